What follows belongs to an exercise in optimizing a design on an open flow for small area; a production flow would make more cautious choices.
RTL that was checked went through simulation tests only; none was proved equivalent to the original.
Runs are listed by start time; runs that overlapped did not see each other's results, and the first one shown may already differ from the original design.
Some runs may be left out. An edit can pass the tests and still lose a function that they never use.
Only the layout flow was run in runs 1 to 3, 9, 11 and 18; the RTL was not checked for function there.
Power is estimated from default activity; no workload was simulated.

### design/flow/design.v
package cam_cfg_pkg;
    typedef enum logic [5-1:0] {
        REG_GLOB      = 0,
        REG_LL        = 1,
        REG_UR        = 2,
        REG_SIZE      = 3,
        REG_FILTER    = 4,
        REG_VSYNC_POL = 5,
        REG_STATUS    = 6    
    } cfg_addr_e;
    typedef logic [16-1:0]       cnt_t;
    typedef logic [8-1:0]     coeff_t;
    typedef logic [4-1:0]     shift_t;
    typedef logic [6-1:0] frdrop_t;
    typedef logic [31:0]                 cfg_word_t;
endpackage
package cam_pix_pkg;
    typedef enum logic [2:0] {
        RGB565 = 3'b000,
        RGB555 = 3'b001,
        RGB444 = 3'b010,
        BYP_LE = 3'b100,    
        BYP_BE = 3'b101
    } pix_format_e;
    typedef logic [8-1:0] pix_byte_t;
    typedef logic [7:0]             chan_t;
    typedef logic [16:0]            filt_t;    
    typedef logic [32-1:0] out_word_t;
endpackage
module cam_if_top (
    input  logic                   s_cam_clk_dft,
    input  logic                   rstn_i,
    input  logic                   cfg_valid_i,
    input  logic                   cfg_rwn_i,
    input  cam_cfg_pkg::cfg_addr_e cfg_addr_i,
    input  cam_cfg_pkg::cfg_word_t cfg_data_i,
    output cam_cfg_pkg::cfg_word_t cfg_data_o,
    output logic                   cfg_ready_o,
    input  cam_pix_pkg::pix_byte_t cam_data_i,
    input  logic                   cam_hsync_i,
    input  logic                   cam_vsync_i,
    output cam_pix_pkg::out_word_t data_o,
    output logic                   data_valid_o,
    input  logic                   data_ready_i,
    output logic                   frame_evt_o
);
    logic [31:0] r_glob;
    logic [31:0] r_ll;
    logic [31:0] r_ur;
    logic [31:0] r_size;
    logic [31:0] r_filter;
    logic        r_vsync_pol;
    logic [2:0]  r_rsel;      
    logic [15:0] r_dcl;       
    logic        s_wr;
    assign s_wr = cfg_valid_i & ~cfg_rwn_i;
    always_ff @(posedge s_cam_clk_dft or negedge rstn_i) begin
        if (!rstn_i) begin
            r_glob      <= '0;
            r_ll        <= '0;
            r_ur        <= '0;
            r_size      <= '0;
            r_filter    <= '0;
            r_vsync_pol <= 1'b0;
        end else if (s_wr) begin
            case (cfg_addr_i)
                5'd0: r_glob      <= cfg_data_i;
                5'd1: r_ll        <= cfg_data_i;
                5'd2: r_ur        <= cfg_data_i;
                5'd3: r_size      <= cfg_data_i;
                5'd4: r_filter    <= cfg_data_i;
                5'd5: r_vsync_pol <= cfg_data_i[0];
                default: ;
            endcase
        end
    end
    always_ff @(posedge s_cam_clk_dft or negedge rstn_i) begin
        if (!rstn_i) begin
            cfg_ready_o <= 1'b0;
            r_rsel      <= 3'd0;
        end else begin
            cfg_ready_o <= cfg_valid_i;
            if (cfg_valid_i && cfg_rwn_i && cfg_addr_i[4:3] == 2'b00 && cfg_addr_i[2:0] != 3'd7)
                r_rsel <= (cfg_addr_i[2:0] == 3'd0) ? 3'd7 : cfg_addr_i[2:0];
            else
                r_rsel <= 3'd0;
        end
    end
    always_comb begin
        case (r_rsel)
            3'd7:    cfg_data_o = r_glob;
            3'd1:    cfg_data_o = r_ll;
            3'd2:    cfg_data_o = r_ur;
            3'd3:    cfg_data_o = r_size;
            3'd4:    cfg_data_o = r_filter;
            3'd5:    cfg_data_o = {31'b0, r_vsync_pol};
            3'd6:    cfg_data_o = {16'b0, r_dcl};
            default: cfg_data_o = '0;
        endcase
    end
    logic        capture_en;
    logic        r_vsync;
    logic        r_cap_d;     
    logic        r_enable;
    logic [5:0]  r_framecnt;
    logic        r_lsb_ph;    
    logic [7:0]  r_data_msb;
    logic [15:0] r_col;
    logic [15:0] r_row;
    logic        s_vsync, s_sof, s_eof, s_second, s_in_window, s_pair_valid, s_flush;
    assign capture_en = r_glob[31];
    assign s_flush    = ~r_cap_d;
    assign s_vsync    = r_vsync_pol ? ~cam_vsync_i : cam_vsync_i;
    assign s_sof      = s_vsync & ~r_vsync;
    assign s_eof      = ~s_vsync & r_vsync;
    assign s_second   = cam_hsync_i & r_enable & r_lsb_ph;
    always_ff @(posedge s_cam_clk_dft or negedge rstn_i) begin
        if (!rstn_i) begin
            r_vsync     <= 1'b0;
            frame_evt_o <= 1'b0;
            r_cap_d     <= 1'b0;
            r_enable    <= 1'b0;
            r_framecnt  <= '0;
            r_lsb_ph    <= 1'b0;
        end else begin
            r_vsync     <= s_vsync;
            frame_evt_o <= s_eof;
            r_cap_d     <= capture_en;
            if (s_sof)
                r_enable <= capture_en;
            else if (!capture_en)
                r_enable <= 1'b0;
            if (!capture_en)
                r_framecnt <= '0;
            else if (s_sof && r_enable) begin
                if (!r_glob[0] || r_framecnt == r_glob[6:1])
                    r_framecnt <= '0;
                else
                    r_framecnt <= r_framecnt + 1'b1;
            end
            r_lsb_ph <= r_enable & cam_hsync_i & ~r_lsb_ph;
        end
    end
    always_ff @(posedge s_cam_clk_dft) begin
        if (cam_hsync_i && r_enable && !r_lsb_ph)
            r_data_msb <= cam_data_i;
    end
    always_ff @(posedge s_cam_clk_dft or negedge rstn_i) begin
        if (!rstn_i) begin
            r_col <= '0;
            r_row <= '0;
        end else if (s_sof || !capture_en) begin
            r_col <= '0;
            r_row <= '0;
        end else if (s_second && r_glob[7]) begin
            if (r_col == r_size[31:16]) begin
                r_col <= '0;
                r_row <= r_row + 1'b1;
            end else begin
                r_col <= r_col + 1'b1;
            end
        end
    end
    assign s_in_window = !r_glob[7] ||
                         (r_row >= r_ll[31:16] && r_row <= r_ur[31:16] &&
                          r_col >= r_ll[15:0]  && r_col <= r_ur[15:0]);
    assign s_pair_valid = s_second && (r_framecnt == '0) && s_in_window;
    logic [14:0] r_px;
    logic        r_rgbv, r_bypv, r_filtv, r_wv;
    logic [7:0]  s_m, s_l;
    logic [1:0]  s_f;
    logic [4:0]  s_r5, s_b5;
    logic [5:0]  s_g6;
    logic [14:0] s_sum;
    logic [16:0] s_full_sum;
    logic [15:0] s_filt_word, s_byp_word, s_wdata;
    logic [3:0]  s_shift;
    assign s_m = r_data_msb;
    assign s_l = r_px[7:0];
    assign s_f = r_px[9:8];
    always_comb begin
        s_r5 = '0;
        s_g6 = '0;
        s_b5 = '0;
        case (s_f)
            2'd0: begin
                s_r5 = s_m[7:3];
                s_g6 = {s_m[2:0], s_l[7:5]};
                s_b5 = s_l[4:0];
            end
            2'd1: begin
                s_r5 = s_m[6:2];
                s_g6 = {s_m[1:0], s_l[7:5], 1'b0};
                s_b5 = s_l[4:0];
            end
            2'd2: begin
                s_r5 = {s_m[3:0], 1'b0};
                s_g6 = {s_l[7:4], 2'b00};
                s_b5 = {s_l[3:0], 1'b0};
            end
            default: ;
        endcase
    end
    assign s_sum = 15'(({10'b0, s_r5} * {7'b0, r_filter[23:16]} +
                        {10'b0, s_b5} * {7'b0, r_filter[7:0]}) << 1) +
                   15'({9'b0, s_g6} * {7'b0, r_filter[15:8]});
    always_ff @(posedge s_cam_clk_dft) begin
        if (s_pair_valid)
            r_px <= {5'b0, r_glob[9:8], cam_data_i};
        else
            r_px <= s_sum;
    end
    always_ff @(posedge s_cam_clk_dft or negedge rstn_i) begin
        if (!rstn_i) begin
            r_rgbv  <= 1'b0;
            r_bypv  <= 1'b0;
            r_filtv <= 1'b0;
            r_wv    <= 1'b0;
        end else begin
            r_rgbv  <= s_pair_valid & ~r_glob[10];
            r_bypv  <= s_pair_valid & r_glob[10];
            r_filtv <= r_rgbv;
            r_wv    <= r_filtv | r_bypv;
        end
    end
    assign s_shift     = r_glob[14:11];
    assign s_full_sum  = {r_px, 2'b00};
    assign s_filt_word = (s_shift > 4'd9) ? s_full_sum[15:0] : 16'(s_full_sum >> s_shift);
    assign s_byp_word  = (s_f == 2'd1) ? {s_l, s_m} : {s_m, s_l};
    assign s_wdata     = r_filtv ? s_filt_word : s_byp_word;
    logic [15:0] mem [4];
    logic [1:0]  r_wr_ptr, r_rd_ptr;
    logic [2:0]  r_count;
    logic        s_full, s_push, s_pop;
    logic [1:0]  s_wr_ptr_n;
    logic [2:0]  s_count_n;
    logic        r_inc_d, r_clr_d;
    assign s_full       = r_count[2];
    assign s_push       = r_wv & ~s_full;
    assign data_valid_o = (r_count != 3'd0);
    assign s_pop        = data_valid_o & data_ready_i;
    assign data_o       = {16'b0, mem[r_rd_ptr]};
    assign s_wr_ptr_n = s_flush ? 2'd0 : r_wr_ptr + {1'b0, s_push};
    assign s_count_n  = s_flush ? 3'd0 : r_count + {2'b0, s_push} - {2'b0, s_pop};
    always_ff @(posedge s_cam_clk_dft or negedge rstn_i) begin
        if (!rstn_i) begin
            r_wr_ptr <= '0;
            r_rd_ptr <= '0;
            r_count  <= '0;
        end else begin
            r_wr_ptr <= s_wr_ptr_n;
            r_count  <= s_count_n;
            if (s_flush)
                r_rd_ptr <= '0;
            else if (s_pop)
                r_rd_ptr <= r_rd_ptr + 1'b1;
        end
    end
    always_ff @(posedge s_cam_clk_dft) begin
        if ((r_filtv | r_bypv) && !s_count_n[2])
            mem[s_wr_ptr_n] <= s_wdata;
    end
    always_ff @(posedge s_cam_clk_dft or negedge rstn_i) begin
        if (!rstn_i) begin
            r_inc_d <= 1'b0;
            r_clr_d <= 1'b0;
            r_dcl   <= '0;
        end else begin
            r_inc_d <= r_wv & s_full;
            r_clr_d <= s_flush;
            if (r_clr_d)
                r_dcl <= '0;
            else if (r_inc_d && r_dcl != 16'hffff)
                r_dcl <= r_dcl + 1'b1;
        end
    end
endmodule
### design/flow/run.sh
#!/bin/bash
# synth_recipe.tcl (not shown) runs the flow's synth.tcl, then flattens the netlist and writes it again
# the make line also repeats each setting of config.mk as NAME=value (left out here)
make -C /OpenROAD-flow-scripts/flow DESIGN_CONFIG=/design/flow/config.mk WORK_HOME=/design/flow/orfs CLKGATE_MAP_FILE= SYNTH_SCRIPT=/design/flow/synth_recipe.tcl finish
### design/flow/config.mk
export PLATFORM = sky130hd
export DESIGN_NAME = cam_if_top
export DESIGN_NICKNAME = cam_if_top
export VERILOG_FILES = /design/flow/design.v
export SDC_FILE = /design/flow/constraint.sdc
export NUM_CORES = 4
export LEC_CHECK = 0
export CAP_MARGIN = 20
export CORE_MARGIN = 2
export CORE_UTILIZATION = 40
export SLEW_MARGIN = 20
### design/flow/constraint.sdc
create_clock -name core_clock -period 8.0 [get_ports {s_cam_clk_dft}]
set_input_delay 1.6000 -clock core_clock [delete_from_list [all_inputs] [get_ports {s_cam_clk_dft}]]
set_output_delay 1.6000 -clock core_clock [all_outputs]
set_load 0.01 [all_outputs]
==> results of run 1 <==
-- flip-flops by register name, summed over array words and instances (netlist names), 6 cells and up --
register and count:
mem 64, r_filter 32, r_glob 32, r_ll 32
r_size 32, r_ur 32, r_col 16, r_dcl 16
r_row 16, r_px 15, r_data_msb 8, r_framecnt 6
-- power by group through the flow --
stage	logic [W]	clock network (W)	registers (W)
floorplan	0.00174	0	0.00203
global placement	0.00236	0	0.00214
detailed placement	0.00239	0	0.00214
CTS	0.00241	0.00188	0.00212
global route	0.00271	0.00195	0.00214
finish	0.00241	0.00184	0.00213
-- cells by family after synthesis --
| kind of cell | after synthesis |
|---|---|
| other | 1 |
| adders and majority gates | 227 |
| AOI/OAI and AO/OA | 387 |
| and+or+nand+nor | 584 |
| buffers and inverters | 290 |
| xor gates and xnor gates | 78 |
| muxes | 188 |
| DFF | 324 |
-- worst max-delay path by stage --
stage,from,endpoint,cells past startpoint
finish,r_px[8],r_px[14],30
global route,r_px[8],r_px[14],30
CTS,r_px[9],r_px[14],27
detailed placement,r_px[9],r_px[14],27
global placement,r_px[9],r_px[14],27
floorplan,r_px[9],r_px[14],28
-- cells in the final DEF (no fill, tap or decap), drive strengths merged, types with 28 or more instances in the layout --
master and instances:
mux2i 39, xnor2 31, dfrtp 237, inv 187
mux2 128, nor2b 52, nand3 44, a21oi 80
ha 135, clkdlybuf4s50 101, buf 30, and2 56
clkbuf 55, o21ai 156, fa 92, xor2 47
a22oi 28, nand2 215, edfxtp 72, nor2 100
-- critical path, delay by kind of cell (launching register included) --
family / cells / cell delay [ns]
AO/OA/AOI/OAI: 6 / 1.04
XOR/XNOR: 2 / 0.29
adder cells (fa/ha/maj): 8 / 3.70
buffers and inverters: 5 / 0.38
flip-flops: 1 / 0.38
AND/OR/NAND/NOR: 9 / 1.58
-- Yosys cell counts (4+ instances only) --
cell       instances
buf_4             16
o21ai_1            8
o21ai_0          147
xor2_1            47
o31ai_1            8
nand2b_1          18
inv_1            184
dfxtp_1           15
mux2i_1           39
and3_1            21
a31oi_1            7
a22oi_1           28
nor4_2             4
nor2b_1           52
a21o_1            11
o21a_1             6
a211oi_1           7
o2111ai_1          4
mux4_2            21
nor2_1           100
clkbuf_1          66
xnor2_1           31
o311ai_0           4
ha_1             135
nor3_1            20
buf_1             14
a21oi_1           79
nor4_1             6
o211ai_1          16
a22o_1             4
dfrtp_1          237
buf_2              7
a21boi_0           6
nand2_1          214
and2_1            55
mux2_2           128
nand3_1           44
a221o_1            5
a221oi_1          23
nand4_1           22
or3_1             10
fa_1              92
edfxtp_1          72
-- metal layers --
metal  vias up  wire (µm)  GRT usage
met3        94       2620     0.0263
met5         -          0          0
met2       417      28300      0.359
met1      8000      27100      0.297
met4         0       1640     0.0662
li1       7389          -          -
-- through the flow --
stage | power [W] | std cells
2_1_floorplan | 0.00377 | 2094
3_3_place_gp | 0.00450 | 2808
3_5_place_dp | 0.00453 | 2808
4_1_cts | 0.00641 | 2877
5_1_grt | 0.00680 | 2877
6_report | 0.00637 | 2877
-- final cells by class --
class | count | share of cell area
multi-input cells | 1480 | 0.488
flip-flops and latches | 324 | 0.343
repair buffers | 131 | 0.0510
clock buffers | 55 | 0.0460
well taps | 688 | 0.0352
inverters | 185 | 0.0284
clock inverters | 14 | 0.00798
-- timing repair --
action                                  CTS  global route
endpoints found under the setup margin    0             2
resized for setup                         0             8
hold buffers                              0             0
==> results.cfg, run 1 <==
[logic_synthesis]
seq_area_frac_synth = 0.393
ys_ff_latch = 324
synthSimpleGateAreaFrac = 0.134
netlist_area_mm2 = 0.0214
synth_xor_area_frac = 0.0320
synthDistinctLibCells = 77
synth-main-ff-cell = dfrtp_1
yosysTopAreaCell = dfrtp_1
synth.avg_cell_area_um2 = 10.3
synth_edf_count = 72
yosysTopAreaCellShare = 0.278
ys_warn_count = 1
synth_comb_area_leader = adder cells
synth_compound_area_frac = 0.114
synth.area.top_cells = dfrtp_1 (28%), edfxtp_1 (10%), fa_1 (8.6%), ha_1 (7.9%), mux2_2 (6.8%)
syn_inst = 2079
synth_fa_ha_area_frac = 0.165
muxShareOfSynthArea = 0.108
async_reset_ff_frac = 0.731

[global_route]
grt_pass1_vias = 16000
antenna_found_initial = 2
grt_max_degree = 92
grt_pass1_wl_mm = 93.9
grt-ovfl-total = 0
grt_usage = 0.217

[place]
port_buffers = 102
place_area_mm2 = 0.0231
place_hpwl_mm = 44.6
place_worst_setup_slack_ns = 0.224
gp_congestion = 0.918

[route]
detail_route.drc_violations = 0
first_pass_iters = 5
routedWlPerCell_um = 20.7
drt_iter0_markers = 1197
vias_per_cell = 5.53
vias = 15900
wl_mm = 59.7
ant_nets = 0

[clocking]
cts.clk_slew.worst_paths_ns = 0.06
cts-buffers-inserted = 38
htree_num_levels = 2
clkLatencyLatePin_ns = 0.57
numClockSinks = 324
postCtsSetupBuffers = 0
cts-root-buf = clkbuf_16
clockBufferDepth = 3
cts_tree = built

[critical_path]
rrSetupSlack_ns = 0.45
crit_path_frequent_cell = fa_1
end_kind = flop
critPathKind = reg2reg
timing.rr.end = r_px[14]
cpPeakStageDelay_ns = 0.55
rr_startpoint = r_px[8]
cp.required_ns = 8.42
slowest_stage = fa_1
arrival_ns = 7.97
critical_path_peak_fanout = 6
r2r_cells = 30
worst_setup_path_start_kind = flop

[sta]
worst_slack_ns = 0.449
setup_viol = 0
worst_pin_slew_ns = 1.11
report.final.hold_viol_count = 0
rsz0062_at_grt = no
slew-limit-headroom = 0.248
fin_setup_tns_ns = 0
post-route-min-period_ns = 7.55
fmax_mhz = 132
timing.hold.ws_ns = 0.349
finClkSkew_ns = 0.0210
slew_violations = 0
period_share = 0.944

[cells_and_area]
multi_input_comb_area_mm2 = 0.0119
areaGrowthSynthToFinish_pct = 14.5
diodes = 0
final_cell_area_mm2 = 0.0245
layout-drive-gt1-share = 0.127
ff_latch_area_mm2 = 0.00840
layout.nets = 2439
fin_util = 0.464
nFillCells = 4876

[power_and_ir_drop]
ir_worst_vdd_mv = 0.191
p_switching_w = 0.00235
switching_share = 0.369
p_int_w = 0.00402
seqPwrFrac = 0.334
p_comb_frac = 0.378
p_clk_frac = 0.288
leakage_nw = 11.0
power.density_mw_per_mm2 = 261

[min_path]
hp-class = reg2reg
hp-start = r_rgbv
holdPathEnd = r_filtv
whs_path_depth = 0

[floorplan]
dieArea_mm2 = 0.0552
start_util = 0.406
dieWidth_um = 235
design.portCount = 119
fp.coreArea_mm2 = 0.0527
die_height_um = 235
row_count = 84

[outcome]
status = complete, no violations

[run]
drv_cap = 0
==> run 2, diff against run 1 <==
--- a/design/flow/config.mk
+++ b/design/flow/config.mk
@@ -9,3 +9,4 @@
 export CORE_MARGIN = 2
 export CORE_UTILIZATION = 40
+export CTS_BUF_LIST = sky130_fd_sc_hd__clkbuf_4
 export SLEW_MARGIN = 20
==> results.cfg, run 2 <==
[critical_path]
cp.required_ns = 8.63
rrSetupSlack_ns = 0.39
crit_path_frequent_cell = fa_1
r2r_cells = 29
arrival_ns = 8.24
crit_end = r_px[14]
slowest_stage = fa_1
end_kind = flop
cp-startpoint = r_px[8]
timing.rr.end = r_px[14]
worst_setup_path_start_kind = flop
rr_startpoint = r_px[8]
critical_path_peak_fanout = 13
critPathKind = reg2reg
cpPeakStageDelay_ns = 0.55

[route]
vias_per_cell = 5.45
dr_wl_met3_mm = 3.37
ant_nets = 0
first_pass_iters = 8
detail_route.drc_violations = 0
drt_iter0_markers = 1217
vias = 16200
wl_mm = 59.9
routedWlPerCell_um = 20.2
top_layer_used = met4
met2_length_mm = 27.7
wl_met1_mm = 26.4

[sta]
report.final.hold_viol_count = 0
slew_violations = 0
setup_viol = 0
fmax_mhz = 131
finClkSkew_ns = 0.0714
worst_slack_ns = 0.394
fin_setup_tns_ns = 0
worst_pin_slew_ns = 1.12
post-route-min-period_ns = 7.61
period_share = 0.951
slew-limit-headroom = 0.247

[cells_and_area]
fin_util = 0.461
final_common_cell = dfrtp_1
final_cell_mix = dfrtp_1 (233), nand2_1 (214), inv_1 (184)
areaGrowthSynthToFinish_pct = 13.7
nFillCells = 4940
largest_reg_flops = 64
layout.nets = 2491
layout-drive-gt1-share = 0.160
regMostFlops = mem

[clocking]
cts_hold_buffers = 0
postCtsSetupBuffers = 0
clkLatencyLatePin_ns = 0.84
cts_resized = 0
cts-buffers-inserted = 89
cts_tree = built
htree_num_levels = 3
clockBufferDepth = 3
numClockSinks = 324
cts.clk_slew.worst_paths_ns = 0.07
cts-root-buf = clkbuf_4

[floorplan]
start_util = 0.406
dieArea_mm2 = 0.0552
row_count = 84
dieWidth_um = 235
fp.coreArea_mm2 = 0.0527
design.portCount = 119
die_height_um = 235

[logic_synthesis]
netlist_area_mm2 = 0.0214
synthDistinctLibCells = 77
ys_warn_count = 1
synth-main-ff-cell = dfrtp_1
syn_inst = 2079
synth_common_cells = dfrtp_1 (237), nand2_1 (214), inv_1 (184)
yosysTopAreaCellShare = 0.278
synth.most_common_cell = dfrtp_1
synth.avg_cell_area_um2 = 10.3
async_reset_ff_frac = 0.731
synth.area.top_cells = dfrtp_1 (28%), edfxtp_1 (10%), fa_1 (8.6%), ha_1 (7.9%), mux2_2 (6.8%)
ys_ff_latch = 324
synth_edf_count = 72
yosysTopAreaCell = dfrtp_1
seq_area_frac_synth = 0.393

[power_and_ir_drop]
leakage_nw = 11.0
ir_worst_vdd_mv = 0.193
total_power_w = 0.00605
power.density_mw_per_mm2 = 249

[global_route]
grt_max_degree = 92
grt_pass1_vias = 16400
grt_pass1_wl_mm = 94.1
grt_usage = 0.219
grt-ovfl-total = 0
antenna_found_initial = 5

[min_path]
hp-class = reg2reg
whs_path_depth = 0

[run]
drv_cap = 0

[place]
gp_congestion = 0.918
port_buffers = 102
place_worst_setup_slack_ns = 0.224
place_hpwl_mm = 44.6

[outcome]
status = complete, no violations
-- run 2: cell count changes in the layout (fill, tap and decap cells not counted), moves of 2 or more --
| cell | delta |
|---|---|
| clkbuf_4 | +138 |
| clkbuf_16 | -39 |
| clkbuf_8 | -9 |
| clkinv_1 | +8 |
| clkbuf_1 | -7 |
| bufinv_16 | -4 |
| inv_2 | +4 |
| clkinv_2 | -2 |
| diode_2 | +2 |
-- run 2: where the power goes --
part	internal (W)	switching, W
Clock	0.000783	0.000725
Combinational	0.000998	0.00142
Sequential	0.00191	0.000211
-- run 2: worst max-delay path, delay by kind of cell (launching register included) --
kind | cells | cell delay [ns]
AOI/OAI and AO/OA | 6 | 1.12
xor gates and xnor gates | 2 | 0.29
adders and majority gates | 8 | 3.72
and+or+nand+nor | 8 | 1.31
DFF | 1 | 0.40
buffers and inverters | 5 | 0.58
-- run 2: area by class of cell --
cell class | instances | area [µm²] | area share
antenna | 2 | 5.00 | 0.000206
clock buffer | 138 | 1040 | 0.0427
clock inverter | 19 | 88.8 | 0.00366
inverter | 185 | 694 | 0.0286
multi-input combinational | 1480 | 11900 | 0.491
sequential | 324 | 8400 | 0.346
tap | 688 | 861 | 0.0354
timing repair buffer | 132 | 1270 | 0.0522
-- run 2: how the worst min path moves through the flow --
stage	from	slack, ns	endpoint
global placement	r_rgbv	0.34	r_filtv
floorplan	r_rgbv	0.33	r_filtv
detailed placement	r_rgbv	0.34	r_filtv
CTS	r_rgbv	0.35	r_filtv
finish	r_rgbv	0.35	r_filtv
global route	r_rgbv	0.36	r_filtv
-- run 2: through the flow --
stage | cell area (µm²) | std cells | hold WS (ns)
after floorplan | 21400 | 2094 | 0.331
after global placement | 23100 | 2808 | 0.335
after detailed placement | 23100 | 2808 | 0.337
after CTS | 24200 | 2965 | 0.352
after global routing | 24300 | 2968 | 0.360
final | 24300 | 2968 | 0.350
-- run 2: logic make-up after synthesis --
kind of cell,after synthesis,share of synthesized area
AND/OR/NAND/NOR,584,0.134
AO/OA/AOI/OAI,387,0.114
flip-flops,324,0.393
buffers and inverters,290,0.0543
adder cells (fa/ha/maj),227,0.165
multiplexers,188,0.108
XOR/XNOR,78,0.0320
other,1,0.000176
-- run 2: per-layer routing --
layer | vias to the layer above | GRT usage
met1 | 7999 | 0.290
met3 | 130 | 0.0412
li1 | 7555 | -
met4 | 0 | 0.0959
met5 | - | 0
met2 | 501 | 0.349
==> run 3, diff against run 2 <==
--- a/design/flow/config.mk
+++ b/design/flow/config.mk
@@ -8,5 +8,5 @@
 export CAP_MARGIN = 20
 export CORE_MARGIN = 2
-export CORE_UTILIZATION = 40
-export CTS_BUF_LIST = sky130_fd_sc_hd__clkbuf_4
+export CORE_UTILIZATION = 60
+export CTS_BUF_LIST = sky130_fd_sc_hd__clkbuf_2 sky130_fd_sc_hd__clkbuf_4 sky130_fd_sc_hd__clkbuf_8
 export SLEW_MARGIN = 20
==> results.cfg, run 3 <==
[route]
vias = 16100
detail_route.drc_violations = 0
drt_iter0_markers = 1221
ant_nets = 0
wl_mm = 58.2
vias_per_cell = 6.03
first_pass_iters = 5
routedWlPerCell_um = 21.8

[cells_and_area]
regMostFlops = mem
largest_reg_flops = 64
areaGrowthSynthToFinish_pct = 12.1
final_cell_mix = dfrtp_1 (233), nand2_1 (214), inv_1 (184)
final_common_cell = dfrtp_1
layout-drive-gt1-share = 0.137
fin_util = 0.678
layout.nets = 2456
diodes = 0
final_cell_area_mm2 = 0.0239
nFillCells = 2824

[clocking]
numClockSinks = 324
cts-buffers-inserted = 55
cts_tree = built
cts.clk_slew.worst_paths_ns = 0.07
htree_num_levels = 2
clkLatencyLatePin_ns = 0.68
clockBufferDepth = 3
cts-root-buf = clkbuf_8
postCtsSetupBuffers = 0

[critical_path]
crit_path_frequent_cell = fa_1
r2r_cells = 29
critPathKind = reg2reg
end_kind = flop
arrival_ns = 8.14
worst_setup_path_start_kind = flop
slowest_stage = fa_1
cp.required_ns = 8.52
cpPeakStageDelay_ns = 0.54
critical_path_peak_fanout = 12

[sta]
post-route-min-period_ns = 7.62
fmax_mhz = 131
fin_setup_tns_ns = 0
slew-limit-headroom = 0.332
setup_viol = 0
worst_pin_slew_ns = 1.00
slew_violations = 0
finClkSkew_ns = 0.0617
period_share = 0.952
report.final.hold_viol_count = 0
rsz0062_at_grt = no

[global_route]
grt_usage = 0.324
met3_usage = 0.0438
grt_max_degree = 94
antenna_found_initial = 0
met2_usage = 0.523
grt_pass1_wl_mm = 90.6
grt-ovfl-total = 0
grtUsageMet1 = 0.447
grt_pass1_vias = 15900
grt.busiest_layer = met2

[logic_synthesis]
async_reset_ff_frac = 0.731
netlist_area_mm2 = 0.0214
synth.avg_cell_area_um2 = 10.3
synth-main-ff-cell = dfrtp_1
synth_common_cells = dfrtp_1 (237), nand2_1 (214), inv_1 (184)
yosysTopAreaCellShare = 0.278
synth.area.top_cells = dfrtp_1 (28%), edfxtp_1 (10%), fa_1 (8.6%), ha_1 (7.9%), mux2_2 (6.8%)
synth_edf_count = 72
seq_area_frac_synth = 0.393
ys_ff_latch = 324
synth.most_common_cell = dfrtp_1
yosysTopAreaCell = dfrtp_1
ys_warn_count = 1
syn_inst = 2079
synthDistinctLibCells = 77

[power_and_ir_drop]
leakage_nw = 10.9
total_power_w = 0.00604
ir_worst_vdd_mv = 0.356
power.density_mw_per_mm2 = 252

[floorplan]
row_count = 69
dieArea_mm2 = 0.0371
design.portCount = 119
start_util = 0.605
die_height_um = 193
fp.coreArea_mm2 = 0.0353
dieWidth_um = 193

[place]
place_area_mm2 = 0.0228
place_hpwl_mm = 42.6
gp_congestion = 0.912
port_buffers = 102

[outcome]
status = complete, no violations

[min_path]
whs_path_depth = 0
hp-class = reg2reg

[run]
drv_cap = 0
==> run 3: cell counts after synthesis <==
Identical to the previous run, type by type.
==> run 3: path summary, 6_finish.rpt <==
path                         start           to  slack (ns)
max in group asynchronous   rstn_i  r_rd_ptr[0]        5.63
hold reg to reg             r_rgbv      r_filtv        0.34
hold / removal              r_rgbv      r_filtv        0.34
setup / recovery           r_px[9]     r_px[14]        0.38
min in group asynchronous   rstn_i    r_rsel[2]        0.91
setup reg to reg           r_px[9]     r_px[14]        0.38
==> run 3: kinds of logic (layout without fill, tap and decap cells) <==
logic type	count (synthesis)	after routing	synth area share
adder cells (fa/ha/maj)	227	227	0.165
buffers and inverters	290	412	0.0543
flip-flops	324	324	0.393
other	1	16	0.000176
AO/OA/AOI/OAI	387	387	0.114
multiplexers	188	188	0.108
XOR/XNOR	78	78	0.0320
AND/OR/NAND/NOR	584	584	0.134
==> run 3: worst max-delay path, delay by kind of cell (launching register included) <==
kind,cells,cell delay [ns]
adders and majority gates,8,3.74
and+or+nand+nor,8,1.23
AOI/OAI and AO/OA,6,1.11
buffers and inverters,5,0.57
DFF,1,0.48
xor gates and xnor gates,2,0.30
==> run 3: area by class of cell <==
cell class | count | area, µm² | area share
sequential | 324 | 8400 | 0.351
timing repair buffer | 131 | 1250 | 0.0521
clock inverter | 15 | 82.6 | 0.00345
multi-input combinational | 1480 | 11900 | 0.498
tap | 461 | 577 | 0.0241
inverter | 185 | 694 | 0.0290
clock buffer | 81 | 1000 | 0.0419
==> run 3: per-stage QoR <==
step | std cells | hold WS, ns | setup WS (ns)
final | 2677 | 0.344 | 0.383
after global routing | 2677 | 0.357 | 0.00262
after CTS | 2677 | 0.345 | 0.218
after detailed placement | 2581 | 0.337 | 0.268
after global placement | 2581 | 0.337 | 0.364
after floorplan | 2094 | 0.331 | 0.262
==> run 3: what timing repair did <==
item                                    in CTS  in global routing
endpoints found under the setup margin       0                  2
resized for setup                            0                  4
hold buffers                                 0                  0
==> run 3: power breakdown <==
group	switching, W	internal [W]	total [W]
registers	0.000215	0.00191	0.00213
logic	0.00142	0.000997	0.00242
clock network	0.000693	0.000800	0.00149
==> run 3: routing by layer <==
layer | part of all wire | wire length [µm]
met1 | 0.43 | 25300
met2 | 0.48 | 27800
met3 | 0.054 | 3140
met4 | 0.035 | 2030
met5 | 0 | 0
==> run 4, diff against run 3 <==
--- a/design/flow/design.v
+++ b/design/flow/design.v
@@ -28,4 +28,519 @@
     typedef logic [32-1:0] out_word_t;
 endpackage
+module cam_ge16 (
+    input  logic [15:0] a,
+    input  logic [15:0] b,
+    output logic        ge
+);
+    logic [16:0] c;
+    assign c[0] = 1'b1;
+    for (genvar i = 0; i < 16; i++) begin : g_bit
+        assign c[i+1] = (a[i] & ~b[i]) | (a[i] & c[i]) | (~b[i] & c[i]);
+    end
+    assign ge = c[16];
+endmodule
+module cam_filt_sum (
+    input  logic [4:0]  s_r5,
+    input  logic [4:0]  s_b5,
+    input  logic [5:0]  s_g6,
+    input  logic [7:0]  cr,
+    input  logic [7:0]  cg,
+    input  logic [7:0]  cb,
+    output logic [14:0] s_sum
+);
+wire t_1 = s_r5[0] & cr[0];
+wire t_2 = s_b5[0] & cb[0];
+wire t_3 = s_r5[0] & cr[1];
+wire t_4 = s_b5[0] & cb[1];
+wire t_5 = s_r5[0] & cr[2];
+wire t_6 = s_b5[0] & cb[2];
+wire t_7 = s_r5[0] & cr[3];
+wire t_8 = s_b5[0] & cb[3];
+wire t_9 = s_r5[0] & cr[4];
+wire t_10 = s_b5[0] & cb[4];
+wire t_11 = s_r5[0] & cr[5];
+wire t_12 = s_b5[0] & cb[5];
+wire t_13 = s_r5[0] & cr[6];
+wire t_14 = s_b5[0] & cb[6];
+wire t_15 = s_r5[0] & cr[7];
+wire t_16 = s_b5[0] & cb[7];
+wire t_17 = s_r5[1] & cr[0];
+wire t_18 = s_b5[1] & cb[0];
+wire t_19 = s_r5[1] & cr[1];
+wire t_20 = s_b5[1] & cb[1];
+wire t_21 = s_r5[1] & cr[2];
+wire t_22 = s_b5[1] & cb[2];
+wire t_23 = s_r5[1] & cr[3];
+wire t_24 = s_b5[1] & cb[3];
+wire t_25 = s_r5[1] & cr[4];
+wire t_26 = s_b5[1] & cb[4];
+wire t_27 = s_r5[1] & cr[5];
+wire t_28 = s_b5[1] & cb[5];
+wire t_29 = s_r5[1] & cr[6];
+wire t_30 = s_b5[1] & cb[6];
+wire t_31 = s_r5[1] & cr[7];
+wire t_32 = s_b5[1] & cb[7];
+wire t_33 = s_r5[2] & cr[0];
+wire t_34 = s_b5[2] & cb[0];
+wire t_35 = s_r5[2] & cr[1];
+wire t_36 = s_b5[2] & cb[1];
+wire t_37 = s_r5[2] & cr[2];
+wire t_38 = s_b5[2] & cb[2];
+wire t_39 = s_r5[2] & cr[3];
+wire t_40 = s_b5[2] & cb[3];
+wire t_41 = s_r5[2] & cr[4];
+wire t_42 = s_b5[2] & cb[4];
+wire t_43 = s_r5[2] & cr[5];
+wire t_44 = s_b5[2] & cb[5];
+wire t_45 = s_r5[2] & cr[6];
+wire t_46 = s_b5[2] & cb[6];
+wire t_47 = s_r5[2] & cr[7];
+wire t_48 = s_b5[2] & cb[7];
+wire t_49 = s_r5[3] & cr[0];
+wire t_50 = s_b5[3] & cb[0];
+wire t_51 = s_r5[3] & cr[1];
+wire t_52 = s_b5[3] & cb[1];
+wire t_53 = s_r5[3] & cr[2];
+wire t_54 = s_b5[3] & cb[2];
+wire t_55 = s_r5[3] & cr[3];
+wire t_56 = s_b5[3] & cb[3];
+wire t_57 = s_r5[3] & cr[4];
+wire t_58 = s_b5[3] & cb[4];
+wire t_59 = s_r5[3] & cr[5];
+wire t_60 = s_b5[3] & cb[5];
+wire t_61 = s_r5[3] & cr[6];
+wire t_62 = s_b5[3] & cb[6];
+wire t_63 = s_r5[3] & cr[7];
+wire t_64 = s_b5[3] & cb[7];
+wire t_65 = s_r5[4] & cr[0];
+wire t_66 = s_b5[4] & cb[0];
+wire t_67 = s_r5[4] & cr[1];
+wire t_68 = s_b5[4] & cb[1];
+wire t_69 = s_r5[4] & cr[2];
+wire t_70 = s_b5[4] & cb[2];
+wire t_71 = s_r5[4] & cr[3];
+wire t_72 = s_b5[4] & cb[3];
+wire t_73 = s_r5[4] & cr[4];
+wire t_74 = s_b5[4] & cb[4];
+wire t_75 = s_r5[4] & cr[5];
+wire t_76 = s_b5[4] & cb[5];
+wire t_77 = s_r5[4] & cr[6];
+wire t_78 = s_b5[4] & cb[6];
+wire t_79 = s_r5[4] & cr[7];
+wire t_80 = s_b5[4] & cb[7];
+wire t_81 = s_g6[0] & cg[0];
+wire t_82 = s_g6[0] & cg[1];
+wire t_83 = s_g6[0] & cg[2];
+wire t_84 = s_g6[0] & cg[3];
+wire t_85 = s_g6[0] & cg[4];
+wire t_86 = s_g6[0] & cg[5];
+wire t_87 = s_g6[0] & cg[6];
+wire t_88 = s_g6[0] & cg[7];
+wire t_89 = s_g6[1] & cg[0];
+wire t_90 = s_g6[1] & cg[1];
+wire t_91 = s_g6[1] & cg[2];
+wire t_92 = s_g6[1] & cg[3];
+wire t_93 = s_g6[1] & cg[4];
+wire t_94 = s_g6[1] & cg[5];
+wire t_95 = s_g6[1] & cg[6];
+wire t_96 = s_g6[1] & cg[7];
+wire t_97 = s_g6[2] & cg[0];
+wire t_98 = s_g6[2] & cg[1];
+wire t_99 = s_g6[2] & cg[2];
+wire t_100 = s_g6[2] & cg[3];
+wire t_101 = s_g6[2] & cg[4];
+wire t_102 = s_g6[2] & cg[5];
+wire t_103 = s_g6[2] & cg[6];
+wire t_104 = s_g6[2] & cg[7];
+wire t_105 = s_g6[3] & cg[0];
+wire t_106 = s_g6[3] & cg[1];
+wire t_107 = s_g6[3] & cg[2];
+wire t_108 = s_g6[3] & cg[3];
+wire t_109 = s_g6[3] & cg[4];
+wire t_110 = s_g6[3] & cg[5];
+wire t_111 = s_g6[3] & cg[6];
+wire t_112 = s_g6[3] & cg[7];
+wire t_113 = s_g6[4] & cg[0];
+wire t_114 = s_g6[4] & cg[1];
+wire t_115 = s_g6[4] & cg[2];
+wire t_116 = s_g6[4] & cg[3];
+wire t_117 = s_g6[4] & cg[4];
+wire t_118 = s_g6[4] & cg[5];
+wire t_119 = s_g6[4] & cg[6];
+wire t_120 = s_g6[4] & cg[7];
+wire t_121 = s_g6[5] & cg[0];
+wire t_122 = s_g6[5] & cg[1];
+wire t_123 = s_g6[5] & cg[2];
+wire t_124 = s_g6[5] & cg[3];
+wire t_125 = s_g6[5] & cg[4];
+wire t_126 = s_g6[5] & cg[5];
+wire t_127 = s_g6[5] & cg[6];
+wire t_128 = s_g6[5] & cg[7];
+wire t_131 = t_9 ^ t_10;
+wire t_129 = t_131 ^ t_23;
+wire t_130 = (t_9 & t_10) | (t_131 & t_23);
+wire t_132 = t_24 ^ t_37;
+wire t_133 = t_24 & t_37;
+wire t_136 = t_11 ^ t_12;
+wire t_134 = t_136 ^ t_25;
+wire t_135 = (t_11 & t_12) | (t_136 & t_25);
+wire t_139 = t_26 ^ t_39;
+wire t_137 = t_139 ^ t_40;
+wire t_138 = (t_26 & t_39) | (t_139 & t_40);
+wire t_140 = t_53 ^ t_54;
+wire t_141 = t_53 & t_54;
+wire t_144 = t_13 ^ t_14;
+wire t_142 = t_144 ^ t_27;
+wire t_143 = (t_13 & t_14) | (t_144 & t_27);
+wire t_147 = t_28 ^ t_41;
+wire t_145 = t_147 ^ t_42;
+wire t_146 = (t_28 & t_41) | (t_147 & t_42);
+wire t_150 = t_55 ^ t_56;
+wire t_148 = t_150 ^ t_69;
+wire t_149 = (t_55 & t_56) | (t_150 & t_69);
+wire t_153 = t_15 ^ t_16;
+wire t_151 = t_153 ^ t_29;
+wire t_152 = (t_15 & t_16) | (t_153 & t_29);
+wire t_156 = t_30 ^ t_43;
+wire t_154 = t_156 ^ t_44;
+wire t_155 = (t_30 & t_43) | (t_156 & t_44);
+wire t_157 = t_57 ^ t_58;
+wire t_158 = t_57 & t_58;
+wire t_161 = t_31 ^ t_32;
+wire t_159 = t_161 ^ t_45;
+wire t_160 = (t_31 & t_32) | (t_161 & t_45);
+wire t_162 = t_5 ^ t_6;
+wire t_163 = t_5 & t_6;
+wire t_166 = t_7 ^ t_8;
+wire t_164 = t_166 ^ t_21;
+wire t_165 = (t_7 & t_8) | (t_166 & t_21);
+wire t_169 = t_22 ^ t_35;
+wire t_167 = t_169 ^ t_36;
+wire t_168 = (t_22 & t_35) | (t_169 & t_36);
+wire t_170 = t_49 ^ t_50;
+wire t_171 = t_49 & t_50;
+wire t_174 = t_129 ^ t_132;
+wire t_172 = t_174 ^ t_38;
+wire t_173 = (t_129 & t_132) | (t_174 & t_38);
+wire t_177 = t_51 ^ t_52;
+wire t_175 = t_177 ^ t_65;
+wire t_176 = (t_51 & t_52) | (t_177 & t_65);
+wire t_180 = t_66 ^ t_86;
+wire t_178 = t_180 ^ t_93;
+wire t_179 = (t_66 & t_86) | (t_180 & t_93);
+wire t_181 = t_100 ^ t_107;
+wire t_182 = t_100 & t_107;
+wire t_185 = t_130 ^ t_133;
+wire t_183 = t_185 ^ t_134;
+wire t_184 = (t_130 & t_133) | (t_185 & t_134);
+wire t_188 = t_137 ^ t_140;
+wire t_186 = t_188 ^ t_67;
+wire t_187 = (t_137 & t_140) | (t_188 & t_67);
+wire t_191 = t_68 ^ t_87;
+wire t_189 = t_191 ^ t_94;
+wire t_190 = (t_68 & t_87) | (t_191 & t_94);
+wire t_194 = t_101 ^ t_108;
+wire t_192 = t_194 ^ t_115;
+wire t_193 = (t_101 & t_108) | (t_194 & t_115);
+wire t_197 = t_135 ^ t_138;
+wire t_195 = t_197 ^ t_141;
+wire t_196 = (t_135 & t_138) | (t_197 & t_141);
+wire t_200 = t_142 ^ t_145;
+wire t_198 = t_200 ^ t_148;
+wire t_199 = (t_142 & t_145) | (t_200 & t_148);
+wire t_203 = t_70 ^ t_88;
+wire t_201 = t_203 ^ t_95;
+wire t_202 = (t_70 & t_88) | (t_203 & t_95);
+wire t_206 = t_102 ^ t_109;
+wire t_204 = t_206 ^ t_116;
+wire t_205 = (t_102 & t_109) | (t_206 & t_116);
+wire t_209 = t_143 ^ t_146;
+wire t_207 = t_209 ^ t_149;
+wire t_208 = (t_143 & t_146) | (t_209 & t_149);
+wire t_212 = t_151 ^ t_154;
+wire t_210 = t_212 ^ t_157;
+wire t_211 = (t_151 & t_154) | (t_212 & t_157);
+wire t_215 = t_71 ^ t_72;
+wire t_213 = t_215 ^ t_96;
+wire t_214 = (t_71 & t_72) | (t_215 & t_96);
+wire t_218 = t_103 ^ t_110;
+wire t_216 = t_218 ^ t_117;
+wire t_217 = (t_103 & t_110) | (t_218 & t_117);
+wire t_221 = t_152 ^ t_155;
+wire t_219 = t_221 ^ t_158;
+wire t_220 = (t_152 & t_155) | (t_221 & t_158);
+wire t_224 = t_159 ^ t_46;
+wire t_222 = t_224 ^ t_59;
+wire t_223 = (t_159 & t_46) | (t_224 & t_59);
+wire t_227 = t_60 ^ t_73;
+wire t_225 = t_227 ^ t_74;
+wire t_226 = (t_60 & t_73) | (t_227 & t_74);
+wire t_230 = t_104 ^ t_111;
+wire t_228 = t_230 ^ t_118;
+wire t_229 = (t_104 & t_111) | (t_230 & t_118);
+wire t_233 = t_160 ^ t_47;
+wire t_231 = t_233 ^ t_48;
+wire t_232 = (t_160 & t_47) | (t_233 & t_48);
+wire t_236 = t_61 ^ t_62;
+wire t_234 = t_236 ^ t_75;
+wire t_235 = (t_61 & t_62) | (t_236 & t_75);
+wire t_237 = t_76 ^ t_112;
+wire t_238 = t_76 & t_112;
+wire t_239 = t_3 ^ t_4;
+wire t_240 = t_3 & t_4;
+wire t_243 = t_162 ^ t_19;
+wire t_241 = t_243 ^ t_20;
+wire t_242 = (t_162 & t_19) | (t_243 & t_20);
+wire t_246 = t_33 ^ t_34;
+wire t_244 = t_246 ^ t_84;
+wire t_245 = (t_33 & t_34) | (t_246 & t_84);
+wire t_249 = t_163 ^ t_164;
+wire t_247 = t_249 ^ t_167;
+wire t_248 = (t_163 & t_164) | (t_249 & t_167);
+wire t_252 = t_170 ^ t_85;
+wire t_250 = t_252 ^ t_92;
+wire t_251 = (t_170 & t_85) | (t_252 & t_92);
+wire t_253 = t_99 ^ t_106;
+wire t_254 = t_99 & t_106;
+wire t_257 = t_165 ^ t_168;
+wire t_255 = t_257 ^ t_171;
+wire t_256 = (t_165 & t_168) | (t_257 & t_171);
+wire t_260 = t_172 ^ t_175;
+wire t_258 = t_260 ^ t_178;
+wire t_259 = (t_172 & t_175) | (t_260 & t_178);
+wire t_263 = t_181 ^ t_114;
+wire t_261 = t_263 ^ t_121;
+wire t_262 = (t_181 & t_114) | (t_263 & t_121);
+wire t_266 = t_173 ^ t_176;
+wire t_264 = t_266 ^ t_179;
+wire t_265 = (t_173 & t_176) | (t_266 & t_179);
+wire t_269 = t_182 ^ t_183;
+wire t_267 = t_269 ^ t_186;
+wire t_268 = (t_182 & t_183) | (t_269 & t_186);
+wire t_272 = t_189 ^ t_192;
+wire t_270 = t_272 ^ t_122;
+wire t_271 = (t_189 & t_192) | (t_272 & t_122);
+wire t_275 = t_184 ^ t_187;
+wire t_273 = t_275 ^ t_190;
+wire t_274 = (t_184 & t_187) | (t_275 & t_190);
+wire t_278 = t_193 ^ t_195;
+wire t_276 = t_278 ^ t_198;
+wire t_277 = (t_193 & t_195) | (t_278 & t_198);
+wire t_281 = t_201 ^ t_204;
+wire t_279 = t_281 ^ t_123;
+wire t_280 = (t_201 & t_204) | (t_281 & t_123);
+wire t_284 = t_196 ^ t_199;
+wire t_282 = t_284 ^ t_202;
+wire t_283 = (t_196 & t_199) | (t_284 & t_202);
+wire t_287 = t_205 ^ t_207;
+wire t_285 = t_287 ^ t_210;
+wire t_286 = (t_205 & t_207) | (t_287 & t_210);
+wire t_290 = t_213 ^ t_216;
+wire t_288 = t_290 ^ t_124;
+wire t_289 = (t_213 & t_216) | (t_290 & t_124);
+wire t_293 = t_208 ^ t_211;
+wire t_291 = t_293 ^ t_214;
+wire t_292 = (t_208 & t_211) | (t_293 & t_214);
+wire t_296 = t_217 ^ t_219;
+wire t_294 = t_296 ^ t_222;
+wire t_295 = (t_217 & t_219) | (t_296 & t_222);
+wire t_299 = t_225 ^ t_228;
+wire t_297 = t_299 ^ t_125;
+wire t_298 = (t_225 & t_228) | (t_299 & t_125);
+wire t_302 = t_220 ^ t_223;
+wire t_300 = t_302 ^ t_226;
+wire t_301 = (t_220 & t_223) | (t_302 & t_226);
+wire t_305 = t_229 ^ t_231;
+wire t_303 = t_305 ^ t_234;
+wire t_304 = (t_229 & t_231) | (t_305 & t_234);
+wire t_308 = t_237 ^ t_119;
+wire t_306 = t_308 ^ t_126;
+wire t_307 = (t_237 & t_119) | (t_308 & t_126);
+wire t_311 = t_232 ^ t_235;
+wire t_309 = t_311 ^ t_238;
+wire t_310 = (t_232 & t_235) | (t_311 & t_238);
+wire t_314 = t_63 ^ t_64;
+wire t_312 = t_314 ^ t_77;
+wire t_313 = (t_63 & t_64) | (t_314 & t_77);
+wire t_317 = t_78 ^ t_120;
+wire t_315 = t_317 ^ t_127;
+wire t_316 = (t_78 & t_120) | (t_317 & t_127);
+wire t_320 = t_239 ^ t_17;
+wire t_318 = t_320 ^ t_18;
+wire t_319 = (t_239 & t_17) | (t_320 & t_18);
+wire t_323 = t_240 ^ t_241;
+wire t_321 = t_323 ^ t_244;
+wire t_322 = (t_240 & t_241) | (t_323 & t_244);
+wire t_324 = t_91 ^ t_98;
+wire t_325 = t_91 & t_98;
+wire t_328 = t_242 ^ t_245;
+wire t_326 = t_328 ^ t_247;
+wire t_327 = (t_242 & t_245) | (t_328 & t_247);
+wire t_331 = t_250 ^ t_253;
+wire t_329 = t_331 ^ t_113;
+wire t_330 = (t_250 & t_253) | (t_331 & t_113);
+wire t_334 = t_248 ^ t_251;
+wire t_332 = t_334 ^ t_254;
+wire t_333 = (t_248 & t_251) | (t_334 & t_254);
+wire t_337 = t_255 ^ t_258;
+wire t_335 = t_337 ^ t_261;
+wire t_336 = (t_255 & t_258) | (t_337 & t_261);
+wire t_340 = t_256 ^ t_259;
+wire t_338 = t_340 ^ t_262;
+wire t_339 = (t_256 & t_259) | (t_340 & t_262);
+wire t_343 = t_264 ^ t_267;
+wire t_341 = t_343 ^ t_270;
+wire t_342 = (t_264 & t_267) | (t_343 & t_270);
+wire t_346 = t_265 ^ t_268;
+wire t_344 = t_346 ^ t_271;
+wire t_345 = (t_265 & t_268) | (t_346 & t_271);
+wire t_349 = t_273 ^ t_276;
+wire t_347 = t_349 ^ t_279;
+wire t_348 = (t_273 & t_276) | (t_349 & t_279);
+wire t_352 = t_274 ^ t_277;
+wire t_350 = t_352 ^ t_280;
+wire t_351 = (t_274 & t_277) | (t_352 & t_280);
+wire t_355 = t_282 ^ t_285;
+wire t_353 = t_355 ^ t_288;
+wire t_354 = (t_282 & t_285) | (t_355 & t_288);
+wire t_358 = t_283 ^ t_286;
+wire t_356 = t_358 ^ t_289;
+wire t_357 = (t_283 & t_286) | (t_358 & t_289);
+wire t_361 = t_291 ^ t_294;
+wire t_359 = t_361 ^ t_297;
+wire t_360 = (t_291 & t_294) | (t_361 & t_297);
+wire t_364 = t_292 ^ t_295;
+wire t_362 = t_364 ^ t_298;
+wire t_363 = (t_292 & t_295) | (t_364 & t_298);
+wire t_367 = t_300 ^ t_303;
+wire t_365 = t_367 ^ t_306;
+wire t_366 = (t_300 & t_303) | (t_367 & t_306);
+wire t_370 = t_301 ^ t_304;
+wire t_368 = t_370 ^ t_307;
+wire t_369 = (t_301 & t_304) | (t_370 & t_307);
+wire t_373 = t_309 ^ t_312;
+wire t_371 = t_373 ^ t_315;
+wire t_372 = (t_309 & t_312) | (t_373 & t_315);
+wire t_376 = t_310 ^ t_313;
+wire t_374 = t_376 ^ t_316;
+wire t_375 = (t_310 & t_313) | (t_376 & t_316);
+wire t_379 = t_79 ^ t_80;
+wire t_377 = t_379 ^ t_128;
+wire t_378 = (t_79 & t_80) | (t_379 & t_128);
+wire t_380 = t_1 ^ t_2;
+wire t_381 = t_1 & t_2;
+wire t_384 = t_318 ^ t_83;
+wire t_382 = t_384 ^ t_90;
+wire t_383 = (t_318 & t_83) | (t_384 & t_90);
+wire t_387 = t_319 ^ t_321;
+wire t_385 = t_387 ^ t_324;
+wire t_386 = (t_319 & t_321) | (t_387 & t_324);
+wire t_390 = t_322 ^ t_325;
+wire t_388 = t_390 ^ t_326;
+wire t_389 = (t_322 & t_325) | (t_390 & t_326);
+wire t_393 = t_327 ^ t_330;
+wire t_391 = t_393 ^ t_332;
+wire t_392 = (t_327 & t_330) | (t_393 & t_332);
+wire t_396 = t_333 ^ t_336;
+wire t_394 = t_396 ^ t_338;
+wire t_395 = (t_333 & t_336) | (t_396 & t_338);
+wire t_399 = t_339 ^ t_342;
+wire t_397 = t_399 ^ t_344;
+wire t_398 = (t_339 & t_342) | (t_399 & t_344);
+wire t_402 = t_345 ^ t_348;
+wire t_400 = t_402 ^ t_350;
+wire t_401 = (t_345 & t_348) | (t_402 & t_350);
+wire t_405 = t_351 ^ t_354;
+wire t_403 = t_405 ^ t_356;
+wire t_404 = (t_351 & t_354) | (t_405 & t_356);
+wire t_408 = t_357 ^ t_360;
+wire t_406 = t_408 ^ t_362;
+wire t_407 = (t_357 & t_360) | (t_408 & t_362);
+wire t_411 = t_363 ^ t_366;
+wire t_409 = t_411 ^ t_368;
+wire t_410 = (t_363 & t_366) | (t_411 & t_368);
+wire t_414 = t_369 ^ t_372;
+wire t_412 = t_414 ^ t_374;
+wire t_413 = (t_369 & t_372) | (t_414 & t_374);
+wire t_415 = t_380 ^ t_82;
+wire t_416 = t_380 & t_82;
+wire t_419 = t_381 ^ t_382;
+wire t_417 = t_419 ^ t_97;
+wire t_418 = (t_381 & t_382) | (t_419 & t_97);
+wire t_422 = t_383 ^ t_385;
+wire t_420 = t_422 ^ t_105;
+wire t_421 = (t_383 & t_385) | (t_422 & t_105);
+wire t_425 = t_386 ^ t_388;
+wire t_423 = t_425 ^ t_329;
+wire t_424 = (t_386 & t_388) | (t_425 & t_329);
+wire t_428 = t_389 ^ t_391;
+wire t_426 = t_428 ^ t_335;
+wire t_427 = (t_389 & t_391) | (t_428 & t_335);
+wire t_431 = t_392 ^ t_394;
+wire t_429 = t_431 ^ t_341;
+wire t_430 = (t_392 & t_394) | (t_431 & t_341);
+wire t_434 = t_395 ^ t_397;
+wire t_432 = t_434 ^ t_347;
+wire t_433 = (t_395 & t_397) | (t_434 & t_347);
+wire t_437 = t_398 ^ t_400;
+wire t_435 = t_437 ^ t_353;
+wire t_436 = (t_398 & t_400) | (t_437 & t_353);
+wire t_440 = t_401 ^ t_403;
+wire t_438 = t_440 ^ t_359;
+wire t_439 = (t_401 & t_403) | (t_440 & t_359);
+wire t_443 = t_404 ^ t_406;
+wire t_441 = t_443 ^ t_365;
+wire t_442 = (t_404 & t_406) | (t_443 & t_365);
+wire t_446 = t_407 ^ t_409;
+wire t_444 = t_446 ^ t_371;
+wire t_445 = (t_407 & t_409) | (t_446 & t_371);
+wire t_449 = t_410 ^ t_412;
+wire t_447 = t_449 ^ t_377;
+wire t_448 = (t_410 & t_412) | (t_449 & t_377);
+wire t_452 = t_413 ^ t_375;
+wire t_450 = t_452 ^ t_378;
+wire t_451 = (t_413 & t_375) | (t_452 & t_378);
+wire t_453 = t_415 ^ t_89;
+wire t_454 = t_415 & t_89;
+wire t_457 = t_416 ^ t_417;
+wire t_455 = t_457 ^ t_454;
+wire t_456 = (t_416 & t_417) | (t_457 & t_454);
+wire t_460 = t_418 ^ t_420;
+wire t_458 = t_460 ^ t_456;
+wire t_459 = (t_418 & t_420) | (t_460 & t_456);
+wire t_463 = t_421 ^ t_423;
+wire t_461 = t_463 ^ t_459;
+wire t_462 = (t_421 & t_423) | (t_463 & t_459);
+wire t_466 = t_424 ^ t_426;
+wire t_464 = t_466 ^ t_462;
+wire t_465 = (t_424 & t_426) | (t_466 & t_462);
+wire t_469 = t_427 ^ t_429;
+wire t_467 = t_469 ^ t_465;
+wire t_468 = (t_427 & t_429) | (t_469 & t_465);
+wire t_472 = t_430 ^ t_432;
+wire t_470 = t_472 ^ t_468;
+wire t_471 = (t_430 & t_432) | (t_472 & t_468);
+wire t_475 = t_433 ^ t_435;
+wire t_473 = t_475 ^ t_471;
+wire t_474 = (t_433 & t_435) | (t_475 & t_471);
+wire t_478 = t_436 ^ t_438;
+wire t_476 = t_478 ^ t_474;
+wire t_477 = (t_436 & t_438) | (t_478 & t_474);
+wire t_481 = t_439 ^ t_441;
+wire t_479 = t_481 ^ t_477;
+wire t_480 = (t_439 & t_441) | (t_481 & t_477);
+wire t_484 = t_442 ^ t_444;
+wire t_482 = t_484 ^ t_480;
+wire t_483 = (t_442 & t_444) | (t_484 & t_480);
+wire t_487 = t_445 ^ t_447;
+wire t_485 = t_487 ^ t_483;
+wire t_486 = (t_445 & t_447) | (t_487 & t_483);
+wire t_490 = t_448 ^ t_450;
+wire t_488 = t_490 ^ t_486;
+wire t_489 = (t_448 & t_450) | (t_490 & t_486);
+wire t_491 = t_451 ^ t_489;
+wire t_492 = t_451 & t_489;
+assign s_sum = {t_491, t_488, t_485, t_482, t_479, t_476, t_473, t_470, t_467, t_464, t_461, t_458, t_455, t_453, t_81};
+endmodule
 module cam_if_top (
     input  logic                   s_cam_clk_dft,
@@ -162,7 +677,10 @@
         end
     end
-    assign s_in_window = !r_glob[7] ||
-                         (r_row >= r_ll[31:16] && r_row <= r_ur[31:16] &&
-                          r_col >= r_ll[15:0]  && r_col <= r_ur[15:0]);
+    logic s_row_ge, s_row_le, s_col_ge, s_col_le;
+    cam_ge16 i_row_ge (.a(r_row),       .b(r_ll[31:16]), .ge(s_row_ge));
+    cam_ge16 i_row_le (.a(r_ur[31:16]), .b(r_row),       .ge(s_row_le));
+    cam_ge16 i_col_ge (.a(r_col),       .b(r_ll[15:0]),  .ge(s_col_ge));
+    cam_ge16 i_col_le (.a(r_ur[15:0]),  .b(r_col),       .ge(s_col_le));
+    assign s_in_window = !r_glob[7] || (s_row_ge && s_row_le && s_col_ge && s_col_le);
     assign s_pair_valid = s_second && (r_framecnt == '0) && s_in_window;
     logic [14:0] r_px;
@@ -202,7 +720,13 @@
         endcase
     end
-    assign s_sum = 15'(({10'b0, s_r5} * {7'b0, r_filter[23:16]} +
-                        {10'b0, s_b5} * {7'b0, r_filter[7:0]}) << 1) +
-                   15'({9'b0, s_g6} * {7'b0, r_filter[15:8]});
+    cam_filt_sum i_filt_sum (
+        .s_r5  ( s_r5            ),
+        .s_b5  ( s_b5            ),
+        .s_g6  ( s_g6            ),
+        .cr    ( r_filter[23:16] ),
+        .cg    ( r_filter[15:8]  ),
+        .cb    ( r_filter[7:0]   ),
+        .s_sum ( s_sum           )
+    );
     always_ff @(posedge s_cam_clk_dft) begin
         if (s_pair_valid)
--- a/design/flow/config.mk
+++ b/design/flow/config.mk
@@ -9,4 +9,5 @@
 export CORE_MARGIN = 2
 export CORE_UTILIZATION = 60
-export CTS_BUF_LIST = sky130_fd_sc_hd__clkbuf_2 sky130_fd_sc_hd__clkbuf_4 sky130_fd_sc_hd__clkbuf_8
+export CTS_CLUSTER_DIAMETER = 100
+export CTS_CLUSTER_SIZE = 24
 export SLEW_MARGIN = 20
==> results.cfg, run 4 <==
[logic_synthesis]
synth_comb_area_leader = multiplexers
muxShareOfSynthArea = 0.145
ys_warn_count = 1
syn_inst = 1858
synth.area.top_cells = dfrtp_1 (29%), fa_1 (11%), edfxtp_1 (11%), mux2_2 (9.8%), inv_1 (2.9%)
yosysTopAreaCell = dfrtp_1
synth_fa_ha_area_frac = 0.134
synth.most_common_cell = dfrtp_1
ys_ff_latch = 324
synth_common_cells = dfrtp_1 (237), mux2_2 (176), inv_1 (158)
yosysTopAreaCellShare = 0.293
synthDistinctLibCells = 72
synth.avg_cell_area_um2 = 10.9
synth_compound_area_frac = 0.0996
synth_edf_count = 72
synthSimpleGateAreaFrac = 0.129
seq_area_frac_synth = 0.415
async_reset_ff_frac = 0.731
netlist_area_mm2 = 0.0202
synth-main-ff-cell = dfrtp_1
synth_xor_area_frac = 0.0260

[sta]
fin_setup_tns_ns = 0
rsz0062_at_grt = no
setup_viol = 0
fmax_mhz = 129
timing.hold.ws_ns = 0.363
report.final.hold_viol_count = 0
period_share = 0.966
post-route-min-period_ns = 7.73
finClkSkew_ns = 0.0254
slew_violations = 0
slew-limit-headroom = 0.244
worst_pin_slew_ns = 1.13

[place]
port_buffers = 102
dp_cells = 2393
place_hpwl_mm = 41.6
gp_congestion = 0.972
place_area_mm2 = 0.0220

[clocking]
cts-buffers-inserted = 18
clkLatencyLatePin_ns = 0.54
cts_hold_buffers = 0
clockBufferDepth = 3
cts_tree = built
htree_num_levels = 1
cts.clk_slew.worst_paths_ns = 0.10
cts-root-buf = clkbuf_16
numClockSinks = 324

[cells_and_area]
regMostFlops = mem
largest_reg_flops = 64
final_cell_mix = dfrtp_1 (234), mux2_2 (176), inv_1 (158)
diodes = 0
areaGrowthSynthToFinish_pct = 11.7
fin_util = 0.677
layout-drive-gt1-share = 0.164
final_cell_area_mm2 = 0.0226
final_common_cell = dfrtp_1
fin_cells = 2422
layout.nets = 2153

[floorplan]
dieWidth_um = 188
dieArea_mm2 = 0.0352
fp.coreArea_mm2 = 0.0334
design.portCount = 119
die_height_um = 188
start_util = 0.606
row_count = 67

[min_path]
hp-start = r_rgbv
holdPathEnd = r_filtv
hp-class = reg2reg
whs_path_depth = 0

[critical_path]
worst_setup_path_start_kind = flop
r2r_cells = 25
arrival_ns = 8.16
cp.required_ns = 8.43
critPathKind = reg2reg
rrSetupSlack_ns = 0.27
end_kind = flop
critical_path_peak_fanout = 14
timing.rr.end = r_px[14]
rr_startpoint = r_px[9]

[power_and_ir_drop]
leakage_nw = 9.34
power.density_mw_per_mm2 = 226
ir_worst_vdd_mv = 0.161

[route]
detail_route.drc_violations = 0
ant_nets = 0
first_pass_iters = 8
vias_per_cell = 6.10
vias = 14800
routedWlPerCell_um = 23.2
drt_iter0_markers = 1110
wl_mm = 56.1

[global_route]
grt_max_degree = 144
met2_usage = 0.543
grtUsageMet1 = 0.417
grt_pass1_vias = 15000
grt.busiest_layer = met2
grt_usage = 0.322
grt-ovfl-total = 0
antenna_found_initial = 2
grt_pass1_wl_mm = 86.9
met3_usage = 0.0533

[run]
drv_cap = 0

[outcome]
status = complete, no violations
## run 4: cell types whose count changed after synthesis, moves of 14 or more
cell,previous run,this run
o21ai_0,147,89
and2_1,55,90
a21oi_1,79,61
a221oi_1,23,41
nand2_1,214,116
xor2_1,47,31
fa_1,92,113
ha_1,135,21
inv_1,184,158
maj3_1,0,14
nand3_1,44,29
mux2_2,128,176
nor2_1,100,123
nor2b_1,52,68
## run 4: worst max-delay path by stage
stage	start	slack, ns	to	cells past startpoint
finish	r_px[9]	0.27	r_px[14]	25
global route	r_px[8]	0.01	r_px[14]	25
CTS	r_px[8]	0.02	r_px[14]	25
detailed placement	r_px[8]	-0.24	r_px[14]	25
global placement	r_px[8]	-0.11	r_px[14]	25
floorplan	r_px[8]	0.008	r_px[14]	26
## run 4: repair_timing
action / CTS / global route
resized for setup: 8 / 9
hold endpoints to repair: 0 / 0
endpoints found under the setup margin: 2 / 2
setup buffers: 0 / 2
pin swaps: 0 / 3
## run 4: final cells by class
cell class	instances	area, µm²
flip-flops and latches	324	8400
repair buffers	169	1570
well taps	448	561
inverters	162	608
clock inverters	4	60.1
clock buffers	23	479
multi-input cells	1292	10900
fillers	2635	10800
## run 4: per-layer routing
metal  routed length, µm  share of wire  up-vias
li1                    -              -     6635
met1               22600           0.40     7504
met2               27500           0.49      512
met3                3560          0.063      114
met4                2530          0.045        2
met5                  13        0.00023        -
## run 4: through the flow
stage / setup WS, ns / total power, W
CTS: 0.0198 / 0.00511
floorplan: 0.00804 / 0.00329
detailed placement: -0.242 / 0.00409
global route: 0.0128 / 0.00542
global placement: -0.108 / 0.00404
finish: 0.269 / 0.00510
## run 4: where the power goes
group,internal (W),total [W],switching [W]
combinational,0.000896,0.00200,0.00111
sequential,0.00189,0.00209,0.000199
clock,0.000438,0.00101,0.000570
total,0.00323,0.00510,0.00187
## run 4: critical path: stages, from the launching register on
cell and delay (ns):
dfxtp_2 0.36, buf_6 0.15, nor2b_2 0.17, a21oi_1 0.24
nor2b_1 0.10, fa_1 0.51, fa_1 0.49, inv_1 0.05
fa_1 0.48, inv_1 0.05, fa_1 0.48, inv_1 0.05
fa_1 0.51, inv_1 0.06, fa_2 0.35, fa_1 0.39
fa_2 0.35, fa_2 0.36, fa_2 0.36, fa_2 0.40
fa_1 0.39, fa_2 0.36, fa_2 0.35, fa_2 0.34
xnor2_1 0.13, and2_1 0.15
## run 4: cell families (layout without fill, tap and decap cells)
kind of cell / Yosys count / count (layout)
simple gates: 515 / 515
flops: 324 / 324
compound gates: 305 / 305
buf+inv: 257 / 358
mux: 244 / 244
fa+ha+maj: 152 / 152
xor+xnor: 60 / 60
other cells: 1 / 16
==> run 5, diff against run 4 <==
--- a/design/flow/config.mk
+++ b/design/flow/config.mk
@@ -6,8 +6,10 @@
 export NUM_CORES = 4
 export LEC_CHECK = 0
-export CAP_MARGIN = 20
+export ABC_AREA = 1
+export CAP_MARGIN = 0
 export CORE_MARGIN = 2
 export CORE_UTILIZATION = 60
 export CTS_CLUSTER_DIAMETER = 100
 export CTS_CLUSTER_SIZE = 24
-export SLEW_MARGIN = 20
+export GPL_TIMING_DRIVEN = 0
+export SLEW_MARGIN = 0
==> results.cfg, run 5 <==
[route]
vias_per_cell = 5.89
drt_iter0_markers = 1626
wl_mm = 62.2
vias = 17700
first_pass_iters = 6
routedWlPerCell_um = 20.7
detail_route.drc_violations = 0
ant_nets = 0

[sta]
slew_violations = 0
period_share = 0.981
report.final.hold_viol_count = 0
fmax_mhz = 127
finClkSkew_ns = 0.0192
worst_slack_ns = 0.150
worst_pin_slew_ns = 1.33
post-route-min-period_ns = 7.85
setup_viol = 0
slew-limit-headroom = 0.111

[cells_and_area]
ff_latch_area_mm2 = 0.00840
final_cell_mix = nand2_1 (535), inv_1 (435), o21ai_0 (300)
largest_reg_flops = 64
layout-drive-gt1-share = 0.0548
regMostFlops = mem
final_cell_area_mm2 = 0.0222
final_common_cell = nand2_1
nFillCells = 2693
areaGrowthSynthToFinish_pct = 12.8
multi_input_comb_area_mm2 = 0.00936
layout.nets = 2739

[clocking]
cts_tree = built
cts-buffers-inserted = 17
clkLatencyLatePin_ns = 0.52
cts.clk_slew.worst_paths_ns = 0.09
cts_hold_buffers = 0
numClockSinks = 324
clockBufferDepth = 3
htree_num_levels = 1
cts-root-buf = clkbuf_16

[logic_synthesis]
synthDistinctLibCells = 53
synth.area.top_cells = dfrtp_1 (30%), fa_1 (11%), edfxtp_1 (11%), nand2_1 (10%), inv_1 (8.4%)
netlist_area_mm2 = 0.0197
async_reset_ff_frac = 0.731
seq_area_frac_synth = 0.426
yosysTopAreaCellShare = 0.301
synth.avg_cell_area_um2 = 8.24
synth_common_cells = nand2_1 (538), inv_1 (443), o21ai_0 (303)
synth.most_common_cell = nand2_1
ys_warn_count = 1
yosysTopAreaCell = dfrtp_1
syn_inst = 2392
synth_edf_count = 72
synth-main-ff-cell = dfrtp_1
ys_ff_latch = 324

[place]
place_worst_setup_slack_ns = -0.950
port_buffers = 101
place_hpwl_mm = 48.0
place_area_mm2 = 0.0215
gp_congestion = 0.990

[power_and_ir_drop]
total_power_w = 0.00493
leakage_nw = 9.74
ir_worst_vdd_mv = 0.167
power.density_mw_per_mm2 = 221

[critical_path]
critPathKind = reg2reg
end_kind = flop
cp.required_ns = 8.44
arrival_ns = 8.29
worst_setup_path_start_kind = flop
crit_path_frequent_cell = fa_2
cpPeakStageDelay_ns = 0.56
critical_path_peak_fanout = 8
slowest_stage = fa_2

[floorplan]
design.portCount = 119
row_count = 66
fp.coreArea_mm2 = 0.0325
dieWidth_um = 185
dieArea_mm2 = 0.0343
start_util = 0.608
die_height_um = 185

[global_route]
grt_pass1_vias = 17300
antenna_found_initial = 1
grt_usage = 0.370
grt_pass1_wl_mm = 96.3
grt_max_degree = 128
grt-ovfl-total = 0

[min_path]
hp-class = reg2reg

[outcome]
status = complete, no violations

[run]
drv_cap = 0
## run 5: cell count changes in the layout (fill, tap and decap cells not counted), sizes merged, moves of 68 or more
cell	before	now
o21ai	93	307
nand2	116	545
and2	90	1
nor2b	68	0
inv	160	454
mux2	177	0
## run 5: logic make-up (layout without fill, tap and decap cells)
group                      Yosys count  in the layout  share of synthesized area
AOI/OAI and AO/OA                  526            526                      0.155
xor gates and xnor gates            17             17                    0.00793
adders and majority gates          134            134                      0.128
and+or+nand+nor                    838            838                      0.173
buffers and inverters              549            699                      0.109
DFF                                324            324                      0.426
other                                1             17                   0.000190
muxes                                3              3                    0.00152
## run 5: final timing paths
path,start,to,slack [ns],cells after the start
max in group asynchronous,rstn_i,r_glob[12],5.71,2
worst min-delay path,r_rgbv,r_filtv,0.36,0
min in group asynchronous,rstn_i,r_framecnt[2],1.12,1
worst max-delay path,r_px[9],r_px[13],0.15,28
worst max register to register,r_px[9],r_px[13],0.15,28
worst min register to register,r_rgbv,r_filtv,0.36,0
## run 5: critical path, delay by kind of cell (launching register included)
kind	cells	cell delay, ns
simple gates	3	0.26
fa+ha+maj	15	6.20
buf+inv	8	0.71
compound gates	2	0.26
flops	1	0.36
## run 5: repair_timing
item	4_1_cts	5_1_grt
setup buffers	8	10
resized for setup	24	23
setup endpoints to repair	4	2
gates cloned	0	1
endpoints found under the hold margin	0	0
pin swaps	5	5
## run 5: report_power, final
part	total [W]	internal [W]	leakage [nW]	switching, W
clock	0.000967	0.000427	0.233	0.000540
combinational	0.00191	0.000697	5.52	0.00121
sequential	0.00205	0.00189	3.98	0.000167
## run 5: stage by stage
stage / cells / hold WS, ns / setup TNS [ns] / util
finish: 3000 / 0.357 / 0 / 0.685
global route: 2999 / 0.380 / -0.0157 / 0.685
CTS: 2987 / 0.358 / 0 / 0.681
detailed placement: 2956 / 0.336 / -2.44 / 0.662
global placement: 2950 / 0.334 / -1094.22 / 0.659
floorplan: 2407 / 0.331 / 0 / -
## run 5: final cells by class
| cell class | count | share of cell area |
|---|---|---|
| Inverter | 455 | 0.0772 |
| Timing Repair Buffer | 127 | 0.0570 |
| Clock buffer | 21 | 0.0198 |
| Sequential cell | 324 | 0.378 |
| Antenna cell | 1 | 0.000112 |
| Clock inverter | 2 | 0.00174 |
| Buffer | 94 | 0.0207 |
| Tap cell | 442 | 0.0249 |
| Multi-Input combinational cell | 1534 | 0.421 |
## run 5: layer usage
layer / share of wire / up-vias / GRT usage
li1: - / 8013 / -
met1: 0.38 / 8564 / 0.471
met2: 0.48 / 894 / 0.616
met3: 0.079 / 190 / 0.0566
met4: 0.057 / 0 / 0.190
met5: 0 / - / 0
==> run 6, diff against run 5 <==
==> design/flow/flow/run.sh (new file) <==
#!/bin/bash
set -euo pipefail
export BUFFER_PORTS_ARGS="-buffer_cell sky130_fd_sc_hd__buf_1"
export CTS_ARGS="-sink_clustering_enable -repair_clock_nets -dont_use_dummy_load -sink_clustering_size 24 -sink_clustering_max_diameter 100"
export RECOVER_POWER=100
bash standard.sh > flow_make.log 2>&1
==> design/flow/standard.sh (new file) <==
#!/bin/bash
# synth_recipe.tcl (not shown) runs the flow's synth.tcl, then flattens the netlist and writes it again
# the make line also repeats each setting of config.mk as NAME=value (left out here)
make -C /OpenROAD-flow-scripts/flow DESIGN_CONFIG=/design/flow/config.mk WORK_HOME=/design/flow/orfs CLKGATE_MAP_FILE= SYNTH_SCRIPT=/design/flow/synth_recipe.tcl "${@:-finish}"
--- a/design/flow/config.mk
+++ b/design/flow/config.mk
@@ -7,9 +7,8 @@
 export LEC_CHECK = 0
 export ABC_AREA = 1
-export CAP_MARGIN = 0
+export CAP_MARGIN = 20
 export CORE_MARGIN = 2
 export CORE_UTILIZATION = 60
 export CTS_CLUSTER_DIAMETER = 100
 export CTS_CLUSTER_SIZE = 24
-export GPL_TIMING_DRIVEN = 0
-export SLEW_MARGIN = 0
+export SLEW_MARGIN = 20
removed: design/flow/run.sh
==> results.cfg, run 6 <==
[outcome]
status = failed layout checks
so_faults = capacitance limit, slew limit

[cells_and_area]
regMostFlops = mem
areaGrowthSynthToFinish_pct = 7.44
nFillCells = 2840
layout-drive-gt1-share = 0.0445
final_cell_mix = nand2_1 (541), inv_1 (444), o21ai_0 (305)
final_cell_area_mm2 = 0.0212
final_common_cell = nand2_1
layout.nets = 2683
fin_cells = 2938
largest_reg_flops = 64

[route]
wl_mm = 58.0
drt_iter0_markers = 1632
first_pass_iters = 6
vias_per_cell = 5.73
routedWlPerCell_um = 19.7
ant_nets = 0
detail_route.drc_violations = 0
vias = 16800

[sta]
fmax_mhz = 129
finClkSkew_ns = 0.0798
fin_setup_tns_ns = 0
slew-limit-headroom = -1.26
worst_slack_ns = 0.262
setup_viol = 0
period_share = 0.967
rsz0062_at_grt = no
slew_violations = 553
report.final.hold_viol_count = 0
worst_pin_slew_ns = 3.39
post-route-min-period_ns = 7.74

[floorplan]
start_util = 0.608
dieArea_mm2 = 0.0343
row_count = 66
fp.coreArea_mm2 = 0.0325
design.portCount = 119
dieWidth_um = 185
die_height_um = 185

[power_and_ir_drop]
seqPwrFrac = 0.433
total_power_w = 0.00475
leakage_nw = 9.34
p_comb_frac = 0.373
power.density_mw_per_mm2 = 224
p_clk_frac = 0.194
switching_share = 0.385
p_switching_w = 0.00183
p_int_w = 0.00292
ir_worst_vdd_mv = 0.196

[clocking]
htree_num_levels = 1
clockBufferDepth = 3
cts.clk_slew.worst_paths_ns = 0.09
cts-buffers-inserted = 18
numClockSinks = 324
cts-root-buf = clkbuf_16
clkLatencyLatePin_ns = 0.54
cts_tree = built

[min_path]
hp-class = reg2reg
whs_path_depth = 0

[critical_path]
crit_path_frequent_cell = fa_2
path_delay_family = adder cells
r2r_cells = 28
slowest_stage = fa_1
end_kind = flop
worst_setup_path_start_kind = flop
cp_num_buf_inv = 6
arrival_ns = 8.08
worst-path-stages = 28
cp.required_ns = 8.34
critPathKind = reg2reg
cpPeakStageDelay_ns = 0.52
critical_path_peak_fanout = 3

[global_route]
grt_max_degree = 139
grt_pass1_wl_mm = 89.9
antenna_found_initial = 1
grt_pass1_vias = 16400
grt_usage = 0.343
grt-ovfl-total = 0

[logic_synthesis]
synthDistinctLibCells = 53
async_reset_ff_frac = 0.731
netlist_area_mm2 = 0.0197
synth.most_common_cell = nand2_1
synth-main-ff-cell = dfrtp_1
ys_warn_count = 1
synth_edf_count = 72
synth_common_cells = nand2_1 (538), inv_1 (443), o21ai_0 (303)
ys_ff_latch = 324
synth.area.top_cells = dfrtp_1 (30%), fa_1 (11%), edfxtp_1 (11%), nand2_1 (10%), inv_1 (8.4%)
seq_area_frac_synth = 0.426
yosysTopAreaCellShare = 0.301
synth.avg_cell_area_um2 = 8.24
yosysTopAreaCell = dfrtp_1
syn_inst = 2392

[place]
place_hpwl_mm = 44.1
place_area_mm2 = 0.0208
dp_cells = 2916
port_buffers = 102
place_worst_setup_slack_ns = -0.240
gp_congestion = 0.956

[run]
drv_cap = 9
run 6: worst paths after layout:
check                              from            end  slack (ns)
worst max-delay path            r_px[8]       r_px[14]        0.26
worst min-delay path             r_rgbv        r_filtv        0.36
worst max register to register  r_px[8]       r_px[14]        0.26
worst min register to register   r_rgbv        r_filtv        0.36
max in group asynchronous        rstn_i     r_glob[13]        1.82
min in group asynchronous        rstn_i  r_framecnt[0]        1.78
run 6: logic make-up after synthesis:
group	Yosys count	synth area share
simple gates	838	0.173
buf+inv	549	0.109
compound gates	526	0.155
flops	324	0.426
fa+ha+maj	134	0.128
xor+xnor	17	0.00793
mux	3	0.00152
other cells	1	0.000190
run 6: cell type report:
class	instances	area, µm²	share of cell area
diodes	1	2.50	0.000118
inverters	455	1710	0.0807
repair buffers	164	791	0.0373
flip-flops and latches	324	8400	0.396
well taps	442	553	0.0261
clock buffers	18	450	0.0213
multi-input cells	1534	9290	0.438
run 6: repair_timing:
item | in CTS | in global routing
hold buffers | 0 | 0
endpoints found under the setup margin | 2 | 2
resized for setup | 6 | 6
pin swaps | 0 | 2
setup buffers | 2 | 0
run 6: routing by layer:
layer | up-vias | GRT usage | part of all wire
li1 | 7867 | - | -
met1 | 8162 | 0.464 | 0.42
met4 | 0 | 0.116 | 0.037
met5 | - | 0 | 0
met3 | 116 | 0.0346 | 0.062
met2 | 686 | 0.582 | 0.48
run 6: through the flow:
step | hold slack (ns) | utilization
after floorplan | 0.331 | -
after global placement | 0.337 | 0.641
after detailed placement | 0.341 | 0.641
after CTS | 0.362 | 0.656
after global routing | 0.368 | 0.653
final | 0.364 | 0.653
run 6: power by group through the flow:
stage / sequential [W] / combinational (W) / clock, W
after floorplan: 0.00201 / 0.00113 / 0
after global placement: 0.00208 / 0.00171 / 0
after detailed placement: 0.00208 / 0.00175 / 0
after CTS: 0.00205 / 0.00177 / 0.000935
after global routing: 0.00207 / 0.00199 / 0.000995
final: 0.00206 / 0.00177 / 0.000922
==> run 7, diff against run 6 <==
==> design/flow/run.sh (new file) <==
#!/bin/bash
# synth_recipe.tcl (not shown) runs the flow's synth.tcl, then flattens the netlist and writes it again
# the make line also repeats each setting of config.mk as NAME=value (left out here)
make -C /OpenROAD-flow-scripts/flow DESIGN_CONFIG=/design/flow/config.mk WORK_HOME=/design/flow/orfs CLKGATE_MAP_FILE= SYNTH_SCRIPT=/design/flow/synth_recipe.tcl finish
removed: design/flow/flow/run.sh
removed: design/flow/standard.sh
==> results.cfg, run 7 <==
[clocking]
cts-root-buf = clkbuf_16
cts_hold_buffers = 0
clockBufferDepth = 3
cts-buffers-inserted = 18
cts_tree = built
htree_num_levels = 1
cts.clk_slew.worst_paths_ns = 0.10
clkLatencyLatePin_ns = 0.55
numClockSinks = 324

[cells_and_area]
final_common_cell = nand2_1
areaGrowthSynthToFinish_pct = 12.0
final_cell_mix = nand2_1 (538), inv_1 (442), o21ai_0 (302)
multi_input_comb_area_mm2 = 0.00935
layout-drive-gt1-share = 0.0586
largest_reg_flops = 64
nFillCells = 2710
fin_cells = 2949
ff_latch_area_mm2 = 0.00840
layout.nets = 2687
regMostFlops = mem
diodes = 0

[logic_synthesis]
yosysTopAreaCell = dfrtp_1
netlist_area_mm2 = 0.0197
synth_common_cells = nand2_1 (538), inv_1 (443), o21ai_0 (303)
synthDistinctLibCells = 53
yosysTopAreaCellShare = 0.301
synth-main-ff-cell = dfrtp_1
synth.avg_cell_area_um2 = 8.24
synth.area.top_cells = dfrtp_1 (30%), fa_1 (11%), edfxtp_1 (11%), nand2_1 (10%), inv_1 (8.4%)
synth.most_common_cell = nand2_1
ys_ff_latch = 324
async_reset_ff_frac = 0.731
ys_warn_count = 1
syn_inst = 2392
seq_area_frac_synth = 0.426
synth_edf_count = 72

[global_route]
antenna_found_initial = 0
grt_max_degree = 116
grt-ovfl-total = 0
grt_usage = 0.345
grt_pass1_wl_mm = 90.6
grt_pass1_vias = 16400

[sta]
report.final.hold_viol_count = 0
finClkSkew_ns = 0.0444
period_share = 0.970
rsz0062_at_grt = no
slew-limit-headroom = 0.310
setup_viol = 0
worst_pin_slew_ns = 1.04
fin_setup_tns_ns = 0
fmax_mhz = 129
slew_violations = 0
post-route-min-period_ns = 7.76

[route]
vias_per_cell = 5.74
routedWlPerCell_um = 19.7
first_pass_iters = 6
wl_mm = 58.1
drt_iter0_markers = 1659
ant_nets = 0
detail_route.drc_violations = 0
vias = 16900

[place]
gp_congestion = 0.954
dp_cells = 2919
place_hpwl_mm = 44.0
port_buffers = 102

[power_and_ir_drop]
p_comb_frac = 0.372
switching_share = 0.386
p_clk_frac = 0.205
ir_worst_vdd_mv = 0.181
seqPwrFrac = 0.423
power.density_mw_per_mm2 = 221
p_switching_w = 0.00188
p_int_w = 0.00299
leakage_nw = 9.74

[floorplan]
design.portCount = 119
dieArea_mm2 = 0.0343
die_height_um = 185
row_count = 66
start_util = 0.608
dieWidth_um = 185
fp.coreArea_mm2 = 0.0325

[critical_path]
arrival_ns = 8.14
cpPeakStageDelay_ns = 0.53
path_delay_family = adder cells
critPathKind = reg2reg
crit_path_frequent_cell = fa_1
worst_setup_path_start_kind = flop
cp_num_buf_inv = 6
slowest_stage = fa_1
cp.required_ns = 8.38
critical_path_peak_fanout = 5
end_kind = flop

[run]
drv_cap = 0

[min_path]
hp-class = reg2reg

[outcome]
status = complete, no violations
==> run 7: timing repair <==
action                     in CTS  in global routing
pin swaps                       0                  3
gates resized for setup        10                  9
cloned                          0                  0
setup buffers                   2                  2
setup endpoints to repair       2                  2
==> run 7: worst reg2reg max path: cells and delay by family (launching register included) <==
family          cells  cell delay (ns)
buf+inv             6             0.42
compound gates      2             0.13
fa+ha+maj          16             6.35
flops               1             0.35
simple gates        3             0.20
xor+xnor            1             0.16
==> run 7: kinds of logic (layout without fill, tap and decap cells) <==
logic type,count (synthesis),in the layout,synth area share
mux,3,3,0.00152
compound gates,526,526,0.155
buf+inv,549,649,0.109
xor+xnor,17,17,0.00793
other cells,1,16,0.000190
flops,324,324,0.426
fa+ha+maj,134,134,0.128
simple gates,838,838,0.173
==> run 7: power by group through the flow <==
stage               logic (W)  registers, W  clock network [W]
floorplan             0.00113       0.00201                  0
global placement      0.00172       0.00208                  0
detailed placement    0.00176       0.00208                  0
CTS                   0.00179       0.00205            0.00101
global route          0.00204       0.00207            0.00107
finish                0.00181       0.00206           0.000998
==> run 7: worst paths after layout <==
| path | depth (start not counted) | endpoint | slack, ns | from |
|---|---|---|---|---|
| max | 28 | r_px[14] | 0.24 | r_px[8] |
| max in group asynchronous | 2 | r_filter[1] | 5.46 | rstn_i |
| min reg2reg | 0 | r_filtv | 0.36 | r_rgbv |
| max reg2reg | 28 | r_px[14] | 0.24 | r_px[8] |
| min in group asynchronous | 1 | r_framecnt[0] | 1.04 | rstn_i |
| min | 0 | r_filtv | 0.36 | r_rgbv |
==> run 7: per-layer routing <==
layer,vias to the layer above,share of wire,GRT usage
li1,7891,-,-
met1,8180,0.41,0.462
met2,716,0.48,0.578
met3,134,0.069,0.0413
met4,0,0.041,0.130
met5,-,0,0
==> run 7: cell type report <==
class,instances,area share
Timing Repair Buffer,168,0.0698
Clock buffer,21,0.0209
Multi-Input combinational cell,1534,0.424
Sequential cell,324,0.380
Tap cell,442,0.0250
Clock inverter,5,0.00283
Inverter,455,0.0774
==> run 7: stage by stage <==
step	hold WS [ns]	setup WS, ns	cell area [µm²]	util	total power (W)
6_report	0.356	0.238	22100	0.680	0.00487
5_1_grt	0.379	0.0154	22100	0.680	0.00518
4_1_cts	0.357	0.0442	22000	0.679	0.00485
3_5_place_dp	0.335	-0.206	21500	0.661	0.00384
3_3_place_gp	0.335	-0.141	21500	0.661	0.00380
2_1_floorplan	0.331	0.0187	19800	-	0.00314
==> run 8, diff against run 7 <==
==> design/flow/flow/run.sh (new file) <==
#!/bin/bash
set -euo pipefail
export BUFFER_PORTS_ARGS="-buffer_cell sky130_fd_sc_hd__buf_1"
export CTS_ARGS="-sink_clustering_enable -repair_clock_nets -dont_use_dummy_load -sink_clustering_size 24 -sink_clustering_max_diameter 100"
bash standard.sh > flow_make.log 2>&1
==> design/flow/standard.sh (new file) <==
#!/bin/bash
# synth_recipe.tcl (not shown) runs the flow's synth.tcl, then flattens the netlist and writes it again
# the make line also repeats each setting of config.mk as NAME=value (left out here)
make -C /OpenROAD-flow-scripts/flow DESIGN_CONFIG=/design/flow/config.mk WORK_HOME=/design/flow/orfs CLKGATE_MAP_FILE= SYNTH_SCRIPT=/design/flow/synth_recipe.tcl "${@:-finish}"
removed: design/flow/run.sh
==> results.cfg, run 8 <==
[outcome]
status = complete, no violations

[logic_synthesis]
synth-main-ff-cell = dfrtp_1
netlist_area_mm2 = 0.0197
syn_inst = 2392
synth_common_cells = nand2_1 (538), inv_1 (443), o21ai_0 (303)
ys_ff_latch = 324
synth.area.top_cells = dfrtp_1 (30%), fa_1 (11%), edfxtp_1 (11%), nand2_1 (10%), inv_1 (8.4%)
synthSimpleGateAreaFrac = 0.173
synth_edf_count = 72
synth.avg_cell_area_um2 = 8.24
seq_area_frac_synth = 0.426
yosysTopAreaCellShare = 0.301
synthDistinctLibCells = 53
synth_fa_ha_area_frac = 0.128
synth_comb_area_leader = simple AND/OR/NAND/NOR gates
async_reset_ff_frac = 0.731
synth_compound_area_frac = 0.155
yosysTopAreaCell = dfrtp_1
synth.most_common_cell = nand2_1
ys_warn_count = 1
muxShareOfSynthArea = 0.00152
synth_xor_area_frac = 0.00793

[global_route]
grt_pass1_vias = 16400
grt_max_degree = 139
antenna_found_initial = 1
grt-ovfl-total = 0
grt_usage = 0.343
grt_pass1_wl_mm = 89.9

[place]
gp_congestion = 0.956
place_area_mm2 = 0.0208
place_worst_setup_slack_ns = -0.240
place_hpwl_mm = 44.1
port_buffers = 102

[clocking]
clkLatencyLatePin_ns = 0.54
clockBufferDepth = 3
cts.clk_slew.worst_paths_ns = 0.09
numClockSinks = 324
htree_num_levels = 1
cts-buffers-inserted = 18
cts_hold_buffers = 0
cts-root-buf = clkbuf_16
cts_tree = built

[sta]
period_share = 0.969
report.final.hold_viol_count = 0
worst_pin_slew_ns = 1.02
setup_viol = 0
slew-limit-headroom = 0.320
finClkSkew_ns = 0.0826
fmax_mhz = 129
worst_slack_ns = 0.249
post-route-min-period_ns = 7.75
rsz0062_at_grt = no
slew_violations = 0

[critical_path]
worst-path-stages = 28
crit_path_frequent_cell = fa_2
end_kind = flop
cp.required_ns = 8.34
arrival_ns = 8.09
critical_path_peak_fanout = 3
slowest_stage = fa_1
path_delay_family = adder cells
cp_num_buf_inv = 6
r2r_cells = 28
worst_setup_path_start_kind = flop
critPathKind = reg2reg
cpPeakStageDelay_ns = 0.52

[route]
routedWlPerCell_um = 19.7
vias = 16900
wl_mm = 58.0
detail_route.drc_violations = 0
first_pass_iters = 6
ant_nets = 0
drt_iter0_markers = 1673
vias_per_cell = 5.75

[cells_and_area]
layout-drive-gt1-share = 0.0545
fin_util = 0.657
largest_reg_flops = 64
regMostFlops = mem
final_cell_area_mm2 = 0.0213
final_cell_mix = nand2_1 (538), inv_1 (443), o21ai_0 (303)
areaGrowthSynthToFinish_pct = 8.12
final_common_cell = nand2_1
layout.nets = 2683

[floorplan]
fp.coreArea_mm2 = 0.0325
start_util = 0.608
dieWidth_um = 185
die_height_um = 185
dieArea_mm2 = 0.0343
row_count = 66
design.portCount = 119

[min_path]
hp-class = reg2reg
whs_path_depth = 0

[power_and_ir_drop]
total_power_w = 0.00476
ir_worst_vdd_mv = 0.196
power.density_mw_per_mm2 = 223
leakage_nw = 9.42

[run]
drv_cap = 0
## run 8: cell counts after synthesis
No cell type changed its count.
## run 8: logic make-up after synthesis
| group | Yosys count |
|---|---|
| flip-flops | 324 |
| other | 1 |
| multiplexers | 3 |
| adder cells (fa/ha/maj) | 134 |
| XOR/XNOR | 17 |
| buffers and inverters | 549 |
| AND/OR/NAND/NOR | 838 |
| AO/OA/AOI/OAI | 526 |
## run 8: cell type report
class / count / area (µm²)
fillers: 2813 / 11100
multi-input cells: 1534 / 9340
flip-flops and latches: 324 / 8400
inverters: 455 / 1710
repair buffers: 164 / 868
well taps: 442 / 553
clock buffers: 18 / 450
diodes: 1 / 2.50
## run 8: power breakdown
group	switching [W]	internal, W	total, W
clock network	0.000516	0.000403	0.000920
logic	0.00114	0.000640	0.00178
registers	0.000174	0.00188	0.00206
total	0.00183	0.00293	0.00476
## run 8: final timing paths
check / end / slack (ns) / start
max reg2reg: r_px[14] / 0.25 / r_px[8]
min in group asynchronous: r_framecnt[0] / 1.09 / rstn_i
min: r_filtv / 0.36 / r_rgbv
min reg2reg: r_filtv / 0.36 / r_rgbv
max: r_px[14] / 0.25 / r_px[8]
max in group asynchronous: r_glob[13] / 5.70 / rstn_i
## run 8: repair_timing
item                                   CTS  global route
setup endpoints to repair                2             2
setup buffers                            2             0
gates resized for setup                  6             6
cloned                                   0             0
endpoints found under the hold margin    0             0
pin swaps                                0             2
## run 8: through the flow
step,TNS (ns),hold slack [ns],std cells
floorplan,0,0.331,2407
global route,0,0.368,2937
finish,0,0.361,2938
detailed placement,-0.460,0.341,2916
global placement,-0.161,0.337,2915
CTS,0,0.362,2936
## run 8: routing by layer
| metal | vias up | wire, µm | GRT usage |
|---|---|---|---|
| met5 | - | 0 | 0 |
| met4 | 0 | 2110 | 0.116 |
| met2 | 732 | 28100 | 0.582 |
| met3 | 116 | 3930 | 0.0346 |
| met1 | 8166 | 23800 | 0.464 |
| li1 | 7872 | - | - |
==> run 9, diff against run 8 <==
--- a/design/flow/design.v
+++ b/design/flow/design.v
@@ -501,45 +501,7 @@
 wire t_450 = t_452 ^ t_378;
 wire t_451 = (t_413 & t_375) | (t_452 & t_378);
-wire t_453 = t_415 ^ t_89;
-wire t_454 = t_415 & t_89;
-wire t_457 = t_416 ^ t_417;
-wire t_455 = t_457 ^ t_454;
-wire t_456 = (t_416 & t_417) | (t_457 & t_454);
-wire t_460 = t_418 ^ t_420;
-wire t_458 = t_460 ^ t_456;
-wire t_459 = (t_418 & t_420) | (t_460 & t_456);
-wire t_463 = t_421 ^ t_423;
-wire t_461 = t_463 ^ t_459;
-wire t_462 = (t_421 & t_423) | (t_463 & t_459);
-wire t_466 = t_424 ^ t_426;
-wire t_464 = t_466 ^ t_462;
-wire t_465 = (t_424 & t_426) | (t_466 & t_462);
-wire t_469 = t_427 ^ t_429;
-wire t_467 = t_469 ^ t_465;
-wire t_468 = (t_427 & t_429) | (t_469 & t_465);
-wire t_472 = t_430 ^ t_432;
-wire t_470 = t_472 ^ t_468;
-wire t_471 = (t_430 & t_432) | (t_472 & t_468);
-wire t_475 = t_433 ^ t_435;
-wire t_473 = t_475 ^ t_471;
-wire t_474 = (t_433 & t_435) | (t_475 & t_471);
-wire t_478 = t_436 ^ t_438;
-wire t_476 = t_478 ^ t_474;
-wire t_477 = (t_436 & t_438) | (t_478 & t_474);
-wire t_481 = t_439 ^ t_441;
-wire t_479 = t_481 ^ t_477;
-wire t_480 = (t_439 & t_441) | (t_481 & t_477);
-wire t_484 = t_442 ^ t_444;
-wire t_482 = t_484 ^ t_480;
-wire t_483 = (t_442 & t_444) | (t_484 & t_480);
-wire t_487 = t_445 ^ t_447;
-wire t_485 = t_487 ^ t_483;
-wire t_486 = (t_445 & t_447) | (t_487 & t_483);
-wire t_490 = t_448 ^ t_450;
-wire t_488 = t_490 ^ t_486;
-wire t_489 = (t_448 & t_450) | (t_490 & t_486);
-wire t_491 = t_451 ^ t_489;
-wire t_492 = t_451 & t_489;
-assign s_sum = {t_491, t_488, t_485, t_482, t_479, t_476, t_473, t_470, t_467, t_464, t_461, t_458, t_455, t_453, t_81};
+wire [14:0] row_a = {t_451, t_448, t_445, t_442, t_439, t_436, t_433, t_430, t_427, t_424, t_421, t_418, t_416, t_415, t_81};
+wire [14:0] row_b = {1'b0, t_450, t_447, t_444, t_441, t_438, t_435, t_432, t_429, t_426, t_423, t_420, t_417, t_89, 1'b0};
+assign s_sum = (row_a + row_b);
 endmodule
 module cam_if_top (
==> design/flow/run.sh (new file) <==
#!/bin/bash
# synth_recipe.tcl (not shown) runs the flow's synth.tcl, then flattens the netlist and writes it again
# the make line also repeats each setting of config.mk as NAME=value (left out here)
make -C /OpenROAD-flow-scripts/flow DESIGN_CONFIG=/design/flow/config.mk WORK_HOME=/design/flow/orfs CLKGATE_MAP_FILE= SYNTH_SCRIPT=/design/flow/synth_recipe.tcl finish
removed: design/flow/flow/run.sh
removed: design/flow/standard.sh
==> results.cfg, run 9 <==
[logic_synthesis]
yosysTopAreaCell = dfrtp_1
synth-main-ff-cell = dfrtp_1
synth_common_cells = nand2_1 (544), inv_1 (431), o21ai_0 (300)
ys_warn_count = 1
netlist_area_mm2 = 0.0200
synth.area.top_cells = dfrtp_1 (30%), edfxtp_1 (11%), fa_1 (10%), nand2_1 (10%), inv_1 (8.1%)
synthDistinctLibCells = 57
synth.avg_cell_area_um2 = 8.16
yosysTopAreaCellShare = 0.296
seq_area_frac_synth = 0.420
ys_ff_latch = 324
async_reset_ff_frac = 0.731
synth.most_common_cell = nand2_1
syn_inst = 2452
synth_edf_count = 72

[power_and_ir_drop]
p_clk_frac = 0.200
switching_share = 0.409
ir_worst_vdd_mv = 0.228
p_int_w = 0.00299
p_switching_w = 0.00206
seqPwrFrac = 0.410
p_comb_frac = 0.391
leakage_nw = 9.67
power.density_mw_per_mm2 = 230

[cells_and_area]
regMostFlops = mem
fin_util = 0.672
nFillCells = 2828
diodes = 0
layout.nets = 2704
areaGrowthSynthToFinish_pct = 9.83
layout-drive-gt1-share = 0.0436
final_cell_mix = nand2_1 (544), inv_1 (431), o21ai_0 (300)
largest_reg_flops = 64
final_common_cell = nand2_1

[clocking]
cts_resized = 0
cts-root-buf = clkbuf_16
htree_num_levels = 1
cts_hold_buffers = 0
postCtsSetupBuffers = 0
numClockSinks = 324
clockBufferDepth = 3
cts_tree = built
cts.clk_slew.worst_paths_ns = 0.10
clkLatencyLatePin_ns = 0.55
cts-buffers-inserted = 18

[min_path]
hp-class = reg2reg
whs_path_depth = 0
hp-start = r_rgbv
holdPathEnd = r_filtv

[outcome]
status = complete, no violations

[place]
place_hpwl_mm = 44.6
port_buffers = 102
gp_congestion = 0.960

[floorplan]
dieArea_mm2 = 0.0348
fp.coreArea_mm2 = 0.0327
design.portCount = 119
die_height_um = 187
start_util = 0.612
dieWidth_um = 187
row_count = 66

[critical_path]
r2r_cells = 26
arrival_ns = 7.41
rrSetupSlack_ns = 1.03
cp.required_ns = 8.44
timing.rr.end = r_px[13]
critPathKind = reg2reg
critical_path_peak_fanout = 9
rr_startpoint = r_px[9]
end_kind = flop
worst_setup_path_start_kind = flop

[global_route]
grt_pass1_vias = 16700
antenna_found_initial = 0
grt_pass1_wl_mm = 92.4
grt-ovfl-total = 0
grt_max_degree = 102
grt_usage = 0.339

[sta]
slew-limit-headroom = 0.344
worst_pin_slew_ns = 0.984
slew_violations = 0
finClkSkew_ns = 0.0425
post-route-min-period_ns = 6.97
fin_setup_tns_ns = 0
setup_viol = 0
fmax_mhz = 144
report.final.hold_viol_count = 0
rsz0062_at_grt = no
period_share = 0.871

[route]
detail_route.drc_violations = 0
wl_mm = 58.4
first_pass_iters = 8
vias = 17200
drt_iter0_markers = 1622
routedWlPerCell_um = 19.7
vias_per_cell = 5.81
ant_nets = 0

[run]
drv_cap = 0
run 9: cell types whose count changed after synthesis, moves of 8 or more:
cell,change
inv_2,+12
o21ai_1,+14
fa_1,-11
o2111ai_1,+10
a21oi_1,+19
ha_1,+12
inv_1,-12
o221ai_1,-8
run 9: power by group through the flow:
stage                     clock (W)  sequential, W  combinational, W
after floorplan                   0        0.00201           0.00138
after global placement            0        0.00209           0.00189
after detailed placement          0        0.00209           0.00195
after CTS                   0.00102        0.00206           0.00195
after global routing        0.00108        0.00208           0.00223
final                       0.00101        0.00207           0.00197
run 9: worst max-delay path by stage:
| stage | cells past startpoint | from | endpoint | slack (ns) |
|---|---|---|---|---|
| 6_report | 26 | r_px[9] | r_px[13] | 1.03 |
| 4_1_cts | 26 | r_px[9] | r_px[13] | 1.12 |
| 5_1_grt | 26 | r_px[9] | r_px[13] | 0.44 |
| 3_3_place_gp | 26 | r_px[9] | r_px[13] | 1.33 |
| 2_1_floorplan | 27 | r_px[9] | r_px[13] | 1.85 |
| 3_5_place_dp | 26 | r_px[9] | r_px[13] | 1.18 |
run 9: final cells by class:
cell class / instances / area, µm² / area share
repair buffers: 124 / 1190 / 0.0544
clock buffers: 24 / 483 / 0.0220
flip-flops and latches: 324 / 8390 / 0.382
inverters: 457 / 1720 / 0.0781
clock inverters: 4 / 56.3 / 0.00256
well taps: 442 / 553 / 0.0252
multi-input cells: 1592 / 9580 / 0.436
run 9: cell families after synthesis:
family          after synthesis  synth area share
simple gates                861             0.177
buf+inv                     551             0.107
compound gates              548             0.158
flops                       324             0.420
fa+ha+maj                   135             0.123
xor+xnor                     29            0.0131
mux                           3           0.00150
other cells                   1          0.000187
run 9: routing by layer:
layer	part of all wire	track usage	routed length [µm]	vias to the layer above
li1	-	-	-	8019
met1	0.42	0.478	24400	8322
met2	0.46	0.534	26600	766
met3	0.082	0.0472	4780	127
met4	0.045	0.138	2620	0
met5	0	0	0	-
run 9: through the flow:
| stage | hold WS [ns] | cell area, µm² | std cells | setup slack (ns) | total power, W |
|---|---|---|---|---|---|
| after floorplan | 0.331 | 20100 | 2467 | 1.85 | 0.00339 |
| after detailed placement | 0.336 | 21400 | 2939 | 1.18 | 0.00404 |
| after global routing | 0.397 | 22000 | 2967 | 0.441 | 0.00540 |
| after global placement | 0.335 | 21400 | 2938 | 1.33 | 0.00399 |
| final | 0.386 | 22000 | 2967 | 1.03 | 0.00505 |
| after CTS | 0.395 | 22000 | 2967 | 1.12 | 0.00504 |
run 9: critical path: stages (launching register included):
cell and delay (ns):
dfxtp_1 0.49, inv_1 0.11, nor2_1 0.22, clkinv_1 0.26, o221ai_1 0.80, nand2_1 0.10, inv_1 0.12, fa_1 0.42
inv_1 0.09, fa_1 0.45, fa_1 0.45, fa_1 0.50, fa_1 0.51, fa_1 0.51, inv_1 0.04, ha_1 0.35
a21oi_1 0.14, o21ai_0 0.09, a21oi_1 0.21, o21ai_0 0.12, a21oi_1 0.20, inv_1 0.07, a21oi_1 0.14, nor2_1 0.06
nor2_1 0.11, xor2_1 0.15, a21boi_0 0.17
==> run 10, diff against run 9 <==
--- a/design/flow/design.v
+++ b/design/flow/design.v
@@ -501,7 +501,45 @@
 wire t_450 = t_452 ^ t_378;
 wire t_451 = (t_413 & t_375) | (t_452 & t_378);
-wire [14:0] row_a = {t_451, t_448, t_445, t_442, t_439, t_436, t_433, t_430, t_427, t_424, t_421, t_418, t_416, t_415, t_81};
-wire [14:0] row_b = {1'b0, t_450, t_447, t_444, t_441, t_438, t_435, t_432, t_429, t_426, t_423, t_420, t_417, t_89, 1'b0};
-assign s_sum = (row_a + row_b);
+wire t_453 = t_415 ^ t_89;
+wire t_454 = t_415 & t_89;
+wire t_457 = t_416 ^ t_417;
+wire t_455 = t_457 ^ t_454;
+wire t_456 = (t_416 & t_417) | (t_457 & t_454);
+wire t_460 = t_418 ^ t_420;
+wire t_458 = t_460 ^ t_456;
+wire t_459 = (t_418 & t_420) | (t_460 & t_456);
+wire t_463 = t_421 ^ t_423;
+wire t_461 = t_463 ^ t_459;
+wire t_462 = (t_421 & t_423) | (t_463 & t_459);
+wire t_466 = t_424 ^ t_426;
+wire t_464 = t_466 ^ t_462;
+wire t_465 = (t_424 & t_426) | (t_466 & t_462);
+wire t_469 = t_427 ^ t_429;
+wire t_467 = t_469 ^ t_465;
+wire t_468 = (t_427 & t_429) | (t_469 & t_465);
+wire t_472 = t_430 ^ t_432;
+wire t_470 = t_472 ^ t_468;
+wire t_471 = (t_430 & t_432) | (t_472 & t_468);
+wire t_475 = t_433 ^ t_435;
+wire t_473 = t_475 ^ t_471;
+wire t_474 = (t_433 & t_435) | (t_475 & t_471);
+wire t_478 = t_436 ^ t_438;
+wire t_476 = t_478 ^ t_474;
+wire t_477 = (t_436 & t_438) | (t_478 & t_474);
+wire t_481 = t_439 ^ t_441;
+wire t_479 = t_481 ^ t_477;
+wire t_480 = (t_439 & t_441) | (t_481 & t_477);
+wire t_484 = t_442 ^ t_444;
+wire t_482 = t_484 ^ t_480;
+wire t_483 = (t_442 & t_444) | (t_484 & t_480);
+wire t_487 = t_445 ^ t_447;
+wire t_485 = t_487 ^ t_483;
+wire t_486 = (t_445 & t_447) | (t_487 & t_483);
+wire t_490 = t_448 ^ t_450;
+wire t_488 = t_490 ^ t_486;
+wire t_489 = (t_448 & t_450) | (t_490 & t_486);
+wire t_491 = t_451 ^ t_489;
+wire t_492 = t_451 & t_489;
+assign s_sum = {t_491, t_488, t_485, t_482, t_479, t_476, t_473, t_470, t_467, t_464, t_461, t_458, t_455, t_453, t_81};
 endmodule
 module cam_if_top (
==> design/flow/flow/run.sh (new file) <==
#!/bin/bash
set -euo pipefail
export BUFFER_PORTS_ARGS="-buffer_cell sky130_fd_sc_hd__buf_1"
export CTS_ARGS="-sink_clustering_enable -repair_clock_nets -dont_use_dummy_load -sink_clustering_size 24 -sink_clustering_max_diameter 100"
bash standard.sh > flow_make.log 2>&1
==> design/flow/standard.sh (new file) <==
#!/bin/bash
# synth_recipe.tcl (not shown) runs the flow's synth.tcl, then flattens the netlist and writes it again
# the make line also repeats each setting of config.mk as NAME=value (left out here)
make -C /OpenROAD-flow-scripts/flow DESIGN_CONFIG=/design/flow/config.mk WORK_HOME=/design/flow/orfs CLKGATE_MAP_FILE= SYNTH_SCRIPT=/design/flow/synth_recipe.tcl "${@:-finish}"
removed: design/flow/run.sh
==> results.cfg, run 10 <==
[outcome]
status = complete, no violations

[power_and_ir_drop]
total_power_w = 0.00476
ir_worst_vdd_mv = 0.196
power.density_mw_per_mm2 = 223
leakage_nw = 9.42

[sta]
period_share = 0.969
slew-limit-headroom = 0.320
rsz0062_at_grt = no
fin_setup_tns_ns = 0
setup_viol = 0
fmax_mhz = 129
report.final.hold_viol_count = 0
finClkSkew_ns = 0.0826
post-route-min-period_ns = 7.75
worst_pin_slew_ns = 1.02
timing.hold.ws_ns = 0.361
slew_violations = 0

[critical_path]
path_delay_family = adder cells
critical_path_peak_fanout = 3
cp.required_ns = 8.34
critPathKind = reg2reg
worst_setup_path_start_kind = flop
cpPeakStageDelay_ns = 0.52
arrival_ns = 8.09
crit_path_frequent_cell = fa_2
end_kind = flop
cp_num_buf_inv = 6
slowest_stage = fa_1

[clocking]
cts-root-buf = clkbuf_16
cts-buffers-inserted = 18
clkLatencyLatePin_ns = 0.54
cts.clk_slew.worst_paths_ns = 0.09
cts_tree = built
htree_num_levels = 1
clockBufferDepth = 3
numClockSinks = 324

[floorplan]
row_count = 66
start_util = 0.608
die_height_um = 185
dieWidth_um = 185
fp.coreArea_mm2 = 0.0325
design.portCount = 119
dieArea_mm2 = 0.0343

[cells_and_area]
final_common_cell = nand2_1
largest_reg_flops = 64
regMostFlops = mem
areaGrowthSynthToFinish_pct = 8.12
fin_cells = 2938
layout.nets = 2683
layout-drive-gt1-share = 0.0545
nFillCells = 2813
final_cell_mix = nand2_1 (538), inv_1 (443), o21ai_0 (303)

[logic_synthesis]
synth_edf_count = 72
synth_common_cells = nand2_1 (538), inv_1 (443), o21ai_0 (303)
netlist_area_mm2 = 0.0197
synth.avg_cell_area_um2 = 8.24
yosysTopAreaCell = dfrtp_1
async_reset_ff_frac = 0.731
ys_warn_count = 1
ys_ff_latch = 324
synth.area.top_cells = dfrtp_1 (30%), fa_1 (11%), edfxtp_1 (11%), nand2_1 (10%), inv_1 (8.4%)
syn_inst = 2392
synth.most_common_cell = nand2_1
seq_area_frac_synth = 0.426
synth-main-ff-cell = dfrtp_1
synthDistinctLibCells = 53
yosysTopAreaCellShare = 0.301

[route]
drt_iter0_markers = 1673
vias = 16900
ant_nets = 0
wl_mm = 58.0
detail_route.drc_violations = 0
routedWlPerCell_um = 19.7
first_pass_iters = 6
vias_per_cell = 5.75

[place]
port_buffers = 102
gp_congestion = 0.956
dp_cells = 2916
place_hpwl_mm = 44.1

[global_route]
grt-ovfl-total = 0
grtUsageMet1 = 0.464
grt_pass1_vias = 16400
antenna_found_initial = 1
grt_usage = 0.343
grt_pass1_wl_mm = 89.9
grt_max_degree = 139
grt.busiest_layer = met2
met2_usage = 0.582
met3_usage = 0.0346

[run]
drv_cap = 0

[min_path]
hp-class = reg2reg
-- run 10: changes by cell type after synthesis, moves of 8 or more --
cell	delta
a21oi_1	-19
o2111ai_1	-10
o21ai_1	-14
inv_2	-12
fa_1	+11
inv_1	+12
o221ai_1	+8
ha_1	-12
-- run 10: kinds of logic (layout without fill, tap and decap cells) --
| logic type | after synthesis | after routing | share of synthesized area |
|---|---|---|---|
| AOI/OAI and AO/OA | 526 | 526 | 0.155 |
| adders and majority gates | 134 | 134 | 0.128 |
| other | 1 | 17 | 0.000190 |
| and+or+nand+nor | 838 | 838 | 0.173 |
| buffers and inverters | 549 | 637 | 0.109 |
| muxes | 3 | 3 | 0.00152 |
| xor gates and xnor gates | 17 | 17 | 0.00793 |
| DFF | 324 | 324 | 0.426 |
-- run 10: worst paths after layout --
path / startpoint / endpoint / slack [ns] / depth (start not counted)
worst max-delay path: r_px[8] / r_px[14] / 0.25 / 28
worst min-delay path: r_rgbv / r_filtv / 0.36 / 0
worst max register to register: r_px[8] / r_px[14] / 0.25 / 28
worst min register to register: r_rgbv / r_filtv / 0.36 / 0
max in group asynchronous: rstn_i / r_glob[13] / 5.70 / 2
min in group asynchronous: rstn_i / r_framecnt[0] / 1.09 / 1
-- run 10: timing repair --
item	in CTS	in global routing
setup buffers	2	0
resized for setup	6	6
endpoints found under the setup margin	2	2
gates cloned	0	0
pin swaps	0	2
hold buffers	0	0
endpoints found under the hold margin	0	0
-- run 10: layer usage --
metal / share of wire / vias to the layer above
li1: - / 7872
met1: 0.41 / 8166
met2: 0.48 / 732
met3: 0.068 / 116
met4: 0.036 / 0
met5: 0 / -
-- run 10: metrics by stage --
stage                util  cell area, µm²  worst slack (ns)
floorplan               -           19800            0.0187
global placement    0.641           20800           -0.0940
detailed placement  0.641           20800            -0.240
CTS                 0.656           21300            0.0571
global route        0.657           21300           0.00659
finish              0.657           21300             0.249
-- run 10: power breakdown --
| group | total, W | internal, W | switching, W |
|---|---|---|---|
| sequential | 0.00206 | 0.00188 | 0.000174 |
| clock | 0.000920 | 0.000403 | 0.000516 |
| combinational | 0.00178 | 0.000640 | 0.00114 |
-- run 10: area by class of cell --
class | count | area, µm² | area share
multi-input cells | 1534 | 9340 | 0.438
flip-flops and latches | 324 | 8400 | 0.394
inverters | 455 | 1710 | 0.0802
repair buffers | 164 | 868 | 0.0407
well taps | 442 | 553 | 0.0259
clock buffers | 18 | 450 | 0.0211
diodes | 1 | 2.50 | 0.000117
==> run 11, diff against run 10 <==
--- a/design/flow/design.v
+++ b/design/flow/design.v
@@ -687,5 +687,5 @@
     logic        r_rgbv, r_bypv, r_filtv, r_wv;
     logic [7:0]  s_m, s_l;
-    logic [1:0]  s_f;
+    logic [2:0]  s_f;         
     logic [4:0]  s_r5, s_b5;
     logic [5:0]  s_g6;
@@ -696,27 +696,24 @@
     assign s_m = r_data_msb;
     assign s_l = r_px[7:0];
-    assign s_f = r_px[9:8];
+    assign s_f = r_px[10:8];
     always_comb begin
         s_r5 = '0;
         s_g6 = '0;
         s_b5 = '0;
-        case (s_f)
-            2'd0: begin
-                s_r5 = s_m[7:3];
-                s_g6 = {s_m[2:0], s_l[7:5]};
-                s_b5 = s_l[4:0];
-            end
-            2'd1: begin
-                s_r5 = s_m[6:2];
-                s_g6 = {s_m[1:0], s_l[7:5], 1'b0};
-                s_b5 = s_l[4:0];
-            end
-            2'd2: begin
-                s_r5 = {s_m[3:0], 1'b0};
-                s_g6 = {s_l[7:4], 2'b00};
-                s_b5 = {s_l[3:0], 1'b0};
-            end
-            default: ;
-        endcase
+        if (s_f[0]) begin
+            s_r5 = s_m[7:3];
+            s_g6 = {s_m[2:0], s_l[7:5]};
+            s_b5 = s_l[4:0];
+        end
+        if (s_f[1]) begin
+            s_r5 = s_m[6:2];
+            s_g6 = {s_m[1:0], s_l[7:5], 1'b0};
+            s_b5 = s_l[4:0];
+        end
+        if (s_f[2]) begin
+            s_r5 = {s_m[3:0], 1'b0};
+            s_g6 = {s_l[7:4], 2'b00};
+            s_b5 = {s_l[3:0], 1'b0};
+        end
     end
     cam_filt_sum i_filt_sum (
@@ -731,5 +728,5 @@
     always_ff @(posedge s_cam_clk_dft) begin
         if (s_pair_valid)
-            r_px <= {5'b0, r_glob[9:8], cam_data_i};
+            r_px <= {4'b0, r_glob[9:8] == 2'd2, r_glob[9:8] == 2'd1, r_glob[9:8] == 2'd0, cam_data_i};
         else
             r_px <= s_sum;
@@ -751,5 +748,5 @@
     assign s_full_sum  = {r_px, 2'b00};
     assign s_filt_word = (s_shift > 4'd9) ? s_full_sum[15:0] : 16'(s_full_sum >> s_shift);
-    assign s_byp_word  = (s_f == 2'd1) ? {s_l, s_m} : {s_m, s_l};
+    assign s_byp_word  = s_f[1] ? {s_l, s_m} : {s_m, s_l};
     assign s_wdata     = r_filtv ? s_filt_word : s_byp_word;
     logic [15:0] mem [4];
==> design/flow/run.sh (new file) <==
#!/bin/bash
# synth_recipe.tcl (not shown) runs the flow's synth.tcl, then flattens the netlist and writes it again
# the make line also repeats each setting of config.mk as NAME=value (left out here)
make -C /OpenROAD-flow-scripts/flow DESIGN_CONFIG=/design/flow/config.mk WORK_HOME=/design/flow/orfs CLKGATE_MAP_FILE= SYNTH_SCRIPT=/design/flow/synth_recipe.tcl finish
removed: design/flow/flow/run.sh
removed: design/flow/standard.sh
==> results.cfg, run 11 <==
[global_route]
antenna_found_initial = 1
grt_pass1_wl_mm = 92.6
grt_usage = 0.356
grt_max_degree = 92
grt-ovfl-total = 0
grt_pass1_vias = 16600

[logic_synthesis]
yosysTopAreaCellShare = 0.302
syn_inst = 2342
synth.area.top_cells = dfrtp_1 (30%), fa_1 (12%), edfxtp_1 (11%), nand2_1 (8.8%), inv_1 (7.7%)
netlist_area_mm2 = 0.0196
yosysTopAreaCell = dfrtp_1
synthDistinctLibCells = 55
ys_warn_count = 1
synth-main-ff-cell = dfrtp_1
seq_area_frac_synth = 0.427
async_reset_ff_frac = 0.731
synth.most_common_cell = nand2_1
synth_common_cells = nand2_1 (462), inv_1 (403), o21ai_0 (295)
ys_ff_latch = 324
synth_edf_count = 72
synth.avg_cell_area_um2 = 8.38

[sta]
finClkSkew_ns = 0.0266
rsz0062_at_grt = no
period_share = 0.968
worst_pin_slew_ns = 1.05
report.final.hold_viol_count = 0
slew-limit-headroom = 0.301
slew_violations = 0
fmax_mhz = 129
setup_viol = 0
post-route-min-period_ns = 7.74

[clocking]
cts_tree = built
numClockSinks = 324
htree_num_levels = 1
cts-root-buf = clkbuf_16
postCtsSetupBuffers = 0
clkLatencyLatePin_ns = 0.53
clockBufferDepth = 3
cts-buffers-inserted = 17
cts.clk_slew.worst_paths_ns = 0.10

[critical_path]
cpPeakStageDelay_ns = 0.53
cp.required_ns = 8.45
rr_startpoint = r_px[9]
crit_path_frequent_cell = fa_2
path_delay_family = adder cells
critical_path_peak_fanout = 10
critPathKind = reg2reg
rrSetupSlack_ns = 0.26
cp_num_buf_inv = 6
arrival_ns = 8.19
end_kind = flop
worst_setup_path_start_kind = flop
slowest_stage = fa_2
r2r_cells = 26
timing.rr.end = r_px[13]

[route]
vias_per_cell = 5.84
ant_nets = 0
routedWlPerCell_um = 20.5
first_pass_iters = 6
wl_mm = 59.5
drt_iter0_markers = 1673
detail_route.drc_violations = 0
vias = 17000

[floorplan]
start_util = 0.607
row_count = 66
die_height_um = 185
design.portCount = 119
dieArea_mm2 = 0.0342
dieWidth_um = 185
fp.coreArea_mm2 = 0.0324

[cells_and_area]
final_common_cell = nand2_1
layout.nets = 2642
layout-drive-gt1-share = 0.0650
final_cell_mix = nand2_1 (462), inv_1 (402), o21ai_0 (293)
areaGrowthSynthToFinish_pct = 12.2
regMostFlops = mem
fin_util = 0.681
largest_reg_flops = 64
nFillCells = 2682

[min_path]
whs_path_depth = 0
hp-start = r_rgbv
holdPathEnd = r_filtv
hp-class = reg2reg

[outcome]
status = complete, no violations

[place]
gp_congestion = 0.971
place_hpwl_mm = 45.1
port_buffers = 102

[run]
drv_cap = 0
-- run 11: changes by cell type in the layout (fill, tap and decap cells not counted), moves of 14 or more --
cell,before,now
inv_1,443,402
buf_1,101,0
a22oi_1,4,18
nor2_1,161,225
nand2_1,538,462
clkdlybuf4s50_1,0,101
-- run 11: worst max path at each step --
stage,from,endpoint,slack (ns),depth (start not counted)
floorplan,r_px[9],r_px[14],0.02,28
global placement,r_px[9],r_px[14],-0.06,27
detailed placement,r_px[9],r_px[14],-0.14,27
CTS,r_px[9],r_px[14],0.003,27
global route,r_px[9],r_px[13],0.03,26
finish,r_px[9],r_px[13],0.26,26
-- run 11: through the flow --
stage	area (µm²)	hold slack [ns]	cells	setup slack, ns	TNS [ns]
floorplan	19700	0.331	2357	0.0240	0
global placement	21400	0.331	2879	-0.0585	-0.0910
detailed placement	21400	0.343	2879	-0.143	-0.275
CTS	22000	0.364	2903	0.00312	0
global route	22000	0.368	2903	0.0312	0
finish	22000	0.364	2906	0.256	0
-- run 11: cell type report --
class	instances	area [µm²]	area share
multi-input combinational	1526	9420	0.428
timing repair buffer	174	1570	0.0713
clock buffer	21	462	0.0210
inverter	413	1560	0.0706
sequential	324	8400	0.381
tap	442	553	0.0251
antenna	3	7.51	0.000341
clock inverter	3	68.8	0.00312
-- run 11: what timing repair did --
item	CTS	global route
gates resized for setup	6	15
pin swaps	1	5
endpoints found under the setup margin	2	2
hold buffers	0	0
-- run 11: cells by family (layout without fill, tap and decap cells) --
logic type	count (synthesis)	count (layout)	share of synthesized area
DFF	324	324	0.427
buffers and inverters	507	611	0.101
xor gates and xnor gates	25	25	0.0115
muxes	7	7	0.00357
AOI/OAI and AO/OA	532	532	0.159
other	1	19	0.000191
adders and majority gates	134	134	0.129
and+or+nand+nor	812	812	0.168
-- run 11: per-layer routing --
layer	part of all wire	track usage	vias to the layer above
li1	-	-	7807
met1	0.41	0.481	8208
met4	0.040	0.140	0
met2	0.48	0.588	804
met3	0.074	0.0444	160
met5	0	0	-
Power of run 11 is not shown: the default activity estimate is doubtful for this run.
==> run 12, diff against run 11 <==
--- a/design/flow/design.v
+++ b/design/flow/design.v
@@ -501,45 +501,7 @@
 wire t_450 = t_452 ^ t_378;
 wire t_451 = (t_413 & t_375) | (t_452 & t_378);
-wire t_453 = t_415 ^ t_89;
-wire t_454 = t_415 & t_89;
-wire t_457 = t_416 ^ t_417;
-wire t_455 = t_457 ^ t_454;
-wire t_456 = (t_416 & t_417) | (t_457 & t_454);
-wire t_460 = t_418 ^ t_420;
-wire t_458 = t_460 ^ t_456;
-wire t_459 = (t_418 & t_420) | (t_460 & t_456);
-wire t_463 = t_421 ^ t_423;
-wire t_461 = t_463 ^ t_459;
-wire t_462 = (t_421 & t_423) | (t_463 & t_459);
-wire t_466 = t_424 ^ t_426;
-wire t_464 = t_466 ^ t_462;
-wire t_465 = (t_424 & t_426) | (t_466 & t_462);
-wire t_469 = t_427 ^ t_429;
-wire t_467 = t_469 ^ t_465;
-wire t_468 = (t_427 & t_429) | (t_469 & t_465);
-wire t_472 = t_430 ^ t_432;
-wire t_470 = t_472 ^ t_468;
-wire t_471 = (t_430 & t_432) | (t_472 & t_468);
-wire t_475 = t_433 ^ t_435;
-wire t_473 = t_475 ^ t_471;
-wire t_474 = (t_433 & t_435) | (t_475 & t_471);
-wire t_478 = t_436 ^ t_438;
-wire t_476 = t_478 ^ t_474;
-wire t_477 = (t_436 & t_438) | (t_478 & t_474);
-wire t_481 = t_439 ^ t_441;
-wire t_479 = t_481 ^ t_477;
-wire t_480 = (t_439 & t_441) | (t_481 & t_477);
-wire t_484 = t_442 ^ t_444;
-wire t_482 = t_484 ^ t_480;
-wire t_483 = (t_442 & t_444) | (t_484 & t_480);
-wire t_487 = t_445 ^ t_447;
-wire t_485 = t_487 ^ t_483;
-wire t_486 = (t_445 & t_447) | (t_487 & t_483);
-wire t_490 = t_448 ^ t_450;
-wire t_488 = t_490 ^ t_486;
-wire t_489 = (t_448 & t_450) | (t_490 & t_486);
-wire t_491 = t_451 ^ t_489;
-wire t_492 = t_451 & t_489;
-assign s_sum = {t_491, t_488, t_485, t_482, t_479, t_476, t_473, t_470, t_467, t_464, t_461, t_458, t_455, t_453, t_81};
+wire [14:0] row_a = {t_451, t_448, t_445, t_442, t_439, t_436, t_433, t_430, t_427, t_424, t_421, t_418, t_416, t_415, t_81};
+wire [14:0] row_b = {1'b0, t_450, t_447, t_444, t_441, t_438, t_435, t_432, t_429, t_426, t_423, t_420, t_417, t_89, 1'b0};
+assign s_sum = (row_a + row_b);
 endmodule
 module cam_if_top (
==> results.cfg, run 12 <==
[outcome]
status = complete, no violations

[logic_synthesis]
async_reset_ff_frac = 0.731
synth_compound_area_frac = 0.157
ys_ff_latch = 324
synthDistinctLibCells = 53
synth_common_cells = nand2_1 (483), inv_1 (388), o21ai_0 (288)
synth.most_common_cell = nand2_1
ys_warn_count = 1
netlist_area_mm2 = 0.0198
synth-main-ff-cell = dfrtp_1
synth_comb_area_leader = simple AND/OR/NAND/NOR gates
synth_xor_area_frac = 0.0159
synth_edf_count = 72
synth_fa_ha_area_frac = 0.124
yosysTopAreaCellShare = 0.299
syn_inst = 2403
synth.area.top_cells = dfrtp_1 (30%), edfxtp_1 (11%), fa_1 (10%), nand2_1 (9.1%), inv_1 (7.3%)
muxShareOfSynthArea = 0.00354
synth.avg_cell_area_um2 = 8.25
yosysTopAreaCell = dfrtp_1
seq_area_frac_synth = 0.424
synthSimpleGateAreaFrac = 0.178

[place]
place_hpwl_mm = 43.1
port_buffers = 102
place_worst_setup_slack_ns = 1.08
gp_congestion = 0.972

[sta]
rsz0062_at_grt = no
slew_violations = 0
setup_viol = 0
finClkSkew_ns = 0.0404
slew-limit-headroom = 0.271
worst_pin_slew_ns = 1.09
timing.hold.ws_ns = 0.357
fin_setup_tns_ns = 0
period_share = 0.880
post-route-min-period_ns = 7.04
report.final.hold_viol_count = 0
fmax_mhz = 142
worst_slack_ns = 0.963

[clocking]
cts_tree = built
cts-buffers-inserted = 18
postCtsSetupBuffers = 0
htree_num_levels = 1
numClockSinks = 324
cts_resized = 0
clockBufferDepth = 3
cts-root-buf = clkbuf_16
cts.clk_slew.worst_paths_ns = 0.10
cts_hold_buffers = 0
clkLatencyLatePin_ns = 0.54

[global_route]
antenna_found_initial = 1
grt_max_degree = 86
grt_pass1_vias = 16700
grt-ovfl-total = 0
grt_pass1_wl_mm = 91.8
grt_usage = 0.348

[floorplan]
start_util = 0.609
dieWidth_um = 186
dieArea_mm2 = 0.0345
design.portCount = 119
row_count = 66
fp.coreArea_mm2 = 0.0325
die_height_um = 186

[cells_and_area]
regMostFlops = mem
layout-drive-gt1-share = 0.0324
ff_latch_area_mm2 = 0.00839
nFillCells = 2720
final_cell_mix = nand2_1 (483), inv_1 (388), o21ai_0 (288)
areaGrowthSynthToFinish_pct = 9.74
final_common_cell = nand2_1
layout.nets = 2651
diodes = 0
multi_input_comb_area_mm2 = 0.00959
largest_reg_flops = 64

[critical_path]
critPathKind = reg2reg
critical_path_peak_fanout = 22
crit_path_frequent_cell = inv_1
rrSetupSlack_ns = 0.96
cp.required_ns = 8.41
arrival_ns = 7.44
slowest_stage = a21oi_1
worst_setup_path_start_kind = flop
cpPeakStageDelay_ns = 0.70
end_kind = flop

[min_path]
hp-class = reg2reg

[route]
detail_route.drc_violations = 0
drt_iter0_markers = 1747
vias = 17200
routedWlPerCell_um = 20.1
ant_nets = 0
wl_mm = 58.5
first_pass_iters = 6
vias_per_cell = 5.90

[run]
drv_cap = 0
==> run 12: changes by cell type after synthesis, moves of 11 or more <==
cell,previous run,this run
nor2_1,226,237
nor3_1,34,50
o22ai_1,79,58
o21ai_1,6,25
nand2_1,462,483
nand3_1,37,52
fa_1,113,102
ha_1,21,33
a21oi_1,40,51
inv_1,403,388
==> run 12: worst max-delay path: cells and delay by family (launching register included) <==
family                   cells  cell delay (ns)
AND/OR/NAND/NOR              6             0.65
buffers and inverters        8             1.04
flip-flops                   1             0.32
AO/OA/AOI/OAI                7             1.89
adder cells (fa/ha/maj)      6             2.92
XOR/XNOR                     1             0.12
==> run 12: per-layer routing <==
layer,global-route usage,share of wire,wire length [µm],vias up
li1,-,-,-,7921
met1,0.465,0.41,23900,8392
met2,0.588,0.48,28300,717
met3,0.0401,0.068,3970,135
met4,0.127,0.040,2310,0
met5,0,0,0,-
==> run 12: path summary, 6_finish.rpt <==
kind                       startpoint             to  cells after the start
max                           r_px[9]       r_px[13]                     28
min                            r_rgbv        r_filtv                      0
min reg2reg                    r_rgbv        r_filtv                      0
min in group asynchronous      rstn_i  r_framecnt[3]                      1
max reg2reg                   r_px[9]       r_px[13]                     28
max in group asynchronous      rstn_i       r_col[9]                      2
==> run 12: area by class of cell <==
class,instances,area share
Clock buffer,21,0.0212
Clock inverter,4,0.00270
Inverter,401,0.0692
Multi-Input combinational cell,1597,0.441
Sequential cell,324,0.386
Tap cell,442,0.0254
Timing Repair Buffer,122,0.0543
==> run 12: metrics by stage <==
| step | instance area, µm² | instances | utilization |
|---|---|---|---|
| after global placement | 21200 | 2886 | 0.652 |
| final | 21700 | 2911 | 0.668 |
| after floorplan | 19900 | 2418 | - |
| after global routing | 21700 | 2911 | 0.668 |
| after detailed placement | 21200 | 2886 | 0.652 |
| after CTS | 21700 | 2911 | 0.668 |
==> run 12: cells by family (layout without fill, tap and decap cells) <==
| family | count (synthesis) | in the layout |
|---|---|---|
| AOI/OAI and AO/OA | 535 | 535 |
| and+or+nand+nor | 868 | 868 |
| xor gates and xnor gates | 36 | 36 |
| adders and majority gates | 135 | 135 |
| DFF | 324 | 324 |
| muxes | 7 | 7 |
| other | 1 | 16 |
| buffers and inverters | 497 | 548 |
Power of run 12 is not shown: the default activity estimate is doubtful for this run.
==> run 13, diff against run 12 <==
==> design/flow/design.v: back to that of run 4 <==
==> design/flow/flow/run.sh (new file) <==
#!/bin/bash
set -euo pipefail
export BUFFER_PORTS_ARGS="-buffer_cell sky130_fd_sc_hd__buf_1"
export CTS_ARGS="-sink_clustering_enable -repair_clock_nets -dont_use_dummy_load -sink_clustering_size 14 -sink_clustering_max_diameter 60 -buf_list sky130_fd_sc_hd__clkbuf_8"
bash standard.sh > flow_make.log 2>&1
==> design/flow/standard.sh (new file) <==
#!/bin/bash
# synth_recipe.tcl (not shown) runs the flow's synth.tcl, then flattens the netlist and writes it again
# the make line also repeats each setting of config.mk as NAME=value (left out here)
make -C /OpenROAD-flow-scripts/flow DESIGN_CONFIG=/design/flow/config.mk WORK_HOME=/design/flow/orfs CLKGATE_MAP_FILE= SYNTH_SCRIPT=/design/flow/synth_recipe.tcl "${@:-finish}"
removed: design/flow/run.sh
==> results.cfg, run 13 <==
[global_route]
grt_pass1_wl_mm = 89.9
grt_usage = 0.346
antenna_found_initial = 2
grt-ovfl-total = 0
grt_max_degree = 139
grt_pass1_vias = 16500

[critical_path]
worst_setup_path_start_kind = flop
arrival_ns = 8.22
crit_path_frequent_cell = fa_2
critical_path_peak_fanout = 3
path_delay_family = adder cells
cp_num_buf_inv = 6
slowest_stage = fa_1
cp.required_ns = 8.49
critPathKind = reg2reg
end_kind = flop
cpPeakStageDelay_ns = 0.52

[cells_and_area]
regMostFlops = mem
largest_reg_flops = 64
areaGrowthSynthToFinish_pct = 7.95
layout.nets = 2695
final_cell_area_mm2 = 0.0213
final_cell_mix = nand2_1 (538), inv_1 (443), o21ai_0 (303)
diodes = 0
final_common_cell = nand2_1
layout-drive-gt1-share = 0.0590
nFillCells = 2829

[power_and_ir_drop]
total_power_w = 0.00472
ir_worst_vdd_mv = 0.199
switching_share = 0.393
p_switching_w = 0.00186
p_int_w = 0.00286
power.density_mw_per_mm2 = 222
p_comb_frac = 0.378
p_clk_frac = 0.186
leakage_nw = 9.41
seqPwrFrac = 0.436

[route]
drt_iter0_markers = 1504
wl_mm = 58.2
detail_route.drc_violations = 0
vias = 17000
vias_per_cell = 5.77
ant_nets = 0
routedWlPerCell_um = 19.7
first_pass_iters = 6

[sta]
worst_pin_slew_ns = 1.14
rsz0062_at_grt = no
post-route-min-period_ns = 7.73
timing.hold.ws_ns = 0.357
report.final.hold_viol_count = 0
slew-limit-headroom = 0.234
setup_viol = 0
fmax_mhz = 129
slew_violations = 0
period_share = 0.966
finClkSkew_ns = 0.0692
fin_setup_tns_ns = 0

[place]
gp_congestion = 0.956
port_buffers = 102
place_hpwl_mm = 44.1
place_area_mm2 = 0.0208

[clocking]
cts-buffers-inserted = 31
numClockSinks = 324
cts.clk_slew.worst_paths_ns = 0.08
cts_tree = built
htree_num_levels = 1
clockBufferDepth = 3
cts_hold_buffers = 0
clkLatencyLatePin_ns = 0.65
cts-root-buf = clkbuf_8

[logic_synthesis]
netlist_area_mm2 = 0.0197
synth.avg_cell_area_um2 = 8.24
yosysTopAreaCell = dfrtp_1
syn_inst = 2392
async_reset_ff_frac = 0.731
synth.most_common_cell = nand2_1
synth_common_cells = nand2_1 (538), inv_1 (443), o21ai_0 (303)
ys_warn_count = 1
seq_area_frac_synth = 0.426
ys_ff_latch = 324
synthDistinctLibCells = 53
synth.area.top_cells = dfrtp_1 (30%), fa_1 (11%), edfxtp_1 (11%), nand2_1 (10%), inv_1 (8.4%)
yosysTopAreaCellShare = 0.301
synth_edf_count = 72
synth-main-ff-cell = dfrtp_1

[floorplan]
row_count = 66
dieWidth_um = 185
dieArea_mm2 = 0.0343
start_util = 0.608
fp.coreArea_mm2 = 0.0325
die_height_um = 185
design.portCount = 119

[min_path]
hp-class = reg2reg

[outcome]
status = complete, no violations

[run]
drv_cap = 0
run 13: cell types whose count changed after synthesis, sizes merged, moves of 9 or more:
cell	previous run	this run
ha	33	21
nand2	484	545
xor2	29	13
a211oi	1	10
fa	102	113
o221ai	7	18
nor2	240	168
a21oi	51	41
a22oi	16	4
inv	399	452
o22ai	58	70
run 13: what timing repair did:
action | in CTS | in global routing
setup buffers | 2 | 0
pin swaps | 0 | 2
resized for setup | 5 | 7
setup endpoints to repair | 2 | 3
run 13: worst paths after layout:
check / end / slack, ns / cells past startpoint / start
min: r_filtv / 0.36 / 0 / r_rgbv
min reg2reg: r_filtv / 0.36 / 0 / r_rgbv
max reg2reg: r_px[14] / 0.27 / 28 / r_px[8]
max: r_px[14] / 0.27 / 28 / r_px[8]
min in group asynchronous: r_glob[0] / 0.98 / 1 / rstn_i
max in group asynchronous: r_filter[13] / 5.77 / 2 / rstn_i
run 13: kinds of logic (layout without fill, tap and decap cells):
family	count (synthesis)	after routing	synth area share
buf+inv	549	649	0.109
compound gates	526	526	0.155
fa+ha+maj	134	134	0.128
xor+xnor	17	17	0.00793
flops	324	324	0.426
other cells	1	16	0.000190
simple gates	838	838	0.173
mux	3	3	0.00152
run 13: area by class of cell:
class	instances	area, µm²	share of cell area
clock buffer	31	427	0.0200
inverter	455	1710	0.0803
multi-input combinational	1534	9340	0.439
sequential	324	8400	0.394
tap	442	553	0.0260
timing repair buffer	163	861	0.0404
run 13: layer usage:
| metal | up-vias | track usage | routed length (µm) |
|---|---|---|---|
| met5 | - | 0 | 13 |
| met4 | 2 | 0.159 | 2930 |
| met3 | 154 | 0.0578 | 4220 |
| met2 | 753 | 0.570 | 27400 |
| met1 | 8205 | 0.449 | 23600 |
| li1 | 7887 | - | - |
run 13: stage by stage:
step	worst slack [ns]	utilization	std cells
6_report	0.269	0.656	2949
3_5_place_dp	-0.240	0.641	2916
3_3_place_gp	-0.0940	0.641	2915
4_1_cts	0.00173	0.655	2949
5_1_grt	0.0130	0.656	2949
2_1_floorplan	0.0187	-	2407
run 13: power by group through the flow:
stage / clock, W / sequential, W / combinational (W)
after floorplan: 0 / 0.00201 / 0.00113
after global placement: 0 / 0.00208 / 0.00171
after detailed placement: 0 / 0.00208 / 0.00175
after CTS: 0.000893 / 0.00205 / 0.00176
after global routing: 0.000951 / 0.00207 / 0.00200
final: 0.000878 / 0.00206 / 0.00179
==> run 14, diff against run 13 <==
==> design/flow/design.v: back to that of run 12 <==
==> design/flow/flow/run.sh (replaced) <==
#!/bin/bash
set -euo pipefail
export BUFFER_PORTS_ARGS="-buffer_cell sky130_fd_sc_hd__buf_1"
export CTS_ARGS="-sink_clustering_enable -repair_clock_nets -dont_use_dummy_load -sink_clustering_size 24 -sink_clustering_max_diameter 100"
bash standard.sh > flow_make.log 2>&1
--- a/design/flow/config.mk
+++ b/design/flow/config.mk
@@ -9,5 +9,5 @@
 export CAP_MARGIN = 20
 export CORE_MARGIN = 2
-export CORE_UTILIZATION = 60
+export CORE_UTILIZATION = 75
 export CTS_CLUSTER_DIAMETER = 100
 export CTS_CLUSTER_SIZE = 24
==> results.cfg, run 14 <==
[critical_path]
critPathKind = reg2reg
rr_startpoint = r_px[9]
worst_setup_path_start_kind = flop
end_kind = flop
arrival_ns = 7.80
critical_path_peak_fanout = 22
cp-startpoint = r_px[9]
r2r_cells = 22
cp.required_ns = 8.34
rrSetupSlack_ns = 0.54
crit_end = r_px[12]
timing.rr.end = r_px[12]

[logic_synthesis]
yosysTopAreaCell = dfrtp_1
syn_inst = 2403
synth.area.top_cells = dfrtp_1 (30%), edfxtp_1 (11%), fa_1 (10%), nand2_1 (9.1%), inv_1 (7.3%)
yosysTopAreaCellShare = 0.299
seq_area_frac_synth = 0.424
synth_common_cells = nand2_1 (483), inv_1 (388), o21ai_0 (288)
synth_edf_count = 72
ys_ff_latch = 324
synthDistinctLibCells = 53
synth.most_common_cell = nand2_1
async_reset_ff_frac = 0.731
ys_warn_count = 1
netlist_area_mm2 = 0.0198
synth.avg_cell_area_um2 = 8.25
synth-main-ff-cell = dfrtp_1

[sta]
post-route-min-period_ns = 7.46
fin_setup_tns_ns = 0
slew-limit-headroom = 0.262
setup_viol = 0
slew_violations = 0
period_share = 0.933
finClkSkew_ns = 0.0527
worst_pin_slew_ns = 1.11
rsz0062_at_grt = no
report.final.hold_viol_count = 0
timing.hold.ws_ns = 0.373
fmax_mhz = 134

[global_route]
grt_max_degree = 72
grt_pass1_wl_mm = 94.7
antenna_found_initial = 0
grt_usage = 0.434
grt_pass1_vias = 18100
grt-ovfl-total = 0

[cells_and_area]
layout.nets = 2654
regMostFlops = mem
layout-drive-gt1-share = 0.0320
areaGrowthSynthToFinish_pct = 5.49
largest_reg_flops = 64
final_common_cell = nand2_1
fin_util = 0.804
final_cell_mix = nand2_1 (483), inv_1 (388), o21ai_0 (288)
final_cell_area_mm2 = 0.0209
diodes = 0

[place]
place_hpwl_mm = 44.0
port_buffers = 102
gp_congestion = 1.01
place_area_mm2 = 0.0205

[floorplan]
start_util = 0.763
design.portCount = 119
die_height_um = 167
row_count = 59
dieArea_mm2 = 0.0277
fp.coreArea_mm2 = 0.0260
dieWidth_um = 167

[run]
drv_cap = 0

[route]
first_pass_iters = 6
drt_iter0_markers = 2543
vias_per_cell = 6.44
detail_route.drc_violations = 0
vias = 18000
wl_mm = 59.3
ant_nets = 0
routedWlPerCell_um = 21.2

[outcome]
status = complete, no violations

[min_path]
hp-start = r_rgbv
hp-class = reg2reg

[clocking]
cts_resized = 0
htree_num_levels = 1
postCtsSetupBuffers = 0
cts_tree = built
cts-root-buf = clkbuf_16
clockBufferDepth = 3
numClockSinks = 324
clkLatencyLatePin_ns = 0.53
cts-buffers-inserted = 17
cts.clk_slew.worst_paths_ns = 0.09
cts_hold_buffers = 0
-- run 14: cell types whose count changed after synthesis, moves of 11 or more --
cell      previous run  this run
o21ai_1              3        25
ha_1                21        33
fa_1               113       102
a22oi_1              4        16
nand2_1            538       483
o221ai_1            18         7
inv_1              443       388
o22ai_1             69        58
xor2_1              12        29
o21ai_0            303       288
nor2_1             165       237
-- run 14: through the flow --
stage,instances,worst slack [ns]
2_1_floorplan,2418,2.11
3_3_place_gp,2783,1.01
3_5_place_dp,2783,0.730
4_1_cts,2800,0.717
5_1_grt,2800,0.114
6_report,2800,0.538
-- run 14: final cells by class --
cell class                 instances  area (µm²)
inverter                         401        1510
sequential                       324        8390
tap                              335         419
clock buffer                      17         425
timing repair buffer             126         567
fill                            1688        5080
multi-input combinational       1597        9590
-- run 14: worst min path at each step --
stage | endpoint | slack, ns | depth (start not counted)
finish | r_filtv | 0.37 | 0
floorplan | r_filtv | 0.33 | 0
CTS | r_filtv | 0.37 | 0
global route | r_filtv | 0.39 | 0
global placement | r_filtv | 0.34 | 0
detailed placement | r_filtv | 0.35 | 0
-- run 14: logic make-up (layout without fill, tap and decap cells) --
logic type / count (synthesis) / count (layout) / synth area share
compound gates: 535 / 535 / 0.157
xor+xnor: 36 / 36 / 0.0159
fa+ha+maj: 135 / 135 / 0.124
buf+inv: 497 / 544 / 0.0981
flops: 324 / 324 / 0.424
mux: 7 / 7 / 0.00354
other cells: 1 / 16 / 0.000189
simple gates: 868 / 868 / 0.178
-- run 14: routing by layer --
metal / global-route usage / routed length [µm] / up-vias
li1: - / - / 7908
met1: 0.561 / 21400 / 8567
met2: 0.709 / 27800 / 1269
met3: 0.0760 / 6270 / 286
met4: 0.233 / 3870 / 0
met5: 0 / 0 / -
-- run 14: worst max-delay path, cell delays in order, from the launching register on --
cell,delay (ns)
dfxtp_1,0.77
inv_1,0.41
a21oi_1,0.70
inv_1,0.12
o21ai_0,0.32
inv_1,0.22
nor2_1,0.16
fa_1,0.44
fa_1,0.49
inv_1,0.05
fa_1,0.46
fa_1,0.51
fa_1,0.52
fa_1,0.52
inv_1,0.05
ha_1,0.33
a21oi_1,0.20
a21boi_0,0.37
o21ai_1,0.15
a21oi_1,0.17
o21ai_1,0.09
xor2_1,0.14
a21boi_0,0.12
Power of run 14 is not shown: the default activity estimate is doubtful for this run.
==> run 15, diff against run 14 <==
--- a/design/flow/config.mk
+++ b/design/flow/config.mk
@@ -9,5 +9,5 @@
 export CAP_MARGIN = 20
 export CORE_MARGIN = 2
-export CORE_UTILIZATION = 75
+export CORE_UTILIZATION = 60
 export CTS_CLUSTER_DIAMETER = 100
 export CTS_CLUSTER_SIZE = 24
==> results.cfg, run 15 <==
[clocking]
postCtsSetupBuffers = 0
htree_num_levels = 1
cts-root-buf = clkbuf_16
cts_tree = built
cts-buffers-inserted = 18
numClockSinks = 324
clockBufferDepth = 3
clkLatencyLatePin_ns = 0.54
cts.clk_slew.worst_paths_ns = 0.09
cts_hold_buffers = 0
cts_resized = 0

[floorplan]
dieWidth_um = 186
dieArea_mm2 = 0.0345
row_count = 66
start_util = 0.609
design.portCount = 119
fp.coreArea_mm2 = 0.0325
die_height_um = 186

[outcome]
status = complete, no violations

[critical_path]
critical_path_peak_fanout = 22
timing.rr.end = r_px[12]
crit_end = r_px[12]
worst_setup_path_start_kind = flop
worstPathCellList = inv_1 -> a21oi_1 -> buf_4 -> inv_1 -> o21ai_0 -> inv_1 -> nor2_1 -> fa_1 -> fa_1 -> inv_1 -> fa_1 -> fa_1 -> fa_1 -> fa_1 -> inv_1 -> ha_1 -> a21oi_1 -> a21boi_0 -> o21ai_1 -> a21oi_1 -> o21ai_1 -> xor2_1 -> a21boi_0
cp.required_ns = 8.35
cp_num_buf_inv = 6
cp-startpoint = r_px[9]
path_delay_family = adder cells
rr_startpoint = r_px[9]
slowest_stage = dfxtp_1
worst-path-stages = 23
arrival_ns = 7.35
rrSetupSlack_ns = 1.0
end_kind = flop
r2r_cells = 23
crit_path_frequent_cell = fa_1
cpPeakStageDelay_ns = 0.76
critPathKind = reg2reg

[sta]
slew_violations = 0
report.final.hold_viol_count = 0
fin_setup_tns_ns = 0
setup_viol = 0
worst_pin_slew_ns = 1.09
slew-limit-headroom = 0.269
period_share = 0.875
fmax_mhz = 143
rsz0062_at_grt = no
post-route-min-period_ns = 7.00
finClkSkew_ns = 0.0478

[logic_synthesis]
synthDistinctLibCells = 53
seq_area_frac_synth = 0.424
synth.area.top_cells = dfrtp_1 (30%), edfxtp_1 (11%), fa_1 (10%), nand2_1 (9.1%), inv_1 (7.3%)
synth_edf_count = 72
ys_warn_count = 1
yosysTopAreaCell = dfrtp_1
synth.most_common_cell = nand2_1
yosysTopAreaCellShare = 0.299
synth-main-ff-cell = dfrtp_1
synth_common_cells = nand2_1 (483), inv_1 (388), o21ai_0 (288)
async_reset_ff_frac = 0.731
synth.avg_cell_area_um2 = 8.25
ys_ff_latch = 324
syn_inst = 2403
netlist_area_mm2 = 0.0198

[route]
detail_route.drc_violations = 0
wl_mm = 58.5
vias_per_cell = 5.87
wl_met1_mm = 23.8
top_layer_used = met4
routedWlPerCell_um = 20.1
first_pass_iters = 6
dr_wl_met3_mm = 4.24
ant_nets = 0
vias = 17100
met2_length_mm = 27.9
drt_iter0_markers = 1641

[cells_and_area]
areaGrowthSynthToFinish_pct = 6.25
layout.nets = 2653
final_common_cell = nand2_1
final_cell_mix = nand2_1 (483), inv_1 (388), o21ai_0 (288)
ff_latch_area_mm2 = 0.00839
largest_reg_flops = 64
multi_input_comb_area_mm2 = 0.00959
regMostFlops = mem
nFillCells = 2858
layout-drive-gt1-share = 0.0317

[global_route]
grt-ovfl-total = 0
antenna_found_initial = 0
grt_pass1_vias = 16700
grt_pass1_wl_mm = 91.7
grt_max_degree = 83
grt_usage = 0.349

[min_path]
hp-class = reg2reg
hp-start = r_rgbv

[place]
gp_congestion = 0.956
port_buffers = 102
place_hpwl_mm = 43.5

[run]
drv_cap = 0
run 15: changes by cell type in the layout (fill, tap and decap cells not counted):
| cell | before | now |
|---|---|---|
| buf_4 | 24 | 21 |
| buf_6 | 0 | 1 |
| diode_2 | 0 | 1 |
| clkbuf_16 | 17 | 18 |
run 15: metal layers:
layer  global-route usage  vias to the layer above
li1                     -                     7899
met5                    0                        -
met4                0.133                        0
met1                0.462                     8307
met2                0.583                      711
met3               0.0534                      148
run 15: area by class of cell:
class                   instances  share of cell area
diodes                          1            0.000119
clock buffers                  18              0.0214
inverters                     401              0.0715
multi-input cells            1597               0.456
flip-flops and latches        324               0.399
well taps                     442              0.0263
repair buffers                124              0.0264
run 15: cells by family (layout without fill, tap and decap cells):
kind of cell,after synthesis,count (layout),share of synthesized area
AO/OA/AOI/OAI,535,535,0.157
XOR/XNOR,36,36,0.0159
adder cells (fa/ha/maj),135,135,0.124
buffers and inverters,497,543,0.0981
flip-flops,324,324,0.424
multiplexers,7,7,0.00354
other,1,17,0.000189
AND/OR/NAND/NOR,868,868,0.178
run 15: worst min path at each step:
stage,to,slack [ns],cells after the start
after global placement,r_filtv,0.33,0
after floorplan,r_filtv,0.33,0
after global routing,r_filtv,0.37,0
final,r_filtv,0.37,0
after detailed placement,r_filtv,0.35,0
after CTS,r_filtv,0.38,0
run 15: through the flow:
step	utilization	instances	cell area [µm²]	worst slack [ns]	hold slack, ns
2_1_floorplan	-	2418	19900	2.11	0.331
3_3_place_gp	0.633	2888	20600	1.29	0.333
3_5_place_dp	0.633	2888	20600	1.13	0.352
4_1_cts	0.647	2906	21000	1.11	0.376
5_1_grt	0.647	2906	21100	0.318	0.374
6_report	0.647	2907	21100	0.999	0.370
run 15: worst reg2reg max path: cells and delay by family, from the launching register on:
| family | cells | cell delay [ns] |
|---|---|---|
| AO/OA/AOI/OAI | 8 | 1.56 |
| AND/OR/NAND/NOR | 1 | 0.19 |
| XOR/XNOR | 1 | 0.14 |
| adder cells (fa/ha/maj) | 7 | 3.21 |
| buffers and inverters | 6 | 1.00 |
| flip-flops | 1 | 0.76 |
Power of run 15 is not shown: the default activity estimate is doubtful for this run.
==> run 16, diff against run 15 <==
==> design/flow/flow/run.sh (replaced) <==
#!/bin/bash
set -euo pipefail
here="$PWD"
mk() { make -s -C "$FLOW_HOME" DESIGN_CONFIG="$here/config.mk" WORK_HOME="$here/orfs" "$@"; }
dont_use=$(mk print-DONT_USE_CELLS | sed 's/^DONT_USE_CELLS *[:=] *//')
lib=$(mk print-LIB_FILES | sed 's/^LIB_FILES *[:=] *//' | awk '{print $1}')
echo "liberty: $lib" > restructure_lib.log
echo "dont use: $dont_use" >> restructure_lib.log
python3 flow/libfilter.py "$lib" "$here/restructure.lib" $dont_use >> restructure_lib.log 2>&1
mkdir -p "$here/restructure_work"
export RESTRUCT_LIB="$here/restructure.lib"
export RESTRUCT_DIR="$here/restructure_work"
export PRE_FLOORPLAN_TCL="$here/flow/restructure.tcl"
export BUFFER_PORTS_ARGS="-buffer_cell sky130_fd_sc_hd__buf_1"
export CTS_ARGS="-sink_clustering_enable -repair_clock_nets -dont_use_dummy_load -sink_clustering_size 24 -sink_clustering_max_diameter 100"
bash standard.sh > flow_make.log 2>&1
==> design/flow/flow/libfilter.py (new file) <==
#!/usr/bin/env python3
"""Copy a liberty file without the cells whose names are given: libfilter.py IN OUT NAME..."""
import re, sys
src, dst, drop = sys.argv[1], sys.argv[2], set(sys.argv[3:])
text = open(src).read()
out = []
pos = 0
for m in re.finditer(r'\n\s*cell\s*\(\s*"?([\w]+)"?\s*\)\s*\{', text):
    if m.start() < pos:
        continue
    if m.group(1) not in drop:
        continue
    # find the matching closing brace
    depth, i = 0, m.end() - 1
    while True:
        c = text[i]
        if c == '{':
            depth += 1
        elif c == '}':
            depth -= 1
            if depth == 0:
                break
        i += 1
    out.append(text[pos:m.start()])
    pos = i + 1
out.append(text[pos:])
open(dst, 'w').write(''.join(out))
==> design/flow/flow/restructure.tcl (new file) <==
# Run before floorplanning (PRE_FLOORPLAN_TCL): re-map the synthesized
# combinational logic for area with OpenROAD's restructure (ABC). Registers are
# not touched. The liberty file given to ABC is the platform's without its
# don't-use cells.
restructure -target area \
  -liberty_file $::env(RESTRUCT_LIB) \
  -tielo_port sky130_fd_sc_hd__conb_1/LO \
  -tiehi_port sky130_fd_sc_hd__conb_1/HI \
  -work_dir $::env(RESTRUCT_DIR) \
  -abc_logfile $::env(RESTRUCT_DIR)/abc.log
report_design_area
==> results.cfg, run 16 <==
[floorplan]
row_count = 64
start_util = 0.606
dieWidth_um = 179
die_height_um = 179

[logic_synthesis]
synth.avg_cell_area_um2 = 8.73
ys_warn_count = 1
netlist_area_mm2 = 0.0184
syn_inst = 2106

[outcome]
first-error = [ERROR EST-0104] inconsistent parasitics state
stop_stage = 2_1_floorplan
status = did not finish
==> run 17, diff against run 16 <==
--- a/design/flow/flow/run.sh
+++ b/design/flow/flow/run.sh
@@ -11,5 +11,5 @@
 export RESTRUCT_LIB="$here/restructure.lib"
 export RESTRUCT_DIR="$here/restructure_work"
-export PRE_FLOORPLAN_TCL="$here/flow/restructure.tcl"
+export POST_FLOORPLAN_TCL="$here/flow/restructure.tcl"
 export BUFFER_PORTS_ARGS="-buffer_cell sky130_fd_sc_hd__buf_1"
 export CTS_ARGS="-sink_clustering_enable -repair_clock_nets -dont_use_dummy_load -sink_clustering_size 24 -sink_clustering_max_diameter 100"
--- a/design/flow/flow/restructure.tcl
+++ b/design/flow/flow/restructure.tcl
@@ -1,3 +1,3 @@
-# Run before floorplanning (PRE_FLOORPLAN_TCL): re-map the synthesized
+# Run at the end of floorplanning (POST_FLOORPLAN_TCL): re-map the synthesized
 # combinational logic for area with OpenROAD's restructure (ABC). Registers are
 # not touched. The liberty file given to ABC is the platform's without its
==> results.cfg, run 17 <==
[outcome]
status = complete, no violations

[logic_synthesis]
synth_compound_area_frac = 0.157
synthDistinctLibCells = 53
synth_comb_area_leader = simple AND/OR/NAND/NOR gates
syn_inst = 2403
synth_xor_area_frac = 0.0159
ys_ff_latch = 324
synthSimpleGateAreaFrac = 0.178
ys_warn_count = 1
yosysTopAreaCellShare = 0.299
synth.avg_cell_area_um2 = 8.25
synth.area.top_cells = dfrtp_1 (30%), edfxtp_1 (11%), fa_1 (10%), nand2_1 (9.1%), inv_1 (7.3%)
synth_common_cells = nand2_1 (483), inv_1 (388), o21ai_0 (288)
async_reset_ff_frac = 0.731
muxShareOfSynthArea = 0.00354
seq_area_frac_synth = 0.424
synth_edf_count = 72
synth-main-ff-cell = dfrtp_1
synth_fa_ha_area_frac = 0.124
yosysTopAreaCell = dfrtp_1
synth.most_common_cell = nand2_1
netlist_area_mm2 = 0.0198

[floorplan]
design.portCount = 119
start_util = 0.609
fp.coreArea_mm2 = 0.0325
row_count = 66
die_height_um = 186
dieArea_mm2 = 0.0345
dieWidth_um = 186

[cells_and_area]
diodes = 0
layout-drive-gt1-share = 0.0273
regMostFlops = mem
final_common_cell = clkinv_1
areaGrowthSynthToFinish_pct = 1.67
final_cell_mix = clkinv_1 (294), nor2_1 (286), dfrtp_1 (236)
layout.nets = 2328
largest_reg_flops = 64

[sta]
fin_setup_tns_ns = 0
finClkSkew_ns = 0.0903
slew_violations = 0
worst_pin_slew_ns = 1.04
period_share = 0.864
slew-limit-headroom = 0.306
setup_viol = 0
rsz0062_at_grt = no
post-route-min-period_ns = 6.91
fmax_mhz = 145
report.final.hold_viol_count = 0

[global_route]
grt_pass1_vias = 16600
grt_pass1_wl_mm = 91.4
grt_max_degree = 79
antenna_found_initial = 1
grt-ovfl-total = 0
grt_usage = 0.343

[min_path]
hp-start = r_rgbv
hp-class = reg2reg

[clocking]
clockBufferDepth = 3
postCtsSetupBuffers = 0
cts_hold_buffers = 0
cts-buffers-inserted = 18
cts_tree = built
cts.clk_slew.worst_paths_ns = 0.09
numClockSinks = 324
htree_num_levels = 1
cts-root-buf = clkbuf_16
clkLatencyLatePin_ns = 0.55
cts_resized = 0

[route]
routedWlPerCell_um = 21.6
vias = 17700
first_pass_iters = 6
ant_nets = 0
wl_mm = 58.6
vias_per_cell = 6.53
detail_route.drc_violations = 0
drt_iter0_markers = 1728

[critical_path]
path_delay_family = simple AND/OR/NAND/NOR gates
critPathKind = reg2reg
worst_setup_path_start_kind = flop
cpPeakStageDelay_ns = 0.68
end_kind = flop
cp.required_ns = 8.35
arrival_ns = 7.26
rr_startpoint = r_px[10]
critical_path_peak_fanout = 16
cp_num_buf_inv = 3
cp-startpoint = r_px[10]
crit_path_frequent_cell = nor2_1
slowest_stage = or2_0

[place]
gp_congestion = 0.964
place_hpwl_mm = 42.2
port_buffers = 102

[run]
drv_cap = 0
==> run 17: kinds of logic after synthesis <==
logic type               after synthesis
multiplexers                           7
AND/OR/NAND/NOR                      868
XOR/XNOR                              36
flip-flops                           324
buffers and inverters                497
other                                  1
AO/OA/AOI/OAI                        535
adder cells (fa/ha/maj)              135
==> run 17: layout make-up <==
type                            count  area [µm²]
Fill cell                        2909       12400
Multi-Input combinational cell   1505        9010
Sequential cell                   324        8390
Inverter                          294        1100
Timing Repair Buffer              133         639
Tap cell                          442         553
Clock buffer                       18         450
==> run 17: path summary, 6_finish.rpt <==
check	cells past startpoint	to	slack [ns]
worst max-delay path	35	r_px[14]	1.09
worst min-delay path	0	r_filtv	0.36
worst max register to register	35	r_px[14]	1.09
worst min register to register	0	r_filtv	0.36
max in group asynchronous	2	r_filter[17]	5.65
min in group asynchronous	1	r_ll[0]	1.02
==> run 17: routing by layer <==
metal / routed length, µm / up-vias / part of all wire / global-route usage
met5: 0 / - / 0 / 0
li1: - / 8350 / - / -
met1: 24500 / 8427 / 0.42 / 0.452
met4: 2380 / 0 / 0.041 / 0.135
met2: 27400 / 808 / 0.47 / 0.570
met3: 4270 / 143 / 0.073 / 0.0513
==> run 17: stage by stage <==
stage               utilization  worst slack [ns]  instances  cell area (µm²)  hold WS, ns
floorplan                     -              2.11       2418            19900        0.331
global placement          0.604              1.57       2697            19700        0.334
detailed placement        0.604              1.30       2697            19700        0.341
CTS                       0.618              1.22       2715            20100        0.367
global route              0.619             0.266       2716            20100        0.376
finish                    0.619              1.09       2716            20100        0.364
==> run 17: worst register-to-register path: cells and delay by family (launching register included) <==
kind	cells	cell delay, ns
AO/OA/AOI/OAI	16	2.81
flip-flops	1	0.52
buffers and inverters	3	0.66
AND/OR/NAND/NOR	16	2.81
Power of run 17 is not shown: default switching activity piles up to over one toggle a cycle in this logic, so the estimate is an artifact.
==> run 18, diff against run 17 <==
--- a/design/flow/design.v
+++ b/design/flow/design.v
@@ -501,7 +501,45 @@
 wire t_450 = t_452 ^ t_378;
 wire t_451 = (t_413 & t_375) | (t_452 & t_378);
-wire [14:0] row_a = {t_451, t_448, t_445, t_442, t_439, t_436, t_433, t_430, t_427, t_424, t_421, t_418, t_416, t_415, t_81};
-wire [14:0] row_b = {1'b0, t_450, t_447, t_444, t_441, t_438, t_435, t_432, t_429, t_426, t_423, t_420, t_417, t_89, 1'b0};
-assign s_sum = (row_a + row_b);
+wire t_453 = t_415 ^ t_89;
+wire t_454 = t_415 & t_89;
+wire t_457 = t_416 ^ t_417;
+wire t_455 = t_457 ^ t_454;
+wire t_456 = (t_416 & t_417) | (t_457 & t_454);
+wire t_460 = t_418 ^ t_420;
+wire t_458 = t_460 ^ t_456;
+wire t_459 = (t_418 & t_420) | (t_460 & t_456);
+wire t_463 = t_421 ^ t_423;
+wire t_461 = t_463 ^ t_459;
+wire t_462 = (t_421 & t_423) | (t_463 & t_459);
+wire t_466 = t_424 ^ t_426;
+wire t_464 = t_466 ^ t_462;
+wire t_465 = (t_424 & t_426) | (t_466 & t_462);
+wire t_469 = t_427 ^ t_429;
+wire t_467 = t_469 ^ t_465;
+wire t_468 = (t_427 & t_429) | (t_469 & t_465);
+wire t_472 = t_430 ^ t_432;
+wire t_470 = t_472 ^ t_468;
+wire t_471 = (t_430 & t_432) | (t_472 & t_468);
+wire t_475 = t_433 ^ t_435;
+wire t_473 = t_475 ^ t_471;
+wire t_474 = (t_433 & t_435) | (t_475 & t_471);
+wire t_478 = t_436 ^ t_438;
+wire t_476 = t_478 ^ t_474;
+wire t_477 = (t_436 & t_438) | (t_478 & t_474);
+wire t_481 = t_439 ^ t_441;
+wire t_479 = t_481 ^ t_477;
+wire t_480 = (t_439 & t_441) | (t_481 & t_477);
+wire t_484 = t_442 ^ t_444;
+wire t_482 = t_484 ^ t_480;
+wire t_483 = (t_442 & t_444) | (t_484 & t_480);
+wire t_487 = t_445 ^ t_447;
+wire t_485 = t_487 ^ t_483;
+wire t_486 = (t_445 & t_447) | (t_487 & t_483);
+wire t_490 = t_448 ^ t_450;
+wire t_488 = t_490 ^ t_486;
+wire t_489 = (t_448 & t_450) | (t_490 & t_486);
+wire t_491 = t_451 ^ t_489;
+wire t_492 = t_451 & t_489;
+assign s_sum = {t_491, t_488, t_485, t_482, t_479, t_476, t_473, t_470, t_467, t_464, t_461, t_458, t_455, t_453, t_81};
 endmodule
 module cam_if_top (
==> results.cfg, run 18 <==
[outcome]
status = complete, no violations

[critical_path]
cp_num_buf_inv = 2
cp.required_ns = 8.31
critical_path_peak_fanout = 13
arrival_ns = 7.61
path_delay_family = compound AO/OA/AOI/OAI gates
slowest_stage = dfxtp_2
critPathKind = reg2reg
cpPeakStageDelay_ns = 0.43
end_kind = flop
crit_path_frequent_cell = nor2_1
worst_setup_path_start_kind = flop

[cells_and_area]
areaGrowthSynthToFinish_pct = 3.69
final_cell_mix = clkinv_1 (309), o22ai_1 (293), dfrtp_1 (237)
layout-drive-gt1-share = 0.0396
largest_reg_flops = 64
final_common_cell = clkinv_1
layout.nets = 2354
regMostFlops = mem
fin_cells = 2742
diodes = 0
nFillCells = 2871

[clocking]
cts.clk_slew.worst_paths_ns = 0.09
cts_hold_buffers = 0
clkLatencyLatePin_ns = 0.56
numClockSinks = 324
clockBufferDepth = 3
htree_num_levels = 1
cts_tree = built
cts-buffers-inserted = 18
cts-root-buf = clkbuf_16

[logic_synthesis]
synth_xor_area_frac = 0.0115
synth_edf_count = 72
netlist_area_mm2 = 0.0196
synthDistinctLibCells = 55
muxShareOfSynthArea = 0.00357
synth.area.top_cells = dfrtp_1 (30%), fa_1 (12%), edfxtp_1 (11%), nand2_1 (8.8%), inv_1 (7.7%)
synth.avg_cell_area_um2 = 8.38
yosysTopAreaCell = dfrtp_1
synth-main-ff-cell = dfrtp_1
ys_ff_latch = 324
synth_common_cells = nand2_1 (462), inv_1 (403), o21ai_0 (295)
seq_area_frac_synth = 0.427
async_reset_ff_frac = 0.731
synth_compound_area_frac = 0.159
syn_inst = 2342
synthSimpleGateAreaFrac = 0.168
ys_warn_count = 1
synth_comb_area_leader = simple AND/OR/NAND/NOR gates
synth.most_common_cell = nand2_1
yosysTopAreaCellShare = 0.302
synth_fa_ha_area_frac = 0.129

[floorplan]
start_util = 0.607
dieArea_mm2 = 0.0342
fp.coreArea_mm2 = 0.0324
design.portCount = 119
die_height_um = 185
dieWidth_um = 185
row_count = 66

[min_path]
hp-class = reg2reg

[route]
routedWlPerCell_um = 21.9
vias = 18100
drt_iter0_markers = 1940
wl_mm = 60.2
detail_route.drc_violations = 0
first_pass_iters = 8
vias_per_cell = 6.61
ant_nets = 0

[sta]
worst_pin_slew_ns = 1.04
post-route-min-period_ns = 7.30
slew-limit-headroom = 0.305
fmax_mhz = 137
report.final.hold_viol_count = 0
period_share = 0.912
setup_viol = 0
slew_violations = 0
finClkSkew_ns = 0.130

[place]
dp_cells = 2721
gp_congestion = 0.963
port_buffers = 102
place_hpwl_mm = 43.9

[global_route]
grt_pass1_vias = 16400
met2_usage = 0.573
met3_usage = 0.0328
grtUsageMet1 = 0.477
grt_max_degree = 81
grt.busiest_layer = met2
grt_usage = 0.349
grt-ovfl-total = 0
grt_pass1_wl_mm = 92.2
antenna_found_initial = 0

[run]
drv_cap = 0
==> run 18: cell count changes after synthesis, sizes merged, moves of 11 or more <==
cell   delta
nand2    -14
nor2     -11
nor3     -14
o22ai    +23
fa       +11
inv      +13
o21ai    -11
a21oi    -11
nand3    -14
ha       -12
==> run 18: layout make-up <==
cell class                 count  area [µm²]  share of cell area
multi-input combinational   1498        9040               0.444
sequential                   324        8400               0.412
inverter                     312        1180              0.0579
timing repair buffer         148         743              0.0365
tap                          442         553              0.0272
clock buffer                  18         450              0.0221
==> run 18: logic make-up (layout without fill, tap and decap cells) <==
group / after synthesis / after routing
buffers and inverters: 507 / 478
DFF: 324 / 324
xor gates and xnor gates: 25 / 19
adders and majority gates: 134 / 0
AOI/OAI and AO/OA: 532 / 907
and+or+nand+nor: 812 / 540
other: 1 / 32
muxes: 7 / 0
==> run 18: worst paths after layout <==
check	from	end	slack [ns]	cells past startpoint
max in group asynchronous	rstn_i	r_glob[20]	5.64	2
min	r_rgbv	r_filtv	0.43	0
min reg2reg	r_rgbv	r_filtv	0.43	0
min in group asynchronous	rstn_i	r_framecnt[5]	1.14	1
max reg2reg	r_px[8]	r_px[13]	0.70	43
max	r_px[8]	r_px[13]	0.70	43
==> run 18: per-stage QoR <==
stage / TNS (ns) / util / hold WS [ns] / setup slack, ns / cell area (µm²)
floorplan: 0 / - / 0.331 / 0.0240 / 19700
global placement: 0 / 0.612 / 0.333 / 0.301 / 19800
detailed placement: -0.0115 / 0.612 / 0.337 / -0.0115 / 19800
CTS: 0 / 0.626 / 0.435 / 0.00417 / 20300
global route: -0.148 / 0.629 / 0.444 / -0.0753 / 20400
finish: 0 / 0.629 / 0.430 / 0.702 / 20400
==> run 18: routing by layer <==
metal | vias up | part of all wire
li1 | 8450 | -
met1 | 8567 | 0.42
met2 | 931 | 0.47
met3 | 173 | 0.073
met4 | 0 | 0.043
met5 | - | 0
==> run 18: timing repair <==
item,in CTS,in global routing
setup buffers,0,2
gates resized for setup,1,24
endpoints found under the setup margin,2,5
Power of run 18 is left out for the same reason.

-- separate check: timing with driven ports --
No port has a modelled driver above. Below, the same layouts with a new extraction and two added sets of constraints.
Step 1 assumes that a clkbuf_16 drives the clock port and a buf_2 every other input.
Step 2 moves the port delays by t, midway between the first and last clock arrival at a register: inputs arrive t later, outputs are due t later. That takes back most of the time a late clock gives input paths.
Three values: no drivers, after step 1, after step 2; two values: the first two.
run	t, ns	slack for setup (ns)	worst hold slack (ns)
run 1	0.618	0.449 / 0.449 / 0.449	0.349 / 0.349 / 0.349
run 2	0.859	0.394 / 0.394 / 0.394	0.350 / 0.350 / 0.350
run 3	0.709	0.383 / 0.383 / 0.383	0.344 / 0.344 / 0.344
run 4	0.584	0.269 / 0.269 / 0.269	0.363 / 0.363 / 0.363
run 5	0.566	0.150 / 0.150 / 0.150	0.357 / 0.357 / 0.357
run 6	0.553	0.262 / 0.262 / 0.262	0.364 / 0.364 / 0.364
run 7	0.587	0.238 / 0.238 / 0.238	0.356 / 0.356 / 0.356
run 8	0.556	0.249 / 0.249 / 0.249	0.361 / 0.361 / 0.361
run 9	0.587	1.033 / 1.033 / 1.033	0.386 / 0.386 / 0.386
run 10	0.556	0.249 / 0.249 / 0.249	0.361 / 0.361 / 0.361
run 11	0.573	0.256 / 0.256 / 0.256	0.364 / 0.364 / 0.364
run 12	0.580	0.963 / 0.963 / 0.963	0.357 / 0.357 / 0.357
run 13	0.669	0.269 / 0.269 / 0.269	0.357 / 0.357 / 0.357
run 14	0.558	0.538 / 0.538 / 0.538	0.373 / 0.373 / 0.373
run 15	0.559	0.999 / 0.999 / 0.999	0.370 / 0.370 / 0.370
run 17	0.563	1.088 / 1.088 / 1.088	0.364 / 0.364 / 0.364
run 18	0.554	0.702 / 0.702 / 0.702	0.430 / 0.430 / 0.430
